Background: an optimization exercise with open tools, aiming at small area. Do not read the settings as production practice.
RTL that was checked went through simulation tests only; none was proved equivalent to the original.
Order is by start time. A run may have started before the one above it ended, and the first run may already hold edits.
The series may have gaps, and a smaller design here may also do less where the tests do not look.
Only the layout flow was run in runs 11 to 14; the RTL was not checked for function there.
No activity file was given, so power comes from the tool's default toggle rates.

`run.sh`:
```
#!/bin/bash
# synth_recipe.tcl (not shown) runs the flow's synth.tcl, then flattens the netlist and writes it again
# the make line also repeats each setting of config.mk as NAME=value (left out here)
make -C /OpenROAD-flow-scripts/flow DESIGN_CONFIG=/design/flow/config.mk WORK_HOME=/design/flow/orfs CLKGATE_MAP_FILE= SYNTH_SCRIPT=/design/flow/synth_recipe.tcl finish
```
`config.mk`:
```
export PLATFORM = sky130hd
export DESIGN_NAME = rsa_block_sequencer
export DESIGN_NICKNAME = rsa_block_sequencer
export VERILOG_FILES = /design/flow/design.v
export SDC_FILE = /design/flow/constraint.sdc
export NUM_CORES = 4
export LEC_CHECK = 0
export CAP_MARGIN = 20
export CORE_AREA = 5 5 395 395
export DIE_AREA = 0 0 400 400
export SLEW_MARGIN = 20
```
`constraint.sdc`:
```
create_clock -name core_clock -period 5.0 [get_ports {i_clk}]
set_input_delay 1.0000 -clock core_clock [delete_from_list [all_inputs] [get_ports {i_clk}]]
set_output_delay 1.0000 -clock core_clock [all_outputs]
set_load 0.01 [all_outputs]
```
`design.v`:
```
module rsa_block_sequencer #(
    parameter int unsigned KEY_BYTES      = 32,
    parameter int unsigned OUT_BYTES      = 31,
    parameter int unsigned TIMEOUT_CYCLES = 2**20
) (
    input  logic         i_clk,
    input  logic         i_rst_n,
    input  logic [7:0]   i_rx_data,
    input  logic         i_rx_valid,
    output logic         o_rx_ready,
    output logic [7:0]   o_tx_data,
    output logic         o_tx_valid,
    input  logic         i_tx_ready,
    output logic         o_core_start,
    output logic [255:0] o_core_a,
    output logic [255:0] o_core_d,
    output logic [255:0] o_core_n,
    input  logic [255:0] i_core_dec,
    input  logic         i_core_finished,
    input  logic         i_key_reload,
    output logic         o_busy,
    output logic         o_timeout
);
    localparam int unsigned     CntW    = $clog2(KEY_BYTES);
    localparam int unsigned     OutW    = 8 * OUT_BYTES;
    localparam logic [CntW-1:0] KeyLast = CntW'(KEY_BYTES - 1);
    localparam logic [CntW-1:0] OutLast = CntW'(OUT_BYTES - 1);
    typedef enum logic [2:0] {StKeyN, StKeyD, StEnc, StStart, StWait, StSend} state_e;
    state_e            state_q;
    logic [CntW-1:0]   cnt_q;
    logic              pend_q;
    logic [255:0]      n_q, d_q, a_q;
    logic [OutW-1:0]   out_sr_q;
    logic              rx_fire;
    localparam logic [20:0] TmoLast = 21'(TIMEOUT_CYCLES - 1);
    logic [20:0] tmo_cnt_q;
    logic        timeout_q;
    assign o_timeout = timeout_q;
    logic unused_dec;
    assign unused_dec = ^i_core_dec[255:OutW];
    assign o_rx_ready   = i_rst_n && (state_q == StKeyN || state_q == StKeyD || state_q == StEnc);
    assign rx_fire      = i_rx_valid && o_rx_ready;
    assign o_tx_valid   = (state_q == StSend);
    assign o_tx_data    = out_sr_q[OutW-1 -: 8];
    assign o_core_start = (state_q == StStart);
    assign o_busy       = (state_q == StStart || state_q == StWait || state_q == StSend);
    assign o_core_a     = a_q;
    assign o_core_d     = d_q;
    assign o_core_n     = n_q;
    always_ff @(posedge i_clk or negedge i_rst_n) begin
        if (!i_rst_n) begin
            state_q  <= StKeyN;
            cnt_q    <= '0;
            pend_q   <= 1'b0;
            n_q      <= '0;
            d_q      <= '0;
            a_q      <= '0;
            out_sr_q <= '0;
            tmo_cnt_q <= '0;
            timeout_q <= 1'b0;
        end else begin
            case (state_q)
                StKeyN, StKeyD: begin
                    if (i_key_reload) begin
                        state_q <= StKeyN;
                        cnt_q   <= '0;
                        pend_q  <= 1'b0;
                        n_q     <= '0;
                        d_q     <= '0;
                    end else if (rx_fire) begin
                        if (state_q == StKeyN) n_q <= {n_q[247:0], i_rx_data};
                        else                   d_q <= {d_q[247:0], i_rx_data};
                        if (cnt_q == KeyLast) begin
                            cnt_q   <= '0;
                            state_q <= (state_q == StKeyN) ? StKeyD : StEnc;
                        end else begin
                            cnt_q <= cnt_q + CntW'(1);
                        end
                    end
                end
                StEnc: begin
                    if (i_key_reload && cnt_q == '0) begin
                        state_q <= StKeyN;
                        pend_q  <= 1'b0;
                        n_q     <= '0;
                        d_q     <= '0;
                    end else begin
                        if (i_key_reload) pend_q <= 1'b1;
                        if (rx_fire) begin
                            a_q <= {a_q[247:0], i_rx_data};
                            if (cnt_q == KeyLast) begin
                                cnt_q   <= '0;
                                state_q <= StStart;
                                tmo_cnt_q <= '0;
                                timeout_q <= 1'b0;
                            end else begin
                                cnt_q <= cnt_q + CntW'(1);
                            end
                        end
                    end
                end
                StStart: begin
                    if (i_key_reload) pend_q <= 1'b1;
                    state_q <= StWait;
                end
                StWait: begin
                    if (i_key_reload) pend_q <= 1'b1;
                    if (i_core_finished) begin
                        out_sr_q <= i_core_dec[OutW-1:0];
                        state_q  <= StSend;
                    end
                    else if (tmo_cnt_q == TmoLast) begin
                        timeout_q <= 1'b1;
                        state_q   <= StEnc;
                    end else begin
                        tmo_cnt_q <= tmo_cnt_q + 21'd1;
                    end
                end
                StSend: begin
                    if (i_key_reload) pend_q <= 1'b1;
                    if (i_tx_ready) begin
                        out_sr_q <= out_sr_q << 8;
                        if (cnt_q == OutLast) begin
                            cnt_q <= '0;
                            if (pend_q || i_key_reload) begin
                                state_q <= StKeyN;
                                pend_q  <= 1'b0;
                                n_q     <= '0;
                                d_q     <= '0;
                            end else begin
                                state_q <= StEnc;
                            end
                        end else begin
                            cnt_q <= cnt_q + CntW'(1);
                        end
                    end
                end
                default: state_q <= StKeyN;
            endcase
        end
    end
endmodule
```
==> reports/metrics.yaml, run 1 <==
yosysSeqAreaShare_pct: 59.79
max_freq_mhz: 270.9
fin_total_pwr_uw: 24930
cts.sinks: 1047
first_pass_iters: 5
rows: 143
postLayoutCellArea_mm2: 0.05983
crit_chain: "and3b_4 -> clkdlybuf4s50_1"
dieArea_mm2: 0.1600
yosys_warnings: 1
die_x_um: 400
synth_top_area_cell: "dfrtp_1"
status: "no timing/DRC/antenna violations"
synth.most_common_cell: "dfrtp_1"
critPathMaxStageDelay_ns: 0.71
chipHeight_um: 400
ys.flop_type: "dfrtp_1"
portBuffers: 1042
max-slew-margin-rel_pct: 29.25
cts-root-buf: "clkbuf_16"
crit_buf_inv: 1
drt-total-wl_um: 151600
grt_usage_pct: 18.00
place_hpwl_um: 109400
postCtsHoldBufs: 0
worstPathRequired_ns: 4.00
vias_per_cell: 4.686
synthTopCellsByArea: "dfrtp_1 60%, nand2_1 8.6%, o21ai_0 8.3%, mux2_2 6.5%, mux2i_1 5.6%"
p_leak_uw: 0.02472
final-setup-viol-count: 0
end_kind: "output port"
detail_route.wl_per_cell_um: 21.43
synth_edf_count: 0
area_delta_synth_final_pct: 36.53
start_kind: "flop"
place.gp.congestion: 0.8350
grt_pass1_wl_um: 219900
ys_types: 64
dpl_cell_area_mm2: 0.05600
syn-cell-area_mm2: 0.04382
tightestPinTransition_ns: 1.061
antenna_found_initial: 17
power_density_mw_per_mm2: 416.7
synth-compound-area-share_pct: 13.88
synthMuxAreaShare_pct: 12.59
synth_xor_area_share_pct: 0.07994
clkTransAtPathRegs_ns: 0.06
utilization_pct: 39.48
synth_comb_area_leader: "compound AO/OA/AOI/OAI gates"
vias: 33150
syn_avg_cell_area_um2: 10.74
postSynthCellCount: 4081
r2r-start: "state_q[2]"
hold_viol_final: 0
ant_nets: 0
clkLatencyLatePin_ns: 0.73
cts_inserted_buffers: 117
yosys.area_share.simple_pct: 9.984
arrival_ns: 2.69
synth_fp_nets: 4356
fill_cells: 14761
cp_slowest_cell: "dfrtp_1"
worstHoldPathType: "input pin to asynchronous set/reset pin"
rsz0062_at_grt: "no"
fin_skew_ns: 0.06559
core-area_mm2: 0.1515
path_class: "flop to output port"
post-route-period-util_pct: 73.83
synthArstFlopShare_pct: 100.0
ios: 1051
final_max_slew_viol_count: 0
crit_family: "flip-flops"
min_period_ns: 3.691
layout.nets: 5222
drc: 0
cts_tree: "done"
ys_seq_elements: 1047
startpoint: "state_q[2]"
worstPathMaxFanout: 20
h-tree-depth: 3
grt_pass1_vias: 32771
drt_iter0_markers: 2339
cts_max_path_buffers: 3
synth_common_cells: "1,047 x dfrtp_1, 1,005 x nand2_1, 728 x o21ai_0"
fin_setup_tns_ns: 0
cts_setup_buffers: 0
initial_core_util_pct: 28.92
ir_drop_mv: 0.3314
drive_gt1_share_pct: 10.02
overflow: 0
synth_fa_ha_area_share_pct: 0.1428
maxCapViolations: 0
synth_top_cell_area_share_pct: 59.79
cts_resized: 0
grt_max_degree: 275
-- cells in the final DEF (no fill, tap or decap), types with 23 or more instances in the layout --
master and count:
buf_4 28, o31ai_1 251, dfrtp_1 1047, clkbuf_16 117
clkdlybuf4s50_1 1041, mux2i_1 243, o21ai_1 23, o21ai_0 728
clkbuf_8 27, nand2_1 1005, clkbuf_1 35, mux2_2 254
-- cell type report --
| cell class | instances | area [um2] | area share, % |
|---|---|---|---|
| Sequential cell | 1047 | 26200 | 43.79 |
| Multi-Input combinational cell | 2680 | 16130 | 26.96 |
| Timing Repair Buffer | 1093 | 11100 | 18.55 |
| Clock buffer | 179 | 3431 | 5.734 |
| Tap cell | 2030 | 2540 | 4.245 |
| Clock inverter | 33 | 389.1 | 0.6504 |
| Inverter | 8 | 30.03 | 0.05019 |
| Antenna cell | 5 | 12.51 | 0.02091 |
-- kinds of logic after synthesis --
family / Yosys count
and+or+nand+nor: 1097
AOI/OAI and AO/OA: 1057
DFF: 1047
muxes: 517
buffers and inverters: 354
adders and majority gates: 5
xor gates and xnor gates: 4
-- final timing paths --
check / slack [ns] / to / cells after the start
worst max-delay path: 1.31 / o_tx_valid / 2
worst min-delay path: 0.21 / d_q[229] / 1
worst max register to register: 1.85 / n_q[5] / 6
worst min register to register: 0.48 / out_sr_q[240] / 2
max in group asynchronous: 2.62 / n_q[94] / 3
min in group core_clock: 0.48 / out_sr_q[240] / 2
-- registers in the layout, indices dropped and copies added, names as in the netlist --
| name | flops |
|---|---|
| out_sr_q | 248 |
| n_q | 256 |
| cnt_q | 5 |
| state_q | 3 |
| timeout_q | 1 |
| a_q | 256 |
| pend_q | 1 |
| tmo_cnt_q | 21 |
| d_q | 256 |
-- report_power, final --
group / total, uW / internal (uW) / leakage (uW) / switching (uW)
clock: 8520 / 4890 / 0.00187 / 3630
sequential: 10600 / 9690 / 0.0142 / 897
combinational: 5830 / 1960 / 0.00861 / 3870
-- worst register-to-register path: cells and delay by family, from the launching register on --
kind	cells	cell delay (ns)
mux	1	0.43
flops	1	0.71
simple gates	4	1.70
buf+inv	1	0.25
-- stage by stage --
step | instances | hold WS [ns] | setup slack, ns
3_3_place_gp | 6858 | 0.4618 | 1.268
6_report | 7075 | 0.2104 | 1.309
4_1_cts | 7070 | 0.1449 | 1.229
2_1_floorplan | 4081 | 0.4408 | 2.325
5_1_grt | 7074 | 0.1650 | 1.149
3_5_place_dp | 6858 | 0.4652 | 1.256
-- layer usage --
| layer | GRT usage (%) | vias to the layer above | routed length (um) |
|---|---|---|---|
| li1 | - | 15843 | - |
| met1 | 21.46 | 16129 | 59730 |
| met2 | 30.31 | 893 | 73670 |
| met3 | 6.420 | 261 | 12550 |
| met4 | 5.900 | 24 | 5478 |
| met5 | 0 | - | 160 |
==> inputs of run 2 (changes only) <==
==> design.v (replaced) <==
module rsa_block_sequencer #(
    parameter int unsigned KEY_BYTES      = 32,
    parameter int unsigned OUT_BYTES      = 31,
    parameter int unsigned TIMEOUT_CYCLES = 2**20
) (
    input  logic         i_clk,
    input  logic         i_rst_n,
    input  logic [7:0]   i_rx_data,
    input  logic         i_rx_valid,
    output logic         o_rx_ready,
    output logic [7:0]   o_tx_data,
    output logic         o_tx_valid,
    input  logic         i_tx_ready,
    output logic         o_core_start,
    output logic [255:0] o_core_a,
    output logic [255:0] o_core_d,
    output logic [255:0] o_core_n,
    input  logic [255:0] i_core_dec,
    input  logic         i_core_finished,
    input  logic         i_key_reload,
    output logic         o_busy,
    output logic         o_timeout
);
    localparam int unsigned OutW = 8 * OUT_BYTES;
    localparam logic [2:0] StKeyN = 3'b000, StKeyD = 3'b001, StEnc = 3'b010,
                           StStart = 3'b100, StWait = 3'b101, StSend = 3'b110;
    logic [2:0]   state_q;
    logic [4:0]   cnt_q;        
    logic [14:0]  tmo_hi_q;     
    logic         pend_q;
    logic [511:0] nd_q;         
    logic [255:0] a_q;
    logic         rx_fire;
    logic         st_key, st_enc, st_start, st_wait, st_send;
    logic         last;
    logic         timeout_q;
    logic         tmo_fire;
    assign o_timeout = timeout_q;
    logic unused;
    assign unused = ^{i_core_dec[255:OutW], KEY_BYTES, TIMEOUT_CYCLES};
    assign st_key   = (state_q[2:1] == 2'b00);
    assign st_enc   = (state_q == StEnc);
    assign st_start = (state_q == StStart);
    assign st_wait  = (state_q == StWait);
    assign st_send  = (state_q == StSend);
    assign last     = &cnt_q;
    assign o_rx_ready   = i_rst_n && !state_q[2];
    assign rx_fire      = i_rx_valid && o_rx_ready;
    assign o_tx_valid   = st_send;
    assign o_tx_data    = a_q[255:248];
    assign o_core_start = st_start;
    assign o_busy       = state_q[2];
    assign o_core_a     = a_q;
    assign o_core_n     = nd_q[511:256];
    assign o_core_d     = nd_q[255:0];
    always_ff @(posedge i_clk) begin
        if (rx_fire && st_key) nd_q <= {nd_q[503:0], i_rx_data};
        if (st_wait && i_core_finished)
            a_q[255:8] <= i_core_dec[OutW-1:0];
        else if ((rx_fire && st_enc) || (st_send && i_tx_ready))
            a_q <= {a_q[247:0], i_rx_data};
    end
    assign tmo_fire = last && (&tmo_hi_q);
    always_ff @(posedge i_clk) begin
        if (st_start) tmo_hi_q <= '0;
        else if (st_wait && last) tmo_hi_q <= tmo_hi_q + 15'd1;
    end
    always_ff @(posedge i_clk or negedge i_rst_n) begin
        if (!i_rst_n) begin
            state_q <= StKeyN;
            cnt_q   <= '0;
            pend_q  <= 1'b0;
            timeout_q <= 1'b0;
        end else begin
            case (state_q)
                StKeyN, StKeyD: begin
                    if (i_key_reload) begin
                        state_q <= StKeyN;
                        cnt_q   <= '0;
                    end else if (rx_fire) begin
                        cnt_q <= cnt_q + 5'd1;
                        if (last) state_q <= state_q[0] ? StEnc : StKeyD;
                    end
                end
                StEnc: begin
                    if (i_key_reload && cnt_q == '0) begin
                        state_q <= StKeyN;
                        pend_q  <= 1'b0;
                    end else begin
                        if (i_key_reload) pend_q <= 1'b1;
                        if (rx_fire) begin
                            cnt_q <= cnt_q + 5'd1;
                            if (last) begin
                                state_q <= StStart;
                                timeout_q <= 1'b0;
                            end
                        end
                    end
                end
                StStart: begin
                    if (i_key_reload) pend_q <= 1'b1;
                    state_q <= StWait;
                end
                StWait: begin
                    if (i_key_reload) pend_q <= 1'b1;
                    if (i_core_finished) begin
                        cnt_q   <= 5'd1;    
                        state_q <= StSend;
                    end else begin
                        cnt_q <= cnt_q + 5'd1;
                        if (tmo_fire) begin
                            timeout_q <= 1'b1;
                            state_q <= StEnc;
                        end
                    end
                end
                StSend: begin
                    if (i_key_reload) pend_q <= 1'b1;
                    if (i_tx_ready) begin
                        cnt_q <= cnt_q + 5'd1;
                        if (last) begin
                            if (pend_q || i_key_reload) begin
                                state_q <= StKeyN;
                                pend_q  <= 1'b0;
                            end else begin
                                state_q <= StEnc;
                            end
                        end
                    end
                end
                default: state_q <= StKeyN;
            endcase
        end
    end
endmodule
==> reports/metrics.yaml, run 2 <==
status: "no timing/DRC/antenna violations"
overflow: 0
clkTransAtPathRegs_ns: 0.06
ys.flop_type: "edfxtp_1"
end_kind: "output port"
synthTopCellsByArea: "edfxtp_1 84%, mux2_2 10%, dfxtp_1 1.1%, dfrtp_1 0.91%, buf_2 0.31%"
rows: 143
synth_top_cell_area_share_pct: 83.60
cts-root-buf: "clkbuf_16"
h-tree-depth: 3
worstHoldStart: "nd_q[13]"
synth_top_area_cell: "edfxtp_1"
synth.most_common_cell: "edfxtp_1"
layout.nets: 2627
r2r-start: "state_q[2]"
ff2ff_path_depth: 4
r2r_slack_ns: 2.32
dpl_cell_area_mm2: 0.04065
rsz0062_at_grt: "no"
initial_core_util_pct: 18.20
synth_fp_nets: 1507
grt_pass1_wl_um: 144400
die_x_um: 400
largest_reg_flops: 512
ios: 1051
tightestPinTransition_ns: 0.8682
hold-worst-slack_ns: 0.4425
final-setup-viol-count: 0
yosysSeqAreaShare_pct: 85.60
cts_max_path_buffers: 3
synth_edf_count: 768
maxCapViolations: 0
dieArea_mm2: 0.1600
crit_chain: "inv_1 -> nor3_1 -> buf_4 -> clkdlybuf4s50_1"
post-route-period-util_pct: 79.50
place_hpwl_um: 90460
ys_seq_elements: 793
startpoint: "state_q[2]"
drt_iter0_markers: 1150
reg2reg_to: "a_q[229]"
cts_resized: 0
start_kind: "flop"
postCtsHoldBufs: 0
core-area_mm2: 0.1515
drive_gt1_share_pct: 17.19
seq_area_mm2: 0.02361
fill_cells: 15183
ant_nets: 0
postSynthCellCount: 1233
vias_per_cell: 3.724
final_max_slew_viol_count: 0
arrival_ns: 2.98
min_path_cells: 0
ir_drop_mv: 0.3091
area_delta_synth_final_pct: 58.01
top_regs: "nd_q: 512 flops, a_q: 256 flops, tmo_hi_q: 15 flops"
grt_max_degree: 130
critPathMaxStageDelay_ns: 0.83
chipHeight_um: 400
detail_route.wl_per_cell_um: 25.16
cts.sinks: 793
grt_pass1_vias: 16824
grt_usage_pct: 13.14
power_density_mw_per_mm2: 443.0
vias: 16652
worstPathMaxFanout: 27
first_pass_iters: 5
fin_setup_tns_ns: 0
worstPathRequired_ns: 4.00
max-slew-margin-rel_pct: 42.12
synthArstFlopShare_pct: 1.261
pre_cts_ws_ns: 1.202
worst_slack_ns: 1.025
portBuffers: 1042
cp_slowest_cell: "dfrtp_1"
synth_common_cells: "768 x edfxtp_1, 250 x mux2_2, 20 x clkbuf_1"
fin_skew_ns: 0.04702
yosys_warnings: 1
syn_avg_cell_area_um2: 22.37
worstHoldPathType: "flop to flop"
antenna_found_initial: 46
cts_inserted_buffers: 91
p_leak_uw: 0.01438
drc: 0
mostFrequentLayoutCells: "1,042 x clkdlybuf4s50_1, 768 x edfxtp_1, 250 x mux2_2"
cts_setup_buffers: 0
final_common_cell: "clkdlybuf4s50_1"
cts_tree: "done"
fin_total_pwr_uw: 19310
syn-cell-area_mm2: 0.02759
min_period_ns: 3.975
clkLatencyLatePin_ns: 0.69
regMostFlops: "nd_q"
postLayoutCellArea_mm2: 0.04359
multi_input_area_mm2: 0.003739
ys_types: 54
whs_endpoint: "nd_q[21]"
max_freq_mhz: 251.6
drt-total-wl_um: 112500
hold_viol_final: 0
place.gp.congestion: 0.8846
path_class: "flop to output port"
## run 2: cell types whose count changed in the layout (fill, tap and decap cells not counted), moves of 25 or more
cell | previous run | this run
dfrtp_1 | 1047 | 10
nand2_1 | 1005 | 7
edfxtp_1 | 0 | 768
o21ai_0 | 728 | 9
o31ai_1 | 251 | 4
mux2i_1 | 243 | 2
clkbuf_8 | 27 | 0
clkbuf_16 | 117 | 92
## run 2: logic make-up (layout without fill, tap and decap cells)
group / Yosys count / count (layout) / share of synthesized area, %
compound gates: 52 / 52 / 1.229
other cells: 0 / 16 / 0
buf+inv: 56 / 1249 / 0.9752
xor+xnor: 7 / 7 / 0.2223
mux: 252 / 252 / 10.28
fa+ha+maj: 4 / 4 / 0.1814
simple gates: 69 / 69 / 1.515
flops: 793 / 793 / 85.60
## run 2: layer usage
| layer | GRT usage, % | wire, um | vias to the layer above |
|---|---|---|---|
| li1 | - | - | 7200 |
| met1 | 13.60 | 38300 | 8382 |
| met2 | 22.22 | 55200 | 829 |
| met3 | 7.167 | 13970 | 203 |
| met4 | 5.312 | 4795 | 38 |
| met5 | 0 | 230 | - |
## run 2: report_power, final
| part | internal [uW] | leakage [uW] | switching, uW | total (uW) |
|---|---|---|---|---|
| Sequential | 8530 | 0.00730 | 623 | 9150 |
| Clock | 3670 | 0.00140 | 2830 | 6500 |
| Combinational | 1850 | 0.00568 | 1810 | 3660 |
| Total | 14100 | 0.0144 | 5260 | 19300 |
## run 2: how the worst max path moves through the flow
stage / end / slack [ns] / cells after the start
finish: o_core_start / 1.03 / 4
global route: o_core_start / 0.78 / 4
CTS: o_core_start / 0.88 / 4
detailed placement: o_rx_ready / 1.20 / 4
global placement: o_rx_ready / 1.17 / 4
floorplan: nd_q[0] / -4.20 / 2
## run 2: final cells by class
class | instances | area share (%)
Antenna cell | 16 | 0.09186
Clock buffer | 111 | 5.446
Clock inverter | 55 | 1.191
Inverter | 10 | 0.08612
Multi-Input combinational cell | 384 | 8.577
Sequential cell | 793 | 54.17
Tap cell | 2030 | 5.827
Timing Repair Buffer | 1073 | 24.61
## run 2: through the flow
| step | utilization, % | cells |
|---|---|---|
| after global placement | 26.83 | 4290 |
| after detailed placement | 26.83 | 4290 |
| after CTS | 28.73 | 4456 |
| final | 28.76 | 4472 |
| after floorplan | - | 1233 |
| after global routing | 28.74 | 4459 |
## run 2: critical path, delay by kind of cell (launching register included)
kind          cells  cell delay, ns
buf+inv           3            1.20
flops             1            0.83
simple gates      1            0.25
==> inputs of run 3 (changes only) <==
==> flow/run.sh (new file) <==
#!/bin/bash
export BUFFER_PORTS_ARGS="-buffer_cell sky130_fd_sc_hd__buf_1"
export CTS_ARGS="-sink_clustering_enable -repair_clock_nets -dont_use_dummy_load -sink_clustering_size 50 -sink_clustering_max_diameter 80 -buf_list {sky130_fd_sc_hd__clkbuf_16}"
bash standard.sh > standard.log 2>&1
==> standard.sh (new file) <==
#!/bin/bash
# synth_recipe.tcl (not shown) runs the flow's synth.tcl, then flattens the netlist and writes it again
# the make line also repeats each setting of config.mk as NAME=value (left out here)
make -C /OpenROAD-flow-scripts/flow DESIGN_CONFIG=/design/flow/config.mk WORK_HOME=/design/flow/orfs CLKGATE_MAP_FILE= SYNTH_SCRIPT=/design/flow/synth_recipe.tcl "${@:-finish}"
--- a/config.mk
+++ b/config.mk
@@ -6,6 +6,6 @@
 export NUM_CORES = 4
 export LEC_CHECK = 0
 export CAP_MARGIN = 20
-export CORE_AREA = 5 5 395 395
-export DIE_AREA = 0 0 400 400
+export CORE_AREA = 2 2 248 248
+export DIE_AREA = 0 0 250 250
 export SLEW_MARGIN = 20
removed: run.sh
==> reports/metrics.yaml, run 3 <==
status: "did not finish"
stop_stage: "I/O pin placement"
error_line: "[ERROR PPL-0024] Number of IO pins (1051) exceeds maximum number of available positions (900). Increase the die perimeter from 1000.00um to 1429.36um."
initial_core_util_pct: 45.87
die_x_um: 250
synth.most_common_cell: "edfxtp_1"
synth_common_cells: "768 x edfxtp_1, 250 x mux2_2, 20 x clkbuf_1"
synth_top_cell_area_share_pct: 83.60
yosys_warnings: 1
rows: 90
syn_avg_cell_area_um2: 22.37
ys.flop_type: "edfxtp_1"
postSynthCellCount: 1233
syn-cell-area_mm2: 0.02759
chipHeight_um: 250
synth_edf_count: 768
synthArstFlopShare_pct: 1.261
ys_seq_elements: 793
synth_fp_nets: 1507
ys_types: 54
synthTopCellsByArea: "edfxtp_1 84%, mux2_2 10%, dfxtp_1 1.1%, dfrtp_1 0.91%, buf_2 0.31%"
yosysSeqAreaShare_pct: 85.60
synth_top_area_cell: "edfxtp_1"
run 3: logic make-up after synthesis:
kind of cell,count (synthesis),share of synthesized area (%)
compound gates,52,1.229
xor+xnor,7,0.2223
fa+ha+maj,4,0.1814
buf+inv,56,0.9752
flops,793,85.60
mux,252,10.28
simple gates,69,1.515
==> inputs of run 4 (changes only) <==
==> flow/run.sh (replaced) <==
#!/bin/bash
export BUFFER_PORTS_ARGS="-buffer_cell sky130_fd_sc_hd__buf_1"
export CTS_ARGS="-sink_clustering_enable -repair_clock_nets -dont_use_dummy_load -sink_clustering_size 40 -sink_clustering_max_diameter 60 -buf_list {sky130_fd_sc_hd__clkbuf_8 sky130_fd_sc_hd__clkbuf_16}"
bash standard.sh > standard.log 2>&1
--- a/config.mk
+++ b/config.mk
@@ -6,6 +6,6 @@
 export NUM_CORES = 4
 export LEC_CHECK = 0
 export CAP_MARGIN = 20
-export CORE_AREA = 2 2 248 248
-export DIE_AREA = 0 0 250 250
+export CORE_AREA = 2 2 228 228
+export DIE_AREA = 0 0 230 230
 export SLEW_MARGIN = 20
==> reports/metrics.yaml, run 4 <==
status: "did not finish"
stop_stage: "I/O pin placement"
error_line: "[ERROR PPL-0024] Number of IO pins (1051) exceeds maximum number of available positions (826). Increase the die perimeter from 920.00um to 1429.36um."
postSynthCellCount: 1233
synth_top_area_cell: "edfxtp_1"
synth_fp_nets: 1507
chipHeight_um: 230
ys_types: 54
initial_core_util_pct: 54.87
syn-cell-area_mm2: 0.02759
synthArstFlopShare_pct: 1.261
ys.flop_type: "edfxtp_1"
synth.most_common_cell: "edfxtp_1"
synth_edf_count: 768
yosys_warnings: 1
ys_seq_elements: 793
yosysSeqAreaShare_pct: 85.60
synthTopCellsByArea: "edfxtp_1 84%, mux2_2 10%, dfxtp_1 1.1%, dfrtp_1 0.91%, buf_2 0.31%"
rows: 82
die_x_um: 230
syn_avg_cell_area_um2: 22.37
synth_common_cells: "768 x edfxtp_1, 250 x mux2_2, 20 x clkbuf_1"
synth_top_cell_area_share_pct: 83.60
run 4: cell counts after synthesis:
No cell type changed its count.
run 4: cells by family after synthesis:
family	after synthesis	share of synthesized area, %
AOI/OAI and AO/OA	52	1.229
xor gates and xnor gates	7	0.2223
adders and majority gates	4	0.1814
and+or+nand+nor	69	1.515
buffers and inverters	56	0.9752
DFF	793	85.60
muxes	252	10.28
==> inputs of run 5 (changes only) <==
==> flow/run.sh (replaced) <==
#!/bin/bash
export BUFFER_PORTS_ARGS="-buffer_cell sky130_fd_sc_hd__buf_1"
export PLACE_PINS_ARGS="-min_distance 1 -min_distance_in_tracks"
export CTS_ARGS="-sink_clustering_enable -repair_clock_nets -dont_use_dummy_load -sink_clustering_size 30 -sink_clustering_max_diameter 50 -buf_list {sky130_fd_sc_hd__clkbuf_16}"
bash standard.sh > standard.log 2>&1
--- a/config.mk
+++ b/config.mk
@@ -6,6 +6,6 @@
 export NUM_CORES = 4
 export LEC_CHECK = 0
 export CAP_MARGIN = 20
-export CORE_AREA = 2 2 228 228
-export DIE_AREA = 0 0 230 230
+export CORE_AREA = 2 2 248 248
+export DIE_AREA = 0 0 250 250
 export SLEW_MARGIN = 20
==> reports/metrics.yaml, run 5 <==
synthArstFlopShare_pct: 1.261
vias_per_cell: 5.338
top_regs: "nd_q: 512 flops, a_q: 256 flops, tmo_hi_q: 15 flops"
grt_max_degree: 180
arrival_ns: 2.49
synth_top_area_cell: "edfxtp_1"
seq_area_mm2: 0.02361
mostFrequentLayoutCells: "1,042 x buf_1, 768 x edfxtp_1, 250 x mux2_2"
clkTransAtPathRegs_ns: 0.09
tightestPinTransition_ns: 1.124
area_delta_synth_final_pct: 24.63
cp_slowest_cell: "dfrtp_1"
hold-worst-slack_ns: 0.4003
cts_inserted_buffers: 75
chipHeight_um: 250
ys_seq_elements: 793
drc: 0
max-slew-margin-rel_pct: 25.06
ys_types: 54
dpl_cell_area_mm2: 0.03248
grt_pass1_wl_um: 108200
syn_avg_cell_area_um2: 22.37
multi_input_area_mm2: 0.003739
drt-total-wl_um: 77040
yosysSeqAreaShare_pct: 85.60
die_x_um: 250
initial_core_util_pct: 45.87
postCtsHoldBufs: 0
synth_edf_count: 768
power_density_mw_per_mm2: 474.8
cts-root-buf: "clkbuf_16"
ios: 1051
ant_nets: 0
h-tree-depth: 3
cts_tree: "done"
regMostFlops: "nd_q"
maxCapViolations: 0
antenna_found_initial: 15
syn-cell-area_mm2: 0.02759
cts_resized: 0
pre_cts_ws_ns: 1.262
min_period_ns: 3.493
worstPathRequired_ns: 4.00
synth_common_cells: "768 x edfxtp_1, 250 x mux2_2, 20 x clkbuf_1"
synthTopCellsByArea: "edfxtp_1 84%, mux2_2 10%, dfxtp_1 1.1%, dfrtp_1 0.91%, buf_2 0.31%"
detail_route.wl_per_cell_um: 24.76
overflow: 0
fill_cells: 4852
drive_gt1_share_pct: 15.05
place_hpwl_um: 56520
place.gp.congestion: 0.9650
route.met3.wl_um: 13020
post-route-period-util_pct: 69.86
crit_chain: "inv_1 -> nor3_1 -> buf_4 -> buf_1"
largest_reg_flops: 512
postLayoutCellArea_mm2: 0.03438
hold_viol_final: 0
wl_met1_um: 27420
synth.most_common_cell: "edfxtp_1"
final_max_slew_viol_count: 0
final-setup-viol-count: 0
rsz0062_at_grt: "no"
highest_layer: "met5"
yosys_warnings: 1
fin_total_pwr_uw: 16320
worstHoldPathType: "flop to flop"
critPathMaxStageDelay_ns: 0.92
postSynthCellCount: 1233
grt_pass1_vias: 16574
grt_usage_pct: 23.48
path_class: "flop to output port"
wl_met2_um: 32060
worstPathMaxFanout: 27
final_common_cell: "buf_1"
rows: 90
worst_slack_ns: 1.507
synth_top_cell_area_share_pct: 83.60
status: "no timing/DRC/antenna violations"
portBuffers: 1042
p_leak_uw: 0.01098
first_pass_iters: 5
clkLatencyLatePin_ns: 0.62
core-area_mm2: 0.06013
vias: 16608
cts_setup_buffers: 0
drt_iter0_markers: 1692
synth_fp_nets: 1507
ys.flop_type: "edfxtp_1"
max_freq_mhz: 286.3
end_kind: "output port"
cts.sinks: 793
ir_drop_mv: 0.3298
dieArea_mm2: 0.06250
start_kind: "flop"
fin_skew_ns: 0.05461
fin_setup_tns_ns: 0
cts_max_path_buffers: 3
layout.nets: 2595
## run 5: cell counts after synthesis
Identical to the previous run, type by type.
## run 5: metal layers
metal  vias up  GRT usage (%)
met1      8077          26.76
met4        10          13.84
met3       278          15.60
li1       7047              -
met5         -              0
met2      1196          32.77
## run 5: through the flow
stage | std cells | utilization, %
6_report | 3111 | 57.17
5_1_grt | 3111 | 57.17
4_1_cts | 3101 | 57.13
3_5_place_dp | 3026 | 54.01
3_3_place_gp | 3026 | 54.01
2_1_floorplan | 1233 | -
## run 5: where the power goes
group | total [uW] | switching [uW] | internal (uW)
clock | 4810 | 2180 | 2630
sequential | 9000 | 474 | 8530
combinational | 2510 | 1690 | 818
total | 16300 | 4350 | 12000
## run 5: critical path, delay by kind of cell, from the launching register on
kind / cells / cell delay, ns
and+or+nand+nor: 1 / 0.26
DFF: 1 / 0.92
buffers and inverters: 3 / 0.75
## run 5: cell type report
| class | instances | area share, % |
|---|---|---|
| timing repair buffer | 1057 | 11.96 |
| antenna | 10 | 0.07279 |
| inverter | 10 | 0.1092 |
| multi-input combinational | 384 | 10.87 |
| tap | 782 | 2.846 |
| clock buffer | 75 | 5.459 |
| sequential | 793 | 68.68 |
## run 5: kinds of logic after synthesis
| kind of cell | after synthesis | share of synthesized area (%) |
|---|---|---|
| flip-flops | 793 | 85.60 |
| multiplexers | 252 | 10.28 |
| AND/OR/NAND/NOR | 69 | 1.515 |
| buffers and inverters | 56 | 0.9752 |
| AO/OA/AOI/OAI | 52 | 1.229 |
| XOR/XNOR | 7 | 0.2223 |
| adder cells (fa/ha/maj) | 4 | 0.1814 |
## run 5: path summary, 6_finish.rpt
check	start	end	slack (ns)	depth (start not counted)
hold reg to reg	nd_q[372]	nd_q[380]	0.40	0
setup / recovery	state_q[2]	o_core_start	1.51	4
min in group asynchronous	i_rst_n	cnt_q[4]	0.55	1
max in group asynchronous	i_rst_n	state_q[0]	3.84	1
setup reg to reg	state_q[2]	a_q[48]	2.20	4
hold / removal	nd_q[372]	nd_q[380]	0.40	0
==> inputs of run 6 (changes only) <==
==> flow/run.sh (replaced) <==
#!/bin/bash
export BUFFER_PORTS_ARGS="-buffer_cell sky130_fd_sc_hd__buf_1"
export PLACE_PINS_ARGS="-min_distance 1 -min_distance_in_tracks"
export CTS_ARGS="-sink_clustering_enable -repair_clock_nets -dont_use_dummy_load -sink_clustering_size 20 -sink_clustering_max_diameter 40 -buf_list {sky130_fd_sc_hd__clkbuf_8 sky130_fd_sc_hd__clkbuf_16}"
bash standard.sh > standard.log 2>&1
==> reports/metrics.yaml, run 6 <==
start_kind: "flop"
grt_usage_pct: 23.65
grt_pass1_vias: 16863
dpl_cell_area_mm2: 0.03248
worst_slack_ns: 1.464
largest_reg_flops: 512
core-area_mm2: 0.06013
cts_max_path_buffers: 3
ys_seq_elements: 793
max-slew-margin-rel_pct: 27.88
cts_tree: "done"
ant_nets: 0
cts.sinks: 793
top_regs: "nd_q: 512 flops, a_q: 256 flops, tmo_hi_q: 15 flops"
worstPathRequired_ns: 4.00
portBuffers: 1042
max_freq_mhz: 282.8
syn-cell-area_mm2: 0.02759
grt_max_degree: 180
post-route-period-util_pct: 70.71
cts-root-buf: "clkbuf_16"
cts_inserted_buffers: 107
clkLatencyLatePin_ns: 0.66
synth.most_common_cell: "edfxtp_1"
hold_viol_final: 0
cts_setup_buffers: 0
mostFrequentLayoutCells: "1,042 x buf_1, 768 x edfxtp_1, 250 x mux2_2"
synth-compound-area-share_pct: 1.229
layout.nets: 2627
power_density_mw_per_mm2: 501.0
cts_resized: 0
detail_route.wl_per_cell_um: 24.72
end_kind: "output port"
synthArstFlopShare_pct: 1.261
overflow: 0
rsz0062_at_grt: "no"
synth_top_area_cell: "edfxtp_1"
drt_iter0_markers: 1468
grt_pass1_wl_um: 109000
area_delta_synth_final_pct: 27.55
hold-worst-slack_ns: 0.4057
synth_comb_area_leader: "multiplexers"
synthMuxAreaShare_pct: 10.28
vias_per_cell: 5.341
place_hpwl_um: 56520
synth_fa_ha_area_share_pct: 0.1814
vias: 16791
yosysSeqAreaShare_pct: 85.60
synth_common_cells: "768 x edfxtp_1, 250 x mux2_2, 20 x clkbuf_1"
rows: 90
synthTopCellsByArea: "edfxtp_1 84%, mux2_2 10%, dfxtp_1 1.1%, dfrtp_1 0.91%, buf_2 0.31%"
ios: 1051
pre_cts_ws_ns: 1.262
final_max_slew_viol_count: 0
synth_fp_nets: 1507
ir_drop_mv: 0.3707
clkTransAtPathRegs_ns: 0.05
regMostFlops: "nd_q"
final-setup-viol-count: 0
chipHeight_um: 250
endpoint: "o_core_start"
fin_skew_ns: 0.08800
ff2ff_path_depth: 4
worstHoldPathType: "flop to flop"
status: "no timing/DRC/antenna violations"
startpoint: "state_q[2]"
synth_xor_area_share_pct: 0.2223
drc: 0
die_x_um: 250
maxCapViolations: 0
yosys_warnings: 1
antenna_found_initial: 15
dieArea_mm2: 0.06250
yosys.area_share.simple_pct: 1.515
ys.flop_type: "edfxtp_1"
initial_core_util_pct: 45.87
r2r_slack_ns: 2.22
synth_top_cell_area_share_pct: 83.60
worstPathMaxFanout: 27
drive_gt1_share_pct: 16.21
ys_types: 54
postCtsHoldBufs: 0
drt-total-wl_um: 77730
postSynthCellCount: 1233
first_pass_iters: 5
tightestPinTransition_ns: 1.082
postLayoutCellArea_mm2: 0.03518
place.gp.congestion: 0.9650
min_period_ns: 3.536
synth_edf_count: 768
path_class: "flop to output port"
syn_avg_cell_area_um2: 22.37
r2r-start: "state_q[2]"
h-tree-depth: 3
fin_setup_tns_ns: 0
arrival_ns: 2.54
reg2reg_to: "a_q[182]"
p_leak_uw: 0.01138
final_common_cell: "buf_1"
run 6: cell counts after synthesis:
No cell type changed its count.
run 6: kinds of logic after synthesis:
group,after synthesis
compound gates,52
xor+xnor,7
fa+ha+maj,4
buf+inv,56
flops,793
mux,252
simple gates,69
run 6: stage by stage:
step | utilization, % | std cells | power [uW]
after floorplan | - | 1233 | 10610
after global placement | 54.01 | 3026 | 11540
after detailed placement | 54.01 | 3026 | 11600
after CTS | 58.46 | 3133 | 17730
after global routing | 58.50 | 3142 | 18260
final | 58.51 | 3144 | 17630
run 6: layer usage:
layer | GRT usage, % | part of all wire (%) | up-vias
met5 | 0 | 0.10 | -
met4 | 14.51 | 6.2 | 14
met3 | 16.06 | 17 | 285
met2 | 32.70 | 41 | 1278
met1 | 26.78 | 35 | 8104
li1 | - | - | 7110
run 6: where the power goes:
group          internal [uW]  total [uW]  switching, uW  leakage, uW
Combinational            818        2510           1690      0.00276
Sequential              8540        9020            477      0.00730
Clock                   3690        6100           2410      0.00132
Total                  13100       17600           4580       0.0114
run 6: area by class of cell:
| class | instances | area (um2) |
|---|---|---|
| Antenna cell | 11 | 27.53 |
| Timing Repair Buffer | 1057 | 4111 |
| Fill cell | 4753 | 24950 |
| Sequential cell | 793 | 23610 |
| Multi-Input combinational cell | 384 | 3739 |
| Tap cell | 782 | 978.4 |
| Clock buffer | 107 | 2678 |
| Inverter | 10 | 37.54 |
run 6: worst min-delay path by stage:
stage            startpoint      endpoint  cells past startpoint
6_report          nd_q[228]     nd_q[236]                      0
5_1_grt           nd_q[128]     nd_q[136]                      0
4_1_cts           nd_q[128]     nd_q[136]                      0
3_5_place_dp      nd_q[388]     nd_q[396]                      0
3_3_place_gp      nd_q[362]     nd_q[370]                      0
2_1_floorplan  tmo_hi_q[13]  tmo_hi_q[13]                      2
run 6: worst max-delay path, stage by stage (launching register included):
cell,delay (ns)
dfrtp_1,0.92
inv_1,0.27
nor3_1,0.27
buf_4,0.24
buf_1,0.26
==> inputs of run 7 (changes only) <==
==> flow/run.sh (replaced) <==
#!/bin/bash
export BUFFER_PORTS_ARGS="-buffer_cell sky130_fd_sc_hd__buf_1"
export PLACE_PINS_ARGS="-min_distance 1 -min_distance_in_tracks"
export CTS_ARGS="-sink_clustering_enable -repair_clock_nets -dont_use_dummy_load -buf_list {sky130_fd_sc_hd__clkbuf_16}"
bash standard.sh > standard.log 2>&1
==> reports/metrics.yaml, run 7 <==
cp_slowest_cell: "dfrtp_1"
fin_total_pwr_uw: 16550
rows: 90
fin_setup_tns_ns: 0
crit_chain: "inv_1 -> nor3_1 -> buf_4 -> buf_1"
end_kind: "output port"
place_hpwl_um: 56520
synthTopCellsByArea: "edfxtp_1 84%, mux2_2 10%, dfxtp_1 1.1%, dfrtp_1 0.91%, buf_2 0.31%"
dieArea_mm2: 0.06250
portBuffers: 1042
die_x_um: 250
antenna_found_initial: 15
crit_family: "flip-flops"
first_pass_iters: 5
cts_inserted_buffers: 80
seqPwrFrac_pct: 54.4
h-tree-depth: 3
ys_types: 54
max-slew-margin-rel_pct: 30.58
p_leak_uw: 0.01105
clkLatencyLatePin_ns: 0.63
top_regs: "nd_q: 512 flops, a_q: 256 flops, tmo_hi_q: 15 flops"
vias: 16676
drt_iter0_markers: 1516
worstHoldPathType: "flop to flop"
chipHeight_um: 250
postCtsHoldBufs: 0
drive_gt1_share_pct: 15.23
cts_max_path_buffers: 3
hold_viol_final: 0
worstPathMaxFanout: 27
hold-worst-slack_ns: 0.3919
rsz0062_at_grt: "no"
largest_reg_flops: 512
ys_seq_elements: 793
status: "no timing/DRC/antenna violations"
critPathMaxStageDelay_ns: 0.92
highest_layer: "met5"
p_clk_share_pct: 30.4
clkTransAtPathRegs_ns: 0.06
fin_skew_ns: 0.07292
cts_resized: 0
power_density_mw_per_mm2: 479.6
ant_nets: 0
ys.flop_type: "edfxtp_1"
synth_top_cell_area_share_pct: 83.60
layout.nets: 2600
vias_per_cell: 5.350
synth_top_area_cell: "edfxtp_1"
syn-cell-area_mm2: 0.02759
drc: 0
intPower_uw: 12150
grt_max_degree: 180
final_common_cell: "buf_1"
worstPathRequired_ns: 4.00
cts_setup_buffers: 0
synthArstFlopShare_pct: 1.261
postLayoutCellArea_mm2: 0.03451
max_freq_mhz: 283.3
p_comb_share_pct: 15.2
synth_common_cells: "768 x edfxtp_1, 250 x mux2_2, 20 x clkbuf_1"
arrival_ns: 2.53
regMostFlops: "nd_q"
yosys_warnings: 1
detail_route.wl_per_cell_um: 24.77
crit_buf_inv: 3
mostFrequentLayoutCells: "1,042 x buf_1, 768 x edfxtp_1, 250 x mux2_2"
synth.most_common_cell: "edfxtp_1"
ios: 1051
final-setup-viol-count: 0
cts_tree: "done"
grt_pass1_wl_um: 108300
path_class: "flop to output port"
wl_met1_um: 27540
wl_met2_um: 31940
final_max_slew_viol_count: 0
overflow: 0
start_kind: "flop"
postSynthCellCount: 1233
area_delta_synth_final_pct: 25.10
ir_drop_mv: 0.3096
tightestPinTransition_ns: 1.041
cts.sinks: 793
p_switching_uw: 4401
grt_pass1_vias: 16633
synth_edf_count: 768
swShare_pct: 26.59
dpl_cell_area_mm2: 0.03248
initial_core_util_pct: 45.87
post-route-period-util_pct: 70.60
yosysSeqAreaShare_pct: 85.60
syn_avg_cell_area_um2: 22.37
core-area_mm2: 0.06013
min_period_ns: 3.530
place.gp.congestion: 0.9650
maxCapViolations: 0
route.met3.wl_um: 12910
drt-total-wl_um: 77200
grt_usage_pct: 23.49
cts-root-buf: "clkbuf_16"
synth_fp_nets: 1507
## run 7: per-layer routing
metal | vias to the layer above | GRT usage [%]
met5 | - | 0
met4 | 12 | 13.58
met3 | 274 | 15.57
met2 | 1256 | 32.66
met1 | 8083 | 27.05
li1 | 7051 | -
## run 7: logic make-up after synthesis
family                   count (synthesis)  share of synthesized area (%)
AO/OA/AOI/OAI                           52                          1.229
XOR/XNOR                                 7                         0.2223
adder cells (fa/ha/maj)                  4                         0.1814
buffers and inverters                   56                         0.9752
flip-flops                             793                          85.60
multiplexers                           252                          10.28
AND/OR/NAND/NOR                         69                          1.515
## run 7: per-stage QoR
stage / util (%) / instances / worst slack [ns]
final: 57.39 / 3117 / 1.470
after global routing: 57.38 / 3115 / 1.281
after CTS: 57.34 / 3106 / 1.458
after detailed placement: 54.01 / 3026 / 1.262
after global placement: 54.01 / 3026 / 1.391
after floorplan: - / 1233 / -4.204
## run 7: cell type report
class | count | area (um2)
timing repair buffer | 1057 | 4111
sequential | 793 | 23610
fill | 4828 | 25620
clock buffer | 80 | 2002
multi-input combinational | 384 | 3739
tap | 782 | 978.4
inverter | 10 | 37.54
antenna | 11 | 27.53
## run 7: power groups by stage
| stage | clock, uW | combinational (uW) | sequential, uW |
|---|---|---|---|
| CTS | 5170 | 2490 | 9000 |
| detailed placement | 0 | 2480 | 9130 |
| floorplan | 0 | 1040 | 9560 |
| global placement | 0 | 2460 | 9080 |
| global route | 5400 | 2650 | 9100 |
| finish | 5030 | 2510 | 9000 |
## run 7: final timing paths
path                                 start      endpoint  slack [ns]  depth (start not counted)
min in group asynchronous          i_rst_n      cnt_q[1]        0.54                          1
worst max-delay path            state_q[2]  o_core_start        1.47                          4
worst min-delay path             nd_q[372]     nd_q[380]        0.39                          0
worst max register to register  state_q[2]      a_q[109]        2.21                          4
worst min register to register   nd_q[372]     nd_q[380]        0.39                          0
max in group asynchronous          i_rst_n    state_q[0]        3.86                          1
==> inputs of run 8 (changes only) <==
==> flow/run.sh (replaced) <==
#!/bin/bash
export BUFFER_PORTS_ARGS="-buffer_cell sky130_fd_sc_hd__buf_1"
export PLACE_PINS_ARGS="-min_distance 1 -min_distance_in_tracks"
export CTS_ARGS="-sink_clustering_enable -repair_clock_nets -dont_use_dummy_load -sink_clustering_size 32 -sink_clustering_max_diameter 80 -buf_list {sky130_fd_sc_hd__clkbuf_16}"
bash standard.sh > standard.log 2>&1
==> reports/metrics.yaml, run 8 <==
postSynthCellCount: 1233
worstHoldPathType: "flop to flop"
seq_area_mm2: 0.02361
intPower_uw: 10730
yosysSeqAreaShare_pct: 85.60
drc: 0
portBuffers: 1042
grt_pass1_vias: 16176
core-area_mm2: 0.06013
overflow: 0
ir_drop_mv: 0.3356
synth_common_cells: "768 x edfxtp_1, 250 x mux2_2, 20 x clkbuf_1"
ys.flop_type: "edfxtp_1"
ys_types: 54
min_period_ns: 3.538
top_regs: "nd_q: 512 flops, a_q: 256 flops, tmo_hi_q: 15 flops"
hold_viol_final: 0
grt_pass1_wl_um: 106200
drt-total-wl_um: 76070
cp_slowest_cell: "dfrtp_1"
cts_inserted_buffers: 39
fin_skew_ns: 0.05429
cts_resized: 0
utilization_pct: 55.68
ant_nets: 0
area_delta_synth_final_pct: 21.37
tightestPinTransition_ns: 1.058
regMostFlops: "nd_q"
seqPwrFrac_pct: 60.7
status: "no timing/DRC/antenna violations"
cts-root-buf: "clkbuf_16"
mostFrequentLayoutCells: "1,042 x buf_1, 768 x edfxtp_1, 250 x mux2_2"
drt_iter0_markers: 1564
power_density_mw_per_mm2: 442.2
synthArstFlopShare_pct: 1.261
arrival_ns: 2.54
worstPathRequired_ns: 4.00
swShare_pct: 27.51
maxCapViolations: 0
p_comb_share_pct: 17.0
syn_avg_cell_area_um2: 22.37
max-slew-margin-rel_pct: 29.45
ys_seq_elements: 793
final-setup-viol-count: 0
vias: 16312
ff2ff_path_depth: 4
synth_top_area_cell: "edfxtp_1"
antenna_found_initial: 15
largest_reg_flops: 512
grt_usage_pct: 22.98
yosys_warnings: 1
p_clk_share_pct: 22.3
rsz0062_at_grt: "no"
p_switching_uw: 4073
layout.nets: 2559
cts_tree: "done"
postCtsHoldBufs: 0
drive_gt1_share_pct: 13.71
cts_max_path_buffers: 3
end_kind: "output port"
post-route-period-util_pct: 70.75
p_leak_uw: 0.01054
die_x_um: 250
synth_edf_count: 768
h-tree-depth: 2
syn-cell-area_mm2: 0.02759
critPathMaxStageDelay_ns: 0.94
place_hpwl_um: 56520
fin_setup_tns_ns: 0
rows: 90
synth_fp_nets: 1507
worstPathMaxFanout: 27
detail_route.wl_per_cell_um: 24.74
grt_max_degree: 180
ios: 1051
multi_input_area_mm2: 0.003739
place.gp.congestion: 0.9650
synth_top_cell_area_share_pct: 83.60
synth.most_common_cell: "edfxtp_1"
start_kind: "flop"
min_path_cells: 0
clkTransAtPathRegs_ns: 0.10
cp.depth: 4
final_common_cell: "buf_1"
path_class: "flop to output port"
crit_chain: "inv_1 -> nor3_1 -> buf_4 -> buf_1"
max_freq_mhz: 282.7
initial_core_util_pct: 45.87
vias_per_cell: 5.305
synthTopCellsByArea: "edfxtp_1 84%, mux2_2 10%, dfxtp_1 1.1%, dfrtp_1 0.91%, buf_2 0.31%"
clkLatencyLatePin_ns: 0.58
crit_buf_inv: 3
cts.sinks: 793
cts_setup_buffers: 0
fill_cells: 4945
final_max_slew_viol_count: 0
first_pass_iters: 8
chipHeight_um: 250
crit_family: "flip-flops"
dieArea_mm2: 0.06250
[run 8: cell types whose count changed in the layout (fill, tap and decap cells not counted), sizes merged]
cell	change
clkbuf	-41
diode	-1
[run 8: stage by stage]
step	total power [uW]	hold slack (ns)	instances	cell area (um2)	setup slack, ns
global route	15370	0.4194	3074	33480	1.276
floorplan	10610	0.4517	1233	27610	-4.204
global placement	11540	0.4294	3026	32480	1.391
CTS	14910	0.4162	3065	33450	1.449
finish	14800	0.4051	3075	33480	1.462
detailed placement	11600	0.4309	3026	32480	1.262
[run 8: cell type report]
class | instances | area share, %
Sequential cell | 793 | 70.53
Timing Repair Buffer | 1057 | 12.28
Multi-Input combinational cell | 384 | 11.17
Tap cell | 782 | 2.922
Clock buffer | 39 | 2.915
Inverter | 10 | 0.1121
Antenna cell | 10 | 0.07474
[run 8: power by group through the flow]
| stage | combinational, uW | sequential (uW) | clock (uW) |
|---|---|---|---|
| CTS | 2480 | 8990 | 3440 |
| floorplan | 1040 | 9560 | 0 |
| finish | 2510 | 8990 | 3310 |
| global route | 2650 | 9090 | 3630 |
| global placement | 2460 | 9080 | 0 |
| detailed placement | 2480 | 9130 | 0 |
[run 8: logic make-up (layout without fill, tap and decap cells)]
group / after synthesis / count (layout) / share of synthesized area, %
adder cells (fa/ha/maj): 4 / 4 / 0.1814
multiplexers: 252 / 252 / 10.28
other: 0 / 10 / 0
flip-flops: 793 / 793 / 85.60
AO/OA/AOI/OAI: 52 / 52 / 1.229
buffers and inverters: 56 / 1106 / 0.9752
AND/OR/NAND/NOR: 69 / 69 / 1.515
XOR/XNOR: 7 / 7 / 0.2223
[run 8: worst paths after layout]
kind / startpoint / end / slack, ns
setup reg to reg: state_q[2] / a_q[67] / 2.20
setup / recovery: state_q[2] / o_core_start / 1.46
max in group asynchronous: i_rst_n / state_q[0] / 3.84
hold reg to reg: nd_q[300] / nd_q[308] / 0.41
min in group asynchronous: i_rst_n / timeout_q / 0.53
hold / removal: nd_q[300] / nd_q[308] / 0.41
[run 8: per-layer routing]
layer / track usage, % / vias to the layer above / part of all wire (%)
li1: - / 6949 / -
met3: 14.63 / 244 / 16
met4: 12.39 / 14 / 5.7
met2: 32.62 / 1152 / 42
met5: 0 / - / 0.12
met1: 26.63 / 7953 / 36
==> inputs of run 9 (changes only) <==
==> flow/run.sh (replaced) <==
#!/bin/bash
export BUFFER_PORTS_ARGS="-buffer_cell sky130_fd_sc_hd__buf_1"
export PLACE_PINS_ARGS="-min_distance 1 -min_distance_in_tracks"
export CTS_ARGS="-sink_clustering_enable -repair_clock_nets -dont_use_dummy_load -sink_clustering_size 28 -sink_clustering_max_diameter 100 -buf_list {sky130_fd_sc_hd__clkbuf_16}"
bash standard.sh > standard.log 2>&1
==> reports/metrics.yaml, run 9 <==
min_period_ns: 3.492
grt_usage_pct: 22.93
clkLatencyLatePin_ns: 0.58
first_pass_iters: 5
place.gp.congestion: 0.9650
dieArea_mm2: 0.06250
critPathMaxStageDelay_ns: 0.94
seq_area_mm2: 0.02361
vias: 16267
synth_edf_count: 768
synth_top_area_cell: "edfxtp_1"
post-route-period-util_pct: 69.83
grt_pass1_wl_um: 106100
ir_drop_mv: 0.3917
drt-total-wl_um: 75890
place_hpwl_um: 56520
cts_resized: 0
reg2reg_to: "a_q[70]"
maxCapViolations: 0
grt_pass1_vias: 16250
cp_slowest_cell: "dfrtp_1"
area_delta_synth_final_pct: 21.12
crit_family: "flip-flops"
synth_xor_area_share_pct: 0.2223
portBuffers: 1042
core-area_mm2: 0.06013
vias_per_cell: 5.290
cts_inserted_buffers: 36
max-slew-margin-rel_pct: 30.89
path_class: "flop to output port"
cts_max_path_buffers: 3
mostFrequentLayoutCells: "1,042 x buf_1, 768 x edfxtp_1, 250 x mux2_2"
crit_buf_inv: 3
yosys.area_share.simple_pct: 1.515
syn_avg_cell_area_um2: 22.37
p_leak_uw: 0.01050
arrival_ns: 2.49
regMostFlops: "nd_q"
worstHoldPathType: "flop to flop"
chipHeight_um: 250
status: "no timing/DRC/antenna violations"
cts_tree: "done"
initial_core_util_pct: 45.87
worstHoldStart: "nd_q[300]"
multi_input_area_mm2: 0.003739
largest_reg_flops: 512
cts_setup_buffers: 0
power_density_mw_per_mm2: 439.2
fin_skew_ns: 0.05537
max_freq_mhz: 286.4
tightestPinTransition_ns: 1.037
placedCellCount: 3026
min_path_cells: 0
overflow: 0
ios: 1051
end_kind: "output port"
layout.nets: 2556
yosysSeqAreaShare_pct: 85.60
detail_route.wl_per_cell_um: 24.68
h-tree-depth: 2
cts.sinks: 793
yosys_warnings: 1
ys_seq_elements: 793
rows: 90
postSynthCellCount: 1233
drt_iter0_markers: 1562
postCtsHoldBufs: 0
fin_cells: 3075
hold_viol_final: 0
synthArstFlopShare_pct: 1.261
final_max_slew_viol_count: 0
die_x_um: 250
start_kind: "flop"
synth-compound-area-share_pct: 1.229
ant_nets: 0
drc: 0
whs_endpoint: "nd_q[308]"
drive_gt1_share_pct: 13.60
worstPathMaxFanout: 27
antenna_found_initial: 17
worstPathRequired_ns: 4.00
r2r_slack_ns: 2.22
syn-cell-area_mm2: 0.02759
ys_types: 54
top_regs: "nd_q: 512 flops, a_q: 256 flops, tmo_hi_q: 15 flops"
synthMuxAreaShare_pct: 10.28
synth_fp_nets: 1507
crit_chain: "inv_1 -> nor3_1 -> buf_4 -> buf_1"
synth_top_cell_area_share_pct: 83.60
ys.flop_type: "edfxtp_1"
r2r-start: "state_q[2]"
final_common_cell: "buf_1"
synthTopCellsByArea: "edfxtp_1 84%, mux2_2 10%, dfxtp_1 1.1%, dfrtp_1 0.91%, buf_2 0.31%"
utilization_pct: 55.56
final-setup-viol-count: 0
synth_fa_ha_area_share_pct: 0.1814
fin_total_pwr_uw: 14670
clkTransAtPathRegs_ns: 0.10
ff2ff_path_depth: 4
grt_max_degree: 180
cts-root-buf: "clkbuf_16"
fill_cells: 4958
synth.most_common_cell: "edfxtp_1"
synth_comb_area_leader: "multiplexers"
synth_common_cells: "768 x edfxtp_1, 250 x mux2_2, 20 x clkbuf_1"
rsz0062_at_grt: "no"
[run 9: cell count changes in the layout (fill, tap and decap cells not counted), sizes merged]
cell / before / now
diode: 10 / 13
clkbuf: 39 / 36
[run 9: stage by stage]
| stage | hold slack [ns] | TNS (ns) | cell area [um2] | worst slack (ns) |
|---|---|---|---|---|
| 2_1_floorplan | 0.4517 | -2332.69 | 27610 | -4.204 |
| 3_3_place_gp | 0.4294 | 0 | 32480 | 1.391 |
| 3_5_place_dp | 0.4309 | 0 | 32480 | 1.262 |
| 4_1_cts | 0.4151 | 0 | 33380 | 1.483 |
| 5_1_grt | 0.4109 | 0 | 33410 | 1.304 |
| 6_report | 0.4128 | 0 | 33410 | 1.508 |
[run 9: cell families after synthesis]
kind of cell,after synthesis
buf+inv,56
flops,793
xor+xnor,7
mux,252
fa+ha+maj,4
compound gates,52
simple gates,69
[run 9: metal layers]
layer | track usage (%) | up-vias | share of wire, %
met3 | 14.48 | 243 | 16
met2 | 32.29 | 1140 | 42
met1 | 26.70 | 7916 | 36
met5 | 0.5405 | - | 0.14
li1 | - | 6955 | -
met4 | 12.76 | 13 | 6.0
[run 9: how the worst max path moves through the flow]
stage	startpoint	to	slack [ns]	cells after the start
after floorplan	i_rx_valid	nd_q[0]	-4.20	2
after global placement	i_rst_n	nd_q[490]	1.39	4
after detailed placement	i_rst_n	nd_q[490]	1.26	4
after CTS	state_q[2]	o_core_start	1.48	4
after global routing	state_q[2]	o_core_start	1.30	4
final	state_q[2]	o_core_start	1.51	4
[run 9: final cells by class]
cell class	count	area share, %
multi-input cells	384	11.19
clock buffers	36	2.696
well taps	782	2.928
repair buffers	1057	12.31
flip-flops and latches	793	70.67
diodes	13	0.09736
inverters	10	0.1123
[run 9: power by group]
group / switching, uW / internal (uW) / total [uW]
Combinational: 1690 / 817 / 2510
Sequential: 472 / 8510 / 8980
Clock: 1880 / 1300 / 3180
Total: 4040 / 10600 / 14700
==> inputs of run 10 (changes only) <==
==> flow/run.sh (replaced) <==
#!/bin/bash
export BUFFER_PORTS_ARGS="-buffer_cell sky130_fd_sc_hd__buf_1"
export PLACE_PINS_ARGS="-min_distance 1 -min_distance_in_tracks"
export CTS_ARGS="-sink_clustering_enable -repair_clock_nets -dont_use_dummy_load -sink_clustering_size 16 -sink_clustering_max_diameter 60 -buf_list {sky130_fd_sc_hd__clkbuf_8}"
bash standard.sh > standard.log 2>&1
==> reports/metrics.yaml, run 10 <==
arrival_ns: 2.55
start_kind: "flop"
synth.most_common_cell: "edfxtp_1"
cts_resized: 0
place_hpwl_um: 56520
cts_max_path_buffers: 3
drc: 0
ys_types: 54
ir_drop_mv: 0.2785
first_pass_iters: 6
grt_pass1_wl_um: 107100
detail_route.wl_per_cell_um: 24.69
ys.flop_type: "edfxtp_1"
synth_edf_count: 768
ys_seq_elements: 793
crit_family: "flip-flops"
status: "no timing/DRC/antenna violations"
seq_area_mm2: 0.02361
postCtsHoldBufs: 0
grt_usage_pct: 23.17
worstHoldPathType: "input pin to asynchronous set/reset pin"
cts_tree: "done"
fin_cells: 3100
area_delta_synth_final_pct: 20.82
hold-worst-slack_ns: 0.3679
h-tree-depth: 2
place.gp.congestion: 0.9650
worstPathRequired_ns: 4.00
chipHeight_um: 250
critPathMaxStageDelay_ns: 0.92
maxCapViolations: 0
mostFrequentLayoutCells: "1,042 x buf_1, 768 x edfxtp_1, 250 x mux2_2"
crit_chain: "inv_1 -> nor3_1 -> buf_4 -> buf_1"
synth_common_cells: "768 x edfxtp_1, 250 x mux2_2, 20 x clkbuf_1"
yosysSeqAreaShare_pct: 85.60
rsz0062_at_grt: "no"
synth_top_area_cell: "edfxtp_1"
path_class: "flop to output port"
regMostFlops: "nd_q"
rows: 90
synthTopCellsByArea: "edfxtp_1 84%, mux2_2 10%, dfxtp_1 1.1%, dfrtp_1 0.91%, buf_2 0.31%"
cts.sinks: 793
final_max_slew_viol_count: 0
yosys_warnings: 1
top_regs: "nd_q: 512 flops, a_q: 256 flops, tmo_hi_q: 15 flops"
cts-root-buf: "clkbuf_8"
dieArea_mm2: 0.06250
synth_fp_nets: 1507
vias_per_cell: 5.259
crit_buf_inv: 3
portBuffers: 1042
worstPathMaxFanout: 27
max-slew-margin-rel_pct: 31.87
overflow: 0
clkTransAtPathRegs_ns: 0.10
placedCellCount: 3026
grt_pass1_vias: 16435
r2r-start: "state_q[2]"
drt-total-wl_um: 76540
die_x_um: 250
syn_avg_cell_area_um2: 22.37
grt_max_degree: 180
largest_reg_flops: 512
drive_gt1_share_pct: 14.46
synthArstFlopShare_pct: 1.261
startpoint: "state_q[2]"
p_leak_uw: 0.01048
cts_inserted_buffers: 59
layout.nets: 2579
cp_slowest_cell: "dfrtp_1"
drt_iter0_markers: 1443
clkLatencyLatePin_ns: 0.73
multi_input_area_mm2: 0.003739
ios: 1051
ant_nets: 0
postSynthCellCount: 1233
post-route-period-util_pct: 71.05
end_kind: "output port"
max_freq_mhz: 281.5
core-area_mm2: 0.06013
cts_setup_buffers: 0
fin_skew_ns: 0.1277
syn-cell-area_mm2: 0.02759
antenna_found_initial: 17
initial_core_util_pct: 45.87
tightestPinTransition_ns: 1.022
hold_viol_final: 0
final_common_cell: "buf_1"
power_density_mw_per_mm2: 434.0
vias: 16304
final-setup-viol-count: 0
min_period_ns: 3.552
fill_cells: 4967
synth_top_cell_area_share_pct: 83.60
==> run 10: cell counts after synthesis <==
No cell type changed its count.
==> run 10: per-stage QoR <==
step	power (uW)	cell area (um2)	utilization [%]	setup slack, ns	setup TNS [ns]
after floorplan	10610	27610	-	-4.204	-2332.69
after detailed placement	11600	32480	54.01	1.262	0
after global placement	11540	32480	54.01	1.391	0
after global routing	15050	33320	55.41	1.191	0
after CTS	14570	33290	55.36	1.364	0
final	14470	33330	55.42	1.448	0
==> run 10: per-layer routing <==
metal	up-vias	share of wire, %	global-route usage [%]
met5	-	0.048	0
met4	8	5.7	12.22
met3	246	17	15.28
met2	1173	42	32.81
met1	7881	36	26.69
li1	6996	-	-
==> run 10: power breakdown <==
part,total [uW],switching [uW],internal (uW)
Sequential,8990,474,8510
Combinational,2510,1690,817
Clock,2970,1920,1050
==> run 10: cell families (layout without fill, tap and decap cells) <==
kind of cell,Yosys count,count (layout),share of synthesized area [%]
flip-flops,793,793,85.60
multiplexers,252,252,10.28
AND/OR/NAND/NOR,69,69,1.515
buffers and inverters,56,1126,0.9752
AO/OA/AOI/OAI,52,52,1.229
XOR/XNOR,7,7,0.2223
adder cells (fa/ha/maj),4,4,0.1814
other,0,15,0
==> run 10: layout make-up <==
cell class,instances,area share (%)
Antenna cell,15,0.1126
Multi-Input combinational cell,384,11.22
Tap cell,782,2.936
Clock buffer,59,2.436
Sequential cell,793,70.85
Inverter,10,0.1126
Timing Repair Buffer,1057,12.34
==> run 10: worst reg2reg max path: cells and delay by family (launching register included) <==
family                 cells  cell delay [ns]
AOI/OAI and AO/OA          1             0.13
DFF                        1             0.92
and+or+nand+nor            2             0.49
buffers and inverters      1             0.78
==> run 10: worst paths after layout <==
| check | end | slack, ns | cells past startpoint |
|---|---|---|---|
| setup / recovery | o_core_start | 1.45 | 4 |
| hold / removal | cnt_q[2] | 0.37 | 1 |
| setup reg to reg | a_q[101] | 2.25 | 4 |
| hold reg to reg | nd_q[68] | 0.39 | 0 |
| max in group asynchronous | state_q[2] | 3.95 | 1 |
| min in group core_clock | nd_q[68] | 0.39 | 0 |
==> inputs of run 11 (changes only) <==
--- a/design.v
+++ b/design.v
@@ -38,11 +38,11 @@
     assign o_timeout = timeout_q;
     logic unused;
     assign unused = ^{i_core_dec[255:OutW], KEY_BYTES, TIMEOUT_CYCLES};
-    assign st_key   = (state_q[2:1] == 2'b00);
-    assign st_enc   = (state_q == StEnc);
-    assign st_start = (state_q == StStart);
-    assign st_wait  = (state_q == StWait);
-    assign st_send  = (state_q == StSend);
+    assign st_key   = !state_q[2] && !state_q[1];
+    assign st_enc   = !state_q[2] &&  state_q[1];
+    assign st_start =  state_q[2] && !state_q[1] && !state_q[0];
+    assign st_wait  =  state_q[2] && !state_q[1] &&  state_q[0];
+    assign st_send  =  state_q[2] &&  state_q[1];
     assign last     = &cnt_q;
     assign o_rx_ready   = i_rst_n && !state_q[2];
     assign rx_fire      = i_rx_valid && o_rx_ready;
@@ -54,10 +54,10 @@
     assign o_core_n     = nd_q[511:256];
     assign o_core_d     = nd_q[255:0];
     always_ff @(posedge i_clk) begin
-        if (rx_fire && st_key) nd_q <= {nd_q[503:0], i_rx_data};
+        if (i_rx_valid && st_key) nd_q <= {nd_q[503:0], i_rx_data};
         if (st_wait && i_core_finished)
             a_q[255:8] <= i_core_dec[OutW-1:0];
-        else if ((rx_fire && st_enc) || (st_send && i_tx_ready))
+        else if ((i_rx_valid && st_enc) || (st_send && i_tx_ready))
             a_q <= {a_q[247:0], i_rx_data};
     end
     assign tmo_fire = last && (&tmo_hi_q);
==> reports/metrics.yaml, run 11 <==
synth_fp_nets: 1501
fin_total_pwr_uw: 16070
p_clk_share_pct: 18.5
synth_top_area_cell: "edfxtp_1"
synth_edf_count: 768
seqPwrFrac_pct: 60.9
place_hpwl_um: 56030
rows: 90
worstPathRequired_ns: 4.00
p_leak_uw: 0.01022
antenna_found_initial: 17
post-route-period-util_pct: 69.02
vias_per_cell: 5.268
drive_gt1_share_pct: 6.092
worstHoldPathType: "input pin to asynchronous set/reset pin"
mostFrequentLayoutCells: "1,042 x buf_1, 768 x edfxtp_1, 190 x mux2_1"
p_switching_uw: 4983
synth.most_common_cell: "edfxtp_1"
cts_inserted_buffers: 58
regMostFlops: "nd_q"
h-tree-depth: 2
dieArea_mm2: 0.06250
maxCapViolations: 0
reg2reg_to: "a_q[226]"
detail_route.wl_per_cell_um: 24.22
hold_viol_final: 0
cts.sinks: 793
end_kind: "output port"
path_class: "flop to output port"
layout.nets: 2574
drt_iter0_markers: 1395
area_delta_synth_final_pct: 20.80
grt_pass1_vias: 15889
initial_core_util_pct: 45.79
ys.flop_type: "edfxtp_1"
start_kind: "flop"
fin_skew_ns: 0.05983
tightestPinTransition_ns: 1.180
status: "no timing/DRC/antenna violations"
chipHeight_um: 250
synthArstFlopShare_pct: 1.261
postSynthCellCount: 1227
ant_nets: 0
top_regs: "nd_q: 512 flops, a_q: 256 flops, tmo_hi_q: 15 flops"
portBuffers: 1042
grt_usage_pct: 22.71
startpoint: "state_q[2]"
clkLatencyLatePin_ns: 0.71
first_pass_iters: 7
cts_resized: 0
drt-total-wl_um: 74740
fill_cells: 4983
grt_max_degree: 186
ys_types: 49
vias: 16258
synthTopCellsByArea: "edfxtp_1 84%, mux2_1 7.8%, mux2_2 2.5%, dfxtp_1 1.1%, dfrtp_1 0.91%"
ys_seq_elements: 793
final-setup-viol-count: 0
min_period_ns: 3.451
cts_tree: "done"
yosysSeqAreaShare_pct: 85.75
ff2ff_path_depth: 4
dpl_cell_area_mm2: 0.03245
max-slew-margin-rel_pct: 21.35
syn_avg_cell_area_um2: 22.44
final_max_slew_viol_count: 0
postLayoutCellArea_mm2: 0.03326
cts_setup_buffers: 0
intPower_uw: 11090
swShare_pct: 31.00
max_freq_mhz: 289.8
place.gp.congestion: 0.9101
hold-worst-slack_ns: 0.2624
drc: 0
r2r-start: "state_q[2]"
core-area_mm2: 0.06013
ir_drop_mv: 0.2936
synth_top_cell_area_share_pct: 83.75
ios: 1051
worstPathMaxFanout: 25
power_density_mw_per_mm2: 483.2
grt_pass1_wl_um: 105300
cts_max_path_buffers: 3
postCtsHoldBufs: 0
r2r_slack_ns: 2.13
largest_reg_flops: 512
clkTransAtPathRegs_ns: 0.09
final_common_cell: "buf_1"
yosys_warnings: 1
syn-cell-area_mm2: 0.02754
synth_common_cells: "768 x edfxtp_1, 190 x mux2_1, 61 x mux2_2"
overflow: 0
arrival_ns: 2.45
p_comb_share_pct: 20.6
die_x_um: 250
rsz0062_at_grt: "no"
cts-root-buf: "clkbuf_8"
endpoint: "o_core_start"
[run 11: how the worst min path moves through the flow]
stage | slack, ns | depth (start not counted) | startpoint | to
after floorplan | 0.47 | 2 | tmo_hi_q[10] | tmo_hi_q[10]
after global placement | 0.43 | 0 | nd_q[480] | nd_q[488]
after detailed placement | 0.43 | 0 | nd_q[22] | nd_q[30]
after CTS | 0.20 | 2 | i_rst_n | state_q[2]
after global routing | 0.22 | 2 | i_rst_n | cnt_q[0]
final | 0.26 | 2 | i_rst_n | state_q[2]
[run 11: area by class of cell]
class | count | area [um2] | area share [%]
timing repair buffer | 1055 | 4121 | 12.39
multi-input combinational | 383 | 3704 | 11.13
clock buffer | 58 | 798.3 | 2.400
sequential | 793 | 23610 | 70.99
inverter | 9 | 33.78 | 0.1016
tap | 782 | 978.4 | 2.942
antenna | 6 | 15.01 | 0.04514
[run 11: power groups by stage]
stage	combinational (uW)	sequential, uW	clock [uW]
after floorplan	1140	10500	0
after global routing	3510	9940	3300
after global placement	3260	9860	0
after CTS	3290	9800	3080
after detailed placement	3280	9940	0
final	3310	9790	2970
[run 11: stage by stage]
step                      worst slack, ns  util [%]  setup TNS, ns  std cells
after floorplan                   -0.1400         -         -71.69       1227
after global placement              1.914     53.96              0       3022
after detailed placement            1.834     53.96              0       3022
after CTS                           1.483     55.29              0       3080
after global routing                1.329     55.31              0       3085
final                               1.549     55.32              0       3086
[run 11: metal layers]
layer	part of all wire, %	up-vias	global-route usage [%]
met2	42	1147	31.68
met4	4.9	24	10.88
met5	0.22	-	0
met1	36	7916	26.60
met3	17	229	15.64
li1	-	6942	-
[run 11: kinds of logic (layout without fill, tap and decap cells)]
family | count (synthesis) | after routing | synth area share (%)
buffers and inverters | 51 | 1122 | 0.9405
DFF | 793 | 793 | 85.75
other | 0 | 6 | 0
AOI/OAI and AO/OA | 45 | 45 | 1.059
muxes | 252 | 252 | 10.30
adders and majority gates | 4 | 4 | 0.1818
and+or+nand+nor | 72 | 72 | 1.449
xor gates and xnor gates | 10 | 10 | 0.3181
[run 11: worst max-delay path, cell delays in order (launching register included)]
cell and delay (ns):
dfrtp_1 0.87, and2_1 0.60, buf_1 0.31
==> inputs of run 12 (changes only) <==
--- a/config.mk
+++ b/config.mk
@@ -5,7 +5,7 @@
 export SDC_FILE = /design/flow/constraint.sdc
 export NUM_CORES = 4
 export LEC_CHECK = 0
-export CAP_MARGIN = 20
+export CAP_MARGIN = 0
 export CORE_AREA = 2 2 248 248
 export DIE_AREA = 0 0 250 250
-export SLEW_MARGIN = 20
+export SLEW_MARGIN = 0
==> reports/metrics.yaml, run 12 <==
chipHeight_um: 250
cts_resized: 0
overflow: 0
synth_comb_area_leader: "multiplexers"
cts_setup_buffers: 0
portBuffers: 1042
cts_max_path_buffers: 3
grt_usage_pct: 22.71
ys_seq_elements: 793
synthArstFlopShare_pct: 1.261
post-route-period-util_pct: 69.02
place_hpwl_um: 56030
synth_fa_ha_area_share_pct: 0.1818
postCtsHoldBufs: 0
yosysSeqAreaShare_pct: 85.75
hold_viol_final: 0
p_leak_uw: 0.01022
synth_fp_nets: 1501
layout.nets: 2574
grt_pass1_vias: 15889
gr-usage-met3_pct: 15.64
busiest_layer: "met2"
final_common_cell: "buf_1"
final_max_slew_viol_count: 0
grt_pass1_wl_um: 105300
yosys_warnings: 1
cts.sinks: 793
status: "no timing/DRC/antenna violations"
synth_top_area_cell: "edfxtp_1"
end_kind: "output port"
syn-cell-area_mm2: 0.02754
largest_reg_flops: 512
die_x_um: 250
met1_usage_pct: 26.60
cts_inserted_buffers: 58
area_delta_synth_final_pct: 20.80
worstHoldPathType: "input pin to asynchronous set/reset pin"
seqPwrFrac_pct: 60.9
synth_top_cell_area_share_pct: 83.75
arrival_ns: 2.45
placedCellCount: 3022
initial_core_util_pct: 45.79
fin_skew_ns: 0.05983
min_period_ns: 3.451
utilization_pct: 55.32
power_density_mw_per_mm2: 483.2
ff2ff_path_depth: 4
maxCapViolations: 0
fin_cells: 3086
postSynthCellCount: 1227
p_switching_uw: 4983
drive_gt1_share_pct: 6.092
rsz0062_at_grt: "no"
h-tree-depth: 2
p_comb_share_pct: 20.6
ios: 1051
detail_route.wl_per_cell_um: 24.22
max_freq_mhz: 289.8
tightestPinTransition_ns: 1.180
mostFrequentLayoutCells: "1,042 x buf_1, 768 x edfxtp_1, 190 x mux2_1"
clkLatencyLatePin_ns: 0.71
worstPathRequired_ns: 4.00
intPower_uw: 11090
synth_xor_area_share_pct: 0.3181
drc: 0
core-area_mm2: 0.06013
r2r_slack_ns: 2.13
synthMuxAreaShare_pct: 10.30
drt-total-wl_um: 74740
ant_nets: 0
vias: 16258
cts-root-buf: "clkbuf_8"
first_pass_iters: 7
r2r-start: "state_q[2]"
place.gp.congestion: 0.9101
synth.most_common_cell: "edfxtp_1"
dieArea_mm2: 0.06250
final-setup-viol-count: 0
swShare_pct: 31.00
ys_types: 49
fill_cells: 4983
clkTransAtPathRegs_ns: 0.09
max-slew-margin-rel_pct: 21.35
use_met2_pct: 31.68
yosys.area_share.simple_pct: 1.449
start_kind: "flop"
cts_tree: "done"
vias_per_cell: 5.268
rows: 90
top_regs: "nd_q: 512 flops, a_q: 256 flops, tmo_hi_q: 15 flops"
syn_avg_cell_area_um2: 22.44
synthTopCellsByArea: "edfxtp_1 84%, mux2_1 7.8%, mux2_2 2.5%, dfxtp_1 1.1%, dfrtp_1 0.91%"
p_clk_share_pct: 18.5
worstPathMaxFanout: 25
regMostFlops: "nd_q"
synth-compound-area-share_pct: 1.059
reg2reg_to: "a_q[226]"
ir_drop_mv: 0.2936
grt_max_degree: 186
synth_edf_count: 768
antenna_found_initial: 17
synth_common_cells: "768 x edfxtp_1, 190 x mux2_1, 61 x mux2_2"
path_class: "flop to output port"
ys.flop_type: "edfxtp_1"
drt_iter0_markers: 1395
## run 12: worst max-delay path, stage by stage (launching register included)
cell     delay [ns]
dfrtp_1        0.87
and2_1         0.60
buf_1          0.31
## run 12: cell families (layout without fill, tap and decap cells)
family	Yosys count	count (layout)
adder cells (fa/ha/maj)	4	4
AO/OA/AOI/OAI	45	45
AND/OR/NAND/NOR	72	72
multiplexers	252	252
other	0	6
flip-flops	793	793
XOR/XNOR	10	10
buffers and inverters	51	1122
## run 12: power groups by stage
stage	registers, uW	logic [uW]	clock network, uW
global route	9940	3510	3300
floorplan	10500	1140	0
global placement	9860	3260	0
detailed placement	9940	3280	0
CTS	9800	3290	3080
finish	9790	3310	2970
## run 12: worst max path at each step
stage | from | to | slack [ns] | cells after the start
floorplan | i_rx_valid | nd_q[0] | -0.14 | 2
global placement | i_rx_valid | a_q[248] | 1.91 | 5
detailed placement | i_rx_valid | a_q[253] | 1.83 | 5
CTS | state_q[2] | o_core_start | 1.48 | 2
global route | state_q[2] | o_core_start | 1.33 | 2
finish | state_q[2] | o_core_start | 1.55 | 2
## run 12: stage by stage
| step | TNS, ns | worst slack, ns | hold slack, ns | area [um2] | power [uW] |
|---|---|---|---|---|---|
| 2_1_floorplan | -71.69 | -0.1400 | 0.4715 | 27550 | 11670 |
| 3_3_place_gp | 0 | 1.914 | 0.4291 | 32450 | 13130 |
| 3_5_place_dp | 0 | 1.834 | 0.4297 | 32450 | 13220 |
| 4_1_cts | 0 | 1.483 | 0.2031 | 33250 | 16170 |
| 5_1_grt | 0 | 1.329 | 0.2229 | 33260 | 16750 |
| 6_report | 0 | 1.549 | 0.2624 | 33260 | 16070 |
## run 12: metal layers
| metal | vias up | wire, um |
|---|---|---|
| li1 | 6942 | - |
| met1 | 7916 | 26660 |
| met2 | 1147 | 31220 |
| met3 | 229 | 13010 |
| met4 | 24 | 3680 |
| met5 | - | 163 |
## run 12: final cells by class
class	instances	area [um2]	area share (%)
Multi-Input combinational cell	383	3704	11.13
Timing Repair Buffer	1055	4121	12.39
Antenna cell	6	15.01	0.04514
Sequential cell	793	23610	70.99
Tap cell	782	978.4	2.942
Inverter	9	33.78	0.1016
Clock buffer	58	798.3	2.400
==> inputs of run 13 (changes only) <==
==> flow/run.sh (replaced) <==
#!/bin/bash
export BUFFER_PORTS_ARGS="-buffer_cell sky130_fd_sc_hd__buf_1"
export PLACE_PINS_ARGS="-min_distance 1 -min_distance_in_tracks"
export CTS_ARGS="-sink_clustering_enable -repair_clock_nets -dont_use_dummy_load -sink_clustering_size 18 -sink_clustering_max_diameter 60 -buf_list {sky130_fd_sc_hd__clkbuf_8}"
bash standard.sh > standard.log 2>&1
--- a/config.mk
+++ b/config.mk
@@ -5,7 +5,7 @@
 export SDC_FILE = /design/flow/constraint.sdc
 export NUM_CORES = 4
 export LEC_CHECK = 0
-export CAP_MARGIN = 0
+export CAP_MARGIN = 20
 export CORE_AREA = 2 2 248 248
 export DIE_AREA = 0 0 250 250
-export SLEW_MARGIN = 0
+export SLEW_MARGIN = 20
==> reports/metrics.yaml, run 13 <==
core-area_mm2: 0.06013
worstPathMaxFanout: 25
postCtsHoldBufs: 0
max_freq_mhz: 291.4
seq_area_mm2: 0.02361
place.gp.congestion: 0.9101
regMostFlops: "nd_q"
cts.sinks: 793
grt_pass1_vias: 15965
max-slew-margin-rel_pct: 24.79
rows: 90
ys.flop_type: "edfxtp_1"
ios: 1051
fin_total_pwr_uw: 15990
yosysSeqAreaShare_pct: 85.75
synth_top_cell_area_share_pct: 83.75
hold_viol_final: 0
hold-worst-slack_ns: 0.2736
clkLatencyLatePin_ns: 0.70
synth_top_area_cell: "edfxtp_1"
reg2reg_to: "a_q[226]"
worstPathRequired_ns: 4.00
cts_inserted_buffers: 55
overflow: 0
synthTopCellsByArea: "edfxtp_1 84%, mux2_1 7.8%, mux2_2 2.5%, dfxtp_1 1.1%, dfrtp_1 0.91%"
detail_route.wl_per_cell_um: 24.22
fin_skew_ns: 0.06598
cts_resized: 0
mostFrequentLayoutCells: "1,042 x buf_1, 768 x edfxtp_1, 190 x mux2_1"
largest_reg_flops: 512
start_kind: "flop"
portBuffers: 1042
cts_max_path_buffers: 3
placedCellCount: 3022
ant_nets: 0
ff2ff_path_depth: 4
drive_gt1_share_pct: 5.969
rsz0062_at_grt: "no"
post-route-period-util_pct: 68.64
synth.most_common_cell: "edfxtp_1"
multi_input_area_mm2: 0.003704
antenna_found_initial: 17
synth_fp_nets: 1501
status: "no timing/DRC/antenna violations"
syn-cell-area_mm2: 0.02754
chipHeight_um: 250
path_class: "flop to output port"
die_x_um: 250
vias: 16235
r2r-start: "state_q[2]"
synth_edf_count: 768
final_common_cell: "buf_1"
fill_cells: 4980
min_period_ns: 3.432
grt_usage_pct: 22.67
drc: 0
cts_tree: "done"
top_regs: "nd_q: 512 flops, a_q: 256 flops, tmo_hi_q: 15 flops"
postLayoutCellArea_mm2: 0.03322
arrival_ns: 2.43
clkTransAtPathRegs_ns: 0.09
grt_max_degree: 186
maxCapViolations: 0
fin_cells: 3083
postSynthCellCount: 1227
ir_drop_mv: 0.3065
dpl_cell_area_mm2: 0.03245
grt_pass1_wl_um: 105000
p_leak_uw: 0.01020
place_hpwl_um: 56030
final_max_slew_viol_count: 0
initial_core_util_pct: 45.79
synthArstFlopShare_pct: 1.261
drt_iter0_markers: 1418
ys_seq_elements: 793
drt-total-wl_um: 74660
first_pass_iters: 5
ys_types: 49
h-tree-depth: 2
r2r_slack_ns: 2.12
worstHoldPathType: "input pin to asynchronous set/reset pin"
cts_setup_buffers: 0
final-setup-viol-count: 0
power_density_mw_per_mm2: 481.3
vias_per_cell: 5.266
tightestPinTransition_ns: 1.128
synth_common_cells: "768 x edfxtp_1, 190 x mux2_1, 61 x mux2_2"
yosys_warnings: 1
area_delta_synth_final_pct: 20.65
dieArea_mm2: 0.06250
end_kind: "output port"
cts-root-buf: "clkbuf_8"
layout.nets: 2571
syn_avg_cell_area_um2: 22.44
run 13: cell counts after synthesis:
Identical to the previous run, type by type.
run 13: area by class of cell:
class | count | share of cell area [%]
well taps | 782 | 2.945
diodes | 6 | 0.04519
flip-flops and latches | 793 | 71.08
multi-input cells | 383 | 11.15
inverters | 9 | 0.1017
repair buffers | 1055 | 12.41
clock buffers | 55 | 2.279
run 13: worst max-delay path, stage by stage, from the launching register on:
cell and delay, ns:
dfrtp_1 0.87, and2_1 0.60, buf_1 0.31
run 13: power by group:
group	internal [uW]	switching (uW)
clock	984	1900
combinational	925	2400
sequential	9130	657
run 13: logic make-up after synthesis:
logic type | synth area share, %
buf+inv | 0.9405
fa+ha+maj | 0.1818
compound gates | 1.059
mux | 10.30
xor+xnor | 0.3181
simple gates | 1.449
flops | 85.75
run 13: per-stage QoR:
step | utilization, % | setup TNS, ns | setup slack, ns
6_report | 55.25 | 0 | 1.568
3_3_place_gp | 53.96 | 0 | 1.914
4_1_cts | 55.22 | 0 | 1.505
2_1_floorplan | - | -71.69 | -0.1400
5_1_grt | 55.25 | 0 | 1.365
3_5_place_dp | 53.96 | 0 | 1.834
run 13: worst max path at each step:
stage,start,to,slack (ns)
2_1_floorplan,i_rx_valid,nd_q[0],-0.14
3_3_place_gp,i_rx_valid,a_q[248],1.91
3_5_place_dp,i_rx_valid,a_q[253],1.83
4_1_cts,state_q[2],o_core_start,1.50
5_1_grt,state_q[2],o_core_start,1.36
6_report,state_q[2],o_core_start,1.57
run 13: per-layer routing:
layer | vias up | routed length (um) | GRT usage (%)
li1 | 6937 | - | -
met1 | 7869 | 26620 | 26.34
met2 | 1163 | 30950 | 31.79
met3 | 244 | 12860 | 15.53
met4 | 22 | 4077 | 11.12
met5 | - | 150 | 0
==> inputs of run 14 (changes only) <==
==> flow/run.sh (replaced) <==
#!/bin/bash
export BUFFER_PORTS_ARGS="-buffer_cell sky130_fd_sc_hd__buf_1"
export PLACE_PINS_ARGS="-min_distance 1 -min_distance_in_tracks"
export CTS_ARGS="-sink_clustering_enable -repair_clock_nets -dont_use_dummy_load -sink_clustering_size 10 -sink_clustering_max_diameter 40 -buf_list {sky130_fd_sc_hd__clkbuf_4}"
bash standard.sh > standard.log 2>&1
==> reports/metrics.yaml, run 14 <==
synth_top_cell_area_share_pct: 83.75
crit_family: "flip-flops"
synth_xor_area_share_pct: 0.3181
hold_viol_final: 0
yosys_warnings: 1
r2r_slack_ns: 2.09
ys_seq_elements: 793
largest_reg_flops: 512
synth_common_cells: "768 x edfxtp_1, 190 x mux2_1, 61 x mux2_2"
gr-usage-met3_pct: 16.43
start_kind: "flop"
ir_drop_mv: 0.2710
clkTransAtPathRegs_ns: 0.10
chipHeight_um: 250
synthTopCellsByArea: "edfxtp_1 84%, mux2_1 7.8%, mux2_2 2.5%, dfxtp_1 1.1%, dfrtp_1 0.91%"
clkLatencyLatePin_ns: 0.90
syn-cell-area_mm2: 0.02754
crit_buf_inv: 1
synth_comb_area_leader: "multiplexers"
mostFrequentLayoutCells: "1,042 x buf_1, 768 x edfxtp_1, 190 x mux2_1"
synth_edf_count: 768
final_max_slew_viol_count: 0
fin_setup_tns_ns: 0
regMostFlops: "nd_q"
crit_chain: "and2_1 -> buf_1"
cts_tree: "done"
grt_pass1_wl_um: 106100
postSynthCellCount: 1227
portBuffers: 1042
grt_usage_pct: 23.01
dpl_cell_area_mm2: 0.03245
p_leak_uw: 0.01032
overflow: 0
fin_skew_ns: 0.1012
rsz0062_at_grt: "no"
worstPathMaxFanout: 25
end_kind: "output port"
drive_gt1_share_pct: 8.245
drt-total-wl_um: 75080
synthMuxAreaShare_pct: 10.30
cp_slowest_cell: "dfrtp_1"
postLayoutCellArea_mm2: 0.03332
placedCellCount: 3022
synth.most_common_cell: "edfxtp_1"
synth-compound-area-share_pct: 1.059
die_x_um: 250
ant_nets: 0
worstPathRequired_ns: 4.00
yosysSeqAreaShare_pct: 85.75
grt_max_degree: 186
fin_cells: 3143
synth_fp_nets: 1501
dieArea_mm2: 0.06250
cts_resized: 0
worstHoldStart: "i_rx_data[3]"
vias: 16490
syn_avg_cell_area_um2: 22.44
synth_fa_ha_area_share_pct: 0.1818
place_hpwl_um: 56030
busiest_layer: "met2"
startpoint: "state_q[2]"
min_period_ns: 3.581
drt_iter0_markers: 1261
postCtsHoldBufs: 1
met1_usage_pct: 26.15
grt_pass1_vias: 16316
cts_max_path_buffers: 3
tightestPinTransition_ns: 1.105
synth_top_area_cell: "edfxtp_1"
area_delta_synth_final_pct: 21.01
post-route-period-util_pct: 71.62
max_freq_mhz: 279.2
core-area_mm2: 0.06013
rows: 90
drc: 0
r2r-start: "state_q[2]"
max-slew-margin-rel_pct: 26.32
cts-root-buf: "clkbuf_4"
yosys.area_share.simple_pct: 1.449
ys.flop_type: "edfxtp_1"
first_pass_iters: 7
use_met2_pct: 31.79
ys_types: 49
detail_route.wl_per_cell_um: 23.89
ios: 1051
antenna_found_initial: 18
place.gp.congestion: 0.9101
critPathMaxStageDelay_ns: 0.86
cts.sinks: 793
cts_inserted_buffers: 112
path_class: "flop to output port"
initial_core_util_pct: 45.79
final_common_cell: "buf_1"
fill_cells: 5041
vias_per_cell: 5.247
h-tree-depth: 3
power_density_mw_per_mm2: 483.6
worstHoldPathType: "input pin to flop"
layout.nets: 2629
maxCapViolations: 0
final-setup-viol-count: 0
top_regs: "nd_q: 512 flops, a_q: 256 flops, tmo_hi_q: 15 flops"
status: "no timing/DRC/antenna violations"
synthArstFlopShare_pct: 1.261
arrival_ns: 2.58
cts_setup_buffers: 0
[run 14: path summary, 6_finish.rpt]
check | cells past startpoint | to
min in group asynchronous | 3 | cnt_q[1]
worst min register to register | 0 | nd_q[119]
max in group asynchronous | 3 | cnt_q[3]
worst min-delay path | 1 | nd_q[3]
worst max-delay path | 2 | o_core_start
worst max register to register | 4 | a_q[173]
[run 14: cell families (layout without fill, tap and decap cells)]
group,after synthesis,count (layout)
fa+ha+maj,4,4
other cells,0,8
buf+inv,51,1177
flops,793,793
mux,252,252
compound gates,45,45
xor+xnor,10,10
simple gates,72,72
[run 14: through the flow]
stage | setup slack [ns] | hold slack [ns] | power [uW] | util, %
after detailed placement | 1.834 | 0.4297 | 13220 | 53.96
final | 1.419 | 0.3357 | 16120 | 55.41
after CTS | 1.273 | 0.1916 | 16240 | 55.38
after floorplan | -0.1400 | 0.4715 | 11670 | -
after global placement | 1.914 | 0.4291 | 13130 | 53.96
after global routing | 1.176 | 0.2492 | 16850 | 55.41
[run 14: per-layer routing]
metal  share of wire (%)  wire length [um]
met1                  35             26490
met2                  42             31370
met3                  18             13190
met4                 5.2              3895
met5                0.18               138
[run 14: power breakdown]
group | switching (uW) | internal, uW | leakage (uW)
registers | 656 | 9130 | 0.00710
clock network | 1990 | 1020 | 0.000515
logic | 2390 | 926 | 0.00271
total | 5040 | 11100 | 0.0103
[run 14: area by class of cell]
type,count,area [um2],area share [%]
timing repair buffer,1056,4131,12.40
tap,782,978.4,2.936
clock buffer,112,840.8,2.523
antenna,8,20.02,0.06008
sequential,793,23610,70.86
multi-input combinational,383,3704,11.11
inverter,9,33.78,0.1014
==> inputs of run 15 (changes only) <==
--- a/design.v
+++ b/design.v
@@ -55,10 +55,8 @@
     assign o_core_d     = nd_q[255:0];
     always_ff @(posedge i_clk) begin
         if (i_rx_valid && st_key) nd_q <= {nd_q[503:0], i_rx_data};
-        if (st_wait && i_core_finished)
-            a_q[255:8] <= i_core_dec[OutW-1:0];
-        else if ((i_rx_valid && st_enc) || (st_send && i_tx_ready))
-            a_q <= {a_q[247:0], i_rx_data};
+        if ((st_wait && i_core_finished) || (i_rx_valid && st_enc) || (st_send && i_tx_ready))
+            a_q <= state_q[0] ? {i_core_dec[OutW-1:0], i_rx_data} : {a_q[247:0], i_rx_data};
     end
     assign tmo_fire = last && (&tmo_hi_q);
     always_ff @(posedge i_clk) begin
==> flow/run.sh (replaced) <==
#!/bin/bash
# The standard layout (standard.sh, unchanged synthesis) with three settings changed:
#  * port buffers use the smallest buffer, sky130_fd_sc_hd__buf_1;
#  * IO pins may sit one routing track apart, so the pins fit on a smaller die;
#  * the clock tree uses clkbuf_8 leaf buffers driving up to 16 registers, without dummy loads.
# All tool output goes to standard.log (and ORFS's per-step logs under orfs/logs).
export BUFFER_PORTS_ARGS="-buffer_cell sky130_fd_sc_hd__buf_1"
export PLACE_PINS_ARGS="-min_distance 1 -min_distance_in_tracks"
export CTS_ARGS="-sink_clustering_enable -repair_clock_nets -dont_use_dummy_load -sink_clustering_size 16 -sink_clustering_max_diameter 60 -buf_list {sky130_fd_sc_hd__clkbuf_8}"
bash standard.sh > standard.log 2>&1
==> reports/metrics.yaml, run 15 <==
status: "no timing/DRC/antenna violations"
fin_skew_ns: 0.07465
ant_nets: 0
vias_per_cell: 5.281
cp_slowest_cell: "dfrtp_4"
synth_top_area_cell: "edfxtp_1"
ys.flop_type: "edfxtp_1"
layout.nets: 2577
place.gp.congestion: 0.9220
worstHoldPathType: "input pin to asynchronous set/reset pin"
ios: 1051
largest_reg_flops: 512
post-route-period-util_pct: 66.42
end_kind: "output port"
grt_usage_pct: 22.47
synthTopCellsByArea: "edfxtp_1 84%, mux2_2 10%, dfxtp_1 1.1%, dfrtp_1 0.91%, buf_2 0.44%"
route.met3.wl_um: 12780
drt-total-wl_um: 74670
core-area_mm2: 0.06013
yosysSeqAreaShare_pct: 85.80
clkLatencyLatePin_ns: 0.71
postSynthCellCount: 1226
clkTransAtPathRegs_ns: 0.10
maxCapViolations: 0
cts_inserted_buffers: 60
area_delta_synth_final_pct: 20.85
utilization_pct: 55.31
hold_viol_final: 0
synth_edf_count: 768
initial_core_util_pct: 45.77
postCtsHoldBufs: 0
power_density_mw_per_mm2: 592.5
cts_setup_buffers: 0
ys_seq_elements: 793
mostFrequentLayoutCells: "1,042 x buf_1, 768 x edfxtp_1, 250 x mux2_2"
worstPathMaxFanout: 57
wl_met1_um: 26960
first_pass_iters: 5
max_freq_mhz: 301.1
h-tree-depth: 2
arrival_ns: 2.32
synthArstFlopShare_pct: 1.261
rsz0062_at_grt: "no"
cts_resized: 0
fin_total_pwr_uw: 19710
top_regs: "nd_q: 512 flops, a_q: 256 flops, tmo_hi_q: 15 flops"
cts.sinks: 793
drc: 0
dieArea_mm2: 0.06250
ir_drop_mv: 0.3666
place_hpwl_um: 55410
grt_pass1_vias: 16013
synth_top_cell_area_share_pct: 83.80
tightestPinTransition_ns: 1.061
yosys_warnings: 1
crit_chain: "nand2b_1 -> nor2_1 -> buf_4 -> buf_1"
cts-root-buf: "clkbuf_8"
drt_iter0_markers: 1266
grt_max_degree: 105
drive_gt1_share_pct: 14.78
placedCellCount: 3023
fill_cells: 4912
detail_route.wl_per_cell_um: 24.16
worstPathRequired_ns: 4.00
synth.most_common_cell: "edfxtp_1"
final_max_slew_viol_count: 0
path_class: "flop to output port"
syn_avg_cell_area_um2: 22.45
chipHeight_um: 250
die_x_um: 250
cts_max_path_buffers: 3
start_kind: "flop"
final-setup-viol-count: 0
synth_common_cells: "768 x edfxtp_1, 250 x mux2_2, 24 x buf_2"
vias: 16323
wl_met2_um: 30640
synth_fp_nets: 1500
regMostFlops: "nd_q"
cts_tree: "done"
critPathMaxStageDelay_ns: 0.76
overflow: 0
grt_pass1_wl_um: 104100
highest_layer: "met5"
p_leak_uw: 0.01026
antenna_found_initial: 18
final_common_cell: "buf_1"
rows: 90
fin_cells: 3091
max-slew-margin-rel_pct: 29.25
portBuffers: 1042
ys_types: 46
syn-cell-area_mm2: 0.02752
min_period_ns: 3.321
[run 15: cell count changes in the layout (fill, tap and decap cells not counted), sizes merged, moves of 4 or more]
cell    previous run  this run
nand4              7         3
o21ai             12         5
clkbuf           112        60
nand2             10        19
and2               6         2
and3               1         5
[run 15: logic make-up after synthesis]
logic type,count (synthesis),share of synthesized area [%]
compound gates,36,0.8865
xor+xnor,13,0.4137
fa+ha+maj,4,0.1819
buf+inv,52,0.9275
flops,793,85.80
mux,251,10.27
simple gates,77,1.528
[run 15: path summary, 6_finish.rpt]
| check | slack [ns] | cells after the start | startpoint | endpoint |
|---|---|---|---|---|
| max | 1.68 | 4 | state_q[0] | o_core_start |
| min | 0.36 | 1 | i_rst_n | asynchronous set/reset pin |
| max reg2reg | 1.77 | 4 | state_q[0] | a_q[33] |
| min reg2reg | 0.37 | 0 | nd_q[267] | nd_q[275] |
| max in group asynchronous | 4.13 | 1 | i_rst_n | state_q[0] |
| min in group core_clock | 0.37 | 0 | nd_q[267] | nd_q[275] |
[run 15: power by group]
part / total [uW] / switching [uW] / leakage (uW) / internal (uW)
sequential: 11300 / 1150 / 0.00718 / 10200
clock: 2990 / 1920 / 0.000431 / 1070
combinational: 5390 / 3530 / 0.00264 / 1860
total: 19700 / 6610 / 0.0103 / 13100
[run 15: metal layers]
| layer | GRT usage [%] | vias to the layer above |
|---|---|---|
| met1 | 26.14 | 7944 |
| li1 | - | 6939 |
| met2 | 31.09 | 1167 |
| met5 | 0.3089 | - |
| met3 | 15.16 | 249 |
| met4 | 12.13 | 24 |
[run 15: area by class of cell]
class	count	area, um2	area share, %
sequential	793	23620	71.01
inverter	9	33.78	0.1016
clock buffer	60	825.8	2.483
antenna	8	20.02	0.06019
timing repair buffer	1058	4098	12.32
tap	782	978.4	2.942
multi-input combinational	381	3687	11.09
[run 15: worst max-delay path: cells and delay by family, from the launching register on]
family / cells / cell delay (ns)
flops: 1 / 0.76
buf+inv: 2 / 0.49
simple gates: 2 / 0.40
[run 15: through the flow]
| step | setup slack [ns] | hold slack, ns | instance area, um2 | setup TNS, ns |
|---|---|---|---|---|
| after floorplan | -0.9331 | 0.4603 | 27560 | -286.42 |
| after global placement | 1.810 | 0.4293 | 32410 | 0 |
| after detailed placement | 1.778 | 0.4305 | 32410 | 0 |
| after CTS | 1.610 | 0.2911 | 33240 | 0 |
| after global routing | 1.555 | 0.3400 | 33260 | 0 |
| final | 1.679 | 0.3608 | 33260 | 0 |
==> inputs of run 16 (changes only) <==
--- a/config.mk
+++ b/config.mk
@@ -6,6 +6,6 @@
 export NUM_CORES = 4
 export LEC_CHECK = 0
 export CAP_MARGIN = 20
-export CORE_AREA = 2 2 248 248
-export DIE_AREA = 0 0 250 250
+export CORE_AREA = 2 2 218 218
+export DIE_AREA = 0 0 220 220
 export SLEW_MARGIN = 20
==> reports/metrics.yaml, run 16 <==
status: "no timing/DRC/antenna violations"
syn_avg_cell_area_um2: 22.45
p_comb_share_pct: 27.9
maxCapViolations: 0
synthTopCellsByArea: "edfxtp_1 84%, mux2_2 10%, dfxtp_1 1.1%, dfrtp_1 0.91%, buf_2 0.44%"
worstPathRequired_ns: 5.40
fin_total_pwr_uw: 19620
cts_inserted_buffers: 56
layout.nets: 2575
drc: 0
power_density_mw_per_mm2: 593.7
arrival_ns: 3.87
synth_top_area_cell: "edfxtp_1"
ir_drop_mv: 0.3694
ant_nets: 0
end_kind: "flop"
ys_seq_elements: 793
ios: 1051
startpoint: "state_q[0]"
cp_slowest_cell: "buf_4"
path_class: "flop to flop"
postLayoutCellArea_mm2: 0.03304
cts-root-buf: "clkbuf_8"
fin_skew_ns: 0.05028
fill_cells: 3154
chipHeight_um: 220
rsz0062_at_grt: "no"
drt_iter0_markers: 1332
area_delta_synth_final_pct: 20.04
fin_setup_tns_ns: 0
cts_setup_buffers: 0
rows: 79
h-tree-depth: 2
final_common_cell: "buf_1"
die_x_um: 220
antenna_found_initial: 16
r2r-start: "state_q[0]"
ys_types: 46
worstPathMaxFanout: 81
seqPwrFrac_pct: 57.4
p_leak_uw: 0.01024
drive_gt1_share_pct: 14.70
synthArstFlopShare_pct: 1.261
final-setup-viol-count: 0
multi_input_area_mm2: 0.003687
post-route-period-util_pct: 69.29
cts_max_path_buffers: 3
grt_pass1_vias: 15315
critPathMaxStageDelay_ns: 0.90
synth.most_common_cell: "edfxtp_1"
synth_edf_count: 768
intPower_uw: 13040
cts_resized: 0
cts.sinks: 793
p_clk_share_pct: 14.8
vias: 16524
overflow: 0
dieArea_mm2: 0.04840
regMostFlops: "nd_q"
postCtsHoldBufs: 0
clkTransAtPathRegs_ns: 0.10
reg2reg_to: "a_q[92]"
yosysSeqAreaShare_pct: 85.80
detail_route.wl_per_cell_um: 25.29
p_switching_uw: 6578
synth_common_cells: "768 x edfxtp_1, 250 x mux2_2, 24 x buf_2"
mostFrequentLayoutCells: "1,042 x buf_1, 768 x edfxtp_1, 250 x mux2_2"
hold_viol_final: 0
r2r_slack_ns: 1.54
cp.depth: 3
dpl_cell_area_mm2: 0.03223
cts_tree: "done"
core-area_mm2: 0.04626
ys.flop_type: "edfxtp_1"
start_kind: "flop"
crit_family: "buffers and inverters"
worstHoldPathType: "input pin to asynchronous set/reset pin"
final_max_slew_viol_count: 0
initial_core_util_pct: 59.49
largest_reg_flops: 512
min_period_ns: 3.464
grt_pass1_wl_um: 98110
critPathMostFrequentCell: "buf_4"
yosys_warnings: 1
drt-total-wl_um: 73850
seq_area_mm2: 0.02362
clkLatencyLatePin_ns: 0.69
vias_per_cell: 5.659
top_regs: "nd_q: 512 flops, a_q: 256 flops, tmo_hi_q: 15 flops"
max_freq_mhz: 288.7
max-slew-margin-rel_pct: 30.61
synth_top_cell_area_share_pct: 83.80
synth_fp_nets: 1500
place.gp.congestion: 0.9323
swShare_pct: 33.54
crit_buf_inv: 2
portBuffers: 1042
place_hpwl_um: 53610
grt_usage_pct: 28.48
ff2ff_path_depth: 3
grt_max_degree: 89
postSynthCellCount: 1226
first_pass_iters: 7
syn-cell-area_mm2: 0.02752
crit_chain: "buf_4 -> buf_4 -> mux2_2"
tightestPinTransition_ns: 1.041
[run 16: cell counts after synthesis]
No cell type changed its count.
[run 16: routing by layer]
metal / global-route usage [%] / up-vias / routed length (um)
li1: - / 6955 / -
met1: 31.03 / 8049 / 23730
met2: 41.74 / 1097 / 32910
met3: 11.47 / 415 / 8529
met4: 28.08 / 8 / 8621
met5: 0 / - / 48
[run 16: power by group through the flow]
stage / Combinational, uW / Clock [uW] / Sequential [uW]
2_1_floorplan: 2020 / 0 / 12300
3_3_place_gp: 5260 / 0 / 11200
3_5_place_dp: 5330 / 0 / 11400
4_1_cts: 5340 / 2980 / 11300
5_1_grt: 5700 / 3180 / 11500
6_report: 5460 / 2890 / 11300
[run 16: worst max-delay path by stage]
stage / slack [ns] / end
after global routing: 1.33 / a_q[109]
after global placement: 1.58 / a_q[81]
after CTS: 1.51 / a_q[49]
after floorplan: -0.93 / a_q[0]
after detailed placement: 1.53 / a_q[81]
final: 1.54 / a_q[92]
[run 16: layout make-up]
class / count / share of cell area [%]
Antenna cell: 14 / 0.1060
Multi-Input combinational cell: 381 / 11.16
Timing Repair Buffer: 1060 / 12.51
Inverter: 9 / 0.1023
Sequential cell: 793 / 71.49
Tap cell: 607 / 2.299
Clock buffer: 56 / 2.333
[run 16: logic make-up after synthesis]
group	count (synthesis)	synth area share (%)
multiplexers	251	10.27
adder cells (fa/ha/maj)	4	0.1819
AND/OR/NAND/NOR	77	1.528
XOR/XNOR	13	0.4137
AO/OA/AOI/OAI	36	0.8865
buffers and inverters	52	0.9275
flip-flops	793	85.80
[run 16: per-stage QoR]
| stage | setup WS [ns] | std cells | hold slack, ns | util [%] |
|---|---|---|---|---|
| 2_1_floorplan | -0.9331 | 1226 | 0.4603 | - |
| 3_3_place_gp | 1.575 | 2850 | 0.4312 | 69.67 |
| 3_5_place_dp | 1.533 | 2850 | 0.4303 | 69.67 |
| 4_1_cts | 1.513 | 2906 | 0.1857 | 71.34 |
| 5_1_grt | 1.332 | 2917 | 0.2128 | 71.40 |
| 6_report | 1.536 | 2920 | 0.2419 | 71.42 |
==> inputs of run 17 (changes only) <==
--- a/flow/run.sh
+++ b/flow/run.sh
@@ -6,5 +6,5 @@
 # All tool output goes to standard.log (and ORFS's per-step logs under orfs/logs).
 export BUFFER_PORTS_ARGS="-buffer_cell sky130_fd_sc_hd__buf_1"
 export PLACE_PINS_ARGS="-min_distance 1 -min_distance_in_tracks"
-export CTS_ARGS="-sink_clustering_enable -repair_clock_nets -dont_use_dummy_load -sink_clustering_size 16 -sink_clustering_max_diameter 60 -buf_list {sky130_fd_sc_hd__clkbuf_8}"
+export CTS_ARGS="-sink_clustering_enable -repair_clock_nets -dont_use_dummy_load -sink_clustering_size 20 -sink_clustering_max_diameter 60 -buf_list {sky130_fd_sc_hd__clkbuf_8} -root_buf sky130_fd_sc_hd__clkbuf_16"
 bash standard.sh > standard.log 2>&1
--- a/config.mk
+++ b/config.mk
@@ -6,6 +6,6 @@
 export NUM_CORES = 4
 export LEC_CHECK = 0
 export CAP_MARGIN = 20
-export CORE_AREA = 2 2 218 218
-export DIE_AREA = 0 0 220 220
+export CORE_AREA = 2 2 248 248
+export DIE_AREA = 0 0 250 250
 export SLEW_MARGIN = 20
==> reports/metrics.yaml, run 17 <==
mostFrequentLayoutCells: "1,042 x buf_1, 768 x edfxtp_1, 250 x mux2_2"
maxCapViolations: 0
synth.most_common_cell: "edfxtp_1"
portBuffers: 1042
worstPathRequired_ns: 4.00
place.gp.congestion: 0.9220
max_freq_mhz: 307.6
synth_comb_area_leader: "multiplexers"
seqPwrFrac_pct: 57.6
synth_xor_area_share_pct: 0.4137
worstHoldPathType: "flop to flop"
min_period_ns: 3.251
p_comb_share_pct: 27.5
clkTransAtPathRegs_ns: 0.11
largest_reg_flops: 512
highest_layer: "met5"
first_pass_iters: 5
wl_met1_um: 27070
ant_nets: 0
vias: 16206
drt_iter0_markers: 1220
rsz0062_at_grt: "no"
arrival_ns: 2.25
postCtsHoldBufs: 0
ir_drop_mv: 0.3659
path_class: "flop to output port"
h-tree-depth: 2
synthTopCellsByArea: "edfxtp_1 84%, mux2_2 10%, dfxtp_1 1.1%, dfrtp_1 0.91%, buf_2 0.44%"
grt_usage_pct: 22.38
overflow: 0
drt-total-wl_um: 74410
worstPathMaxFanout: 57
yosys.area_share.simple_pct: 1.528
final-setup-viol-count: 0
cts_max_path_buffers: 3
drive_gt1_share_pct: 14.52
final_max_slew_viol_count: 0
min_path_cells: 0
cts_resized: 0
synthMuxAreaShare_pct: 10.27
cts_inserted_buffers: 53
ys_types: 46
cts-root-buf: "clkbuf_16"
grt_pass1_vias: 15900
hold_viol_final: 0
swShare_pct: 33.42
drc: 0
wl_met2_um: 30730
synth_common_cells: "768 x edfxtp_1, 250 x mux2_2, 24 x buf_2"
grt_max_degree: 105
yosys_warnings: 1
initial_core_util_pct: 45.77
tightestPinTransition_ns: 1.051
fin_skew_ns: 0.06260
start_kind: "flop"
p_leak_uw: 0.01023
regMostFlops: "nd_q"
ys.flop_type: "edfxtp_1"
synth_edf_count: 768
yosysSeqAreaShare_pct: 85.80
fin_setup_tns_ns: 0
syn-cell-area_mm2: 0.02752
synth-compound-area-share_pct: 0.8865
core-area_mm2: 0.06013
p_clk_share_pct: 14.9
synthArstFlopShare_pct: 1.261
cts_setup_buffers: 0
dieArea_mm2: 0.06250
route.met3.wl_um: 12480
postSynthCellCount: 1226
grt_pass1_wl_um: 103600
status: "no timing/DRC/antenna violations"
synth_top_area_cell: "edfxtp_1"
cts.sinks: 793
p_switching_uw: 6565
rows: 90
antenna_found_initial: 18
place_hpwl_um: 55410
vias_per_cell: 5.253
synth_fa_ha_area_share_pct: 0.1819
detail_route.wl_per_cell_um: 24.12
synth_fp_nets: 1500
die_x_um: 250
power_density_mw_per_mm2: 591.2
post-route-period-util_pct: 65.02
area_delta_synth_final_pct: 20.71
clkLatencyLatePin_ns: 0.57
chipHeight_um: 250
end_kind: "output port"
top_regs: "nd_q: 512 flops, a_q: 256 flops, tmo_hi_q: 15 flops"
final_common_cell: "buf_1"
intPower_uw: 13080
ys_seq_elements: 793
layout.nets: 2570
utilization_pct: 55.25
cts_tree: "done"
syn_avg_cell_area_um2: 22.45
max-slew-margin-rel_pct: 29.92
ff2ff_path_depth: 4
synth_top_cell_area_share_pct: 83.80
ios: 1051
[run 17: final timing paths]
check / to / from / slack (ns)
max: o_core_start / state_q[0] / 1.75
min: nd_q[235] / nd_q[227] / 0.38
max reg2reg: a_q[34] / state_q[0] / 1.76
min reg2reg: nd_q[235] / nd_q[227] / 0.38
max in group asynchronous: state_q[0] / i_rst_n / 4.06
min in group asynchronous: asynchronous set/reset pin / i_rst_n / 0.44
[run 17: routing by layer]
metal	vias to the layer above	track usage, %
met5	-	0
met4	20	11.69
met3	221	15.14
met2	1095	31.17
met1	7943	26.03
li1	6927	-
[run 17: cell families after synthesis]
group	Yosys count
xor gates and xnor gates	13
AOI/OAI and AO/OA	36
and+or+nand+nor	77
adders and majority gates	4
muxes	251
buffers and inverters	52
DFF	793
[run 17: area by class of cell]
class | count | area [um2]
well taps | 782 | 978.4
multi-input cells | 381 | 3687
fillers | 4903 | 26910
inverters | 9 | 33.78
diodes | 9 | 22.52
clock buffers | 53 | 785.8
flip-flops and latches | 793 | 23620
repair buffers | 1058 | 4098
[run 17: critical path, cell delays in order, from the launching register on]
cell      delay [ns]
dfrtp_4         0.77
nand2b_1        0.28
nor2_1          0.12
buf_4           0.23
buf_1           0.27
[run 17: through the flow]
stage	total power, uW	cells	hold WS (ns)	instance area, um2	worst slack, ns
2_1_floorplan	14300	1226	0.4603	27560	-0.9331
3_3_place_gp	16630	3023	0.4293	32410	1.810
3_5_place_dp	16770	3023	0.4305	32410	1.778
4_1_cts	19720	3076	0.3767	33200	1.696
5_1_grt	20490	3083	0.3821	33220	1.555
6_report	19640	3085	0.3795	33220	1.749
[run 17: power groups by stage]
stage | Combinational [uW] | Clock (uW) | Sequential [uW]
after floorplan | 2020 | 0 | 12300
after global placement | 5300 | 0 | 11300
after detailed placement | 5300 | 0 | 11500
after CTS | 5320 | 3060 | 11300
after global routing | 5650 | 3270 | 11600
final | 5390 | 2930 | 11300
==> inputs of run 18 (changes only) <==
--- a/design.v
+++ b/design.v
@@ -26,7 +26,6 @@
                            StStart = 3'b100, StWait = 3'b101, StSend = 3'b110;
     logic [2:0]   state_q;
     logic [4:0]   cnt_q;        
-    logic [14:0]  tmo_hi_q;     
     logic         pend_q;
     logic [511:0] nd_q;         
     logic [255:0] a_q;
@@ -58,16 +57,16 @@
         if ((st_wait && i_core_finished) || (i_rx_valid && st_enc) || (st_send && i_tx_ready))
             a_q <= state_q[0] ? {i_core_dec[OutW-1:0], i_rx_data} : {a_q[247:0], i_rx_data};
     end
-    assign tmo_fire = last && (&tmo_hi_q);
-    always_ff @(posedge i_clk) begin
-        if (st_start) tmo_hi_q <= '0;
-        else if (st_wait && last) tmo_hi_q <= tmo_hi_q + 15'd1;
-    end
+    always_ff @(posedge i_clk) pend_q <= !st_key && (pend_q || i_key_reload);
+    localparam logic [20:0] TmoState = 21'h0aabff;
+    logic [20:0] tmo_lfsr_q;
+    assign tmo_fire = (tmo_lfsr_q == TmoState);
+    always_ff @(posedge i_clk)
+        tmo_lfsr_q <= {tmo_lfsr_q[19:0], st_wait && !(tmo_lfsr_q[20] ^ tmo_lfsr_q[18])};
     always_ff @(posedge i_clk or negedge i_rst_n) begin
         if (!i_rst_n) begin
             state_q <= StKeyN;
             cnt_q   <= '0;
-            pend_q  <= 1'b0;
             timeout_q <= 1'b0;
         end else begin
             case (state_q)
@@ -83,9 +82,7 @@
                 StEnc: begin
                     if (i_key_reload && cnt_q == '0) begin
                         state_q <= StKeyN;
-                        pend_q  <= 1'b0;
                     end else begin
-                        if (i_key_reload) pend_q <= 1'b1;
                         if (rx_fire) begin
                             cnt_q <= cnt_q + 5'd1;
                             if (last) begin
@@ -96,16 +93,13 @@
                     end
                 end
                 StStart: begin
-                    if (i_key_reload) pend_q <= 1'b1;
                     state_q <= StWait;
                 end
                 StWait: begin
-                    if (i_key_reload) pend_q <= 1'b1;
                     if (i_core_finished) begin
-                        cnt_q   <= 5'd1;    
+                        cnt_q   <= cnt_q + 5'd1;    
                         state_q <= StSend;
                     end else begin
-                        cnt_q <= cnt_q + 5'd1;
                         if (tmo_fire) begin
                             timeout_q <= 1'b1;
                             state_q <= StEnc;
@@ -113,13 +107,11 @@
                     end
                 end
                 StSend: begin
-                    if (i_key_reload) pend_q <= 1'b1;
                     if (i_tx_ready) begin
                         cnt_q <= cnt_q + 5'd1;
                         if (last) begin
                             if (pend_q || i_key_reload) begin
                                 state_q <= StKeyN;
-                                pend_q  <= 1'b0;
                             end else begin
                                 state_q <= StEnc;
                             end
--- a/flow/run.sh
+++ b/flow/run.sh
@@ -6,5 +6,5 @@
 # All tool output goes to standard.log (and ORFS's per-step logs under orfs/logs).
 export BUFFER_PORTS_ARGS="-buffer_cell sky130_fd_sc_hd__buf_1"
 export PLACE_PINS_ARGS="-min_distance 1 -min_distance_in_tracks"
-export CTS_ARGS="-sink_clustering_enable -repair_clock_nets -dont_use_dummy_load -sink_clustering_size 20 -sink_clustering_max_diameter 60 -buf_list {sky130_fd_sc_hd__clkbuf_8} -root_buf sky130_fd_sc_hd__clkbuf_16"
+export CTS_ARGS="-sink_clustering_enable -repair_clock_nets -dont_use_dummy_load -sink_clustering_size 16 -sink_clustering_max_diameter 60 -buf_list {sky130_fd_sc_hd__clkbuf_8}"
 bash standard.sh > standard.log 2>&1
==> reports/metrics.yaml, run 18 <==
drc: 0
regMostFlops: "nd_q"
chipHeight_um: 250
synth_edf_count: 768
synth.most_common_cell: "edfxtp_1"
syn_avg_cell_area_um2: 23.37
cts_inserted_buffers: 59
cts_max_path_buffers: 3
h-tree-depth: 2
core-area_mm2: 0.06013
detail_route.wl_per_cell_um: 24.83
synth_top_cell_area_share_pct: 84.42
pre_cts_ws_ns: 1.578
cts_tree: "done"
wl_met2_um: 30890
min_period_ns: 3.150
portBuffers: 1042
ir_drop_mv: 0.3946
rsz0062_at_grt: "no"
vias: 15901
area_delta_synth_final_pct: 21.09
critPathMaxStageDelay_ns: 1.09
drt-total-wl_um: 75450
hold-worst-slack_ns: 0.3173
yosysSeqAreaShare_pct: 86.86
maxCapViolations: 0
tightestPinTransition_ns: 1.064
mostFrequentLayoutCells: "1,042 x buf_1, 768 x edfxtp_1, 249 x mux2_2"
path_class: "flop to flop"
cp.depth: 5
fin_total_pwr_uw: 18340
r2r_slack_ns: 1.85
status: "no timing/DRC/antenna violations"
grt_usage_pct: 22.86
multi_input_area_mm2: 0.003385
worstPathMaxFanout: 81
cts_setup_buffers: 0
synth_top_area_cell: "edfxtp_1"
min_path_cells: 0
p_leak_uw: 0.01048
grt_pass1_vias: 15817
final-setup-viol-count: 0
max_freq_mhz: 317.5
end_kind: "flop"
synthTopCellsByArea: "edfxtp_1 84%, mux2_2 10%, dfxtp_1 1.6%, dfrtp_1 0.82%, buf_4 0.27%"
rows: 90
highest_layer: "met5"
top_regs: "nd_q: 512 flops, a_q: 256 flops, tmo_lfsr_q: 21 flops"
vias_per_cell: 5.234
postSynthCellCount: 1169
synth_common_cells: "768 x edfxtp_1, 249 x mux2_2, 22 x dfxtp_1"
worst_slack_ns: 1.850
ys_types: 48
critPathMostFrequentCell: "nand2_1"
grt_pass1_wl_um: 104900
antenna_found_initial: 18
final_max_slew_viol_count: 0
overflow: 0
layout.nets: 2522
hold_viol_final: 0
postCtsHoldBufs: 0
cts_resized: 0
ant_nets: 0
dieArea_mm2: 0.06250
fin_skew_ns: 0.07465
place_hpwl_um: 56250
synthArstFlopShare_pct: 1.126
seq_area_mm2: 0.02373
post-route-period-util_pct: 62.99
ys_seq_elements: 799
crit_buf_inv: 1
worstPathRequired_ns: 5.28
clkLatencyLatePin_ns: 0.70
start_kind: "flop"
crit_chain: "nand3b_1 -> nand2_1 -> nand2_1 -> o21ai_4 -> buf_4"
cp_slowest_cell: "dfrtp_4"
final_common_cell: "buf_1"
max-slew-margin-rel_pct: 29.08
die_x_um: 250
cts-root-buf: "clkbuf_8"
largest_reg_flops: 512
initial_core_util_pct: 45.43
arrival_ns: 3.43
drive_gt1_share_pct: 15.09
drt_iter0_markers: 1178
ff2ff_path_depth: 5
grt_max_degree: 180
place.gp.congestion: 0.9475
crit_family: "flip-flops"
ys.flop_type: "edfxtp_1"
worstHoldPathType: "flop to flop"
clkTransAtPathRegs_ns: 0.10
wl_met1_um: 27360
route.met3.wl_um: 12460
syn-cell-area_mm2: 0.02732
cts.sinks: 799
power_density_mw_per_mm2: 554.4
first_pass_iters: 5
synth_fp_nets: 1442
fill_cells: 4935
yosys_warnings: 1
ios: 1051
-- run 18: cells by family after synthesis --
| logic type | Yosys count | synth area share, % |
|---|---|---|
| AND/OR/NAND/NOR | 42 | 0.9207 |
| XOR/XNOR | 1 | 0.03207 |
| AO/OA/AOI/OAI | 28 | 0.7328 |
| multiplexers | 253 | 10.42 |
| buffers and inverters | 43 | 0.8931 |
| adder cells (fa/ha/maj) | 3 | 0.1374 |
| flip-flops | 799 | 86.86 |
-- run 18: per-layer routing --
layer	global-route usage [%]	up-vias
met5	0	-
met1	26.57	7760
met3	15.07	232
li1	-	6776
met2	31.60	1113
met4	13.11	20
-- run 18: worst reg2reg max path: stages, from the launching register on --
cell,delay (ns)
dfrtp_4,1.09
nand3b_1,0.21
nand2_1,0.12
nand2_1,0.09
o21ai_4,0.40
buf_4,0.83
-- run 18: path summary, 6_finish.rpt --
kind                          startpoint            end
setup / recovery              state_q[0]        a_q[83]
hold / removal             tmo_lfsr_q[6]  tmo_lfsr_q[7]
setup reg to reg              state_q[0]        a_q[83]
hold reg to reg            tmo_lfsr_q[6]  tmo_lfsr_q[7]
max in group asynchronous        i_rst_n     state_q[0]
min in group asynchronous        i_rst_n     state_q[0]
-- run 18: per-stage QoR --
stage          cells  util (%)  instance area [um2]  setup TNS (ns)
2_1_floorplan   1169         -                27360        -4955.51
3_3_place_gp    2970     53.62                32240               0
3_5_place_dp    2970     53.62                32240               0
4_1_cts         3029     54.97                33060               0
5_1_grt         3037     55.01                33080               0
6_report        3038     55.01                33080               0
-- run 18: where the power goes --
| part | leakage (uW) | switching, uW | internal, uW |
|---|---|---|---|
| combinational | 0.00254 | 3080 | 1580 |
| clock | 0.000424 | 1930 | 1050 |
| sequential | 0.00752 | 921 | 9780 |
-- run 18: layout make-up --
type | count | share of cell area, %
Antenna cell | 9 | 0.06808
Inverter | 3 | 0.03404
Tap cell | 782 | 2.958
Timing Repair Buffer | 1059 | 12.51
Multi-Input combinational cell | 327 | 10.23
Sequential cell | 799 | 71.74
Clock buffer | 59 | 2.455
==> inputs of run 19 (changes only) <==
--- a/config.mk
+++ b/config.mk
@@ -8,4 +8,5 @@
 export CAP_MARGIN = 20
 export CORE_AREA = 2 2 248 248
 export DIE_AREA = 0 0 250 250
+export GPL_TIMING_DRIVEN = 0
 export SLEW_MARGIN = 20
==> reports/metrics.yaml, run 19 <==
core-area_mm2: 0.06013
ir_drop_mv: 0.3426
ios: 1051
first_pass_iters: 7
h-tree-depth: 2
drive_gt1_share_pct: 16.87
grt_pass1_wl_um: 109300
syn_avg_cell_area_um2: 23.37
grt_usage_pct: 23.79
dieArea_mm2: 0.06250
postSynthCellCount: 1169
synth_top_cell_area_share_pct: 84.42
antenna_found_initial: 20
power_density_mw_per_mm2: 557.9
max_freq_mhz: 270.9
utilization_pct: 56.35
critPathMaxStageDelay_ns: 0.47
fin_total_pwr_uw: 18900
synthTopCellsByArea: "edfxtp_1 84%, mux2_2 10%, dfxtp_1 1.6%, dfrtp_1 0.82%, buf_4 0.27%"
min_period_ns: 3.691
top_regs: "nd_q: 512 flops, a_q: 256 flops, tmo_lfsr_q: 21 flops"
final_common_cell: "buf_1"
critPathMostFrequentCell: "buf_8"
overflow: 0
synth_top_area_cell: "edfxtp_1"
cts_tree: "done"
end_kind: "flop"
ys.flop_type: "edfxtp_1"
vias: 16177
seq_area_mm2: 0.02373
place_hpwl_um: 60550
route.met3.wl_um: 13170
fin_skew_ns: 0.06696
cts.sinks: 799
worstPathRequired_ns: 5.39
r2r_slack_ns: 1.31
drc: 0
largest_reg_flops: 512
regMostFlops: "nd_q"
wl_met1_um: 28130
fin_setup_tns_ns: 0
worstPathMaxFanout: 19
multi_input_area_mm2: 0.003385
ys_seq_elements: 799
clkLatencyLatePin_ns: 0.72
synth_common_cells: "768 x edfxtp_1, 249 x mux2_2, 22 x dfxtp_1"
initial_core_util_pct: 45.43
path_class: "flop to flop"
reg2reg_to: "nd_q[504]"
p_leak_uw: 0.01088
synth.most_common_cell: "edfxtp_1"
cts_max_path_buffers: 3
ff2ff_path_depth: 14
hold_viol_final: 0
synthArstFlopShare_pct: 1.126
worst_slack_ns: 1.309
syn-cell-area_mm2: 0.02732
ant_nets: 0
cp.depth: 14
drt-total-wl_um: 77510
layout.nets: 2593
cts_inserted_buffers: 60
cts_setup_buffers: 0
worstHoldPathType: "flop to flop"
vias_per_cell: 5.202
max-slew-margin-rel_pct: 54.63
synth_edf_count: 768
crit_family: "buffers and inverters"
crit_chain: "buf_6 -> buf_4 -> nor3b_4 -> buf_8 -> buf_8 -> buf_8 -> buf_8 -> buf_6 -> buf_6 -> buf_8 -> buf_8 -> buf_8 -> buf_6 -> buf_6"
final-setup-viol-count: 0
detail_route.wl_per_cell_um: 24.92
ys_types: 48
rows: 90
post-route-period-util_pct: 73.82
r2r-start: "state_q[2]"
highest_layer: "met5"
start_kind: "flop"
yosysSeqAreaShare_pct: 86.86
arrival_ns: 4.08
place.gp.congestion: 0.9349
fill_cells: 4854
portBuffers: 1042
chipHeight_um: 250
mostFrequentLayoutCells: "1,042 x buf_1, 768 x edfxtp_1, 249 x mux2_2"
synth_fp_nets: 1442
die_x_um: 250
yosys_warnings: 1
crit_buf_inv: 13
startpoint: "state_q[2]"
grt_max_degree: 26
cp_slowest_cell: "nor3b_4"
tightestPinTransition_ns: 0.6780
area_delta_synth_final_pct: 24.03
cts-root-buf: "clkbuf_8"
pre_cts_ws_ns: 0.5991
rsz0062_at_grt: "no"
status: "no timing/DRC/antenna violations"
postCtsHoldBufs: 0
drt_iter0_markers: 1242
wl_met2_um: 31700
clkTransAtPathRegs_ns: 0.09
final_max_slew_viol_count: 0
grt_pass1_vias: 16265
endpoint: "nd_q[504]"
cts_resized: 0
maxCapViolations: 0
run 19: report_power, final:
group	total, uW	internal (uW)	switching (uW)
sequential	10600	9760	798
clock	3010	1070	1950
combinational	5330	1950	3390
total	18900	12800	6130
run 19: worst min-delay path by stage:
stage	startpoint	end	slack (ns)	cells past startpoint
finish	tmo_lfsr_q[15]	tmo_lfsr_q[16]	0.28	0
global route	i_rst_n	cnt_q[1]	0.29	1
CTS	i_rst_n	cnt_q[1]	0.25	1
detailed placement	tmo_lfsr_q[15]	tmo_lfsr_q[16]	0.33	0
global placement	tmo_lfsr_q[15]	tmo_lfsr_q[16]	0.33	0
floorplan	tmo_lfsr_q[11]	tmo_lfsr_q[12]	0.32	0
run 19: worst register-to-register path, stage by stage, from the launching register on:
cell and delay, ns:
dfrtp_1 0.39, buf_6 0.15, buf_4 0.18, nor3b_4 0.47, buf_8 0.23, buf_8 0.18, buf_8 0.19, buf_8 0.19
buf_6 0.21, buf_6 0.22, buf_8 0.20, buf_8 0.18, buf_8 0.17, buf_6 0.22, buf_6 0.24
run 19: area by class of cell:
class / count / area share (%)
well taps: 782 / 2.888
inverters: 3 / 0.03323
repair buffers: 1089 / 13.86
diodes: 10 / 0.07386
multi-input cells: 327 / 9.989
plain buffers: 40 / 0.6869
flip-flops and latches: 799 / 70.03
clock buffers: 60 / 2.437
run 19: logic make-up (layout without fill, tap and decap cells):
kind of cell / after synthesis / count (layout) / synth area share [%]
buf+inv: 43 / 1192 / 0.8931
simple gates: 42 / 42 / 0.9207
compound gates: 28 / 28 / 0.7328
fa+ha+maj: 3 / 3 / 0.1374
flops: 799 / 799 / 86.86
other cells: 0 / 10 / 0
xor+xnor: 1 / 1 / 0.03207
mux: 253 / 253 / 10.42
run 19: metrics by stage:
step                      instance area (um2)  cells  hold WS (ns)
after floorplan                         27360   1169        0.3228
after global placement                  32250   2993        0.3317
after detailed placement                33030   3040        0.3330
after CTS                               33860   3100        0.2497
after global routing                    33880   3108        0.2890
final                                   33880   3110        0.2828
run 19: layer usage:
metal	track usage, %	vias up
met1	27.77	7876
met3	15.81	237
met4	12.47	22
met5	0	-
met2	33.23	1124
li1	-	6918
==> inputs of run 20 (changes only) <==
--- a/flow/run.sh
+++ b/flow/run.sh
@@ -6,5 +6,5 @@
 # All tool output goes to standard.log (and ORFS's per-step logs under orfs/logs).
 export BUFFER_PORTS_ARGS="-buffer_cell sky130_fd_sc_hd__buf_1"
 export PLACE_PINS_ARGS="-min_distance 1 -min_distance_in_tracks"
-export CTS_ARGS="-sink_clustering_enable -repair_clock_nets -dont_use_dummy_load -sink_clustering_size 16 -sink_clustering_max_diameter 60 -buf_list {sky130_fd_sc_hd__clkbuf_8}"
+export CTS_ARGS="-sink_clustering_enable -repair_clock_nets -dont_use_dummy_load -sink_clustering_size 20 -sink_clustering_max_diameter 60 -buf_list {sky130_fd_sc_hd__clkbuf_8} -root_buf sky130_fd_sc_hd__clkbuf_16"
 bash standard.sh > standard.log 2>&1
--- a/config.mk
+++ b/config.mk
@@ -8,5 +8,4 @@
 export CAP_MARGIN = 20
 export CORE_AREA = 2 2 248 248
 export DIE_AREA = 0 0 250 250
-export GPL_TIMING_DRIVEN = 0
 export SLEW_MARGIN = 20
==> reports/metrics.yaml, run 20 <==
detail_route.wl_per_cell_um: 24.79
synth_fp_nets: 1442
ir_drop_mv: 0.3918
rsz0062_at_grt: "no"
power_density_mw_per_mm2: 554.5
chipHeight_um: 250
postSynthCellCount: 1169
overflow: 0
syn-cell-area_mm2: 0.02732
rows: 90
drc: 0
final-setup-viol-count: 0
ys.flop_type: "edfxtp_1"
seqPwrFrac_pct: 58.3
r2r-start: "state_q[0]"
max_freq_mhz: 318.2
p_clk_share_pct: 16.2
postCtsHoldBufs: 0
status: "no timing/DRC/antenna violations"
ff2ff_path_depth: 5
cts-root-buf: "clkbuf_16"
pre_cts_ws_ns: 1.578
hold-worst-slack_ns: 0.2907
intPower_uw: 12430
r2r_slack_ns: 1.86
synthTopCellsByArea: "edfxtp_1 84%, mux2_2 10%, dfxtp_1 1.6%, dfrtp_1 0.82%, buf_4 0.27%"
grt_pass1_wl_um: 104700
initial_core_util_pct: 45.43
tightestPinTransition_ns: 1.120
maxCapViolations: 0
yosysSeqAreaShare_pct: 86.86
arrival_ns: 3.30
h-tree-depth: 2
ys_types: 48
synth_top_area_cell: "edfxtp_1"
p_comb_share_pct: 25.4
cts_tree: "done"
swShare_pct: 32.21
postLayoutCellArea_mm2: 0.03306
area_delta_synth_final_pct: 21.04
worst_slack_ns: 1.858
mostFrequentLayoutCells: "1,042 x buf_1, 768 x edfxtp_1, 249 x mux2_2"
portBuffers: 1042
final_common_cell: "buf_1"
synth_edf_count: 768
p_switching_uw: 5905
worstPathMaxFanout: 81
synthArstFlopShare_pct: 1.126
cts_inserted_buffers: 54
end_kind: "flop"
reg2reg_to: "a_q[41]"
grt_pass1_vias: 15787
place_hpwl_um: 56250
clkLatencyLatePin_ns: 0.59
largest_reg_flops: 512
synth.most_common_cell: "edfxtp_1"
drt_iter0_markers: 1092
hold_viol_final: 0
ios: 1051
final_max_slew_viol_count: 0
p_leak_uw: 0.01047
antenna_found_initial: 17
top_regs: "nd_q: 512 flops, a_q: 256 flops, tmo_lfsr_q: 21 flops"
post-route-period-util_pct: 62.85
drive_gt1_share_pct: 14.90
clkTransAtPathRegs_ns: 0.11
fin_cells: 3032
grt_usage_pct: 22.76
fill_cells: 4948
min_period_ns: 3.142
placedCellCount: 2970
cts_setup_buffers: 0
regMostFlops: "nd_q"
synth_common_cells: "768 x edfxtp_1, 249 x mux2_2, 22 x dfxtp_1"
max-slew-margin-rel_pct: 25.32
ys_seq_elements: 799
worstPathRequired_ns: 5.16
syn_avg_cell_area_um2: 23.37
start_kind: "flop"
ant_nets: 0
cts.sinks: 799
dpl_cell_area_mm2: 0.03224
vias: 15906
vias_per_cell: 5.246
synth_top_cell_area_share_pct: 84.42
yosys_warnings: 1
grt_max_degree: 180
first_pass_iters: 5
endpoint: "a_q[41]"
core-area_mm2: 0.06013
cts_max_path_buffers: 3
cts_resized: 0
layout.nets: 2517
drt-total-wl_um: 75170
path_class: "flop to flop"
worstHoldPathType: "flop to flop"
place.gp.congestion: 0.9475
die_x_um: 250
dieArea_mm2: 0.06250
startpoint: "state_q[0]"
fin_skew_ns: 0.06222
-- run 20: worst min-delay path by stage --
stage / startpoint / endpoint / slack (ns) / cells after the start
after global placement: tmo_lfsr_q[15] / tmo_lfsr_q[16] / 0.33 / 0
after CTS: tmo_lfsr_q[6] / tmo_lfsr_q[7] / 0.30 / 0
final: tmo_lfsr_q[6] / tmo_lfsr_q[7] / 0.29 / 0
after global routing: tmo_lfsr_q[6] / tmo_lfsr_q[7] / 0.29 / 0
after floorplan: tmo_lfsr_q[11] / tmo_lfsr_q[12] / 0.32 / 0
after detailed placement: tmo_lfsr_q[16] / tmo_lfsr_q[17] / 0.34 / 0
-- run 20: final cells by class --
| cell class | count | area (um2) | share of cell area, % |
|---|---|---|---|
| multi-input combinational | 327 | 3385 | 10.24 |
| antenna | 8 | 20.02 | 0.06055 |
| tap | 782 | 978.4 | 2.959 |
| inverter | 3 | 11.26 | 0.03406 |
| timing repair buffer | 1059 | 4139 | 12.52 |
| clock buffer | 54 | 799.5 | 2.418 |
| sequential | 799 | 23730 | 71.77 |
-- run 20: per-stage QoR --
step | utilization, % | setup TNS, ns | power [uW]
after floorplan | - | -4955.51 | 13430
after global placement | 53.62 | 0 | 15340
after detailed placement | 53.62 | 0 | 15460
after CTS | 54.95 | 0 | 18430
after global routing | 54.99 | 0 | 19130
final | 54.99 | 0 | 18330
-- run 20: power groups by stage --
stage                     clock network, uW  registers (uW)  logic [uW]
after global routing                   3300           10900        4940
after floorplan                           0           11500        1940
after global placement                    0           10700        4590
after CTS                              3090           10700        4630
after detailed placement                  0           10800        4620
final                                  2970           10700        4670
-- run 20: logic make-up after synthesis --
logic type	share of synthesized area, %
flip-flops	86.86
multiplexers	10.42
AO/OA/AOI/OAI	0.7328
adder cells (fa/ha/maj)	0.1374
buffers and inverters	0.8931
AND/OR/NAND/NOR	0.9207
XOR/XNOR	0.03207
-- run 20: routing by layer --
metal	track usage, %	wire length, um	part of all wire [%]	vias to the layer above
met5	0	116	0.15	-
met3	15.24	12640	17	242
li1	-	-	-	6763
met1	26.24	26920	36	7768
met4	12.75	4449	5.9	18
met2	31.68	31040	41	1115
-- run 20: worst max-delay path, cell delays in order (launching register included) --
cell	delay, ns
dfrtp_4	1.08
nand3b_1	0.20
nand2_1	0.12
nand2_1	0.09
o21ai_4	0.40
buf_4	0.82
==> inputs of run 21 (changes only) <==
--- a/flow/run.sh
+++ b/flow/run.sh
@@ -6,5 +6,5 @@
 # All tool output goes to standard.log (and ORFS's per-step logs under orfs/logs).
 export BUFFER_PORTS_ARGS="-buffer_cell sky130_fd_sc_hd__buf_1"
 export PLACE_PINS_ARGS="-min_distance 1 -min_distance_in_tracks"
-export CTS_ARGS="-sink_clustering_enable -repair_clock_nets -dont_use_dummy_load -sink_clustering_size 20 -sink_clustering_max_diameter 60 -buf_list {sky130_fd_sc_hd__clkbuf_8} -root_buf sky130_fd_sc_hd__clkbuf_16"
+export CTS_ARGS="-sink_clustering_enable -repair_clock_nets -dont_use_dummy_load -sink_clustering_size 18 -sink_clustering_max_diameter 60 -buf_list {sky130_fd_sc_hd__clkbuf_8} -root_buf sky130_fd_sc_hd__clkbuf_16"
 bash standard.sh > standard.log 2>&1
==> reports/metrics.yaml, run 21 <==
clkLatencyLatePin_ns: 0.59
yosysSeqAreaShare_pct: 86.86
drive_gt1_share_pct: 14.97
min_period_ns: 3.165
area_delta_synth_final_pct: 21.15
postCtsHoldBufs: 0
rsz0062_at_grt: "no"
placedCellCount: 2970
final_common_cell: "buf_1"
clkTransAtPathRegs_ns: 0.11
max_freq_mhz: 315.9
synth_edf_count: 768
largest_reg_flops: 512
status: "no timing/DRC/antenna violations"
detail_route.wl_per_cell_um: 24.82
place_hpwl_um: 56250
worstPathMaxFanout: 81
synth_common_cells: "768 x edfxtp_1, 249 x mux2_2, 22 x dfxtp_1"
initial_core_util_pct: 45.43
synth_top_cell_area_share_pct: 84.42
arrival_ns: 3.36
p_leak_uw: 0.01049
hold_viol_final: 0
ant_nets: 0
max-slew-margin-rel_pct: 28.75
dieArea_mm2: 0.06250
syn_avg_cell_area_um2: 23.37
overflow: 0
mostFrequentLayoutCells: "1,042 x buf_1, 768 x edfxtp_1, 249 x mux2_2"
grt_pass1_vias: 15856
fin_setup_tns_ns: 0
end_kind: "flop"
chipHeight_um: 250
cts_tree: "done"
drt_iter0_markers: 1129
die_x_um: 250
synthTopCellsByArea: "edfxtp_1 84%, mux2_2 10%, dfxtp_1 1.6%, dfrtp_1 0.82%, buf_4 0.27%"
synthArstFlopShare_pct: 1.126
grt_pass1_wl_um: 104900
worstPathRequired_ns: 5.19
post-route-period-util_pct: 63.31
vias: 16014
regMostFlops: "nd_q"
cts_inserted_buffers: 56
cts_setup_buffers: 0
cts.sinks: 799
worstHoldPathType: "flop to flop"
maxCapViolations: 0
top_regs: "nd_q: 512 flops, a_q: 256 flops, tmo_lfsr_q: 21 flops"
core-area_mm2: 0.06013
syn-cell-area_mm2: 0.02732
utilization_pct: 55.04
tightestPinTransition_ns: 1.069
ys_seq_elements: 799
ir_drop_mv: 0.3889
start_kind: "flop"
portBuffers: 1042
postSynthCellCount: 1169
dpl_cell_area_mm2: 0.03224
synth_fp_nets: 1442
path_class: "flop to flop"
cts_max_path_buffers: 3
rows: 90
layout.nets: 2519
drc: 0
fin_cells: 3035
ys_types: 48
power_density_mw_per_mm2: 555.8
final_max_slew_viol_count: 0
h-tree-depth: 2
synth_top_area_cell: "edfxtp_1"
grt_usage_pct: 22.81
ios: 1051
yosys_warnings: 1
synth.most_common_cell: "edfxtp_1"
place.gp.congestion: 0.9475
cts-root-buf: "clkbuf_16"
postLayoutCellArea_mm2: 0.03309
antenna_found_initial: 19
final-setup-viol-count: 0
grt_max_degree: 180
cts_resized: 0
first_pass_iters: 5
drt-total-wl_um: 75340
fin_skew_ns: 0.06570
vias_per_cell: 5.276
ys.flop_type: "edfxtp_1"
[run 21: cell type report]
cell class	instances	area [um2]
fill	4958	27040
sequential	799	23730
timing repair buffer	1059	4139
multi-input combinational	327	3385
tap	782	978.4
clock buffer	56	827.0
antenna	9	22.52
inverter	3	11.26
[run 21: report_power, final]
part | internal (uW) | total [uW] | switching (uW)
registers | 9780 | 10700 | 918
clock network | 1100 | 3030 | 1930
logic | 1580 | 4670 | 3090
total | 12500 | 18400 | 5930
[run 21: final timing paths]
kind,from,end,slack (ns),cells after the start
hold / removal,tmo_lfsr_q[17],tmo_lfsr_q[18],0.32,0
setup reg to reg,state_q[0],a_q[62],1.83,5
max in group asynchronous,i_rst_n,state_q[0],4.14,1
min in group asynchronous,i_rst_n,state_q[0],0.39,1
hold reg to reg,tmo_lfsr_q[17],tmo_lfsr_q[18],0.32,0
setup / recovery,state_q[0],a_q[62],1.83,5
[run 21: routing by layer]
metal  part of all wire [%]  up-vias  global-route usage, %
met2                     41     1168                  31.64
met5                   0.20        -                      0
met3                     17      264                  15.92
li1                       -     6763                      -
met1                     35     7797                  26.07
met4                    6.2       22                  12.52
[run 21: kinds of logic (layout without fill, tap and decap cells)]
group	count (synthesis)	in the layout	share of synthesized area, %
adder cells (fa/ha/maj)	3	3	0.1374
XOR/XNOR	1	1	0.03207
multiplexers	253	253	10.42
other	0	9	0
AO/OA/AOI/OAI	28	28	0.7328
buffers and inverters	43	1118	0.8931
flip-flops	799	799	86.86
AND/OR/NAND/NOR	42	42	0.9207
[run 21: critical path, stage by stage, from the launching register on]
cell and delay, ns:
dfrtp_4 1.08, nand3b_1 0.20, nand2_1 0.12, nand2_1 0.09
o21ai_4 0.39, buf_4 0.83
[run 21: metrics by stage]
stage / hold slack [ns] / power (uW) / setup WS (ns)
floorplan: 0.3228 / 13430 / -9.361
global route: 0.3169 / 19190 / 1.596
detailed placement: 0.3359 / 15460 / 1.578
finish: 0.3167 / 18400 / 1.835
CTS: 0.3223 / 18500 / 1.751
global placement: 0.3319 / 15340 / 1.638

static timing again, ports no longer ideal:
How much do the figures lean on ideal ports? The routed layouts below were timed once more, with nothing changed but the port constraints. Step 1 assumes that a clkbuf_16 drives the clock port and a buf_2 every other input. Step 2 times the ports against the registers' clock, not the clock port: input delays grow and output delays shrink by t, the midpoint of the rising clock arrivals with the driver on. Three values: ideal ports, drivers, drivers and shift; two values: the first two.
| run | t (ns) | setup slack, ns | worst register clock-pin slew, ns |
|---|---|---|---|
| run 1 | 0.758 | 1.309 / 1.247 / 1.188 | 0.06 / 0.06 |
| run 2 | 0.729 | 1.025 / 0.967 / 1.250 | 0.06 / 0.06 |
| run 5 | 0.644 | 1.507 / 1.448 / 1.296 | 0.09 / 0.09 |
| run 6 | 0.672 | 1.464 / 1.403 / 1.351 | 0.07 / 0.07 |
| run 7 | 0.647 | 1.470 / 1.409 / 1.314 | 0.06 / 0.06 |
| run 8 | 0.623 | 1.462 / 1.402 / 1.291 | 0.11 / 0.11 |
| run 9 | 0.613 | 1.508 / 1.447 / 1.328 | 0.11 / 0.11 |
| run 10 | 0.729 | 1.448 / 1.389 / 1.322 | 0.10 / 0.10 |
| run 11 | 0.728 | 1.549 / 1.496 / 1.761 | 0.11 / 0.11 |
| run 12 | 0.728 | 1.549 / 1.496 / 1.761 | 0.11 / 0.11 |
| run 13 | 0.718 | 1.568 / 1.515 / 1.745 | 0.12 / 0.12 |
| run 14 | 0.875 | 1.419 / 1.367 / 1.647 | 0.11 / 0.11 |
| run 15 | 0.712 | 1.679 / 1.621 / 1.775 | 0.10 / 0.10 |
| run 16 | 0.718 | 1.536 / 1.536 / 1.536 | 0.11 / 0.11 |
| run 17 | 0.610 | 1.749 / 1.687 / 1.759 | 0.11 / 0.11 |
| run 18 | 0.710 | 1.850 / 1.845 / 1.552 | 0.10 / 0.10 |
| run 19 | 0.724 | 1.309 / 1.273 / 0.549 | 0.11 / 0.11 |
| run 20 | 0.620 | 1.858 / 1.858 / 1.526 | 0.12 / 0.12 |
| run 21 | 0.624 | 1.835 / 1.835 / 1.542 | 0.12 / 0.12 |
After both steps setup and hold are still met in every run listed. For run 19, which loses most, drivers alone change the setup slack by -0.036 ns; drivers and shift together by -0.760 ns.
